This is an optimization exercise on Yosys and OpenROAD, whose aim is small area and a short achievable clock period, not a production implementation.
Where RTL was checked, it was by simulation tests only, not by an equivalence proof against the original.
Order is by start time. A run may have started before the one above it ended, and the first run may already hold edits.
Some runs may be left out. An edit can pass the tests and still lose a function that they never use.
The RTL of runs 6, 7, 9 to 11, 14 to 16 and 18 was laid out without a check of its function.
Power figures rest on the tool's default switching activity, not on a simulated workload.

[flow/run.sh]
#!/bin/bash
# synth_recipe.tcl (not shown) runs the flow's synth.tcl, then flattens the netlist and writes it again
# the make line also repeats each setting of config.mk as NAME=value (left out here)
make -C /OpenROAD-flow-scripts/flow DESIGN_CONFIG=/design/flow/config.mk WORK_HOME=/design/flow/orfs CLKGATE_MAP_FILE= SYNTH_SCRIPT=/design/flow/synth_recipe.tcl finish
[flow/config.mk]
export PLATFORM = sky130hd
export DESIGN_NAME = hamwt_locator
export DESIGN_NICKNAME = hamwt_locator
export VERILOG_FILES = /design/flow/design.v
export SDC_FILE = /design/flow/constraint.sdc
export NUM_CORES = 4
export LEC_CHECK = 0
export CAP_MARGIN = 20
export CORE_MARGIN = 2
export CORE_UTILIZATION = 15
export SLEW_MARGIN = 20
[flow/design.v]
module hamwt_locator #(
  parameter int DATA_W    = 8,
  parameter int PKT_BEATS = 128,
  parameter int MAX_ONES  = 31,
  localparam int IDX_W    = $clog2(DATA_W * PKT_BEATS),
  localparam int WT_W     = $clog2(DATA_W * PKT_BEATS + 1)
) (
  input  logic                      clk,
  input  logic                      clear_n,
  input  logic                      pkt_starts,
  input  logic                      data_valid,
  input  logic [DATA_W-1:0]         bin_data,
  output logic [WT_W-1:0]           ham_wt,
  output logic [MAX_ONES*IDX_W-1:0] locn_ones,
  output logic                      loc_ovf,
  output logic                      done,
  output logic                      busy
);
  localparam int BEAT_W = (PKT_BEATS > 1) ? $clog2(PKT_BEATS) : 1;
  localparam int LOC_W  = MAX_ONES * IDX_W;
  typedef enum logic {IDLE, ACCUM} state_t;
  state_t            state_q;
  logic [BEAT_W-1:0] beat_q;
  logic [WT_W-1:0]   wt_q, wt_d;
  logic [LOC_W-1:0]  locs_q, locs_d;
  logic [WT_W-1:0]   ham_wt_q;
  logic [LOC_W-1:0]  locn_q;
  logic              ovf_q, done_q;
  logic              start, accept, last_beat;
  logic [BEAT_W-1:0] base_beat;
  logic [WT_W-1:0]   base_wt;
  logic [LOC_W-1:0]  base_locs;
  assign start     = pkt_starts & data_valid;
  assign accept    = data_valid & (start | (state_q == ACCUM));
  assign base_beat = start ? '0 : beat_q;
  assign base_wt   = start ? '0 : wt_q;
  assign base_locs = start ? '0 : locs_q;
  assign last_beat = (base_beat == BEAT_W'(PKT_BEATS - 1));
  always_comb begin : proc_beat
    int unsigned cnt;
    cnt    = int'(base_wt);
    locs_d = base_locs;
    for (int b = DATA_W - 1; b >= 0; b--) begin
      if (bin_data[b]) begin
        if (cnt < MAX_ONES)
          locs_d[cnt*IDX_W +: IDX_W] = IDX_W'(int'(base_beat) * DATA_W + (DATA_W - 1 - b));
        cnt = cnt + 1;
      end
    end
    wt_d = WT_W'(cnt);
  end
  always_ff @(posedge clk) begin
    if (!clear_n) begin
      state_q  <= IDLE;
      beat_q   <= '0;
      wt_q     <= '0;
      locs_q   <= '0;
      ham_wt_q <= '0;
      locn_q   <= '0;
      ovf_q    <= 1'b0;
      done_q   <= 1'b0;
    end else begin
      done_q <= 1'b0;
      if (accept) begin
        if (last_beat) begin
          state_q  <= IDLE;
          beat_q   <= '0;
          wt_q     <= '0;
          locs_q   <= '0;
          ham_wt_q <= wt_d;
          locn_q   <= locs_d;
          ovf_q    <= (int'(wt_d) > MAX_ONES);
          done_q   <= 1'b1;
        end else begin
          state_q <= ACCUM;
          beat_q  <= base_beat + 1'b1;
          wt_q    <= wt_d;
          locs_q  <= locs_d;
        end
      end
    end
  end
  assign ham_wt    = ham_wt_q;
  assign locn_ones = locn_q;
  assign loc_ovf   = ovf_q;
  assign done      = done_q;
  assign busy      = (state_q == ACCUM);
endmodule
[flow/constraint.sdc]
create_clock -name core_clock -period 14.0 [get_ports {clk}]
set_input_delay 2.8000 -clock core_clock [delete_from_list [all_inputs] [get_ports {clk}]]
set_output_delay 2.8000 -clock core_clock [all_outputs]
set_load 0.01 [all_outputs]
==> results of run 1 <==
## per-layer routing
metal,share of wire (%),vias up
li1,-,51500
met1,43,67700
met2,38,8670
met3,11,1848
met4,8.0,82
met5,0.045,-
## logic make-up after synthesis
| group | count (synthesis) | share of synthesized area [%] |
|---|---|---|
| AOI/OAI and AO/OA | 5236 | 43.3 |
| and+or+nand+nor | 4656 | 27.1 |
| buffers and inverters | 1058 | 5.38 |
| DFF | 652 | 16.9 |
| xor gates and xnor gates | 238 | 2.91 |
| adders and majority gates | 228 | 3.78 |
| muxes | 44 | 0.607 |
| other | 2 | 0.00974 |
## synth_stat cells, types with 86 or more instances
| master | instances | share of area [%] |
|---|---|---|
| nand2_1 | 1610 | 7.8 |
| nor2_1 | 1454 | 7.1 |
| a21oi_1 | 1318 | 8.6 |
| o21ai_0 | 1159 | 7.5 |
| clkbuf_1 | 783 | 3.8 |
| dfxtp_1 | 652 | 17 |
| a22oi_1 | 592 | 5.8 |
| o22ai_1 | 537 | 4.4 |
| nor3_1 | 394 | 2.6 |
| nand3_1 | 367 | 2.4 |
| ha_1 | 220 | 3.6 |
| a31oi_1 | 182 | 1.5 |
| nand4_1 | 157 | 1.3 |
| xnor2_1 | 135 | 1.5 |
| a32oi_1 | 124 | 1.4 |
| inv_1 | 119 | 0.58 |
| and3_1 | 108 | 0.88 |
| nor4_1 | 106 | 0.86 |
| a211oi_1 | 95 | 0.92 |
| a21o_1 | 94 | 0.91 |
| a22o_1 | 93 | 1.1 |
| xor2_1 | 89 | 1.0 |
| o21ai_1 | 88 | 0.57 |
| a221oi_1 | 86 | 0.98 |
| o211ai_1 | 86 | 0.84 |
## through the flow
| stage | area, um2 | std cells |
|---|---|---|
| detailed placement | 113000 | 21400 |
| floorplan | 77500 | 12100 |
| finish | 118000 | 21700 |
| global placement | 113000 | 21400 |
| global route | 117000 | 21600 |
| CTS | 117000 | 21600 |
## state kept, by name (all words and copies together), names as in the netlist
register  cells
ovf_q         1
ham_wt_q     11
done_q        1
beat_q        7
locn_q      310
wt_q         11
locs_q      310
state_q       1
## worst paths after layout
kind	start	to	slack, ns	cells after the start
max	data_valid	locn_q[275]	0.28	52
max reg2reg	wt_q[0]	locn_q[275]	2.03	51
min reg2reg	locs_q[235]	locs_q[235]	0.45	2
min	locs_q[235]	locs_q[235]	0.45	2
## what timing repair did
action / in CTS / in global routing
hold buffers: 0 / 0
endpoints found under the setup margin: 184 / 586
gates resized for setup: 4 / 25
pin swaps: 0 / 1
## tightest hold or removal path: stages (launching register included)
cell and delay (ns):
dfxtp_1 0.31, nand2_1 0.05, o21ai_1 0.05
## report_power, final
group          leakage [uW]  switching (uW)  internal (uW)
clock network       0.00183            1350           1800
logic                0.0360           18900           5190
registers           0.00525             121           1880
## cell type report
type / instances / share of cell area (%)
Tap cell: 6757 / 7.19
Inverter: 138 / 0.441
Clock inverter: 64 / 0.744
Timing Repair Buffer: 3416 / 25.4
Sequential cell: 652 / 11.1
Clock buffer: 130 / 2.48
Multi-Input combinational cell: 10400 / 52.4
Antenna cell: 102 / 0.217
## cell usage in the layout, fill, tap and decap left out, types with 157 or more instances in the layout
cell type and instances:
a21oi_1 1296, nand4_1 157, buf_4 2803, clkdlybuf4s50_1 334
a31oi_1 178, dfxtp_1 642, nor2_1 1404, nor3_1 364
nand2_1 1601, ha_1 216, nand3_1 364, a22oi_1 592
o21ai_0 1114, buf_12 272, o22ai_1 521
==> results.txt, run 1 <==
Mean Syn Cell Area=6.37 um2; gr ovfl total=0; Clock Sinks=652; DRC viols=0; global placement routability congestion=1.10; Die H=721 um; area grow syn2layout=52.4%; Crit path required time=14.72 ns; Num CTS Buffers=107; DR iter-0 viols=20800; PwrDens=248 mW/mm2; # fillers=58300; FP Rows=263; postcts setup bufs=0; vias in the first global route=118000; Pleak=0.0431 uW; status=timing/DRC/antenna clean; Fin. Hold Viols=0; first-pass GRT wire length=1510 mm; Placeable Area=0.513 mm2; die width=721 um; Period minus WS final=13.72 ns; YS warnings=1; fin crit share=98.0%; Register Area=0.0131 mm2; Detailed Route WL=1240 mm; Top Family by Delay on Critical Path=compound AO/OA/AOI/OAI gates; H-tree lvl count=3; cell area after synthesis=0.0771 mm2; GRT Total Usage=45.6%; fin nets=15000; slowest cell on the critical path=a21oi_1; total power=29200 uW; post-synthesis sequential area ratio=16.9%; final setup vio count=0; Buf+Inv Stages, Crit Path=17; max incr delay on CP=0.76 ns; peak supply drop=0.000300 V; Initial Utilization=15.0%; WP data arrival=14.44 ns; clock skew=0.0799 ns; area taken by multi-input logic gates=0.0616 mm2; cell count after synthesis=12100; CP most frequent cell=buf_4; EDFF count, synth=0; pre-CTS WS=-1.59 ns; pin count of the biggest net entering global routing=207; RSZ-0062 raised after global routing=yes; Pre-antenna DRT Iters=8; ratio of cells with drive above 1 in the final layout=25.0%; #FFs+latches synth=652; grt met3 use=16.0%; grt met1 use=59.8%; Finished Core Util=22.9%; Avg WL per Cell=57.1 um; Routed Antenna Nets=0; Via density=5.98; Worst-Skew Late Latency=0.97 ns; ys async rst share=0%; Max Cap Viol=0; final setup margin=0.283 ns; Distinct cells, synth=115; gr busiest metal=met2; final hold slack=0.452 ns; Slew @ Worst Pin=1.40 ns; top_reg_cell synth=dfxtp_1; type of origin of the critical path=input pin; FMAX=72.9 MHz; Longest Clk Path Bufs=4; worst-path maximum fanout=6; GR Layer Usage met2=62.3%; Die ar.=0.520 mm2; DR vias=130000; I/O pin cnt=336; setup TNS=0 ns; Slew Limit Headroom=6.88%; fin. max-slew vios=0; Root Buffer=clkbuf_16; initial antenna violation count=241; crit path kind=in -> reg; hold crit path type=reg -> reg; Reg clk slew, reported paths=0.06 ns; CTS tree=built; dpl hpwl=1050 mm; buffers added on ports=335; Crit. End Element=flip-flop
==> run 2, diff against run 1 <==
==> flow/design.v (replaced) <==
module hamwt_locator #(
  parameter int DATA_W    = 8,
  parameter int PKT_BEATS = 128,
  parameter int MAX_ONES  = 31,
  localparam int IDX_W    = $clog2(DATA_W * PKT_BEATS),
  localparam int WT_W     = $clog2(DATA_W * PKT_BEATS + 1)
) (
  input  logic                      clk,
  input  logic                      clear_n,
  input  logic                      pkt_starts,
  input  logic                      data_valid,
  input  logic [DATA_W-1:0]         bin_data,
  output logic [WT_W-1:0]           ham_wt,
  output logic [MAX_ONES*IDX_W-1:0] locn_ones,
  output logic                      loc_ovf,
  output logic                      done,
  output logic                      busy
);
  localparam int BEAT_W = (PKT_BEATS > 1) ? $clog2(PKT_BEATS) : 1;
  localparam int OFF_W  = (DATA_W > 1) ? $clog2(DATA_W) : 1;
  localparam int CNT_W  = $clog2(DATA_W + 1);
  localparam int LOC_W  = MAX_ONES * IDX_W;
  logic              busy_q;
  logic [BEAT_W-1:0] beat_q;
  logic [WT_W-1:0]   wt_q;
  logic [IDX_W-1:0]  locs_q [MAX_ONES];
  logic [WT_W-1:0]   ham_wt_q;
  logic [IDX_W-1:0]  locn_q [MAX_ONES];
  logic              ovf_q, done_q;
  logic              start, accept, last_beat, fin;
  logic [BEAT_W-1:0] base_beat;
  logic [WT_W-1:0]   base_wt, wt_d;
  logic [OFF_W-1:0]  rot;
  logic [CNT_W-1:0]  pc;
  logic [DATA_W-1:0] d;
  logic [CNT_W-1:0]  pre [DATA_W];
  logic [DATA_W-1:0] hit;
  logic [OFF_W-1:0]  off [DATA_W];
  logic [MAX_ONES-1:0] filled, win, we, ld_new, ld_old;
  logic                hold;
  assign start     = pkt_starts & data_valid;
  assign accept    = data_valid & (start | busy_q);
  assign base_beat = start ? '0 : beat_q;
  assign base_wt   = start ? '0 : wt_q;
  assign rot       = start ? '0 : wt_q[OFF_W-1:0];
  assign last_beat = (base_beat == BEAT_W'(PKT_BEATS - 1));
  assign fin       = accept & last_beat;
  always_comb begin
    for (int p = 0; p < DATA_W; p++) d[p] = bin_data[DATA_W - 1 - p];
    pre[0] = '0;
    for (int p = 1; p < DATA_W; p++) pre[p] = pre[p-1] + CNT_W'(d[p-1]);
    pc = pre[DATA_W-1] + CNT_W'(d[DATA_W-1]);
  end
  always_comb begin
    for (int r = 0; r < DATA_W; r++) begin
      hit[r] = 1'b0;
      off[r] = '0;
      for (int p = 0; p < DATA_W; p++) begin
        if (d[p] && (OFF_W'(pre[p][OFF_W-1:0] + rot) == OFF_W'(r))) begin
          hit[r] = 1'b1;
          off[r] = off[r] | OFF_W'(p);
        end
      end
    end
  end
  always_comb begin
    logic [OFF_W:0]        lo;
    logic [WT_W-OFF_W-1:0] hi;
    lo   = {1'b0, base_wt[OFF_W-1:0]} + (OFF_W+1)'(pc);
    hi   = base_wt[WT_W-1:OFF_W];
    wt_d = {lo[OFF_W] ? hi + 1'b1 : hi, lo[OFF_W-1:0]};
  end
  always_comb begin
    for (int k = 0; k < MAX_ONES; k++) begin
      filled[k] = !start && (wt_q > WT_W'(k));
      if (start)
        win[k] = (k < DATA_W);
      else
        win[k] = (wt_q <= WT_W'(k)) && (wt_q + WT_W'(DATA_W) > WT_W'(k));
      we[k] = accept & win[k] & hit[k % DATA_W];
    end
  end
  always_ff @(posedge clk) begin
    for (int k = 0; k < MAX_ONES; k++)
      if (we[k]) locs_q[k] <= {base_beat, off[k % DATA_W]};
  end
  always_comb begin
    hold = clear_n & !fin;
    for (int k = 0; k < MAX_ONES; k++) begin
      ld_new[k] = clear_n & fin & we[k];
      ld_old[k] = clear_n & fin & !we[k] & filled[k];
    end
  end
  always_ff @(posedge clk) begin
    for (int k = 0; k < MAX_ONES; k++)
      locn_q[k] <= ({IDX_W{ld_new[k]}} & {base_beat, off[k % DATA_W]})
                 | ({IDX_W{ld_old[k]}} & locs_q[k])
                 | ({IDX_W{hold}}      & locn_q[k]);
  end
  always_ff @(posedge clk) begin
    if (accept) begin
      beat_q <= base_beat + 1'b1;
      wt_q   <= wt_d;
    end
  end
  always_ff @(posedge clk) begin
    if (!clear_n) begin
      busy_q   <= 1'b0;
      ham_wt_q <= '0;
      ovf_q    <= 1'b0;
      done_q   <= 1'b0;
    end else begin
      done_q <= fin;
      if (accept) busy_q <= !last_beat;
      if (fin) begin
        ham_wt_q <= wt_d;
        ovf_q    <= (wt_d > WT_W'(MAX_ONES));
      end
    end
  end
  always_comb
    for (int k = 0; k < MAX_ONES; k++) locn_ones[k*IDX_W +: IDX_W] = locn_q[k];
  assign ham_wt  = ham_wt_q;
  assign loc_ovf = ovf_q;
  assign done    = done_q;
  assign busy    = busy_q;
endmodule
==> run 2 against run 1 <==
Against the previous run: die area is 67% lower; synthesized cell count decreased by 83%; clock-buffer cell count is 33 lower; register-to-register slack improved by 7.2 ns; critical path depth decreased by 35; worst hold slack got worse by 0.025 ns; combinational power fell by 95%; non-clock buffer count decreased by 3039.
==> results.txt, run 2 <==
status=timing/DRC/antenna clean; fin nets=2393; WL met2=50.4 mm; Initial Utilization=15.1%; CTS tree=built; gr ovfl total=0; Die ar.=0.169 mm2; Period minus WS final=8.50 ns; total power=5290 uW; buffers added on ports=335; Mean Syn Cell Area=12.4 um2; postcts setup bufs=0; max layer used=met5; Max Cap Viol=0; Distinct cells, synth=90; Worst-Skew Late Latency=0.67 ns; Synth top area share=39.5%; most frequent cells in the layout=clkdlybuf4s50_1, edfxtp_1, dfxtp_1, o21ai_0, a22oi_1; Num CTS Buffers=69; final hold slack=0.427 ns; final setup vio count=0; Slew @ Worst Pin=1.31 ns; global placement routability congestion=0.944; initial antenna violation count=10; crit path kind=in -> reg; fin. max-slew vios=0; dpl hpwl=81.5 mm; most area-consuming cells after synthesis=edfxtp_1, dfxtp_1, a22oi_1; YS warnings=5; Crit. End Element=flip-flop; Detailed Route WL=108 mm; Die H=412 um; routed length on met3=9.88 mm; Via density=4.14; largest area contributor in the netlist=edfxtp_1; area grow syn2layout=33.8%; Avg WL per Cell=23.6 um; DR iter-0 viols=2128; Routed Antenna Nets=0; die width=412 um; first-pass GRT wire length=147 mm; cts hold-fix bufs=0; Compound-Gate Fraction of Synth Area=18.8%; H-tree lvl count=3; post-CTS sizing=0; # fillers=17800; DRC viols=0; worst-path maximum fanout=17; Pre-antenna DRT Iters=6; Longest Clk Path Bufs=3; cell area after synthesis=0.0249 mm2; Pleak=0.0110 uW; FP Rows=149; #FFs+latches synth=652; largest family of logic cells by synthesized area=compound AO/OA/AOI/OAI gates; top-count cell post-synth=edfxtp_1; cell count after synthesis=2003; Adder-Cell Fraction of Synth Area=1.82%; RSZ-0062 raised after global routing=no; Slew Limit Headroom=12.7%; vias in the first global route=18300; Top Registers=locn_q: 310 flops, locs_q: 310 flops; pin count of the biggest net entering global routing=208; commonest non-fill, non-tap cell in the layout=clkdlybuf4s50_1; Crit path required time=14.28 ns; ys async rst share=0%; most common library cells after synthesis=edfxtp_1, dfxtp_1, o21ai_0; Clock Sinks=652; simple-gate area share of the yosys netlist=9.38%; wl on met1=46.3 mm; xor/xnor share of the synthesized area=2.00%; fin crit share=60.7%; Placed Cells=4467; peak supply drop=0.0000828 V; GRT Total Usage=12.3%; type of origin of the critical path=input pin; Reg clk slew, reported paths=0.06 ns; fin cells=4599; setup TNS=0 ns; mux cell area share after synthesis=0.0452%; top_reg_cell synth=edfxtp_1; hold crit path type=reg -> reg; post-synthesis sequential area ratio=65.6%; Placeable Area=0.165 mm2; FMAX=118 MHz; PwrDens=159 mW/mm2; EDFF count, synth=328; ratio of cells with drive above 1 in the final layout=8.77%; I/O pin cnt=336; WP data arrival=8.78 ns; Fin. Hold Viols=0; clock skew=0.0508 ns; Root Buffer=clkbuf_16; DR vias=19000
[run 2: final timing paths]
| path | from | end | slack (ns) | cells after the start |
|---|---|---|---|---|
| max | bin_data[7] | locs_q[15][6] | 5.50 | 17 |
| min | locs_q[1][2] | locn_q[1][2] | 0.43 | 2 |
| min reg2reg | locs_q[1][2] | locn_q[1][2] | 0.43 | 2 |
| max reg2reg | wt_q[1] | locs_q[15][6] | 9.23 | 11 |
[run 2: cells by family after synthesis]
kind of cell | count (synthesis)
simple gates | 469
mux | 1
buf+inv | 148
fa+ha+maj | 32
xor+xnor | 46
compound gates | 655
flops | 652
[run 2: power by group]
part	total (uW)	leakage, uW	switching, uW	internal, uW
sequential	2150	0.00560	19.8	2130
combinational	1260	0.00429	956	300
clock	1880	0.00114	814	1070
total	5290	0.0110	1790	3500
[run 2: area by class of cell]
type	count	area (um2)	share of cell area [%]
diodes	4	10.0	0.0300
clock buffers	97	1940	5.82
clock inverters	31	410	1.23
inverters	46	173	0.518
multi-input cells	1203	8050	24.1
flip-flops and latches	652	16300	49.0
well taps	2189	2740	8.21
repair buffers	377	3680	11.0
[run 2: metrics by stage]
| stage | setup WS (ns) | area, um2 | utilization, % |
|---|---|---|---|
| floorplan | 6.45 | 24900 | - |
| global placement | 4.82 | 30900 | 18.8 |
| detailed placement | 4.97 | 31000 | 18.8 |
| CTS | 5.66 | 33300 | 20.2 |
| global route | 5.31 | 33300 | 20.2 |
| finish | 5.50 | 33300 | 20.2 |
[run 2: routing by layer]
| metal | track usage (%) | up-vias |
|---|---|---|
| li1 | - | 8424 |
| met1 | 16.1 | 9626 |
| met2 | 19.9 | 862 |
| met3 | 3.91 | 118 |
| met4 | 2.31 | 2 |
| met5 | 0 | - |
[run 2: worst max-delay path: stages]
cell             delay, ns
clkdlybuf4s50_1       0.87
fa_1                  0.62
ha_1                  0.37
ha_1                  0.37
ha_1                  0.37
ha_1                  0.24
ha_1                  0.30
inv_1                 0.09
fa_1                  0.46
xor2_1                0.24
nor3_1                0.24
a21oi_1               0.09
o311ai_1              0.13
buf_4                 0.25
nand3b_1              0.35
o211ai_1              0.23
nor2_1                0.74
==> run 3, diff against run 2 <==
==> flow/design.v (replaced) <==
module hamwt_locator #(
  parameter int DATA_W    = 8,
  parameter int PKT_BEATS = 128,
  parameter int MAX_ONES  = 31,
  localparam int IDX_W    = $clog2(DATA_W * PKT_BEATS),
  localparam int WT_W     = $clog2(DATA_W * PKT_BEATS + 1)
) (
  input  logic                      clk,
  input  logic                      clear_n,
  input  logic                      pkt_starts,
  input  logic                      data_valid,
  input  logic [DATA_W-1:0]         bin_data,
  output logic [WT_W-1:0]           ham_wt,
  output logic [MAX_ONES*IDX_W-1:0] locn_ones,
  output logic                      loc_ovf,
  output logic                      done,
  output logic                      busy
);
  localparam int BEAT_W = (PKT_BEATS > 1) ? $clog2(PKT_BEATS) : 1;
  localparam int OFF_W  = (DATA_W > 1) ? $clog2(DATA_W) : 1;
  localparam int HI_W   = WT_W - OFF_W;
  localparam int NSLOT  = MAX_ONES;
  logic              busy_q;
  logic [BEAT_W-1:0] beat_q;
  logic [WT_W-1:0]   wt_q;
  logic [IDX_W-1:0]  locs_q [NSLOT];
  logic [WT_W-1:0]   ham_wt_q;
  logic [IDX_W-1:0]  locn_q [NSLOT];
  logic              ovf_q, done_q;
  logic              start, accept, last_beat, fin;
  logic [BEAT_W-1:0] base_beat, beat_inc;
  logic [WT_W-1:0]   wt_d;
  logic              ovf_d;
  logic [OFF_W-1:0]  rot;
  logic [DATA_W-1:0] d;
  logic [DATA_W:0]   cnt_oh;
  logic [DATA_W-1:0] has;
  logic [OFF_W-1:0]  pos [DATA_W];
  logic [DATA_W-1:0] hit;
  logic [OFF_W-1:0]  off [DATA_W];
  logic [NSLOT-1:0]  filled, win, we, ld_new, ld_old;
  logic              hold;
  assign start     = pkt_starts & data_valid;
  assign accept    = data_valid & (start | busy_q);
  assign base_beat = start ? '0 : beat_q;
  assign rot       = start ? '0 : wt_q[OFF_W-1:0];
  assign last_beat = !start && (beat_q == BEAT_W'(PKT_BEATS - 1));
  assign fin       = accept & last_beat;
  always_comb begin
    logic [DATA_W:0] oh;
    for (int p = 0; p < DATA_W; p++) d[p] = bin_data[DATA_W - 1 - p];
    oh = '0;
    oh[0] = 1'b1;
    for (int j = 0; j < DATA_W; j++) pos[j] = '0;
    for (int p = 0; p < DATA_W; p++) begin
      for (int j = 0; j <= p; j++)
        if (d[p] && oh[j]) pos[j] = OFF_W'(p);
      if (d[p]) oh = {oh[DATA_W-1:0], 1'b0};
    end
    cnt_oh = oh;
    for (int j = 0; j < DATA_W; j++) begin
      has[j] = 1'b0;
      for (int n = j + 1; n <= DATA_W; n++) has[j] = has[j] | cnt_oh[n];
    end
  end
  always_comb begin
    for (int r = 0; r < DATA_W; r++) begin
      hit[r] = 1'b0;
      off[r] = '0;
      for (int m = 0; m < DATA_W; m++)
        if (rot == OFF_W'(m)) begin
          hit[r] = has[(r - m + DATA_W) % DATA_W];
          off[r] = pos[(r - m + DATA_W) % DATA_W];
        end
    end
  end
  always_comb begin
    logic [OFF_W-1:0] lo_b, lo_n;
    logic [HI_W-1:0]  hi_q, hi_i;
    logic             cy;
    lo_b = start ? '0 : wt_q[OFF_W-1:0];
    hi_q = wt_q[WT_W-1:OFF_W];
    for (int i = 0; i < HI_W; i++) begin
      logic all_lo;
      all_lo = 1'b1;
      for (int j = 0; j < i; j++) all_lo = all_lo & hi_q[j];
      hi_i[i] = hi_q[i] ^ all_lo;
    end
    lo_n = '0;
    cy   = 1'b0;
    for (int n = 0; n <= DATA_W; n++)
      for (int l = 0; l < DATA_W; l++)
        if (cnt_oh[n] && lo_b == OFF_W'(l)) begin
          lo_n = OFF_W'(l + n);
          cy   = (l + n) >= DATA_W;
        end
    if (start) wt_d = {HI_W'(cy), lo_n};
    else       wt_d = {cy ? hi_i : hi_q, lo_n};
    ovf_d = !start && ((|hi_q[HI_W-1:2]) | (cy & (&hi_q[1:0])));
  end
  always_comb begin
    for (int i = 0; i < BEAT_W; i++) begin
      logic all_lo;
      all_lo = 1'b1;
      for (int j = 0; j < i; j++) all_lo = all_lo & beat_q[j];
      beat_inc[i] = beat_q[i] ^ all_lo;
    end
    if (start) beat_inc = BEAT_W'(1);
  end
  always_comb begin
    logic              sat;
    logic [4:0]        w5;
    sat = |wt_q[WT_W-1:5];
    w5  = wt_q[4:0];
    for (int k = 0; k < NSLOT; k++) begin
      filled[k] = 1'b0;
      win[k]    = 1'b0;
      for (int v = 0; v < 32; v++)
        if (w5 == 5'(v)) begin
          filled[k] = (v > k);
          win[k]    = (v <= k) && (k < v + DATA_W);
        end
      filled[k] = !start && (sat || filled[k]);
      win[k]    = start ? (k < DATA_W) : (busy_q && !sat && win[k]);
      we[k]     = data_valid & win[k] & hit[k % DATA_W];
    end
  end
  always_ff @(posedge clk) begin
    for (int k = 0; k < NSLOT; k++)
      if (we[k]) locs_q[k] <= {base_beat, off[k % DATA_W]};
  end
  always_comb begin
    hold = clear_n & !fin;
    for (int k = 0; k < NSLOT; k++) begin
      ld_new[k] = clear_n & fin & we[k];
      ld_old[k] = clear_n & fin & !we[k] & filled[k];
    end
  end
  always_ff @(posedge clk) begin
    for (int k = 0; k < NSLOT; k++)
      locn_q[k] <= ({IDX_W{ld_new[k]}} & {base_beat, off[k % DATA_W]})
                 | ({IDX_W{ld_old[k]}} & locs_q[k])
                 | ({IDX_W{hold}}      & locn_q[k]);
  end
  always_ff @(posedge clk) begin
    if (accept) begin
      beat_q <= beat_inc;
      wt_q   <= wt_d;
    end
  end
  always_ff @(posedge clk) begin
    if (!clear_n) begin
      busy_q   <= 1'b0;
      ham_wt_q <= '0;
      ovf_q    <= 1'b0;
      done_q   <= 1'b0;
    end else begin
      done_q <= fin;
      if (accept) busy_q <= !last_beat;
      if (fin) begin
        ham_wt_q <= wt_d;
        ovf_q    <= ovf_d;
      end
    end
  end
  always_comb
    for (int k = 0; k < NSLOT; k++) locn_ones[k*IDX_W +: IDX_W] = locn_q[k];
  assign ham_wt  = ham_wt_q;
  assign loc_ovf = ovf_q;
  assign done    = done_q;
  assign busy    = busy_q;
endmodule
==> run 3 against run 2 <==
Against the previous run: clock-buffer cell count shrank 2; largest cell class unchanged; routed wire length grew 13%; die area up 3.9%; setup slack better by 0.76 ns; worst hold slack better by 0.022 ns; final area increased by 3.7%; sequential cell count unchanged; final cell count up 7.8%; non-clock buffer count is 39 higher.
==> results.txt, run 3 <==
Root Buffer=clkbuf_16; ratio of cells with drive above 1 in the final layout=9.29%; cell count after synthesis=2255; peak supply drop=0.0000790 V; GRT Total Usage=13.2%; Reg clk slew, reported paths=0.06 ns; setup TNS=0 ns; Num CTS Buffers=67; Slew @ Worst Pin=1.21 ns; Synth top area share=38.0%; Crit. End Element=flip-flop; EDFF count, synth=328; dpl hpwl=90.8 mm; global placement routability congestion=0.999; cts hold-fix bufs=0; hold crit path type=reg -> reg; commonest non-fill, non-tap cell in the layout=clkdlybuf4s50_1; Worst-Skew Late Latency=0.63 ns; postcts setup bufs=0; post-CTS sizing=0; top-count cell post-synth=edfxtp_1; most area-consuming cells after synthesis=edfxtp_1, dfxtp_1, a22oi_1; top_reg_cell synth=edfxtp_1; worst-path maximum fanout=18; Period minus WS final=7.74 ns; type of origin of the critical path=input pin; Max Cap Viol=0; Detailed Route WL=122 mm; final hold slack=0.449 ns; post-synthesis sequential area ratio=63.1%; DR iter-0 viols=2137; largest area contributor in the netlist=edfxtp_1; Avg WL per Cell=24.6 um; Die H=420 um; DR vias=21300; Die ar.=0.176 mm2; fin. max-slew vios=0; Crit path required time=14.29 ns; #FFs+latches synth=652; pin count of the biggest net entering global routing=213; first-pass GRT wire length=165 mm; Distinct cells, synth=79; Mean Syn Cell Area=11.5 um2; status=timing/DRC/antenna clean; final setup margin=6.26 ns; Placeable Area=0.172 mm2; DRC viols=0; diodes inserted=0; gr ovfl total=0; Initial Utilization=15.1%; Top Registers=locn_q: 310 flops, locs_q: 310 flops; fin crit share=55.3%; crit path kind=in -> reg; H-tree lvl count=3; die width=420 um; FMAX=129 MHz; final setup vio count=0; FP Rows=152; most frequent cells in the layout=clkdlybuf4s50_1, edfxtp_1, dfxtp_1, a22oi_1, o21ai_0; initial antenna violation count=2; ys async rst share=0%; Pre-antenna DRT Iters=8; Slew Limit Headroom=19.6%; Routed Antenna Nets=0; RSZ-0062 raised after global routing=no; Longest Clk Path Bufs=3; I/O pin cnt=336; Via density=4.29; vias in the first global route=20300; Clock Sinks=652; PwrDens=130 mW/mm2; WP data arrival=8.03 ns; area grow syn2layout=33.5%; Fin. Hold Viols=0; YS warnings=5; fin nets=2619; CTS tree=built; cell area after synthesis=0.0259 mm2; pre-CTS WS=5.60 ns; most common library cells after synthesis=edfxtp_1, dfxtp_1, a22oi_1; clock skew=0.0345 ns; Pleak=0.0116 uW; buffers added on ports=335
## run 3: changes by cell type in the layout (fill, tap and decap cells not counted), moves of 15 or more
cell      change
a22oi_1      +55
o21ai_0      +36
o22ai_1      +28
a32oi_1      -25
buf_4        +41
nand2_1      +57
a221oi_1     +22
a21oi_1      +56
nor2_1       +17
mux2i_1      +15
xnor2_1      -18
a221o_1      -21
nand3_1      -15
## run 3: worst max-delay path, stage by stage
cell	delay [ns]
clkdlybuf4s50_1	0.57
inv_1	0.07
ha_1	0.53
mux2_2	0.40
a221o_1	0.51
o221ai_1	0.53
nand4b_1	0.19
a211oi_2	0.65
a21oi_1	0.15
o32a_1	0.38
a211oi_2	0.67
nand2b_1	0.31
nor2_1	0.24
## run 3: final timing paths
check	from	endpoint	slack [ns]	cells past startpoint
setup reg to reg	wt_q[1]	locs_q[13][2]	9.29	8
hold / removal	locs_q[11][8]	locn_q[11][8]	0.45	2
hold reg to reg	locs_q[11][8]	locn_q[11][8]	0.45	2
setup / recovery	bin_data[6]	locs_q[24][9]	6.26	13
## run 3: power breakdown
part           switching [uW]  internal, uW
Combinational             417           137
Sequential               10.1          2060
Clock                     781          1110
Total                    1210          3300
## run 3: final cells by class
| cell class | instances | area (um2) |
|---|---|---|
| timing repair buffer | 416 | 3970 |
| inverter | 57 | 214 |
| clock buffer | 95 | 1850 |
| tap | 2310 | 2890 |
| sequential | 652 | 16300 |
| multi-input combinational | 1399 | 8850 |
| clock inverter | 29 | 455 |
| fill | 18600 | 137000 |
## run 3: per-stage QoR
step	total power, uW	cells	utilization, %	cell area (um2)
2_1_floorplan	2400	2255	-	25900
3_3_place_gp	2650	4834	18.8	32300
3_5_place_dp	2650	4834	18.8	32300
4_1_cts	4530	4958	20.2	34600
5_1_grt	4640	4958	20.2	34600
6_report	4510	4958	20.2	34600
## run 3: metal layers
| metal | vias up | track usage (%) | wire length (um) |
|---|---|---|---|
| li1 | 9403 | - | - |
| met1 | 10700 | 13.7 | 42900 |
| met3 | 237 | 3.20 | 8380 |
| met5 | - | 0 | 0 |
| met2 | 925 | 24.5 | 63800 |
| met4 | 0 | 6.72 | 7130 |
## run 3: cell families (layout without fill, tap and decap cells)
logic type,after synthesis,after routing,share of synthesized area [%]
mux,23,23,0.937
xor+xnor,13,13,0.440
buf+inv,204,597,3.08
simple gates,492,492,8.75
fa+ha+maj,14,14,0.676
flops,652,652,63.1
compound gates,857,857,23.0
==> run 4, diff against run 3 <==
==> flow/flow/run.sh (new file) <==
#!/bin/bash
# Standard ORFS layout (standard.sh), with the timing repair steps asked
# for a larger setup margin so that they work on paths the 14 ns clock leaves
# slack on. The clock, I/O constraints and all other settings are the standard flow's.
set -euo pipefail
MARGIN=$(cat flow/margin.txt)
bash standard.sh SETUP_SLACK_MARGIN=$MARGIN finish > orfs_make.log 2>&1
==> flow/flow/margin.txt (new file) <==
9
==> flow/standard.sh (new file) <==
#!/bin/bash
# synth_recipe.tcl (not shown) runs the flow's synth.tcl, then flattens the netlist and writes it again
# the make line also repeats each setting of config.mk as NAME=value (left out here)
make -C /OpenROAD-flow-scripts/flow DESIGN_CONFIG=/design/flow/config.mk WORK_HOME=/design/flow/orfs CLKGATE_MAP_FILE= SYNTH_SCRIPT=/design/flow/synth_recipe.tcl "${@:-finish}"
removed: flow/run.sh
==> run 4 against run 3 <==
Against the previous run: still clean on timing, DRC and antenna; sequential power is essentially flat; global-route usage increased by 0.68 points; final area up 18%; fmax is 35% higher; total power up 11%; setup slack improved by 2.0 ns; final cell count increased by 6.0%; area after synthesis is the same; critical path depth up 5.
==> results.txt, run 4 <==
status=timing/DRC/antenna clean; final setup vio count=0; Pre-antenna DRT Iters=8; gr ovfl total=0; hold crit path type=reg -> reg; #FFs+latches synth=652; Mean Syn Cell Area=11.5 um2; Reg clk slew, reported paths=0.06 ns; initial antenna violation count=9; cts hold-fix bufs=0; post-synthesis sequential area ratio=63.1%; Slew Limit Headroom=17.4%; Via density=4.37; most frequent cells in the layout=edfxtp_1, clkdlybuf4s50_1, dfxtp_1, a22oi_1, buf_4; DRC viols=0; cell count after synthesis=2255; Fin. Hold Viols=0; crit path kind=in -> reg; pin count of the biggest net entering global routing=93; FP Rows=152; worst setup path start=bin_data[7]; dpl hpwl=89.2 mm; Crit Reg-Reg Endpoint=locs_q[4][8]; YS warnings=5; Crit path required time=14.50 ns; Max Cap Viol=0; commonest non-fill, non-tap cell in the layout=edfxtp_1; fin crit share=41.1%; clock skew=0.0264 ns; Avg WL per Cell=24.6 um; Distinct cells, synth=79; WP data arrival=6.25 ns; Worst setup endpoint=locn_q[25][4]; GRT Total Usage=13.9%; most area-consuming cells after synthesis=edfxtp_1, dfxtp_1, a22oi_1; Die ar.=0.176 mm2; diodes inserted=0; fin nets=2911; EDFF count, synth=328; vias in the first global route=22000; Worst-Skew Late Latency=0.65 ns; Period minus WS final=5.75 ns; reg-to-reg setup timing slack=9.57 ns; Root Buffer=clkbuf_16; DR iter-0 viols=1969; Pleak=0.0141 uW; R2R depth=8; PwrDens=123 mW/mm2; Placeable Area=0.172 mm2; first-pass GRT wire length=174 mm; largest area contributor in the netlist=edfxtp_1; area grow syn2layout=57.8%; worst-path maximum fanout=6; setup TNS=0 ns; DR vias=23000; worst r2r src=wt_q[6]; peak supply drop=0.0000806 V; global placement routability congestion=0.953; Slew @ Worst Pin=1.23 ns; final hold slack=0.454 ns; top_reg_cell synth=edfxtp_1; buffers added on ports=335; Clock Sinks=652; top-count cell post-synth=edfxtp_1; Synth top area share=38.0%; ratio of cells with drive above 1 in the final layout=31.5%; ys async rst share=0%; Longest Clk Path Bufs=3; I/O pin cnt=336; type of origin of the critical path=input pin; Detailed Route WL=129 mm; most common library cells after synthesis=edfxtp_1, dfxtp_1, a22oi_1; fin. max-slew vios=0; Routed Antenna Nets=0; Top Registers=locn_q: 310 flops, locs_q: 310 flops; FMAX=174 MHz; Die H=420 um; H-tree lvl count=3; die width=420 um; CTS tree=built; Crit. End Element=flip-flop; Num CTS Buffers=73; RSZ-0062 raised after global routing=yes; Initial Utilization=15.1%; cell area after synthesis=0.0259 mm2
run 4: cell counts after synthesis:
Identical to the previous run, type by type.
run 4: power by group:
| group | internal [uW] | switching, uW | total, uW |
|---|---|---|---|
| sequential | 2060 | 9.46 | 2070 |
| clock | 1110 | 812 | 1920 |
| combinational | 434 | 606 | 1040 |
run 4: final cells by class:
| class | instances | area, um2 |
|---|---|---|
| Clock buffer | 94 | 1980 |
| Clock inverter | 41 | 442 |
| Fill cell | 18000 | 131000 |
| Inverter | 57 | 312 |
| Multi-Input combinational cell | 1410 | 11500 |
| Sequential cell | 652 | 16300 |
| Tap cell | 2310 | 2890 |
| Timing Repair Buffer | 688 | 7360 |
| Timing Repair inverter | 3 | 20.0 |
run 4: cell families after synthesis:
logic type | after synthesis | share of synthesized area (%)
XOR/XNOR | 13 | 0.440
flip-flops | 652 | 63.1
buffers and inverters | 204 | 3.08
AND/OR/NAND/NOR | 492 | 8.75
adder cells (fa/ha/maj) | 14 | 0.676
multiplexers | 23 | 0.937
AO/OA/AOI/OAI | 857 | 23.0
run 4: timing repair:
item / CTS / global route
cloned: 20 / 10
setup buffers: 188 / 85
resized for setup: 428 / 292
pin swaps: 97 / 95
setup endpoints to repair: 745 / 736
run 4: per-layer routing:
layer	vias to the layer above	GRT usage, %	wire length [um]
met4	4	7.48	9210
met2	1001	25.6	66300
met5	-	0	25
met3	314	2.85	8420
met1	11600	14.7	45400
li1	10100	-	-
run 4: through the flow:
| step | power, uW | instance area, um2 | util [%] | setup WS [ns] | instances |
|---|---|---|---|---|---|
| final | 5030 | 40900 | 23.8 | 8.25 | 5255 |
| after global routing | 5170 | 40900 | 23.8 | 8.24 | 5255 |
| after CTS | 4900 | 39000 | 22.7 | 8.35 | 5159 |
| after detailed placement | 2680 | 32700 | 19.1 | 5.95 | 4816 |
| after global placement | 2680 | 32700 | 19.1 | 6.05 | 4816 |
| after floorplan | 2450 | 26600 | - | 8.18 | 2255 |
run 4: worst min-delay path by stage:
stage,startpoint,to,slack (ns),cells after the start
6_report,locs_q[7][2],locn_q[7][2],0.45,2
5_1_grt,locs_q[11][8],locn_q[11][8],0.47,2
4_1_cts,locs_q[7][2],locn_q[7][2],0.45,2
3_5_place_dp,locs_q[15][0],locn_q[15][0],0.44,2
3_3_place_gp,locs_q[7][4],locn_q[7][4],0.43,2
2_1_floorplan,locs_q[15][0],locn_q[15][0],0.43,2
run 4: critical path, cell delays in order:
cell and delay, ns:
buf_12 0.12, ha_4 0.17, buf_12 0.12, mux2_4 0.29
a221o_4 0.43, o211ai_1 0.19, buf_4 0.15, nand4b_1 0.17
a211oi_4 0.30, buf_12 0.15, buf_8 0.11, o211ai_1 0.13
a311o_2 0.48, nand4_1 0.14, buf_6 0.14, buf_4 0.11
or2_4 0.17, o21ai_2 0.06
==> run 5, diff against run 4 <==
--- a/flow/design.v
+++ b/flow/design.v
@@ -33,6 +33,7 @@
   logic              ovf_d;
   logic [OFF_W-1:0]  rot;
   logic [DATA_W-1:0] d;
+  logic [DATA_W-1:0] le [DATA_W+1];
   logic [DATA_W:0]   cnt_oh;
   logic [DATA_W-1:0] has;
   logic [OFF_W-1:0]  pos [DATA_W];
@@ -47,20 +48,30 @@
   assign last_beat = !start && (beat_q == BEAT_W'(PKT_BEATS - 1));
   assign fin       = accept & last_beat;
   always_comb begin
-    logic [DATA_W:0] oh;
     for (int p = 0; p < DATA_W; p++) d[p] = bin_data[DATA_W - 1 - p];
-    oh = '0;
-    oh[0] = 1'b1;
-    for (int j = 0; j < DATA_W; j++) pos[j] = '0;
-    for (int p = 0; p < DATA_W; p++) begin
-      for (int j = 0; j <= p; j++)
-        if (d[p] && oh[j]) pos[j] = OFF_W'(p);
-      if (d[p]) oh = {oh[DATA_W-1:0], 1'b0};
+    begin
+      logic [DATA_W:0] oh;
+      oh    = '0;
+      oh[0] = 1'b1;
+      for (int q = 0; q <= DATA_W; q++) begin
+        if (q > 0) oh = d[q-1] ? {oh[DATA_W-1:0], 1'b0} : oh;
+        for (int j = 0; j < DATA_W; j++) begin
+          le[q][j] = 1'b0;
+          for (int v = 0; v <= j; v++) le[q][j] = le[q][j] | oh[v];
+        end
+      end
+      cnt_oh = oh;
     end
-    cnt_oh = oh;
     for (int j = 0; j < DATA_W; j++) begin
-      has[j] = 1'b0;
-      for (int n = j + 1; n <= DATA_W; n++) has[j] = has[j] | cnt_oh[n];
+      has[j]    = !le[DATA_W][j];
+      pos[j][2] = le[4][j];
+      pos[j][1] = pos[j][2] ? le[6][j] : le[2][j];
+      case ({pos[j][2], pos[j][1]})
+        2'b00:   pos[j][0] = le[1][j];
+        2'b01:   pos[j][0] = le[3][j];
+        2'b10:   pos[j][0] = le[5][j];
+        default: pos[j][0] = le[7][j];
+      endcase
     end
   end
   always_comb begin
@@ -122,7 +133,7 @@
         end
       filled[k] = !start && (sat || filled[k]);
       win[k]    = start ? (k < DATA_W) : (busy_q && !sat && win[k]);
-      we[k]     = data_valid & win[k] & hit[k % DATA_W];
+      we[k]     = data_valid & win[k];
     end
   end
   always_ff @(posedge clk) begin
@@ -132,8 +143,8 @@
   always_comb begin
     hold = clear_n & !fin;
     for (int k = 0; k < NSLOT; k++) begin
-      ld_new[k] = clear_n & fin & we[k];
-      ld_old[k] = clear_n & fin & !we[k] & filled[k];
+      ld_new[k] = clear_n & fin & we[k] & hit[k % DATA_W];
+      ld_old[k] = clear_n & fin & filled[k];
     end
   end
   always_ff @(posedge clk) begin
==> flow/flow/run.sh (replaced) <==
#!/bin/bash
# The standard ORFS layout (standard.sh) with two changes to how the layout
# is made; the clock, I/O constraints and every other setting are the standard flow's:
#  - the timing repair steps aim for the setup margin in flow/margin.txt, so they
#    also work on paths the 14 ns clock leaves slack on;
#  - the port buffers are the plain sky130 buffer named in flow/portbuf.txt.
set -euo pipefail
MARGIN=$(cat flow/margin.txt)
PORTBUF=$(cat flow/portbuf.txt)
bash standard.sh SETUP_SLACK_MARGIN=$MARGIN "BUFFER_PORTS_ARGS=-buffer_cell $PORTBUF" finish > orfs_make.log 2>&1
==> flow/flow/portbuf.txt (new file) <==
sky130_fd_sc_hd__buf_1
--- a/flow/config.mk
+++ b/flow/config.mk
@@ -7,5 +7,6 @@
 export LEC_CHECK = 0
 export CAP_MARGIN = 20
 export CORE_MARGIN = 2
-export CORE_UTILIZATION = 15
+export CORE_UTILIZATION = 40
+export CTS_BUF_LIST = sky130_fd_sc_hd__clkbuf_4 sky130_fd_sc_hd__clkbuf_8
 export SLEW_MARGIN = 20
==> run 5 against run 4 <==
Against the previous run: area after synthesis rose by 0.12%; largest power group unchanged; sequential power barely moved; via count is 2.5% lower; utilization rose by 30 points; global-route usage is 15 points higher; total power fell by 8.7%; largest cell class unchanged; clock power decreased by 13%; combinational power fell by 18%; critical path type unchanged; register-to-register slack improved by 0.29 ns; still clean on timing, DRC and antenna.
==> results.txt, run 5 <==
cell area after synthesis=0.0259 mm2; final setup vio count=0; Longest Clk Path Bufs=3; DRC viols=0; fin crit share=39.7%; most area-consuming cells after synthesis=edfxtp_1, dfxtp_1, a22oi_1; Max Cap Viol=0; YS warnings=6; top_reg_cell synth=edfxtp_1; cell count after synthesis=2249; peak supply drop=0.0000697 V; Register Area=0.0163 mm2; vias in the first global route=21100; reg-to-reg setup timing slack=9.86 ns; commonest non-fill, non-tap cell in the layout=buf_1; final setup margin=8.44 ns; gr ovfl total=0; Compound-Gate Fraction of Synth Area=23.2%; die width=259 um; fin nets=2806; Pre-antenna DRT Iters=7; most common library cells after synthesis=edfxtp_1, dfxtp_1, a22oi_1; WP data arrival=6.12 ns; type of origin of the critical path=input pin; Pleak=0.0123 uW; setup TNS=0 ns; post-route cell area=0.0345 mm2; placed cell areas=0.0285 mm2; area grow syn2layout=33.0%; post-synthesis sequential area ratio=63.0%; DR vias=22400; DR iter-0 viols=2557; RSZ-0062 raised after global routing=yes; Reg clk slew, reported paths=0.06 ns; hold crit path type=reg -> reg; total power=4590 uW; Period minus WS final=5.56 ns; #FFs+latches synth=652; global placement routability congestion=0.983; xor/xnor share of the synthesized area=0.405%; Slew @ Worst Pin=1.28 ns; top-count cell post-synth=edfxtp_1; Worst-Skew Late Latency=0.71 ns; Clock Sinks=652; pre-CTS WS=6.65 ns; PwrDens=133 mW/mm2; fin. max-slew vios=0; Via density=6.02; Detailed Route WL=100 mm; crit path kind=in -> reg; GRT Total Usage=28.5%; Crit. End Element=flip-flop; EDFF count, synth=328; FMAX=180 MHz; CTS tree=built; # fillers=5639; clock skew=0.0358 ns; Num CTS Buffers=101; Root Buffer=clkbuf_8; area taken by multi-input logic gates=0.0112 mm2; Routed Antenna Nets=0; H-tree lvl count=3; mux cell area share after synthesis=0.560%; Crit path required time=14.56 ns; pin count of the biggest net entering global routing=103; FP Rows=93; largest area contributor in the netlist=edfxtp_1; largest family of logic cells by synthesized area=compound AO/OA/AOI/OAI gates; buffers added on ports=335; Synth top area share=38.0%; dpl hpwl=64.8 mm; Mean Syn Cell Area=11.5 um2; Distinct cells, synth=87; Avg WL per Cell=26.9 um; Die ar.=0.0669 mm2; Initial Utilization=40.4%; Die H=259 um; fin cells=3722; Slew Limit Headroom=14.5%; first-pass GRT wire length=143 mm; Fin. Hold Viols=0; Adder-Cell Fraction of Synth Area=0.676%; Top Registers=locn_q: 310 flops, locs_q: 310 flops; Placeable Area=0.0642 mm2; simple-gate area share of the yosys netlist=9.23%; initial antenna violation count=1; most frequent cells in the layout=buf_1, edfxtp_1, dfxtp_1, a22oi_1, buf_4; I/O pin cnt=336; worst-path maximum fanout=40; ys async rst share=0%; ratio of cells with drive above 1 in the final layout=28.1%; status=timing/DRC/antenna clean; Placed Cells=3351
==> run 5: changes by cell type in the layout (fill, tap and decap cells not counted), sizes merged, moves of 13 or more <==
cell and change:
clkbuf +75, clkdlybuf4s50 -325, buf +211, a21oi -14
a22oi +13, clkinv -17
==> run 5: timing repair <==
item                                    4_1_cts  5_1_grt
gates cloned                                  7        5
gates resized for setup                     306      263
pin swaps                                    73      107
endpoints found under the setup margin      424      537
setup buffers                               102       67
hold buffers                                  0        0
==> run 5: per-stage QoR <==
stage / hold WS, ns / util [%]
5_1_grt: 0.470 / 53.7
6_report: 0.453 / 53.7
2_1_floorplan: 0.432 / -
3_3_place_gp: 0.441 / 44.4
3_5_place_dp: 0.447 / 44.4
4_1_cts: 0.449 / 51.2
==> run 5: worst paths after layout <==
path              depth (start not counted)         start      endpoint
setup / recovery                         15   bin_data[3]  locn_q[6][9]
hold / removal                            1  locs_q[2][8]  locn_q[2][8]
setup reg to reg                         10       wt_q[1]  locn_q[4][8]
hold reg to reg                           1  locs_q[2][8]  locn_q[2][8]
==> run 5: power by group <==
part           switching [uW]  leakage [uW]  internal (uW)
Combinational             550       0.00549            305
Clock                     732       0.00118            939
Sequential               8.03       0.00562           2060
==> run 5: cell families after synthesis <==
logic type,after synthesis
fa+ha+maj,14
mux,14
compound gates,856
buf+inv,190
flops,652
simple gates,511
xor+xnor,12
==> run 5: area by class of cell <==
| cell class | count | area share (%) |
|---|---|---|
| antenna | 2 | 0.0145 |
| timing repair buffer | 559 | 10.1 |
| clock inverter | 12 | 0.225 |
| sequential | 652 | 47.4 |
| inverter | 48 | 0.646 |
| clock buffer | 176 | 6.08 |
| tap | 855 | 3.10 |
| multi-input combinational | 1418 | 32.5 |
==> run 5: layer usage <==
layer  vias to the layer above  part of all wire (%)  global-route usage (%)
li1                       9891                     -                       -
met1                     11200                    41                    37.2
met2                      1118                    48                    47.0
met3                       223                   7.8                    5.56
met4                         0                   3.8                    11.1
met5                         -                     0                       0
==> run 5: worst max-delay path: stages <==
cell and delay, ns:
buf_1 0.08, clkbuf_8 0.24, or2_4 0.36, or3b_4 0.41, o221a_4 0.27, and3_4 0.22
o211ai_4 0.34, buf_4 0.19, buf_6 0.09, a21oi_2 0.03, a22oi_2 0.42, buf_4 0.20
buf_4 0.11, nor3_4 0.05, a221o_1 0.29
==> run 6, diff against run 5 <==
--- a/flow/design.v
+++ b/flow/design.v
@@ -39,7 +39,8 @@
   logic [OFF_W-1:0]  pos [DATA_W];
   logic [DATA_W-1:0] hit;
   logic [OFF_W-1:0]  off [DATA_W];
-  logic [NSLOT-1:0]  filled, win, we, ld_new, ld_old;
+  logic [NSLOT-1:0]  filled, win, we, ld;
+  logic [IDX_W-1:0]  locs_d [NSLOT];
   logic              hold;
   assign start     = pkt_starts & data_valid;
   assign accept    = data_valid & (start | busy_q);
@@ -136,23 +137,20 @@
       we[k]     = data_valid & win[k];
     end
   end
-  always_ff @(posedge clk) begin
+  always_comb
     for (int k = 0; k < NSLOT; k++)
-      if (we[k]) locs_q[k] <= {base_beat, off[k % DATA_W]};
-  end
+      locs_d[k] = ({IDX_W{we[k]}}  & {base_beat, off[k % DATA_W]})
+                | ({IDX_W{!we[k]}} & locs_q[k]);
+  always_ff @(posedge clk)
+    for (int k = 0; k < NSLOT; k++) locs_q[k] <= locs_d[k];
   always_comb begin
     hold = clear_n & !fin;
-    for (int k = 0; k < NSLOT; k++) begin
-      ld_new[k] = clear_n & fin & we[k] & hit[k % DATA_W];
-      ld_old[k] = clear_n & fin & filled[k];
-    end
+    for (int k = 0; k < NSLOT; k++)
+      ld[k] = clear_n & fin & (filled[k] | (win[k] & hit[k % DATA_W]));
   end
-  always_ff @(posedge clk) begin
+  always_ff @(posedge clk)
     for (int k = 0; k < NSLOT; k++)
-      locn_q[k] <= ({IDX_W{ld_new[k]}} & {base_beat, off[k % DATA_W]})
-                 | ({IDX_W{ld_old[k]}} & locs_q[k])
-                 | ({IDX_W{hold}}      & locn_q[k]);
-  end
+      locn_q[k] <= ({IDX_W{ld[k]}} & locs_d[k]) | ({IDX_W{hold}} & locn_q[k]);
   always_ff @(posedge clk) begin
     if (accept) begin
       beat_q <= beat_inc;
--- a/flow/config.mk
+++ b/flow/config.mk
@@ -5,8 +5,10 @@
 export SDC_FILE = /design/flow/constraint.sdc
 export NUM_CORES = 4
 export LEC_CHECK = 0
+export ABC_AREA = 1
 export CAP_MARGIN = 20
 export CORE_MARGIN = 2
 export CORE_UTILIZATION = 40
-export CTS_BUF_LIST = sky130_fd_sc_hd__clkbuf_4 sky130_fd_sc_hd__clkbuf_8
+export CTS_CLUSTER_DIAMETER = 80
+export CTS_CLUSTER_SIZE = 30
 export SLEW_MARGIN = 20
==> run 6 against run 5 <==
Against the previous run: still clean on timing, DRC and antenna; routed wire length is 7.1% lower; global-route usage down 0.97 points; area after synthesis down 4.0%; register-to-register slack got worse by 0.66 ns; worst hold slack better by 0.0036 ns; sequential cell count did not move; sequential share of layout area shrank 6.2 points; fmax down 7.9%; non-clock buffer count grew 22; die area down 3.9%; critical path depth increased by 15; via count increased by 1.9%; largest cell class unchanged; highest routed layer unchanged.
==> results.txt, run 6 <==
status=timing/DRC/antenna clean; most frequent cells in the layout=dfxtp_1, nand2_1, buf_1, a22o_1, o21ai_0; Clock Sinks=652; Mean Syn Cell Area=8.69 um2; Avg WL per Cell=22.3 um; gr ovfl total=0; WHS Path Cells=2; Longest Clk Path Bufs=3; top_reg_cell synth=dfxtp_1; top-count cell post-synth=dfxtp_1; final setup vio count=0; R2R depth=35; DR vias=22800; post-route cell area=0.0321 mm2; WHS Endpoint=locs_q[23][0]; Initial Utilization=40.4%; Via density=5.45; I/O pin cnt=336; CTS tree=built; Worst-Skew Late Latency=0.63 ns; Distinct cells, synth=65; YS warnings=7; placed cell areas=0.0272 mm2; commonest non-fill, non-tap cell in the layout=dfxtp_1; PwrDens=126 mW/mm2; Pleak=0.0131 uW; max incr delay on CP=0.39 ns; Die H=253 um; WP data arrival=6.60 ns; cell count after synthesis=2865; initial antenna violation count=0; FMAX=166 MHz; die width=253 um; Detailed Route WL=93.2 mm; vias in the first global route=21400; first-pass GRT wire length=136 mm; Die ar.=0.0642 mm2; Crit path required time=14.56 ns; hold crit path type=reg -> reg; cts hold-fix bufs=0; cell area after synthesis=0.0249 mm2; post-synthesis sequential area ratio=53.2%; global placement routability congestion=0.928; most common library cells after synthesis=dfxtp_1, nand2_1, o21ai_0; ys async rst share=0%; diodes inserted=0; buffers added on ports=335; #FFs+latches synth=652; Crit Reg-Reg Endpoint=wt_q[0]; Fin. Hold Viols=0; Placeable Area=0.0616 mm2; slowest cell on the critical path=o221ai_2; DR iter-0 viols=1907; Reg clk slew, reported paths=0.11 ns; hold path startpoint=locs_q[23][0]; peak supply drop=0.0000946 V; RSZ-0062 raised after global routing=yes; setup TNS=0 ns; largest area contributor in the netlist=dfxtp_1; pin count of the biggest net entering global routing=121; Root Buffer=clkbuf_16; Synth top area share=51.0%; worst r2r src=wt_q[0]; fin crit share=43.1%; Crit. End Element=flip-flop; Max Cap Viol=0; Top Registers=locn_q: 310 flops, locs_q: 310 flops; reg-to-reg setup timing slack=9.20 ns; type of origin of the critical path=input pin; H-tree lvl count=1; Period minus WS final=6.04 ns; clock skew=0.0331 ns; Pre-antenna DRT Iters=5; fin nets=3364; DRC viols=0; CP most frequent cell=nand3_4; Slew @ Worst Pin=1.12 ns; worst-path maximum fanout=5; Routed Antenna Nets=0; Num CTS Buffers=28; Finished Core Util=52.2%; crit path kind=in -> reg; GRT Total Usage=27.6%; most area-consuming cells after synthesis=dfxtp_1, a22o_1, nand2_1; area grow syn2layout=29.1%; ratio of cells with drive above 1 in the final layout=19.9%; dpl hpwl=61.5 mm; fin. max-slew vios=0; Slew Limit Headroom=25.3%; FP Rows=91; EDFF count, synth=18
## run 6: cell types whose count changed after synthesis, sizes merged, moves of 14 or more
cell	before	now
o21ai	225	375
a221o	87	0
dfxtp	324	634
inv	45	269
a22oi	238	3
nand2	195	615
nor3	33	14
nand3	41	63
edfxtp	328	18
a211oi	23	7
a22o	3	282
nand4	4	18
and2	21	2
nor2	124	159
## run 6: worst max path at each step
stage,startpoint,endpoint,slack [ns],depth (start not counted)
2_1_floorplan,bin_data[6],locn_q[24][0],8.06,33
3_3_place_gp,data_valid,locn_q[23][8],6.38,17
3_5_place_dp,data_valid,locn_q[23][1],6.32,17
4_1_cts,bin_data[7],wt_q[0],8.27,50
5_1_grt,bin_data[7],locn_q[29][2],7.79,30
6_report,bin_data[7],locn_q[29][0],7.96,30
## run 6: critical path, delay by kind of cell
family,cells,cell delay (ns)
buf+inv,11,1.10
fa+ha+maj,1,0.24
simple gates,15,1.66
compound gates,3,0.79
## run 6: metal layers
metal | part of all wire (%) | up-vias | track usage [%]
li1 | - | 10800 | -
met1 | 43 | 11100 | 37.2
met2 | 47 | 775 | 45.1
met3 | 6.8 | 152 | 4.72
met4 | 3.3 | 0 | 7.96
met5 | 0 | - | 0
## run 6: report_power, final
group	switching, uW	internal [uW]
Combinational	685	374
Clock	601	399
Sequential	34.3	1940
## run 6: cell families (layout without fill, tap and decap cells)
logic type               Yosys count  count (layout)  share of synthesized area, %
multiplexers                       4               4                         0.176
XOR/XNOR                           2               2                        0.0704
buffers and inverters            421             903                          6.48
AND/OR/NAND/NOR                  883             884                          15.0
AO/OA/AOI/OAI                    890             894                          24.4
flip-flops                       652             652                          53.2
adder cells (fa/ha/maj)           13              13                         0.654
## run 6: repair_timing
action / CTS / global route
pin swaps: 98 / 80
resized for setup: 255 / 242
setup endpoints to repair: 478 / 438
hold endpoints to repair: 0 / 0
gates cloned: 15 / 3
setup buffers: 132 / 76
## run 6: area by class of cell
cell class,instances,area [um2]
Multi-Input combinational cell,1797,11800
Fill cell,5741,29500
Tap cell,837,1050
Timing Repair inverter,2,12.5
Clock inverter,11,134
Timing Repair Buffer,581,3990
Clock buffer,32,747
Inverter,277,1190
Sequential cell,652,13200
## run 6: stage by stage
| step | hold slack (ns) | instances | setup WS [ns] | power [uW] |
|---|---|---|---|---|
| CTS | 0.461 | 4109 | 8.27 | 3890 |
| detailed placement | 0.442 | 3919 | 6.32 | 2720 |
| finish | 0.456 | 4189 | 7.96 | 4040 |
| global placement | 0.438 | 3918 | 6.38 | 2720 |
| global route | 0.465 | 4189 | 7.79 | 4180 |
| floorplan | 0.423 | 2865 | 8.06 | 2430 |
==> run 7, diff against run 6 <==
==> flow/flow/margin.txt (replaced) <==
10
==> run 7 against run 6 <==
Against the previous run: largest cell class unchanged; first-iteration DRC count grew 9.4%; setup slack better by 0.16 ns; utilization is 5.2 points higher; sequential share of layout area down 3.4 points; register-to-register slack gained 0.38 ns; final cell count is 2.9% higher; clock-buffer cell count is 2 higher; die area stayed put; worst hold slack got worse by 0.0043 ns; largest power group unchanged; clock skew about the same.
==> results.txt, run 7 <==
dpl hpwl=61.3 mm; DR vias=24200; Comb power frac=27.8%; FP Rows=91; most area-consuming cells after synthesis=dfxtp_1, a22o_1, nand2_1; first-pass GRT wire length=143 mm; most frequent cells in the layout=dfxtp_1, nand2_1, a22o_1, buf_4, inv_1; cell area after synthesis=0.0249 mm2; Num CTS Buffers=30; Detailed Route WL=100 mm; ratio of cells with drive above 1 in the final layout=37.7%; worst r2r src=wt_q[0]; RSZ-0062 raised after global routing=yes; Clock Sinks=652; Fin. Hold Viols=0; grt met1 use=38.9%; Sw Share=33.8%; initial antenna violation count=2; CP most frequent cell=nand2_2; fin crit share=42.0%; top_reg_cell synth=dfxtp_1; Register Area=0.0133 mm2; fin nets=3482; placed cell areas=0.0273 mm2; diodes inserted=0; Via density=5.60; Slew Limit Headroom=32.8%; area taken by multi-input logic gates=0.0129 mm2; type of origin of the critical path=input pin; CTS tree=built; FMAX=170 MHz; post-route cell area=0.0353 mm2; WP data arrival=6.44 ns; Synth top area share=51.0%; # fillers=5423; Root Buffer=clkbuf_16; Routed Antenna Nets=0; pin count of the biggest net entering global routing=170; Reg clk slew, reported paths=0.11 ns; Pre-antenna DRT Iters=8; cell count after synthesis=2865; Slew @ Worst Pin=0.999 ns; Placeable Area=0.0616 mm2; die width=253 um; I/O pin cnt=336; post-synthesis sequential area ratio=53.2%; Buf+Inv Stages, Crit Path=10; top-count cell post-synth=dfxtp_1; gr busiest metal=met2; EDFF count, synth=18; PwrDens=120 mW/mm2; vias in the first global route=22500; Period minus WS final=5.88 ns; Top Registers=locn_q: 310 flops, locs_q: 310 flops; Crit path required time=14.56 ns; final setup vio count=0; Max Cap Viol=0; Worst-Skew Late Latency=0.66 ns; Initial Utilization=40.4%; max incr delay on CP=0.35 ns; Int Pwr=2820 uW; H-tree lvl count=1; commonest non-fill, non-tap cell in the layout=dfxtp_1; Clk network pwr share=25.7%; gr ovfl total=0; Die H=253 um; status=timing/DRC/antenna clean; worst setup path start=bin_data[7]; DR iter-0 viols=2087; crit path kind=in -> reg; grt met3 use=4.71%; ys async rst share=0%; peak supply drop=0.000106 V; Crit. End Element=flip-flop; Die ar.=0.0642 mm2; global placement routability congestion=0.941; Top Family by Delay on Critical Path=compound AO/OA/AOI/OAI gates; slowest cell on the critical path=a221oi_2; Sw Pwr=1440 uW; GRT Total Usage=29.0%; hold crit path type=reg -> reg; Mean Syn Cell Area=8.69 um2; largest area contributor in the netlist=dfxtp_1; #FFs+latches synth=652; Pleak=0.0153 uW; clock skew=0.0333 ns; setup TNS=0 ns; Longest Clk Path Bufs=3; DRC viols=0; buffers added on ports=335; GR Layer Usage met2=47.3%; hold path startpoint=locs_q[2][1]; fin. max-slew vios=0; Distinct cells, synth=65; most common library cells after synthesis=dfxtp_1, nand2_1, o21ai_0; worst-path maximum fanout=10; Avg WL per Cell=23.2 um; Reg power frac=46.5%; YS warnings=7; area grow syn2layout=41.9%
[run 7: cells by family after synthesis]
| family | Yosys count | synth area share, % |
|---|---|---|
| compound gates | 890 | 24.4 |
| xor+xnor | 2 | 0.0704 |
| fa+ha+maj | 13 | 0.654 |
| buf+inv | 421 | 6.48 |
| flops | 652 | 53.2 |
| mux | 4 | 0.176 |
| simple gates | 883 | 15.0 |
[run 7: power groups by stage]
stage	clock network [uW]	registers (uW)	logic, uW
finish	1100	1980	1180
global route	1170	1980	1240
detailed placement	0	2020	713
floorplan	0	2000	438
CTS	1100	1980	1050
global placement	0	2010	711
[run 7: repair_timing]
item                                    4_1_cts  5_1_grt
pin swaps                                   129       85
setup buffers                               227       73
gates resized for setup                     730      544
cloned                                       28       16
endpoints found under the setup margin      788      728
endpoints found under the hold margin         0        0
hold buffers                                  0        0
[run 7: worst paths after layout]
| kind | endpoint | slack (ns) | cells after the start |
|---|---|---|---|
| worst max-delay path | locn_q[11][3] | 8.12 | 31 |
| worst min-delay path | locs_q[2][1] | 0.45 | 2 |
| worst max register to register | wt_q[1] | 9.58 | 29 |
| worst min register to register | locs_q[2][1] | 0.45 | 2 |
[run 7: layer usage]
| layer | wire length (um) | share of wire [%] |
|---|---|---|
| met1 | 42000 | 42 |
| met2 | 46600 | 47 |
| met3 | 7310 | 7.3 |
| met4 | 4030 | 4.0 |
| met5 | 13 | 0.013 |
[run 7: final cells by class]
type	instances	share of cell area [%]
Sequential cell	652	37.8
Multi-Input combinational cell	1810	36.6
Timing Repair Buffer	672	15.8
Inverter	277	3.65
Tap cell	837	2.97
Clock buffer	34	2.20
Clock inverter	15	0.694
Timing Repair inverter	14	0.312
[run 7: tightest hold or removal path, stage by stage (launching register included)]
cell	delay (ns)
dfxtp_1	0.31
nand2_1	0.06
o21ai_2	0.06
[run 7: per-stage QoR]
step	util, %	std cells	hold slack (ns)	setup WS, ns	total power, uW
final	57.3	4311	0.452	8.12	4250
after global routing	57.3	4311	0.473	7.88	4390
after CTS	53.6	4221	0.457	8.33	4130
after detailed placement	44.4	3917	0.441	6.62	2730
after global placement	44.4	3917	0.439	6.62	2730
after floorplan	-	2865	0.423	8.06	2440
==> run 8, diff against run 7 <==
--- a/flow/design.v
+++ b/flow/design.v
@@ -39,8 +39,7 @@
   logic [OFF_W-1:0]  pos [DATA_W];
   logic [DATA_W-1:0] hit;
   logic [OFF_W-1:0]  off [DATA_W];
-  logic [NSLOT-1:0]  filled, win, we, ld;
-  logic [IDX_W-1:0]  locs_d [NSLOT];
+  logic [NSLOT-1:0]  filled, win, we, ld_new, ld_old;
   logic              hold;
   assign start     = pkt_starts & data_valid;
   assign accept    = data_valid & (start | busy_q);
@@ -137,20 +136,23 @@
       we[k]     = data_valid & win[k];
     end
   end
-  always_comb
+  always_ff @(posedge clk) begin
     for (int k = 0; k < NSLOT; k++)
-      locs_d[k] = ({IDX_W{we[k]}}  & {base_beat, off[k % DATA_W]})
-                | ({IDX_W{!we[k]}} & locs_q[k]);
-  always_ff @(posedge clk)
-    for (int k = 0; k < NSLOT; k++) locs_q[k] <= locs_d[k];
+      if (we[k]) locs_q[k] <= {base_beat, off[k % DATA_W]};
+  end
   always_comb begin
     hold = clear_n & !fin;
+    for (int k = 0; k < NSLOT; k++) begin
+      ld_new[k] = clear_n & fin & we[k] & hit[k % DATA_W];
+      ld_old[k] = clear_n & fin & filled[k];
+    end
+  end
+  always_ff @(posedge clk) begin
     for (int k = 0; k < NSLOT; k++)
-      ld[k] = clear_n & fin & (filled[k] | (win[k] & hit[k % DATA_W]));
+      locn_q[k] <= ({IDX_W{ld_new[k]}} & {base_beat, off[k % DATA_W]})
+                 | ({IDX_W{ld_old[k]}} & locs_q[k])
+                 | ({IDX_W{hold}}      & locn_q[k]);
   end
-  always_ff @(posedge clk)
-    for (int k = 0; k < NSLOT; k++)
-      locn_q[k] <= ({IDX_W{ld[k]}} & locs_d[k]) | ({IDX_W{hold}} & locn_q[k]);
   always_ff @(posedge clk) begin
     if (accept) begin
       beat_q <= beat_inc;
==> flow/flow/margin.txt (replaced) <==
9
==> flow/config.mk (replaced) <==
export PLATFORM = sky130hd
export DESIGN_NAME = hamwt_locator
export DESIGN_NICKNAME = hamwt_locator
export VERILOG_FILES = /design/flow/design.v
export SDC_FILE = /design/flow/constraint.sdc
export NUM_CORES = 4
export LEC_CHECK = 0
export CAP_MARGIN = 20
export CORE_MARGIN = 2
export CORE_UTILIZATION = 15
export SLEW_MARGIN = 20
==> run 8 against run 7 <==
Against the previous run: non-clock buffer count is 133 lower; combinational power shrank 26%; clock skew decreased by 0.011 ns; sequential power grew 4%; synthesized cell count shrank 22%; sequential cell count stayed put; first-iteration DRC count rose by 3.2%; final cell count rose by 18%; setup slack improved by 0.36 ns; area after synthesis increased by 4.2%; die area grew to 2.7 times the previous value; largest cell class unchanged.
==> results.txt, run 8 <==
R2R depth=10; CP cell instances=buf_12 -> inv_12 -> ha_4 -> mux2_4 -> or3b_4 -> o221a_4 -> and3_4 -> o211ai_4 -> buf_6 -> buf_12 -> a21oi_4 -> a22oi_2 -> buf_4 -> nor4_4 -> a221o_1; die width=420 um; H-tree lvl count=3; total power=4780 uW; Longest Clk Path Bufs=3; Reg clk slew, reported paths=0.08 ns; CTS tree=built; gr ovfl total=0; Synth top area share=38.0%; type of origin of the critical path=input pin; buffers added on ports=335; setup TNS=0 ns; CP most frequent cell=buf_12; #FFs+latches synth=652; area grow syn2layout=39.2%; peak supply drop=0.0000816 V; worst r2r src=wt_q[2]; DR iter-0 viols=2153; Initial Utilization=15.1%; global placement routability congestion=0.948; Worst setup endpoint=locn_q[14][9]; Placed Cells=4812; max incr delay on CP=0.53 ns; Period minus WS final=5.52 ns; ys async rst share=0%; ratio of cells with drive above 1 in the final layout=24.6%; Num CTS Buffers=66; top-count cell post-synth=edfxtp_1; fin nets=2747; WP data arrival=6.06 ns; Top Registers=locn_q: 310 flops, locs_q: 310 flops; vias in the first global route=21000; Die H=420 um; Pleak=0.0121 uW; final setup margin=8.48 ns; Slew Limit Headroom=22.8%; EDFF count, synth=328; GRT Total Usage=12.6%; top_reg_cell synth=edfxtp_1; placed cell areas=0.0304 mm2; RSZ-0062 raised after global routing=yes; cell count after synthesis=2249; Crit. End Element=flip-flop; status=timing/DRC/antenna clean; Root Buffer=clkbuf_16; pre-CTS WS=6.74 ns; largest area contributor in the netlist=edfxtp_1; clock skew=0.0223 ns; crit path kind=in -> reg; Avg WL per Cell=23.2 um; Clock Sinks=652; fin cells=5085; post-route cell area=0.0361 mm2; slowest cell on the critical path=a22oi_2; pin count of the biggest net entering global routing=94; fin crit share=39.5%; most common library cells after synthesis=edfxtp_1, dfxtp_1, a22oi_1; cell area after synthesis=0.0259 mm2; hold crit path type=reg -> reg; Slew @ Worst Pin=1.15 ns; Mean Syn Cell Area=11.5 um2; Placeable Area=0.172 mm2; hold path startpoint=locs_q[28][7]; initial antenna violation count=6; worst setup path start=bin_data[7]; first-pass GRT wire length=160 mm; most area-consuming cells after synthesis=edfxtp_1, dfxtp_1, a22oi_1; Top Family by Delay on Critical Path=compound AO/OA/AOI/OAI gates; YS warnings=6; Buf+Inv Stages, Crit Path=5; Pre-antenna DRT Iters=6; Max Cap Viol=0; PwrDens=132 mW/mm2; Worst-Skew Late Latency=0.66 ns; Via density=4.38; FP Rows=152; fin. max-slew vios=0; dpl hpwl=82.1 mm; Crit Reg-Reg Endpoint=locn_q[16][0]; I/O pin cnt=336; Die ar.=0.176 mm2; Fin. Hold Viols=0; post-synthesis sequential area ratio=63.0%; WHS Path Cells=1; commonest non-fill, non-tap cell in the layout=buf_1; FMAX=181 MHz; Detailed Route WL=118 mm; DRC viols=0; Crit path depth=15; Distinct cells, synth=87; most frequent cells in the layout=buf_1, edfxtp_1, dfxtp_1, a22oi_1, nand2_1; Routed Antenna Nets=0; DR vias=22300; reg-to-reg setup timing slack=9.92 ns; worst-path maximum fanout=8; final setup vio count=0; Crit path required time=14.54 ns
==> run 8: changes by cell type after synthesis, moves of 17 or more <==
| cell | change |
|---|---|
| a221o_1 | +87 |
| a22o_1 | -279 |
| a22oi_1 | +235 |
| dfxtp_1 | -310 |
| edfxtp_1 | +310 |
| inv_1 | -191 |
| inv_2 | -29 |
| nand2_1 | -407 |
| nand3_1 | -17 |
| nor2_1 | -19 |
| nor3_1 | +19 |
| o21ai_0 | -137 |
==> run 8: per-stage QoR <==
stage                     hold WS [ns]  util, %
after global placement           0.438     17.7
after CTS                        0.444     20.1
after detailed placement         0.449     17.7
after global routing             0.472     21.0
final                            0.452     21.0
after floorplan                  0.432        -
==> run 8: how the worst min path moves through the flow <==
stage	to	slack, ns
detailed placement	locn_q[29][7]	0.45
global route	locn_q[18][9]	0.47
finish	locn_q[28][7]	0.45
global placement	locn_q[10][8]	0.44
floorplan	locn_q[10][8]	0.43
CTS	locn_q[28][7]	0.44
==> run 8: cells by family (layout without fill, tap and decap cells) <==
group | count (synthesis) | count (layout) | share of synthesized area, %
compound gates | 856 | 856 | 23.2
xor+xnor | 12 | 12 | 0.405
fa+ha+maj | 14 | 14 | 0.676
buf+inv | 190 | 706 | 2.90
flops | 652 | 652 | 63.0
mux | 14 | 14 | 0.560
other cells | 0 | 3 | 0
simple gates | 511 | 518 | 9.23
==> run 8: power by group <==
| group | switching [uW] | internal, uW | total (uW) | leakage [uW] |
|---|---|---|---|---|
| sequential | 9.17 | 2050 | 2060 | 0.00562 |
| clock | 805 | 1030 | 1840 | 0.00108 |
| combinational | 567 | 312 | 879 | 0.00540 |
==> run 8: what timing repair did <==
item / CTS / global route
hold endpoints to repair: 0 / 0
resized for setup: 275 / 267
cloned: 5 / 6
setup buffers: 87 / 52
endpoints found under the setup margin: 585 / 424
hold buffers: 0 / 0
pin swaps: 69 / 92
==> run 8: per-layer routing <==
layer | wire, um | global-route usage (%) | share of wire [%]
met1 | 44000 | 14.5 | 37
met2 | 58500 | 21.8 | 50
met5 | 27 | 0 | 0.023
met4 | 7650 | 7.19 | 6.5
met3 | 7680 | 2.31 | 6.5
==> run 8: worst reg2reg max path, cell delays in order (launching register included) <==
cell and delay [ns]:
edfxtp_1 0.35, buf_4 0.31, inv_1 0.36, nand3_1 0.64, nor2_2 0.82, o21ai_0 0.22, a2111o_1 0.49, a211oi_4 0.25
buf_12 0.18, nand3_4 0.18, o21ai_2 0.21
==> run 8: final cells by class <==
type	instances	area, um2
fill	18500	136000
sequential	652	16300
multi-input combinational	1414	11100
timing repair buffer	539	3350
tap	2310	2890
clock buffer	89	1800
clock inverter	30	413
inverter	48	234
antenna	3	7.51
==> run 9, diff against run 8 <==
--- a/flow/design.v
+++ b/flow/design.v
@@ -39,7 +39,9 @@
   logic [OFF_W-1:0]  pos [DATA_W];
   logic [DATA_W-1:0] hit;
   logic [OFF_W-1:0]  off [DATA_W];
-  logic [NSLOT-1:0]  filled, win, we, ld_new, ld_old;
+  logic [NSLOT-1:0]  filled, win, we, ld;
+  logic [IDX_W-1:0]  locs_d [NSLOT];
+  logic [IDX_W-1:0]  nv [DATA_W];
   logic              hold;
   assign start     = pkt_starts & data_valid;
   assign accept    = data_valid & (start | busy_q);
@@ -136,23 +138,22 @@
       we[k]     = data_valid & win[k];
     end
   end
-  always_ff @(posedge clk) begin
+  always_comb
+    for (int r = 0; r < DATA_W; r++) nv[r] = {IDX_W{hit[r]}} & {base_beat, off[r]};
+  always_comb
     for (int k = 0; k < NSLOT; k++)
-      if (we[k]) locs_q[k] <= {base_beat, off[k % DATA_W]};
-  end
+      locs_d[k] = ({IDX_W{we[k]}}  & nv[k % DATA_W])
+                | ({IDX_W{!we[k]}} & locs_q[k]);
+  always_ff @(posedge clk)
+    for (int k = 0; k < NSLOT; k++) locs_q[k] <= locs_d[k];
   always_comb begin
     hold = clear_n & !fin;
-    for (int k = 0; k < NSLOT; k++) begin
-      ld_new[k] = clear_n & fin & we[k] & hit[k % DATA_W];
-      ld_old[k] = clear_n & fin & filled[k];
-    end
+    for (int k = 0; k < NSLOT; k++)
+      ld[k] = clear_n & fin & (filled[k] | win[k]);
   end
-  always_ff @(posedge clk) begin
+  always_ff @(posedge clk)
     for (int k = 0; k < NSLOT; k++)
-      locn_q[k] <= ({IDX_W{ld_new[k]}} & {base_beat, off[k % DATA_W]})
-                 | ({IDX_W{ld_old[k]}} & locs_q[k])
-                 | ({IDX_W{hold}}      & locn_q[k]);
-  end
+      locn_q[k] <= ({IDX_W{ld[k]}} & locs_d[k]) | ({IDX_W{hold}} & locn_q[k]);
   always_ff @(posedge clk) begin
     if (accept) begin
       beat_q <= beat_inc;
--- a/flow/config.mk
+++ b/flow/config.mk
@@ -7,5 +7,7 @@
 export LEC_CHECK = 0
 export CAP_MARGIN = 20
 export CORE_MARGIN = 2
-export CORE_UTILIZATION = 15
+export CORE_UTILIZATION = 40
+export CTS_CLUSTER_DIAMETER = 80
+export CTS_CLUSTER_SIZE = 30
 export SLEW_MARGIN = 20
==> run 9 against run 8 <==
Against the previous run: total power fell by 9.0%; first-iteration DRC count rose by 28%; area after synthesis rose by 3.1%; still clean on timing, DRC and antenna; clock skew rose by 0.046 ns; synthesized cell count rose by 35%; critical endpoint is now locn_q[17][2]; via count rose by 20%; setup slack got worse by 0.074 ns; final area rose by 3.2%.
==> results.txt, run 9 <==
slowest cell on the critical path=a2111o_2; Crit. End Element=flip-flop; cell area after synthesis=0.0267 mm2; Period minus WS final=5.60 ns; commonest non-fill, non-tap cell in the layout=dfxtp_1; placed cell areas=0.0292 mm2; area grow syn2layout=39.4%; gr ovfl total=0; Num CTS Buffers=31; Synth top area share=47.5%; Detailed Route WL=111 mm; Buf+Inv Stages, Crit Path=5; Max Cap Viol=0; WHS Path Cells=2; worst r2r src=wt_q[1]; H-tree lvl count=1; largest area contributor in the netlist=dfxtp_1; Crit Reg-Reg Endpoint=wt_q[4]; post-route cell area=0.0372 mm2; #FFs+latches synth=652; cts hold-fix bufs=0; crit path kind=in -> reg; ratio of cells with drive above 1 in the final layout=30.7%; Longest Clk Path Bufs=3; DR vias=26700; ys async rst share=0%; die width=262 um; peak supply drop=0.0000981 V; Fin. Hold Viols=0; Reg clk slew, reported paths=0.11 ns; CP most frequent cell=buf_6; Top Registers=locn_q: 310 flops, locs_q: 310 flops; clock skew=0.0680 ns; post-synthesis sequential area ratio=49.5%; DRC viols=0; Top Family by Delay on Critical Path=compound AO/OA/AOI/OAI gates; fin. max-slew vios=0; Via density=6.05; vias in the first global route=24700; max incr delay on CP=0.47 ns; final setup vio count=0; pin count of the biggest net entering global routing=95; hold crit path type=reg -> reg; Slew @ Worst Pin=1.20 ns; Die ar.=0.0689 mm2; Pre-antenna DRT Iters=6; top_reg_cell synth=dfxtp_1; initial antenna violation count=0; most area-consuming cells after synthesis=dfxtp_1, nand2_1, o21ai_0; global placement routability congestion=0.983; most common library cells after synthesis=nand2_1, dfxtp_1, o21ai_0; R2R depth=11; Mean Syn Cell Area=8.77 um2; Distinct cells, synth=105; Routed Antenna Nets=0; PwrDens=117 mW/mm2; status=timing/DRC/antenna clean; WHS Endpoint=locs_q[0][2]; reg-to-reg setup timing slack=9.57 ns; FP Rows=94; FMAX=179 MHz; first-pass GRT wire length=161 mm; Pleak=0.0135 uW; Initial Utilization=40.5%; dpl hpwl=72.4 mm; DR iter-0 viols=2754; Avg WL per Cell=25.2 um; setup TNS=0 ns; YS warnings=8; Placeable Area=0.0660 mm2; fin nets=3557; Root Buffer=clkbuf_16; GRT Total Usage=30.2%; cell count after synthesis=3046; CP cell instances=buf_8 -> inv_4 -> ha_4 -> buf_6 -> nor2b_4 -> o211ai_1 -> a32o_2 -> o21ai_4 -> buf_6 -> a2111o_2 -> o221ai_4 -> o221ai_4 -> buf_6 -> or4_4 -> o21ai_2 -> a22o_1; Die H=262 um; RSZ-0062 raised after global routing=yes; fin crit share=40.0%; Slew Limit Headroom=19.5%; I/O pin cnt=336; type of origin of the critical path=input pin; buffers added on ports=335; Crit path required time=14.57 ns; Crit path depth=16; WP data arrival=6.17 ns; EDFF count, synth=18; most frequent cells in the layout=dfxtp_1, nand2_1, buf_1, buf_4, o21ai_2; Worst-Skew Late Latency=0.66 ns; Clock Sinks=652; CTS tree=built; worst-path maximum fanout=7; hold path startpoint=locs_q[0][2]; top-count cell post-synth=nand2_1
-- run 9: cell types whose count changed after synthesis, sizes merged, moves of 64 or more --
cell    before  now
nand2      195  648
dfxtp      324  634
edfxtp     328   18
a22oi      238   12
o21ai      225  423
a22o         3  130
a221o       87    8
clkbuf     124  188
-- run 9: worst max-delay path by stage --
stage / start / to / slack, ns
after global routing: bin_data[6] / locn_q[11][9] / 8.33
after global placement: bin_data[7] / locn_q[26][5] / 6.65
after detailed placement: bin_data[7] / locn_q[10][4] / 6.53
after CTS: bin_data[6] / locn_q[25][2] / 8.51
after floorplan: bin_data[7] / locn_q[11][9] / 8.36
final: bin_data[6] / locn_q[17][2] / 8.40
-- run 9: area by class of cell --
class / count / area (um2)
tap: 864 / 1080
clock buffer: 35 / 811
sequential: 652 / 13200
antenna: 1 / 2.50
clock inverter: 15 / 234
multi-input combinational: 2134 / 16900
fill: 5703 / 28700
inverter: 39 / 184
timing repair buffer: 674 / 4840
-- run 9: cell families (layout without fill, tap and decap cells) --
group	Yosys count	in the layout	synth area share, %
flip-flops	652	652	49.5
AO/OA/AOI/OAI	1085	1090	27.8
XOR/XNOR	11	11	0.459
buffers and inverters	270	763	4.15
multiplexers	42	42	1.72
AND/OR/NAND/NOR	970	975	15.6
other	0	1	0
adder cells (fa/ha/maj)	16	16	0.721
-- run 9: metal layers --
layer / wire length [um] / track usage, % / vias to the layer above
met2: 51800 / 48.7 / 1260
met1: 46200 / 40.6 / 13200
met5: 0 / 0 / -
met4: 5420 / 13.5 / 0
li1: - / - / 12100
met3: 7970 / 3.73 / 255
-- run 9: worst register-to-register path, delay by kind of cell, from the launching register on --
kind | cells | cell delay [ns]
flip-flops | 1 | 0.34
AO/OA/AOI/OAI | 3 | 1.03
AND/OR/NAND/NOR | 3 | 1.12
buffers and inverters | 4 | 1.44
multiplexers | 1 | 0.25
-- run 9: through the flow --
step	cells	hold WS, ns	power, uW	worst slack, ns	utilization, %
finish	4414	0.452	4350	8.40	56.5
global route	4413	0.470	4490	8.33	56.4
CTS	4316	0.451	4110	8.51	52.1
detailed placement	4068	0.426	2650	6.53	44.2
global placement	4068	0.419	2650	6.65	44.2
floorplan	3046	0.411	2430	8.36	-
-- run 9: repair_timing --
item,in CTS,in global routing
pin swaps,164,240
setup buffers,185,96
cloned,13,1
endpoints found under the setup margin,644,643
hold endpoints to repair,0,0
resized for setup,565,471
-- run 9: power breakdown --
part | internal, uW | total, uW | switching [uW]
combinational | 532 | 1300 | 769
clock | 448 | 1110 | 660
sequential | 1920 | 1940 | 22.7
total | 2900 | 4350 | 1450
==> run 10, diff against run 9 <==
--- a/flow/design.v
+++ b/flow/design.v
@@ -33,7 +33,9 @@
   logic              ovf_d;
   logic [OFF_W-1:0]  rot;
   logic [DATA_W-1:0] d;
-  logic [DATA_W-1:0] le [DATA_W+1];
+  localparam int HALF = DATA_W / 2;
+  logic [HALF:0]     hc [2];
+  logic [OFF_W-2:0]  hp [2][HALF];
   logic [DATA_W:0]   cnt_oh;
   logic [DATA_W-1:0] has;
   logic [OFF_W-1:0]  pos [DATA_W];
@@ -51,29 +53,43 @@
   assign fin       = accept & last_beat;
   always_comb begin
     for (int p = 0; p < DATA_W; p++) d[p] = bin_data[DATA_W - 1 - p];
-    begin
-      logic [DATA_W:0] oh;
-      oh    = '0;
-      oh[0] = 1'b1;
-      for (int q = 0; q <= DATA_W; q++) begin
-        if (q > 0) oh = d[q-1] ? {oh[DATA_W-1:0], 1'b0} : oh;
-        for (int j = 0; j < DATA_W; j++) begin
-          le[q][j] = 1'b0;
-          for (int v = 0; v <= j; v++) le[q][j] = le[q][j] | oh[v];
+    for (int h = 0; h < 2; h++) begin
+      hc[h]  = '0;
+      for (int j = 0; j < HALF; j++) hp[h][j] = '0;
+      for (int m = 0; m < (1 << HALF); m++) begin
+        logic t;
+        t = 1'b1;
+        for (int i = 0; i < HALF; i++) t = t & (((m >> i) & 1) ? d[h*HALF+i] : !d[h*HALF+i]);
+        hc[h][$countones(m)] = hc[h][$countones(m)] | t;
+        begin
+          int n;
+          n = 0;
+          for (int i = 0; i < HALF; i++)
+            if ((m >> i) & 1) begin
+              hp[h][n] = hp[h][n] | ({(OFF_W-1){t}} & (OFF_W-1)'(i));
+              n = n + 1;
+            end
         end
       end
-      cnt_oh = oh;
-    end
+    end
+    cnt_oh = '0;
+    for (int a = 0; a <= HALF; a++)
+      for (int b = 0; b <= HALF; b++) cnt_oh[a+b] = cnt_oh[a+b] | (hc[0][a] & hc[1][b]);
     for (int j = 0; j < DATA_W; j++) begin
-      has[j]    = !le[DATA_W][j];
-      pos[j][2] = le[4][j];
-      pos[j][1] = pos[j][2] ? le[6][j] : le[2][j];
-      case ({pos[j][2], pos[j][1]})
-        2'b00:   pos[j][0] = le[1][j];
-        2'b01:   pos[j][0] = le[3][j];
-        2'b10:   pos[j][0] = le[5][j];
-        default: pos[j][0] = le[7][j];
-      endcase
+      has[j] = 1'b0;
+      pos[j] = '0;
+      for (int a = 0; a <= HALF; a++) begin
+        if (j < a) begin
+          has[j] = has[j] | hc[0][a];
+          pos[j] = pos[j] | ({OFF_W{hc[0][a]}} & {1'b0, hp[0][j]});
+        end else if (j - a < HALF) begin
+          logic more;
+          more = 1'b0;
+          for (int b = j - a + 1; b <= HALF; b++) more = more | hc[1][b];
+          has[j] = has[j] | (hc[0][a] & more);
+          pos[j] = pos[j] | ({OFF_W{hc[0][a]}} & {1'b1, hp[1][j-a]});
+        end
+      end
     end
   end
   always_comb begin
--- a/flow/config.mk
+++ b/flow/config.mk
@@ -5,6 +5,7 @@
 export SDC_FILE = /design/flow/constraint.sdc
 export NUM_CORES = 4
 export LEC_CHECK = 0
+export ABC_AREA = 1
 export CAP_MARGIN = 20
 export CORE_MARGIN = 2
 export CORE_UTILIZATION = 40
==> run 10 against run 9 <==
Against the previous run: still clean; die area fell by 9.3%; register-to-register slack improved by 0.34 ns; via count fell by 19%; sequential share of layout area rose by 7.5 points; clock-buffer cell count rose by 6; clock power rose by 13%; setup slack improved by 0.50 ns; final area fell by 17%; fmax rose by 9.8%; area after synthesis fell by 9.4%; routed wire length fell by 24%.
==> results.txt, run 10 <==
total power=4130 uW; commonest non-fill, non-tap cell in the layout=dfxtp_1; Sw Pwr=1310 uW; Mean Syn Cell Area=8.89 um2; top-count cell post-synth=dfxtp_1; Int Pwr=2820 uW; Worst-Skew Late Latency=0.61 ns; Initial Utilization=40.3%; PwrDens=134 mW/mm2; Crit. End Element=flip-flop; Die H=250 um; Root Buffer=clkbuf_16; area grow syn2layout=27.0%; fin crit share=36.4%; Fin. Hold Viols=0; Clock Sinks=652; crit path kind=in -> reg; largest area contributor in the netlist=dfxtp_1; DRC viols=0; worst setup path start=bin_data[2]; CTS tree=built; I/O pin cnt=336; Pre-antenna DRT Iters=6; Distinct cells, synth=53; Pleak=0.0124 uW; Placeable Area=0.0601 mm2; ys async rst share=0%; top_reg_cell synth=dfxtp_1; reg-to-reg setup timing slack=9.91 ns; WP data arrival=5.57 ns; most area-consuming cells after synthesis=dfxtp_1, a22o_1, nand2_1; GRT Total Usage=25.1%; status=timing/DRC/antenna clean; first-pass GRT wire length=122 mm; Synth top area share=52.4%; Period minus WS final=5.10 ns; gr ovfl total=0; global placement routability congestion=0.949; Slew Limit Headroom=21.0%; Crit path required time=14.47 ns; hold path startpoint=locs_q[25][5]; most common library cells after synthesis=dfxtp_1, nand2_1, a22o_1; vias in the first global route=19800; cell count after synthesis=2722; hold crit path type=reg -> reg; ratio of cells with drive above 1 in the final layout=19.8%; Die ar.=0.0625 mm2; Avg WL per Cell=21.5 um; Max Cap Viol=0; Top Registers=locn_q: 310 flops, locs_q: 310 flops; buffers added on ports=335; YS warnings=265; dpl hpwl=56.4 mm; fin. max-slew vios=0; fin nets=3145; Detailed Route WL=84.5 mm; #FFs+latches synth=652; Routed Antenna Nets=0; clock skew=0.0363 ns; setup TNS=0 ns; die width=250 um; Num CTS Buffers=34; DR vias=21700; type of origin of the critical path=input pin; Reg clk slew, reported paths=0.10 ns; Sw Share=31.7%; DR iter-0 viols=1975; worst-path maximum fanout=8; H-tree lvl count=2; FP Rows=90; peak supply drop=0.0000917 V; cts hold-fix bufs=0; Reg power frac=48.1%; most frequent cells in the layout=dfxtp_1, nand2_1, buf_1, a22o_1, nor2_1; FMAX=196 MHz; Slew @ Worst Pin=1.18 ns; Longest Clk Path Bufs=3; Comb power frac=21.8%; worst r2r src=wt_q[8]; initial antenna violation count=0; cell area after synthesis=0.0242 mm2; pin count of the biggest net entering global routing=131; final setup vio count=0; Via density=5.54; post-synthesis sequential area ratio=54.7%; RSZ-0062 raised after global routing=yes; Clk network pwr share=30.2%; EDFF count, synth=18
-- run 10: logic make-up (layout without fill, tap and decap cells) --
kind of cell	after synthesis	in the layout	synth area share [%]
simple gates	811	814	13.5
xor+xnor	2	2	0.0724
compound gates	868	870	24.6
fa+ha+maj	11	11	0.569
flops	652	652	54.7
buf+inv	357	774	5.65
mux	21	21	0.884
other cells	0	1	0
-- run 10: cell type report --
cell class | count | area, um2
Fill cell | 5628 | 29400
Sequential cell | 652 | 13200
Multi-Input combinational cell | 1718 | 11400
Timing Repair Buffer | 495 | 2900
Tap cell | 782 | 978
Inverter | 217 | 956
Clock buffer | 41 | 918
Clock inverter | 17 | 339
Timing Repair inverter | 4 | 30.0
Antenna cell | 1 | 2.50
-- run 10: worst max-delay path: stages --
cell and delay [ns]:
buf_12 0.13, nand3_4 0.10, nand2_4 0.07, o21ai_4 0.21, inv_4 0.06, nor2_4 0.17, inv_4 0.07, a21oi_2 0.14
o21ai_1 0.09, nor2_2 0.17, buf_6 0.15, buf_6 0.09, o22ai_2 0.07, o32ai_2 0.27, nand3_1 0.13, nand2_2 0.11
o21ai_4 0.18, nand2_4 0.18, nand2_2 0.06, o21a_1 0.13, a22o_1 0.18
-- run 10: repair_timing --
action                     CTS  global route
cloned                       6             8
gates resized for setup    158           429
setup endpoints to repair  644           633
setup buffers               37            84
pin swaps                   18           106
-- run 10: power by group through the flow --
| stage | Combinational [uW] | Sequential (uW) | Clock [uW] |
|---|---|---|---|
| after floorplan | 397 | 2020 | 0 |
| after detailed placement | 604 | 2030 | 0 |
| after CTS | 695 | 1990 | 1260 |
| after global placement | 600 | 2030 | 0 |
| final | 899 | 1990 | 1250 |
| after global routing | 958 | 2000 | 1330 |
-- run 10: metal layers --
layer,global-route usage [%],up-vias,share of wire [%]
li1,-,10300,-
met1,34.5,10500,44
met2,39.9,829,45
met3,5.30,117,7.8
met4,6.71,0,2.9
met5,0,-,0
-- run 10: through the flow --
stage	hold WS (ns)	worst slack, ns	std cells	cell area, um2	util, %
2_1_floorplan	0.423	8.98	2722	24300	-
3_3_place_gp	0.435	6.28	3732	26200	43.6
3_5_place_dp	0.439	6.00	3733	26300	43.7
4_1_cts	0.452	8.96	3834	28500	47.3
5_1_grt	0.467	8.72	3926	30700	51.1
6_report	0.452	8.90	3927	30700	51.1
-- run 10: path summary, 6_finish.rpt --
| kind | endpoint | depth (start not counted) |
|---|---|---|
| setup / recovery | locn_q[12][5] | 21 |
| hold reg to reg | locs_q[25][5] | 2 |
| hold / removal | locs_q[25][5] | 2 |
| setup reg to reg | locn_q[29][6] | 15 |
==> run 11, diff against run 10 <==
==> flow/flow/margin.txt (replaced) <==
8
==> run 11 against run 10 <==
Against the previous run: non-clock buffer count decreased by 123; setup slack got worse by 0.78 ns; sequential cell count unchanged; utilization down 5.6 points; synthesized cell count did not move; highest routed layer is now met5; area after synthesis unchanged; die area unchanged; global-route usage decreased by 0.98 points; largest power group unchanged; first-iteration DRC count fell by 13%.
==> results.txt, run 11 <==
largest family of logic cells by synthesized area=compound AO/OA/AOI/OAI gates; die width=250 um; Longest Clk Path Bufs=3; Finished Core Util=45.5%; ys async rst share=0%; Avg WL per Cell=20.8 um; H-tree lvl count=1; hold path startpoint=locs_q[25][9]; DR iter-0 viols=1728; clock skew=0.0293 ns; grt met3 use=3.44%; setup TNS=0 ns; area grow syn2layout=13.0%; worst r2r src=wt_q[9]; hold crit path type=reg -> reg; dpl hpwl=56.3 mm; Fin. Hold Viols=0; Mean Syn Cell Area=8.89 um2; Worst-Skew Late Latency=0.62 ns; first-pass GRT wire length=118 mm; Crit path required time=14.54 ns; diodes inserted=0; DR vias=20700; Max Cap Viol=0; Detailed Route WL=78.9 mm; #FFs+latches synth=652; Placeable Area=0.0601 mm2; Initial Utilization=40.3%; RSZ-0062 raised after global routing=yes; top_reg_cell synth=dfxtp_1; fin nets=3009; fin. max-slew vios=0; I/O pin cnt=336; most frequent cells in the layout=dfxtp_1, nand2_1, buf_1, a22o_1, nor2_1; largest area contributor in the netlist=dfxtp_1; cell area after synthesis=0.0242 mm2; type of origin of the critical path=input pin; peak supply drop=0.0000966 V; mux cell area share after synthesis=0.884%; Distinct cells, synth=53; PwrDens=136 mW/mm2; Compound-Gate Fraction of Synth Area=24.6%; simple-gate area share of the yosys netlist=13.5%; top-count cell post-synth=dfxtp_1; post-synthesis sequential area ratio=54.7%; gr busiest metal=met2; status=timing/DRC/antenna clean; Crit. End Element=flip-flop; Die ar.=0.0625 mm2; FP Rows=90; WP data arrival=6.42 ns; grt met1 use=33.3%; buffers added on ports=335; DRC viols=0; worst-path maximum fanout=150; initial antenna violation count=2; Synth top area share=52.4%; CTS tree=built; Num CTS Buffers=30; global placement routability congestion=1.01; vias in the first global route=19200; Pleak=0.0110 uW; Adder-Cell Fraction of Synth Area=0.569%; Routed Antenna Nets=0; pre-CTS WS=6.04 ns; Clock Sinks=652; most common library cells after synthesis=dfxtp_1, nand2_1, a22o_1; Period minus WS final=5.88 ns; Via density=5.46; reg-to-reg setup timing slack=9.91 ns; fin crit share=42.0%; commonest non-fill, non-tap cell in the layout=dfxtp_1; EDFF count, synth=18; cell count after synthesis=2722; # fillers=5945; YS warnings=265; Die H=250 um; Slew @ Worst Pin=1.12 ns; most area-consuming cells after synthesis=dfxtp_1, a22o_1, nand2_1; total power=3710 uW; GR Layer Usage met2=39.6%; gr ovfl total=0; Pre-antenna DRT Iters=5; FMAX=170 MHz; final setup margin=8.12 ns; Slew Limit Headroom=25.3%; Top Registers=locn_q: 310 flops, locs_q: 310 flops; ratio of cells with drive above 1 in the final layout=5.66%; crit path kind=in -> reg; worst setup path start=data_valid; Root Buffer=clkbuf_16; Reg clk slew, reported paths=0.11 ns; GRT Total Usage=24.1%; xor/xnor share of the synthesized area=0.0724%; pin count of the biggest net entering global routing=151; final setup vio count=0
-- run 11: layout make-up --
cell class / instances / area [um2] / share of cell area [%]
clock inverter: 14 / 234 / 0.855
multi-input combinational: 1713 / 9660 / 35.3
inverter: 217 / 868 / 3.17
timing repair buffer: 372 / 1560 / 5.69
sequential: 652 / 13200 / 48.4
clock buffer: 36 / 835 / 3.05
tap: 782 / 978 / 3.58
-- run 11: final timing paths --
| kind | to | cells past startpoint |
|---|---|---|
| max | locn_q[10][0] | 10 |
| min | locs_q[25][9] | 2 |
| max reg2reg | locn_q[21][0] | 12 |
| min reg2reg | locs_q[25][9] | 2 |
-- run 11: worst max-delay path, cell delays in order --
cell	delay (ns)
buf_2	0.29
nand2_2	0.31
nand2_1	0.22
clkinv_1	0.45
nand3_1	0.24
nand2_1	0.13
bufinv_16	0.58
buf_12	0.42
buf_8	0.47
a22o_1	0.22
-- run 11: stage by stage --
stage                     hold WS [ns]  instance area, um2  cells
after global placement           0.433               26100   3728
final                            0.456               27400   3786
after floorplan                  0.423               24200   2722
after CTS                        0.457               27200   3779
after detailed placement         0.440               26100   3729
after global routing             0.476               27400   3786
-- run 11: per-layer routing --
layer / wire [um] / part of all wire [%]
met1: 35800 / 45
met2: 36500 / 46
met3: 4700 / 6.0
met4: 1860 / 2.4
met5: 26 / 0.033
-- run 11: report_power, final --
part	switching [uW]	internal [uW]
clock	633	486
sequential	30.2	1960
combinational	450	156
total	1110	2600
-- run 11: kinds of logic after synthesis --
kind of cell	after synthesis
mux	21
xor+xnor	2
buf+inv	357
fa+ha+maj	11
compound gates	868
flops	652
simple gates	811
-- run 11: what timing repair did --
item                                    4_1_cts  5_1_grt
gates resized for setup                      10       12
setup buffers                                 0        6
pin swaps                                     0        1
endpoints found under the setup margin      588      284
hold buffers                                  0        0
cloned                                        0        0
==> run 12, diff against run 11 <==
--- a/flow/design.v
+++ b/flow/design.v
@@ -45,6 +45,14 @@
   logic [IDX_W-1:0]  locs_d [NSLOT];
   logic [IDX_W-1:0]  nv [DATA_W];
   logic              hold;
+  function automatic integer rank_below(input integer m, input integer i);
+    integer b;
+    begin
+      rank_below = 0;
+      for (b = 0; b < 32; b = b + 1)
+        if (b < i && ((m >> b) & 1) == 1) rank_below = rank_below + 1;
+    end
+  endfunction
   assign start     = pkt_starts & data_valid;
   assign accept    = data_valid & (start | busy_q);
   assign base_beat = start ? '0 : beat_q;
@@ -58,18 +66,17 @@
       for (int j = 0; j < HALF; j++) hp[h][j] = '0;
       for (int m = 0; m < (1 << HALF); m++) begin
         logic t;
+        int   c;
         t = 1'b1;
-        for (int i = 0; i < HALF; i++) t = t & (((m >> i) & 1) ? d[h*HALF+i] : !d[h*HALF+i]);
-        hc[h][$countones(m)] = hc[h][$countones(m)] | t;
-        begin
-          int n;
-          n = 0;
-          for (int i = 0; i < HALF; i++)
-            if ((m >> i) & 1) begin
-              hp[h][n] = hp[h][n] | ({(OFF_W-1){t}} & (OFF_W-1)'(i));
-              n = n + 1;
-            end
-        end
+        c = 0;
+        for (int i = 0; i < HALF; i++) begin
+          t = t & (((m >> i) & 1) ? d[h*HALF+i] : !d[h*HALF+i]);
+          c = c + ((m >> i) & 1);
+        end
+        hc[h][c] = hc[h][c] | t;
+        for (int i = 0; i < HALF; i++)
+          hp[h][rank_below(m, i)] = hp[h][rank_below(m, i)]
+                             | ({(OFF_W-1){t & (((m >> i) & 1) == 1)}} & (OFF_W-1)'(i));
       end
     end
     cnt_oh = '0;
==> flow/flow/margin.txt (replaced) <==
9
==> run 12 against run 11 <==
Against the previous run: clock skew grew 0.0041 ns; worst hold slack gained 0.015 ns; utilization grew 3.5 points; first-iteration DRC count grew 20%; final cell count grew 0.92%; die area shrank 0.78%; setup slack gained 0.93 ns; fmax grew 19%; combinational power grew 24%; critical path type unchanged; total power grew 3.4%; highest routed layer unchanged; global-route usage grew 0.79 points; still clean.
==> results.txt, run 12 <==
most frequent cells in the layout=dfxtp_1, nand2_1, buf_1, a22o_1, nor2_1; Longest Clk Path Bufs=3; YS warnings=9; top_reg_cell synth=dfxtp_1; CTS tree=built; Avg WL per Cell=21.5 um; Pleak=0.0113 uW; clock skew=0.0334 ns; largest family of logic cells by synthesized area=compound AO/OA/AOI/OAI gates; Slew @ Worst Pin=1.15 ns; Clock Sinks=652; cell count after synthesis=2669; # fillers=5699; fin crit share=35.3%; vias in the first global route=19700; H-tree lvl count=1; EDFF count, synth=18; placed cell areas=0.0260 mm2; Compound-Gate Fraction of Synth Area=25.3%; fin nets=3054; die width=249 um; ys async rst share=0%; Adder-Cell Fraction of Synth Area=0.573%; Reg clk slew, reported paths=0.11 ns; Synth top area share=52.9%; Die ar.=0.0620 mm2; Top Family by Delay on Critical Path=compound AO/OA/AOI/OAI gates; Die H=249 um; Crit. End Element=flip-flop; top-count cell post-synth=dfxtp_1; Placed Cells=3674; Max Cap Viol=0; Pre-antenna DRT Iters=5; Period minus WS final=4.94 ns; max incr delay on CP=0.32 ns; PwrDens=132 mW/mm2; final hold slack=0.471 ns; fin. max-slew vios=0; area grow syn2layout=21.0%; status=timing/DRC/antenna clean; dpl hpwl=55.8 mm; first-pass GRT wire length=122 mm; Buf+Inv Stages, Crit Path=3; Routed Antenna Nets=0; Root Buffer=clkbuf_16; post-synthesis sequential area ratio=55.1%; FMAX=202 MHz; CP cell instances=clkbuf_4 -> inv_4 -> nand2_1 -> nand2_1 -> nand2_2 -> nand2_4 -> buf_4 -> a211oi_1 -> and3_1 -> o21ai_0 -> o32ai_1 -> o21ai_1 -> o21ai_2 -> nand2_1 -> o21a_1 -> a22o_1; I/O pin cnt=336; RSZ-0062 raised after global routing=yes; DR iter-0 viols=2075; Top Registers=locn_q: 310 flops, locs_q: 310 flops; Mean Syn Cell Area=9.00 um2; post-route cell area=0.0291 mm2; cell area after synthesis=0.0240 mm2; Detailed Route WL=82.0 mm; DR vias=21300; Crit path required time=14.53 ns; Placeable Area=0.0592 mm2; final setup vio count=0; Slew Limit Headroom=23.1%; type of origin of the critical path=input pin; Num CTS Buffers=30; commonest non-fill, non-tap cell in the layout=dfxtp_1; worst-path maximum fanout=7; WP data arrival=5.47 ns; diodes inserted=0; peak supply drop=0.0000955 V; most common library cells after synthesis=dfxtp_1, nand2_1, a22o_1; #FFs+latches synth=652; pin count of the biggest net entering global routing=137; Initial Utilization=40.5%; setup TNS=0 ns; Distinct cells, synth=52; most area-consuming cells after synthesis=dfxtp_1, a22o_1, nand2_1; global placement routability congestion=0.924; fin cells=3821; FP Rows=89; simple-gate area share of the yosys netlist=13.5%; crit path kind=in -> reg; slowest cell on the critical path=and3_1; gr ovfl total=0; hold crit path type=reg -> reg; mux cell area share after synthesis=0.422%; ratio of cells with drive above 1 in the final layout=13.5%; xor/xnor share of the synthesized area=0.0729%; DRC viols=0; Worst-Skew Late Latency=0.63 ns; GRT Total Usage=24.9%; total power=3840 uW; buffers added on ports=335; CP most frequent cell=nand2_1; initial antenna violation count=1; largest area contributor in the netlist=dfxtp_1; Via density=5.56; Fin. Hold Viols=0
[run 12: cell types whose count changed in the layout (fill, tap and decap cells not counted), moves of 36 or more]
cell,previous run,this run
buf_4,35,113
o21ai_1,61,133
nor2_1,224,163
a21oi_1,150,90
inv_1,173,114
o21ai_0,167,129
nand2_2,4,40
[run 12: stage by stage]
step	setup slack [ns]	util [%]
detailed placement	6.56	43.9
finish	9.06	49.0
global placement	6.72	43.9
global route	8.89	49.0
floorplan	8.98	-
CTS	8.94	46.8
[run 12: layout make-up]
| class | instances | area [um2] | share of cell area [%] |
|---|---|---|---|
| Multi-Input combinational cell | 1707 | 10600 | 36.4 |
| Timing Repair inverter | 3 | 20.0 | 0.0689 |
| Clock inverter | 11 | 210 | 0.723 |
| Clock buffer | 38 | 832 | 2.86 |
| Inverter | 171 | 723 | 2.49 |
| Timing Repair Buffer | 466 | 2490 | 8.56 |
| Sequential cell | 652 | 13200 | 45.5 |
| Tap cell | 773 | 967 | 3.33 |
[run 12: cells by family (layout without fill, tap and decap cells)]
logic type / after synthesis / count (layout)
muxes: 10 / 10
xor gates and xnor gates: 2 / 2
AOI/OAI and AO/OA: 877 / 878
and+or+nand+nor: 802 / 806
adders and majority gates: 11 / 11
DFF: 652 / 652
buffers and inverters: 315 / 689
[run 12: worst paths after layout]
kind	startpoint	endpoint	slack, ns	depth (start not counted)
hold / removal	locs_q[4][1]	locs_q[4][1]	0.47	2
setup / recovery	bin_data[5]	locn_q[22][0]	9.06	16
hold reg to reg	locs_q[4][1]	locs_q[4][1]	0.47	2
setup reg to reg	wt_q[5]	locn_q[18][3]	9.29	12
[run 12: per-layer routing]
layer	vias up	routed length [um]	GRT usage, %
li1	10100	-	-
met1	10300	36600	33.8
met2	753	38000	41.1
met3	141	5010	3.91
met4	2	2460	6.73
met5	-	16	0
[run 12: what timing repair did]
action                     4_1_cts  5_1_grt
resized for setup              146      198
setup endpoints to repair      644      597
pin swaps                       15       57
setup buffers                   21       66
hold buffers                     0        0
cloned                           6        3
[run 12: tightest hold or removal path: stages (launching register included)]
cell,delay (ns)
dfxtp_1,0.31
nand2_1,0.05
nand2_1,0.06
[run 12: power by group]
part | switching [uW] | internal, uW | total, uW | leakage (uW)
clock | 632 | 464 | 1100 | 0.000496
combinational | 514 | 239 | 753 | 0.00552
sequential | 31.0 | 1960 | 1990 | 0.00531
total | 1180 | 2660 | 3840 | 0.0113
==> run 13, diff against run 12 <==
==> flow/flow/margin.txt (replaced) <==
10
==> run 13 against run 12 <==
Against the previous run: critical path depth rose by 8; utilization up 7.7 points; final area increased by 16%; first-iteration DRC count up 10%; sequential share of layout area decreased by 5.7 points; synthesized cell count did not move; routed wire length up 8.8%; clock power is essentially flat; via count grew 6.7%; total power is 10% higher; largest power group unchanged.
==> results.txt, run 13 <==
reg-to-reg setup timing slack=9.74 ns; gr ovfl total=0; Compound-Gate Fraction of Synth Area=25.3%; Mean Syn Cell Area=9.00 um2; post-synthesis sequential area ratio=55.1%; top-count cell post-synth=dfxtp_1; #FFs+latches synth=652; Worst-Skew Late Latency=0.64 ns; FMAX=197 MHz; buffers added on ports=335; Num CTS Buffers=29; EDFF count, synth=18; commonest non-fill, non-tap cell in the layout=dfxtp_1; most area-consuming cells after synthesis=dfxtp_1, a22o_1, nand2_1; xor/xnor share of the synthesized area=0.0729%; Adder-Cell Fraction of Synth Area=0.573%; worst-path maximum fanout=7; PwrDens=126 mW/mm2; Longest Clk Path Bufs=3; Reg clk slew, reported paths=0.10 ns; fin. max-slew vios=0; pre-CTS WS=7.36 ns; R2R depth=20; status=timing/DRC/antenna clean; Initial Utilization=40.5%; Placeable Area=0.0592 mm2; Period minus WS final=5.08 ns; most common library cells after synthesis=dfxtp_1, nand2_1, a22o_1; type of origin of the critical path=input pin; Synth top area share=52.9%; WP data arrival=5.61 ns; GRT Total Usage=26.8%; top_reg_cell synth=dfxtp_1; Die H=249 um; cell area after synthesis=0.0240 mm2; clock skew=0.0351 ns; H-tree lvl count=1; DR vias=22700; worst r2r src=wt_q[4]; crit path kind=in -> reg; ys async rst share=0%; FP Rows=89; setup TNS=0 ns; post-route cell area=0.0336 mm2; die width=249 um; WHS Path Cells=2; YS warnings=9; Routed Antenna Nets=0; hold path startpoint=locs_q[13][8]; Distinct cells, synth=52; Root Buffer=clkbuf_16; mux cell area share after synthesis=0.422%; RSZ-0062 raised after global routing=yes; initial antenna violation count=1; Pleak=0.0137 uW; fin nets=3180; fin crit share=36.3%; Slew Limit Headroom=11.8%; WHS Endpoint=locs_q[13][8]; final setup vio count=0; Max Cap Viol=0; Detailed Route WL=89.3 mm; ratio of cells with drive above 1 in the final layout=39.2%; Top Registers=locn_q: 310 flops, locs_q: 310 flops; Crit. End Element=flip-flop; DR iter-0 viols=2284; largest family of logic cells by synthesized area=compound AO/OA/AOI/OAI gates; global placement routability congestion=0.956; Avg WL per Cell=22.6 um; peak supply drop=0.000106 V; most frequent cells in the layout=dfxtp_1, nand2_1, a22o_1, buf_4, nor2_1; Crit Reg-Reg Endpoint=locn_q[20][1]; vias in the first global route=21400; CTS tree=built; cell count after synthesis=2669; # fillers=5073; first-pass GRT wire length=131 mm; Slew @ Worst Pin=1.32 ns; Register Area=0.0134 mm2; simple-gate area share of the yosys netlist=13.5%; final setup margin=8.92 ns; placed cell areas=0.0264 mm2; Pre-antenna DRT Iters=8; largest area contributor in the netlist=dfxtp_1; dpl hpwl=55.7 mm; total power=4230 uW; Clock Sinks=652; Fin. Hold Viols=0; Crit path required time=14.53 ns; DRC viols=0; Die ar.=0.0620 mm2; cts hold-fix bufs=0; pin count of the biggest net entering global routing=131; area grow syn2layout=40.0%; diodes inserted=0; hold crit path type=reg -> reg; I/O pin cnt=336; area taken by multi-input logic gates=0.0132 mm2; Via density=5.75
run 13: worst max-delay path, stage by stage:
cell and delay (ns):
buf_12 0.10, inv_4 0.03, nand3_4 0.08, nand2_4 0.06
o21ai_4 0.14, inv_2 0.07, nor2_4 0.12, inv_4 0.06
nor2_4 0.11, inv_2 0.06, buf_4 0.15, nand2_4 0.06
nand3_4 0.11, buf_4 0.16, buf_4 0.14, a21oi_2 0.17
nand2_2 0.12, a21oi_4 0.18, o221ai_4 0.16, buf_12 0.21
nand2_8 0.12, nand2_2 0.05, o21a_1 0.12, a22o_1 0.18
run 13: area by class of cell:
type	instances	area share [%]
Timing Repair inverter	5	0.127
Timing Repair Buffer	591	12.4
Inverter	171	2.47
Clock inverter	13	0.651
Sequential cell	652	39.9
Multi-Input combinational cell	1707	39.4
Clock buffer	31	2.21
Tap cell	773	2.88
run 13: worst max-delay path by stage:
stage,slack (ns),end,cells past startpoint,from
floorplan,9.03,locn_q[15][8],21,bin_data[3]
global placement,7.39,locn_q[3][2],12,data_valid
detailed placement,7.36,locn_q[23][3],13,data_valid
CTS,9.07,locn_q[11][2],22,bin_data[3]
global route,8.85,locn_q[13][9],21,bin_data[3]
finish,8.92,locn_q[11][5],24,bin_data[3]
run 13: per-layer routing:
metal	up-vias	track usage, %	share of wire [%]
met5	-	0	0.012
met1	11000	35.7	42
met3	272	4.82	7.5
met2	1027	44.1	47
met4	2	8.61	3.6
li1	10300	-	-
run 13: what timing repair did:
item | in CTS | in global routing
pin swaps | 152 | 125
hold endpoints to repair | 0 | 0
resized for setup | 787 | 413
gates cloned | 13 | 0
setup buffers | 153 | 64
setup endpoints to repair | 812 | 802
run 13: kinds of logic (layout without fill, tap and decap cells):
| family | Yosys count | in the layout |
|---|---|---|
| compound gates | 877 | 880 |
| simple gates | 802 | 804 |
| flops | 652 | 652 |
| buf+inv | 315 | 811 |
| fa+ha+maj | 11 | 11 |
| mux | 10 | 10 |
| xor+xnor | 2 | 2 |
run 13: stage by stage:
stage | std cells | utilization (%) | hold slack [ns]
finish | 3943 | 56.7 | 0.457
global route | 3943 | 56.7 | 0.475
CTS | 3875 | 53.0 | 0.458
detailed placement | 3665 | 44.6 | 0.435
global placement | 3665 | 44.6 | 0.430
floorplan | 2669 | - | 0.423
run 13: report_power, final:
group	total (uW)	switching (uW)	internal, uW	leakage, uW
Clock	1070	624	443	0.000469
Combinational	1170	732	440	0.00785
Sequential	1990	32.8	1950	0.00538
==> run 14, diff against run 13 <==
--- a/flow/design.v
+++ b/flow/design.v
@@ -100,14 +100,15 @@
     end
   end
   always_comb begin
+    logic [DATA_W-1:0] rsel;
+    for (int m = 0; m < DATA_W; m++) rsel[m] = (rot == OFF_W'(m));
     for (int r = 0; r < DATA_W; r++) begin
       hit[r] = 1'b0;
       off[r] = '0;
-      for (int m = 0; m < DATA_W; m++)
-        if (rot == OFF_W'(m)) begin
-          hit[r] = has[(r - m + DATA_W) % DATA_W];
-          off[r] = pos[(r - m + DATA_W) % DATA_W];
-        end
+      for (int m = 0; m < DATA_W; m++) begin
+        hit[r] = hit[r] | (rsel[m] & has[(r - m + DATA_W) % DATA_W]);
+        off[r] = off[r] | ({OFF_W{rsel[m]}} & pos[(r - m + DATA_W) % DATA_W]);
+      end
     end
   end
   always_comb begin
==> flow/flow/margin.txt (replaced) <==
9
--- a/flow/config.mk
+++ b/flow/config.mk
@@ -8,7 +8,7 @@
 export ABC_AREA = 1
 export CAP_MARGIN = 20
 export CORE_MARGIN = 2
-export CORE_UTILIZATION = 40
+export CORE_UTILIZATION = 60
 export CTS_CLUSTER_DIAMETER = 80
 export CTS_CLUSTER_SIZE = 30
 export SLEW_MARGIN = 20
==> run 14 against run 13 <==
Against the previous run: sequential cell count is the same; combinational power decreased by 45%; largest cell class unchanged; clock-buffer cell count unchanged; first-iteration DRC count decreased by 20%; critical path type unchanged; still clean.
==> results.txt, run 14 <==
Top Registers=locn_q: 310 flops, locs_q: 310 flops; H-tree lvl count=1; vias in the first global route=19900; largest area contributor in the netlist=dfxtp_1; FP Rows=73; area grow syn2layout=18.6%; DR iter-0 viols=1834; Adder-Cell Fraction of Synth Area=0.575%; global placement routability congestion=0.980; DR vias=21400; final setup margin=8.96 ns; Longest Clk Path Bufs=3; Slew @ Worst Pin=1.23 ns; hold crit path type=reg -> reg; Avg WL per Cell=21.1 um; FMAX=198 MHz; RSZ-0062 raised after global routing=yes; setup TNS=0 ns; commonest non-fill, non-tap cell in the layout=dfxtp_1; Int Pwr=2530 uW; die width=204 um; type of origin of the critical path=input pin; first-pass GRT wire length=113 mm; ratio of cells with drive above 1 in the final layout=14.2%; fin nets=3072; DRC viols=0; cell count after synthesis=2665; I/O pin cnt=336; cts hold-fix bufs=0; total power=3570 uW; gr ovfl total=0; Distinct cells, synth=53; Root Buffer=clkbuf_16; Worst-Skew Late Latency=0.61 ns; Clk network pwr share=26.8%; #FFs+latches synth=652; mux cell area share after synthesis=0.188%; EDFF count, synth=18; top-count cell post-synth=dfxtp_1; post-synthesis sequential area ratio=55.3%; ys async rst share=0%; most frequent cells in the layout=dfxtp_1, nand2_1, buf_1, a22o_1, o21ai_0; Placeable Area=0.0395 mm2; clock skew=0.0225 ns; Detailed Route WL=75.6 mm; Routed Antenna Nets=0; pre-CTS WS=6.96 ns; Clock Sinks=652; Die ar.=0.0415 mm2; Die H=204 um; Crit path required time=14.51 ns; fin. max-slew vios=0; most area-consuming cells after synthesis=dfxtp_1, a22o_1, nand2_1; CTS tree=built; simple-gate area share of the yosys netlist=15.5%; pin count of the biggest net entering global routing=121; Synth top area share=53.0%; largest family of logic cells by synthesized area=compound AO/OA/AOI/OAI gates; Initial Utilization=60.5%; Sw Pwr=1040 uW; WP data arrival=5.55 ns; fin crit share=36.0%; status=timing/DRC/antenna clean; Pre-antenna DRT Iters=6; diodes inserted=0; Max Cap Viol=0; Slew Limit Headroom=17.4%; Mean Syn Cell Area=8.98 um2; Num CTS Buffers=27; xor/xnor share of the synthesized area=0.0732%; Comb power frac=18.0%; Reg clk slew, reported paths=0.10 ns; PwrDens=126 mW/mm2; most common library cells after synthesis=dfxtp_1, nand2_1, a22o_1; worst-path maximum fanout=8; Via density=5.97; YS warnings=9; initial antenna violation count=1; final setup vio count=0; GRT Total Usage=34.3%; cell area after synthesis=0.0239 mm2; Fin. Hold Viols=0; peak supply drop=0.000120 V; dpl hpwl=50.7 mm; Sw Share=29.0%; Compound-Gate Fraction of Synth Area=23.6%; Crit. End Element=flip-flop; Reg power frac=55.2%; # fillers=3108; Pleak=0.0114 uW; Period minus WS final=5.04 ns; buffers added on ports=335; crit path kind=in -> reg; top_reg_cell synth=dfxtp_1
==> run 14: layer usage <==
metal,vias up,part of all wire [%],GRT usage [%]
met5,-,0.016,0
li1,10000,-,-
met3,177,8.5,6.39
met4,2,3.2,11.3
met1,10200,42,46.1
met2,986,46,55.9
==> run 14: cell families after synthesis <==
kind of cell / count (synthesis)
flops: 652
xor+xnor: 2
compound gates: 789
mux: 4
buf+inv: 303
fa+ha+maj: 11
simple gates: 904
==> run 14: worst max-delay path, cell delays in order <==
cell,delay (ns)
buf_8,0.11
nor2_4,0.25
nand2_1,0.09
nand2_1,0.08
nand2_1,0.09
nand2_4,0.13
inv_2,0.13
nand2_4,0.14
inv_1,0.14
a21oi_2,0.18
o21ai_4,0.16
buf_4,0.18
a221oi_2,0.31
nand2_4,0.10
buf_12,0.17
nand2_4,0.08
o21ai_0,0.13
a22o_1,0.24
==> run 14: per-stage QoR <==
step	hold slack, ns	util (%)	area (um2)	std cells
6_report	0.459	71.8	28400	3585
3_5_place_dp	0.436	64.7	25600	3432
4_1_cts	0.462	68.8	27200	3524
3_3_place_gp	0.430	64.7	25600	3432
2_1_floorplan	0.423	-	23900	2665
5_1_grt	0.473	71.8	28400	3585
==> run 14: area by class of cell <==
class	count	area, um2	area share [%]
sequential	652	13200	46.6
multi-input combinational	1712	10400	36.6
timing repair buffer	470	2490	8.77
inverter	185	800	2.82
clock buffer	31	701	2.47
tap	525	657	2.31
clock inverter	9	114	0.401
timing repair inverter	1	8.76	0.0309
==> run 14: timing repair <==
action | in CTS | in global routing
setup endpoints to repair | 644 | 547
setup buffers | 52 | 57
pin swaps | 17 | 53
cloned | 0 | 4
gates resized for setup | 106 | 217
==> run 14: power groups by stage <==
stage	combinational, uW	sequential (uW)	clock [uW]
after floorplan	319	2000	0
after global placement	466	2010	0
after detailed placement	475	2010	0
after CTS	535	1970	967
after global routing	684	1980	1040
final	644	1970	956
==> run 14: worst paths after layout <==
kind	startpoint	to	slack, ns	cells past startpoint
max	bin_data[7]	locn_q[28][4]	8.96	18
min	locs_q[8][9]	locs_q[8][9]	0.46	2
max reg2reg	wt_q[4]	locn_q[26][8]	10.03	13
min reg2reg	locs_q[8][9]	locs_q[8][9]	0.46	2
==> run 15, diff against run 14 <==
--- a/flow/design.v
+++ b/flow/design.v
@@ -31,7 +31,6 @@
   logic [BEAT_W-1:0] base_beat, beat_inc;
   logic [WT_W-1:0]   wt_d;
   logic              ovf_d;
-  logic [OFF_W-1:0]  rot;
   logic [DATA_W-1:0] d;
   localparam int HALF = DATA_W / 2;
   logic [HALF:0]     hc [2];
@@ -56,7 +55,6 @@
   assign start     = pkt_starts & data_valid;
   assign accept    = data_valid & (start | busy_q);
   assign base_beat = start ? '0 : beat_q;
-  assign rot       = start ? '0 : wt_q[OFF_W-1:0];
   assign last_beat = !start && (beat_q == BEAT_W'(PKT_BEATS - 1));
   assign fin       = accept & last_beat;
   always_comb begin
@@ -101,13 +99,17 @@
   end
   always_comb begin
     logic [DATA_W-1:0] rsel;
-    for (int m = 0; m < DATA_W; m++) rsel[m] = (rot == OFF_W'(m));
+    for (int m = 0; m < DATA_W; m++) rsel[m] = (wt_q[OFF_W-1:0] == OFF_W'(m));
     for (int r = 0; r < DATA_W; r++) begin
       hit[r] = 1'b0;
       off[r] = '0;
       for (int m = 0; m < DATA_W; m++) begin
         hit[r] = hit[r] | (rsel[m] & has[(r - m + DATA_W) % DATA_W]);
         off[r] = off[r] | ({OFF_W{rsel[m]}} & pos[(r - m + DATA_W) % DATA_W]);
+      end
+      if (start) begin
+        hit[r] = has[r];
+        off[r] = pos[r];
       end
     end
   end
--- a/flow/config.mk
+++ b/flow/config.mk
@@ -8,7 +8,7 @@
 export ABC_AREA = 1
 export CAP_MARGIN = 20
 export CORE_MARGIN = 2
-export CORE_UTILIZATION = 60
+export CORE_UTILIZATION = 40
 export CTS_CLUSTER_DIAMETER = 80
 export CTS_CLUSTER_SIZE = 30
 export SLEW_MARGIN = 20
==> run 15 against run 14 <==
Against the previous run: final area grew 8.5%; non-clock buffer count grew 6; routed wire length increased by 9.4%; clock power is 9.8% higher; register-to-register slack got worse by 0.33 ns; die area is 57% higher; worst hold slack lost 0.0014 ns; total power rose by 4.4%; largest cell class unchanged.
==> results.txt, run 15 <==
status=timing/DRC/antenna clean; reg-to-reg setup timing slack=9.70 ns; DR iter-0 viols=2171; Placeable Area=0.0629 mm2; Max Cap Viol=0; largest area contributor in the netlist=dfxtp_1; Worst-Skew Late Latency=0.61 ns; CTS tree=built; #FFs+latches synth=652; top_reg_cell synth=dfxtp_1; FMAX=195 MHz; RSZ-0062 raised after global routing=yes; hold path startpoint=locs_q[29][5]; final setup vio count=0; slowest cell on the critical path=nor2_4; YS warnings=9; Slew @ Worst Pin=1.32 ns; Reg clk slew, reported paths=0.11 ns; Buf+Inv Stages, Crit Path=9; Avg WL per Cell=18.7 um; FP Rows=92; die width=255 um; Top Registers=locn_q: 310 flops, locs_q: 310 flops; Detailed Route WL=82.7 mm; Pleak=0.0124 uW; DR vias=22500; fin crit share=36.7%; Mean Syn Cell Area=7.94 um2; commonest non-fill, non-tap cell in the layout=nand2_1; ys async rst share=0%; Num CTS Buffers=29; CP cell instances=buf_12 -> inv_12 -> nand3_4 -> inv_4 -> o21ai_4 -> inv_2 -> nor2_4 -> clkinv_4 -> nor2_4 -> buf_4 -> nor2_2 -> nor2_4 -> o221ai_4 -> nor4_2 -> o22ai_1 -> inv_2 -> buf_12 -> nor2_4 -> inv_4 -> o21ai_2 -> a32o_1; H-tree lvl count=1; I/O pin cnt=336; most common library cells after synthesis=nand2_1, dfxtp_1, inv_1; worst r2r src=wt_q[1]; gr ovfl total=0; Initial Utilization=40.3%; max incr delay on CP=0.35 ns; Crit. End Element=flip-flop; Period minus WS final=5.14 ns; WP data arrival=5.63 ns; Root Buffer=clkbuf_16; Clock Sinks=652; DRC viols=0; GRT Total Usage=23.8%; pin count of the biggest net entering global routing=136; global placement routability congestion=0.930; Crit Reg-Reg Endpoint=locn_q[22][4]; Top Family by Delay on Critical Path=simple AND/OR/NAND/NOR gates; post-route cell area=0.0308 mm2; Fin. Hold Viols=0; vias in the first global route=20200; Longest Clk Path Bufs=3; most area-consuming cells after synthesis=dfxtp_1, nand2_1, o21ai_0; post-synthesis sequential area ratio=52.3%; Via density=5.08; Distinct cells, synth=64; top-count cell post-synth=nand2_1; area grow syn2layout=21.8%; Crit path required time=14.49 ns; Die ar.=0.0653 mm2; peak supply drop=0.0000871 V; PwrDens=121 mW/mm2; EDFF count, synth=18; placed cell areas=0.0274 mm2; most frequent cells in the layout=nand2_1, dfxtp_1, inv_1, buf_1, o21ai_0; Synth top area share=50.2%; setup TNS=0 ns; hold crit path type=reg -> reg; first-pass GRT wire length=123 mm; WHS Endpoint=locs_q[29][5]; # fillers=6331; WHS Path Cells=2; worst-path maximum fanout=8; Pre-antenna DRT Iters=7; final hold slack=0.458 ns; initial antenna violation count=2; fin nets=3592; cell area after synthesis=0.0253 mm2; type of origin of the critical path=input pin; Die H=255 um; total power=3730 uW; buffers added on ports=335; crit path kind=in -> reg; cell count after synthesis=3186; CP most frequent cell=nor2_4; ratio of cells with drive above 1 in the final layout=16.0%; cts hold-fix bufs=0; fin. max-slew vios=0; dpl hpwl=57.2 mm; Routed Antenna Nets=0; R2R depth=16; clock skew=0.0355 ns; Slew Limit Headroom=11.0%
[run 15: where the power goes]
group	leakage (uW)	total [uW]	switching, uW	internal (uW)
clock	0.000448	1050	622	427
combinational	0.00666	722	479	243
sequential	0.00531	1960	23.9	1930
[run 15: cell type report]
type | count | area (um2) | area share (%)
Tap cell | 846 | 1060 | 3.44
Inverter | 449 | 1820 | 5.89
Clock buffer | 35 | 758 | 2.46
Timing Repair Buffer | 476 | 2640 | 8.56
Sequential cell | 652 | 13200 | 42.9
Antenna cell | 1 | 2.50 | 0.00812
Timing Repair inverter | 1 | 7.51 | 0.0244
Clock inverter | 12 | 183 | 0.593
Multi-Input combinational cell | 1960 | 11100 | 36.1
[run 15: layer usage]
| layer | part of all wire (%) | up-vias | track usage, % | wire (um) |
|---|---|---|---|---|
| li1 | - | 11100 | - | - |
| met1 | 44 | 10500 | 32.6 | 36300 |
| met2 | 46 | 742 | 39.0 | 37800 |
| met3 | 7.3 | 158 | 4.59 | 6080 |
| met4 | 3.0 | 0 | 5.21 | 2510 |
| met5 | 0 | - | 0 | 0 |
[run 15: how the worst max path moves through the flow]
stage                         end   startpoint  cells after the start  slack (ns)
global placement    locn_q[15][7]   data_valid                     11        7.09
global route        locn_q[27][6]  bin_data[1]                     21        8.78
finish              locn_q[27][6]  bin_data[1]                     21        8.86
CTS                 locn_q[21][6]  bin_data[7]                     18        8.93
floorplan                 wt_q[1]   data_valid                     17        8.92
detailed placement  locn_q[15][8]   data_valid                     11        6.88
[run 15: worst register-to-register path: cells and delay by family, from the launching register on]
family,cells,cell delay (ns)
compound gates,3,1.02
simple gates,8,1.28
flops,1,0.60
buf+inv,5,1.30
[run 15: cells by family (layout without fill, tap and decap cells)]
| family | Yosys count | after routing | synth area share [%] |
|---|---|---|---|
| flip-flops | 652 | 652 | 52.3 |
| buffers and inverters | 578 | 973 | 8.72 |
| AND/OR/NAND/NOR | 1124 | 1128 | 18.0 |
| other | 0 | 1 | 0 |
| adder cells (fa/ha/maj) | 11 | 11 | 0.544 |
| XOR/XNOR | 2 | 2 | 0.0693 |
| AO/OA/AOI/OAI | 819 | 819 | 20.3 |
[run 15: per-stage QoR]
stage	util (%)	setup slack [ns]	cells
global placement	43.6	7.09	4267
global route	49.0	8.78	4431
detailed placement	43.6	6.88	4267
CTS	46.0	8.93	4342
finish	49.0	8.86	4432
floorplan	-	8.92	3186
[run 15: timing repair]
action | in CTS | in global routing
pin swaps | 21 | 81
gates resized for setup | 97 | 394
setup buffers | 27 | 83
cloned | 1 | 6
endpoints found under the setup margin | 642 | 609
==> run 16, diff against run 15 <==
--- a/flow/config.mk
+++ b/flow/config.mk
@@ -8,7 +8,7 @@
 export ABC_AREA = 1
 export CAP_MARGIN = 20
 export CORE_MARGIN = 2
-export CORE_UTILIZATION = 40
+export CORE_UTILIZATION = 60
 export CTS_CLUSTER_DIAMETER = 80
 export CTS_CLUSTER_SIZE = 30
 export SLEW_MARGIN = 20
==> run 16 against run 15 <==
Against the previous run: sequential power is essentially flat; setup slack gained 0.073 ns; synthesized cell count is the same.
==> results.txt, run 16 <==
RSZ-0062 raised after global routing=yes; hold crit path type=reg -> reg; R2R depth=15; Crit. End Element=flip-flop; largest area contributor in the netlist=dfxtp_1; WHS Path Cells=2; DRC viols=0; EDFF count, synth=18; H-tree lvl count=1; Avg WL per Cell=19.4 um; Detailed Route WL=79.2 mm; top_reg_cell synth=dfxtp_1; Clock Sinks=652; clock skew=0.0492 ns; post-route cell area=0.0297 mm2; die width=209 um; Die H=209 um; first-pass GRT wire length=121 mm; Max Cap Viol=0; fin nets=3560; Via density=5.67; GRT Total Usage=34.6%; area grow syn2layout=17.5%; ys async rst share=0%; fin cells=4088; Reg clk slew, reported paths=0.10 ns; Synth top area share=50.2%; global placement routability congestion=0.946; fin crit share=36.2%; Crit path required time=14.52 ns; most area-consuming cells after synthesis=dfxtp_1, nand2_1, o21ai_0; crit path kind=in -> reg; Mean Syn Cell Area=7.94 um2; dpl hpwl=53.6 mm; ratio of cells with drive above 1 in the final layout=13.6%; Die ar.=0.0438 mm2; Placed Cells=3958; #FFs+latches synth=652; most frequent cells in the layout=nand2_1, dfxtp_1, inv_1, buf_1, o21ai_0; buffers added on ports=335; gr ovfl total=0; Longest Clk Path Bufs=3; placed cell areas=0.0270 mm2; peak supply drop=0.0000992 V; Worst-Skew Late Latency=0.64 ns; WHS Endpoint=locn_q[30][0]; Top Registers=locn_q: 310 flops, locs_q: 310 flops; Period minus WS final=5.07 ns; DR vias=23200; FMAX=197 MHz; commonest non-fill, non-tap cell in the layout=nand2_1; setup TNS=0 ns; Slew Limit Headroom=32.7%; Num CTS Buffers=27; Fin. Hold Viols=0; FP Rows=75; DR iter-0 viols=2175; wl on met1=33.3 mm; Placeable Area=0.0418 mm2; cell area after synthesis=0.0253 mm2; vias in the first global route=21600; worst-path maximum fanout=8; worst r2r src=wt_q[1]; YS warnings=9; WP data arrival=5.58 ns; final setup vio count=0; Initial Utilization=60.6%; Pleak=0.0122 uW; status=timing/DRC/antenna clean; # fillers=3430; hold path startpoint=locn_q[30][0]; post-synthesis sequential area ratio=52.3%; PwrDens=120 mW/mm2; Distinct cells, synth=64; fin. max-slew vios=0; Crit Reg-Reg Endpoint=locn_q[8][8]; Routed Antenna Nets=0; routed length on met3=6.71 mm; CTS tree=built; top-count cell post-synth=nand2_1; total power=3550 uW; max layer used=met4; cell count after synthesis=3186; type of origin of the critical path=input pin; initial antenna violation count=2; reg-to-reg setup timing slack=9.45 ns; Root Buffer=clkbuf_16; WL met2=36.4 mm; I/O pin cnt=336; pin count of the biggest net entering global routing=88; Slew @ Worst Pin=1.01 ns; Pre-antenna DRT Iters=6; most common library cells after synthesis=nand2_1, dfxtp_1, inv_1
[run 16: changes by cell type in the layout (fill, tap and decap cells not counted), moves of 5 or more]
cell      before  now
a21boi_0      21   28
a21boi_2      34   28
buf_12        15    9
buf_4        107   87
buf_6         19   13
clkinv_4       8    3
inv_1        358  373
inv_2         54   48
nand2_2       39   33
nor2_1       124  132
nor2_2        29   36
nor2_4        52   36
o21ai_0      297  322
o21ai_2       54   30
[run 16: cell families (layout without fill, tap and decap cells)]
group	count (synthesis)	in the layout	synth area share, %
simple gates	1124	1127	18.0
other cells	0	1	0
buf+inv	578	937	8.72
xor+xnor	2	2	0.0693
flops	652	652	52.3
compound gates	819	819	20.3
fa+ha+maj	11	11	0.544
[run 16: worst max path at each step]
stage	endpoint	cells after the start	startpoint
floorplan	wt_q[1]	17	data_valid
global placement	ham_wt_q[6]	13	data_valid
detailed placement	locn_q[5][3]	14	data_valid
CTS	locn_q[10][2]	22	bin_data[1]
finish	locn_q[4][5]	21	bin_data[7]
global route	locn_q[12][4]	21	bin_data[7]
[run 16: what timing repair did]
action	CTS	global route
setup buffers	33	45
hold buffers	0	0
cloned	6	5
endpoints found under the setup margin	642	580
pin swaps	17	60
resized for setup	131	234
[run 16: layout make-up]
| class | count | area, um2 | area share, % |
|---|---|---|---|
| clock buffers | 31 | 691 | 2.32 |
| multi-input cells | 1959 | 10800 | 36.3 |
| repair buffers | 446 | 2420 | 8.13 |
| diodes | 1 | 2.50 | 0.00842 |
| flip-flops and latches | 652 | 13200 | 44.5 |
| inverters | 449 | 1780 | 5.99 |
| repair inverters | 2 | 17.5 | 0.0589 |
| clock inverters | 9 | 106 | 0.358 |
| well taps | 539 | 674 | 2.27 |
[run 16: worst max-delay path, stage by stage]
cell and delay [ns]:
buf_6 0.11, nor2_4 0.14, nand2_4 0.09, nand2_4 0.10, inv_2 0.04, nand2_2 0.09
nand2_4 0.11, buf_12 0.16, nand2_8 0.07, nand2_4 0.05, a21oi_4 0.21, inv_2 0.09
a221oi_2 0.27, o21ai_1 0.12, a211oi_2 0.24, o221ai_2 0.14, o21ai_4 0.21, buf_4 0.21
nor2_4 0.05, a21boi_2 0.19, o21ai_1 0.08
[run 16: layer usage]
metal | track usage [%] | vias to the layer above
met2 | 56.7 | 1062
met3 | 5.04 | 169
met1 | 47.1 | 10900
met4 | 12.0 | 0
met5 | 0 | -
li1 | - | 11000
[run 16: where the power goes]
part / switching, uW / internal, uW / leakage [uW]
clock network: 584 / 368 / 0.000381
registers: 25.1 / 1930 / 0.00531
logic: 441 / 204 / 0.00650
[run 16: through the flow]
| stage | setup slack (ns) | hold slack [ns] | util [%] |
|---|---|---|---|
| 6_report | 8.93 | 0.460 | 71.2 |
| 5_1_grt | 8.78 | 0.480 | 71.2 |
| 4_1_cts | 9.00 | 0.463 | 68.7 |
| 3_5_place_dp | 6.88 | 0.439 | 64.7 |
| 3_3_place_gp | 7.04 | 0.432 | 64.7 |
| 2_1_floorplan | 8.92 | 0.422 | - |
==> run 17, diff against run 16 <==
--- a/flow/design.v
+++ b/flow/design.v
@@ -31,6 +31,7 @@
   logic [BEAT_W-1:0] base_beat, beat_inc;
   logic [WT_W-1:0]   wt_d;
   logic              ovf_d;
+  logic [OFF_W-1:0]  rot;
   logic [DATA_W-1:0] d;
   localparam int HALF = DATA_W / 2;
   logic [HALF:0]     hc [2];
@@ -55,6 +56,7 @@
   assign start     = pkt_starts & data_valid;
   assign accept    = data_valid & (start | busy_q);
   assign base_beat = start ? '0 : beat_q;
+  assign rot       = start ? '0 : wt_q[OFF_W-1:0];
   assign last_beat = !start && (beat_q == BEAT_W'(PKT_BEATS - 1));
   assign fin       = accept & last_beat;
   always_comb begin
@@ -98,19 +100,14 @@
     end
   end
   always_comb begin
-    logic [DATA_W-1:0] rsel;
-    for (int m = 0; m < DATA_W; m++) rsel[m] = (wt_q[OFF_W-1:0] == OFF_W'(m));
     for (int r = 0; r < DATA_W; r++) begin
       hit[r] = 1'b0;
       off[r] = '0;
-      for (int m = 0; m < DATA_W; m++) begin
-        hit[r] = hit[r] | (rsel[m] & has[(r - m + DATA_W) % DATA_W]);
-        off[r] = off[r] | ({OFF_W{rsel[m]}} & pos[(r - m + DATA_W) % DATA_W]);
-      end
-      if (start) begin
-        hit[r] = has[r];
-        off[r] = pos[r];
-      end
+      for (int m = 0; m < DATA_W; m++)
+        if (rot == OFF_W'(m)) begin
+          hit[r] = has[(r - m + DATA_W) % DATA_W];
+          off[r] = pos[(r - m + DATA_W) % DATA_W];
+        end
     end
   end
   always_comb begin
==> flow/flow/margin.txt (replaced) <==
9.3
--- a/flow/config.mk
+++ b/flow/config.mk
@@ -8,7 +8,7 @@
 export ABC_AREA = 1
 export CAP_MARGIN = 20
 export CORE_MARGIN = 2
-export CORE_UTILIZATION = 60
+export CORE_UTILIZATION = 40
 export CTS_CLUSTER_DIAMETER = 80
 export CTS_CLUSTER_SIZE = 30
 export SLEW_MARGIN = 20
==> run 17 against run 16 <==
Against the previous run: clock-buffer cell count up 3; final cell count fell by 5.0%; die area up 42%; total power increased by 14%; register-to-register slack improved by 0.06 ns; global-route usage is 9.0 points lower; clock skew fell by 0.015 ns; sequential cell count did not move; synthesized cell count fell by 16%; largest cell class unchanged; largest power group unchanged.
==> results.txt, run 17 <==
Initial Utilization=40.5%; fin cells=3884; CP cell instances=buf_12 -> nor2_4 -> nand2_4 -> nand4_1 -> nand2_2 -> buf_12 -> nor2_4 -> buf_4 -> nor2_4 -> nor2_4 -> buf_4 -> o21ai_2 -> o22ai_1 -> o21ai_1 -> o22ai_2 -> buf_6 -> nand2_8 -> o21ai_4 -> nand2_1 -> o21a_1 -> a22o_1; global placement routability congestion=0.950; Comb power frac=26.2%; status=timing/DRC/antenna clean; ratio of cells with drive above 1 in the final layout=26.1%; CTS tree=built; Buf+Inv Stages, Crit Path=5; Clock Sinks=652; Clk network pwr share=24.8%; I/O pin cnt=336; Slew Limit Headroom=8.61%; pre-CTS WS=7.12 ns; GR Layer Usage met2=41.6%; Sw Share=32.5%; final hold slack=0.458 ns; clock skew=0.0343 ns; grt met1 use=34.8%; cell area after synthesis=0.0240 mm2; Detailed Route WL=85.8 mm; first-pass GRT wire length=126 mm; CP most frequent cell=nor2_4; WP data arrival=5.65 ns; gr ovfl total=0; hold path startpoint=locs_q[28][5]; diodes inserted=0; crit path kind=in -> reg; FP Rows=89; Fin. Hold Viols=0; Num CTS Buffers=28; Pre-antenna DRT Iters=9; Mean Syn Cell Area=9.00 um2; post-synthesis sequential area ratio=55.1%; area grow syn2layout=33.4%; Routed Antenna Nets=0; ys async rst share=0%; Top Registers=locn_q: 310 flops, locs_q: 310 flops; Register Area=0.0132 mm2; Reg power frac=49.0%; WHS Path Cells=2; R2R depth=11; RSZ-0062 raised after global routing=yes; grt met3 use=4.18%; reg-to-reg setup timing slack=9.51 ns; Slew @ Worst Pin=1.36 ns; buffers added on ports=335; # fillers=5317; largest area contributor in the netlist=dfxtp_1; Crit path required time=14.50 ns; Longest Clk Path Bufs=3; fin nets=3121; WHS Endpoint=locs_q[28][5]; most frequent cells in the layout=dfxtp_1, nand2_1, buf_1, a22o_1, nor2_1; area taken by multi-input logic gates=0.0128 mm2; most common library cells after synthesis=dfxtp_1, nand2_1, a22o_1; Int Pwr=2740 uW; most area-consuming cells after synthesis=dfxtp_1, a22o_1, nand2_1; DR iter-0 viols=1726; type of origin of the critical path=input pin; Crit Reg-Reg Endpoint=locn_q[28][4]; hold crit path type=reg -> reg; Top Family by Delay on Critical Path=simple AND/OR/NAND/NOR gates; Synth top area share=52.9%; fin crit share=36.7%; Distinct cells, synth=52; GRT Total Usage=25.6%; final setup margin=8.86 ns; Max Cap Viol=0; cts hold-fix bufs=0; top_reg_cell synth=dfxtp_1; fin. max-slew vios=0; max incr delay on CP=0.21 ns; Sw Pwr=1320 uW; pin count of the biggest net entering global routing=172; vias in the first global route=20300; DR vias=21900; Period minus WS final=5.14 ns; commonest non-fill, non-tap cell in the layout=dfxtp_1; H-tree lvl count=1; Crit. End Element=flip-flop; Reg clk slew, reported paths=0.11 ns; worst r2r src=wt_q[1]; Placed Cells=3665; top-count cell post-synth=dfxtp_1; slowest cell on the critical path=nor2_4; Root Buffer=clkbuf_16; YS warnings=9; peak supply drop=0.000113 V; setup TNS=0 ns; dpl hpwl=55.7 mm; #FFs+latches synth=652; PwrDens=127 mW/mm2; initial antenna violation count=0; Via density=5.65; Die H=249 um; DRC viols=0; EDFF count, synth=18; Placeable Area=0.0592 mm2; FMAX=194 MHz; Avg WL per Cell=22.1 um; Worst-Skew Late Latency=0.62 ns; final setup vio count=0; cell count after synthesis=2669; gr busiest metal=met2; die width=249 um; Pleak=0.0123 uW; worst-path maximum fanout=5; Die ar.=0.0620 mm2
==> run 17: cell families after synthesis <==
kind of cell,synth area share (%)
buffers and inverters,5.02
AOI/OAI and AO/OA,25.3
DFF,55.1
adders and majority gates,0.573
and+or+nand+nor,13.5
muxes,0.422
xor gates and xnor gates,0.0730
==> run 17: area by class of cell <==
class,instances,share of cell area (%)
Timing Repair Buffer,533,10.1
Tap cell,773,3.02
Timing Repair inverter,5,0.117
Sequential cell,652,41.3
Clock inverter,9,0.356
Clock buffer,34,2.39
Multi-Input combinational cell,1707,40.1
Inverter,171,2.61
==> run 17: power groups by stage <==
stage	sequential (uW)	clock, uW	combinational, uW
2_1_floorplan	2020	0	421
3_3_place_gp	2030	0	614
3_5_place_dp	2030	0	620
4_1_cts	1990	1030	819
5_1_grt	2000	1090	1120
6_report	1990	1010	1060
==> run 17: how the worst max path moves through the flow <==
stage	startpoint	endpoint	slack, ns	cells past startpoint
2_1_floorplan	bin_data[3]	locn_q[21][1]	9.03	17
5_1_grt	bin_data[2]	ham_wt_q[0]	8.80	24
6_report	bin_data[2]	locn_q[22][2]	8.86	21
4_1_cts	bin_data[5]	wt_q[0]	9.10	23
3_3_place_gp	data_valid	wt_q[0]	7.19	19
3_5_place_dp	data_valid	wt_q[0]	7.12	19
==> run 17: stage by stage <==
step | utilization [%] | power [uW] | cell area [um2]
after global routing | 54.1 | 4210 | 32000
after floorplan | - | 2440 | 24500
after CTS | 49.4 | 3840 | 29300
after detailed placement | 44.6 | 2650 | 26400
after global placement | 44.5 | 2640 | 26400
final | 54.1 | 4060 | 32000
==> run 17: worst min-delay path, stage by stage, from the launching register on <==
cell and delay [ns]:
dfxtp_1 0.32, nand2_1 0.05, o21ai_2 0.06
==> run 17: timing repair <==
item / CTS / global route
gates cloned: 9 / 3
hold endpoints to repair: 0 / 0
setup endpoints to repair: 644 / 610
pin swaps: 61 / 112
resized for setup: 341 / 480
setup buffers: 76 / 88
==> run 17: routing by layer <==
layer | vias up | part of all wire (%)
met5 | - | 0
met4 | 0 | 3.8
met3 | 162 | 6.6
met2 | 827 | 46
met1 | 10700 | 43
li1 | 10300 | -
==> run 18, diff against run 17 <==
--- a/flow/design.v
+++ b/flow/design.v
@@ -100,14 +100,15 @@
     end
   end
   always_comb begin
+    logic [DATA_W-1:0] rsel;
+    for (int m = 0; m < DATA_W; m++) rsel[m] = (rot == OFF_W'(m));
     for (int r = 0; r < DATA_W; r++) begin
       hit[r] = 1'b0;
       off[r] = '0;
-      for (int m = 0; m < DATA_W; m++)
-        if (rot == OFF_W'(m)) begin
-          hit[r] = has[(r - m + DATA_W) % DATA_W];
-          off[r] = pos[(r - m + DATA_W) % DATA_W];
-        end
+      for (int m = 0; m < DATA_W; m++) begin
+        hit[r] = hit[r] | (rsel[m] & has[(r - m + DATA_W) % DATA_W]);
+        off[r] = off[r] | ({OFF_W{rsel[m]}} & pos[(r - m + DATA_W) % DATA_W]);
+      end
     end
   end
   always_comb begin
--- a/flow/config.mk
+++ b/flow/config.mk
@@ -8,7 +8,7 @@
 export ABC_AREA = 1
 export CAP_MARGIN = 20
 export CORE_MARGIN = 2
-export CORE_UTILIZATION = 40
+export CORE_UTILIZATION = 60
 export CTS_CLUSTER_DIAMETER = 80
 export CTS_CLUSTER_SIZE = 30
 export SLEW_MARGIN = 20
==> run 18 against run 17 <==
Against the previous run: clock skew decreased by 0.0056 ns; largest cell class unchanged; utilization increased by 22 points; non-clock buffer count decreased by 22; sequential power about the same; area after synthesis decreased by 0.35%; first-iteration DRC count increased by 24%; global-route usage increased by 10 points.
==> results.txt, run 18 <==
mux cell area share after synthesis=0.188%; status=timing/DRC/antenna clean; H-tree lvl count=1; Detailed Route WL=78.9 mm; Routed Antenna Nets=0; cell count after synthesis=2665; RSZ-0062 raised after global routing=yes; Period minus WS final=4.96 ns; Die H=204 um; EDFF count, synth=18; DR iter-0 viols=2136; area taken by multi-input logic gates=0.0114 mm2; Root Buffer=clkbuf_16; initial antenna violation count=1; FP Rows=73; Via density=6.04; vias in the first global route=20600; simple-gate area share of the yosys netlist=15.5%; Adder-Cell Fraction of Synth Area=0.575%; #FFs+latches synth=652; diodes inserted=0; CTS tree=built; worst-path maximum fanout=7; crit path kind=in -> reg; reg-to-reg setup timing slack=9.92 ns; DRC viols=0; Longest Clk Path Bufs=3; Avg WL per Cell=21.7 um; fin crit share=35.4%; Clock Sinks=652; fin nets=3115; fin. max-slew vios=0; most area-consuming cells after synthesis=dfxtp_1, a22o_1, nand2_1; Reg clk slew, reported paths=0.10 ns; final setup vio count=0; top_reg_cell synth=dfxtp_1; Worst-Skew Late Latency=0.63 ns; Slew @ Worst Pin=1.40 ns; buffers added on ports=335; Max Cap Viol=0; Compound-Gate Fraction of Synth Area=23.6%; Mean Syn Cell Area=8.98 um2; slowest cell on the critical path=a221oi_4; ratio of cells with drive above 1 in the final layout=20.0%; dpl hpwl=51.4 mm; total power=3810 uW; type of origin of the critical path=input pin; Fin. Hold Viols=0; Crit. End Element=flip-flop; Distinct cells, synth=53; Num CTS Buffers=29; clock skew=0.0287 ns; Top Registers=locn_q: 310 flops, locs_q: 310 flops; CP cell instances=buf_12 -> nor2_4 -> nor3b_2 -> o21ai_2 -> buf_4 -> inv_2 -> nor2_4 -> inv_4 -> a21oi_4 -> o211ai_1 -> buf_4 -> a221oi_4 -> nand2_4 -> buf_12 -> o21ai_1 -> nor2_1 -> a22o_1; first-pass GRT wire length=118 mm; cts hold-fix bufs=0; Slew Limit Headroom=6.79%; most common library cells after synthesis=dfxtp_1, nand2_1, a22o_1; I/O pin cnt=336; largest family of logic cells by synthesized area=compound AO/OA/AOI/OAI gates; commonest non-fill, non-tap cell in the layout=dfxtp_1; Pre-antenna DRT Iters=6; Pleak=0.0120 uW; post-synthesis sequential area ratio=55.3%; pin count of the biggest net entering global routing=196; max incr delay on CP=0.36 ns; xor/xnor share of the synthesized area=0.0732%; hold crit path type=reg -> reg; Register Area=0.0132 mm2; Synth top area share=53.0%; largest area contributor in the netlist=dfxtp_1; die width=204 um; area grow syn2layout=25.5%; Die ar.=0.0415 mm2; WP data arrival=5.47 ns; PwrDens=127 mW/mm2; YS warnings=9; cell area after synthesis=0.0239 mm2; DR vias=21900; # fillers=2862; Placeable Area=0.0395 mm2; Initial Utilization=60.5%; GRT Total Usage=35.9%; top-count cell post-synth=dfxtp_1; FMAX=202 MHz; gr ovfl total=0; ys async rst share=0%; Crit path required time=14.51 ns; most frequent cells in the layout=dfxtp_1, nand2_1, buf_1, a22o_1, o21ai_1; peak supply drop=0.000149 V; setup TNS=0 ns; global placement routability congestion=0.971
[run 18: cell types whose count changed in the layout (fill, tap and decap cells not counted), moves of 28 or more]
cell / delta
inv_1: +28
o21ai_4: -43
o21ai_1: +96
nand2_1: +190
o21ai_0: -32
o21a_1: -91
nand2_2: -52
[run 18: final timing paths]
path,startpoint,endpoint,depth (start not counted)
worst max-delay path,bin_data[7],ham_wt_q[6],17
worst min-delay path,locs_q[20][5],locs_q[20][5],2
worst max register to register,wt_q[9],locn_q[8][7],13
worst min register to register,locs_q[20][5],locs_q[20][5],2
[run 18: report_power, final]
part | leakage (uW) | switching, uW | internal (uW)
sequential | 0.00531 | 28.4 | 1940
clock | 0.000456 | 619 | 441
combinational | 0.00620 | 506 | 274
[run 18: logic make-up (layout without fill, tap and decap cells)]
group	Yosys count	after routing
xor+xnor	2	2
fa+ha+maj	11	11
buf+inv	303	739
mux	4	4
simple gates	904	906
flops	652	652
compound gates	789	789
[run 18: stage by stage]
step	area [um2]	worst slack, ns	cells	util, %	hold WS [ns]
after floorplan	24500	9.08	2665	-	0.423
after global placement	26200	6.94	3427	66.2	0.429
after detailed placement	26200	6.84	3427	66.2	0.435
after CTS	28700	9.23	3555	72.6	0.458
after global routing	30000	8.91	3628	75.9	0.472
final	30000	9.04	3628	75.9	0.458
[run 18: what timing repair did]
action / 4_1_cts / 5_1_grt
pin swaps: 51 / 42
setup buffers: 83 / 71
endpoints found under the setup margin: 644 / 536
gates cloned: 3 / 1
gates resized for setup: 233 / 143
[run 18: cell type report]
type	count	area share, %
flip-flops and latches	652	44.1
multi-input cells	1712	37.9
repair buffers	511	9.89
inverters	185	2.78
clock buffers	31	2.48
well taps	525	2.19
clock inverters	11	0.700
repair inverters	1	0.0292
[run 18: routing by layer]
| metal | part of all wire [%] | track usage [%] | vias up |
|---|---|---|---|
| li1 | - | - | 10100 |
| met1 | 42 | 48.4 | 10600 |
| met2 | 46 | 57.7 | 1002 |
| met3 | 7.9 | 6.78 | 219 |
| met4 | 4.3 | 13.1 | 2 |
| met5 | 0.010 | 0 | - |
[run 18: worst max-delay path, delay by kind of cell]
family          cells  cell delay, ns
compound gates      6            1.18
simple gates        5            0.72
buf+inv             6            0.76

==> static timing again, ports no longer ideal <==
How much do the figures lean on ideal ports? The routed layouts below were timed once more, with nothing changed but the port constraints. Step 1 sets driving cells, clkbuf_16 on the clock port and buf_2 on the other inputs (assumed; they add their load-dependent delay and slew). Step 2 also shifts input and output timing later by t, the mid clock arrival at the registers, as if the neighbouring blocks saw the same clock. a / b / c = no drivers / after step 1 / after step 2; a / b = the first two.
run	t, ns	slack for setup (ns)	hold WS [ns]	worst setup path after step 2	slew at the worst register clock pin (ns)
run 1	1.008	0.283 / 0.241 / -0.767	0.452 / 0.452 / 0.452	input to register	0.08 / 0.08
run 2	0.702	5.503 / 5.457 / 4.755	0.427 / 0.427 / 0.427	input to register	0.07 / 0.07
run 3	0.683	6.261 / 6.308 / 5.625	0.449 / 0.449 / 0.449	input to register	0.07 / 0.07
run 4	0.698	8.250 / 8.263 / 7.565	0.454 / 0.454 / 0.454	input to register	0.06 / 0.06
run 5	0.766	8.439 / 8.468 / 7.703	0.453 / 0.453 / 0.453	input to register	0.07 / 0.07
run 6	0.675	7.959 / 7.958 / 7.283	0.456 / 0.456 / 0.456	input to register	0.11 / 0.11
run 7	0.704	8.118 / 8.120 / 7.416	0.452 / 0.452 / 0.452	input to register	0.12 / 0.12
run 8	0.696	8.476 / 8.403 / 7.708	0.452 / 0.452 / 0.452	input to register	0.08 / 0.08
run 9	0.680	8.402 / 8.392 / 7.712	0.452 / 0.452 / 0.452	input to register	0.12 / 0.12
run 10	0.654	8.900 / 8.904 / 8.250	0.452 / 0.452 / 0.452	input to register	0.11 / 0.11
run 11	0.676	8.122 / 8.106 / 7.430	0.456 / 0.456 / 0.456	input to register	0.12 / 0.12
run 12	0.677	9.056 / 9.068 / 8.391	0.471 / 0.471 / 0.471	input to register	0.12 / 0.12
run 13	0.685	8.924 / 8.921 / 8.235	0.457 / 0.457 / 0.457	input to register	0.12 / 0.12
run 14	0.657	8.962 / 8.969 / 8.312	0.459 / 0.459 / 0.459	input to register	0.11 / 0.11
run 15	0.658	8.861 / 8.846 / 8.188	0.458 / 0.458 / 0.458	input to register	0.12 / 0.12
run 16	0.676	8.935 / 8.949 / 8.272	0.460 / 0.460 / 0.460	input to register	0.11 / 0.11
run 17	0.666	8.855 / 8.860 / 8.194	0.458 / 0.458 / 0.458	input to register	0.12 / 0.12
run 18	0.677	9.040 / 9.042 / 8.364	0.458 / 0.458 / 0.458	input to register	0.11 / 0.11
With both steps, setup timing fails in run 1, where it was met with ideal ports. For run 1, which loses most, drivers alone change the setup slack by -0.042 ns; drivers and shift together by -1.050 ns.
